Source: an optimization exercise on an open RTL-to-GDS flow (aim: small area). Production flows keep margins and buffers that such runs may drop. At most, simulation tests tie the RTL to the original design; equivalence was not proved. Runs are listed by start time; runs that overlapped did not see each other's results, and the first one shown may already differ from the original design. The series may have gaps, and a smaller design here may also do less where the tests do not look. Function not checked in runs 2 to 6: the RTL went through the layout flow alone. The flow treats the clock pin as an ideal source, which a real chip does not have. Power and IR drop assume default switching activity.

$ cat flow/run.sh
#!/bin/bash
# synth_recipe.tcl (not shown) runs the flow's synth.tcl, then flattens the netlist and writes it again
# the make line also repeats each setting of config.mk as NAME=value (left out here)
make -C /OpenROAD-flow-scripts/flow DESIGN_CONFIG=/design/flow/config.mk WORK_HOME=/design/flow/orfs CLKGATE_MAP_FILE= SYNTH_SCRIPT=/design/flow/synth_recipe.tcl finish
$ cat flow/config.mk
export PLATFORM = sky130hd
export DESIGN_NAME = cfg_top
export DESIGN_NICKNAME = cfg_top
export VERILOG_FILES = /design/flow/design.v
export SDC_FILE = /design/flow/constraint.sdc
export NUM_CORES = 4
export LEC_CHECK = 0
export CAP_MARGIN = 20
export CORE_MARGIN = 2
export CORE_UTILIZATION = 30
export SLEW_MARGIN = 20
$ cat flow/constraint.sdc
create_clock -name core_clock -period 5.0 [get_ports {clk_pcie}]
set_input_delay 1.0000 -clock core_clock [delete_from_list [all_inputs] [get_ports {clk_pcie}]]
set_output_delay 1.0000 -clock core_clock [all_outputs]
set_load 0.01 [all_outputs]
$ cat flow/design.v
package cfg_pkg;
    typedef logic [63:0] cmd_word_t;     
    typedef logic [31:0] rsp_word_t;     
    typedef logic [15:0] reg_addr_t;     
    typedef logic [15:0] half_t;
    typedef logic [31:0] dword_t;
    typedef logic [9:0]  dwaddr_t;
    typedef logic [3:0]  byte_en_t;
    typedef logic [31:0] period_t;
    localparam int RO_BITS   = 160;
    localparam int RW_BITS   = 160;
    localparam int REG_BYTES = RO_BITS / 8;
    localparam int RO_OFS_MAGIC    = 'h0;
    localparam int RO_OFS_BUSY     = 'h2;
    localparam int RO_OFS_COUNT    = 'h4;
    localparam int RO_OFS_RESULT   = 'h8;
    localparam int RO_OFS_RES_ADDR = 'hc;
    localparam int RO_OFS_PCIE_ID  = 'he;
    localparam int RO_OFS_ZERO     = 'h10;
    localparam int RW_OFS_MAGIC  = 'h0;
    localparam int RW_OFS_CTRL   = 'h2;
    localparam int RW_OFS_COUNT  = 'h4;
    localparam int RW_OFS_DATA   = 'h8;
    localparam int RW_OFS_ADDR   = 'hc;
    localparam int RW_OFS_PERIOD = 'h10;
    localparam half_t RO_MAGIC = 16'h2301;
    localparam half_t RW_MAGIC = 16'h6745;
    localparam dwaddr_t CLEAR_DWADDR = 10'd1;
    localparam dword_t  CLEAR_DATA   = 32'hff000105;
    typedef enum logic [1:0] {
        ARB_IDLE,
        ARB_HOST,
        ARB_TIMER
    } arb_state_t;
endpackage
`timescale 1ns/100ps
module cfg_top #(
    parameter cfg_pkg::period_t CLEAR_PERIOD_RESET = 62500
) (
    input  logic                clk_pcie,
    input  logic                rst,
    input  logic                i_cmd_valid,
    output logic                o_cmd_ready,
    input  cfg_pkg::cmd_word_t  i_cmd_data,
    output logic                o_rsp_valid,
    input  logic                i_rsp_ready,
    output cfg_pkg::rsp_word_t  o_rsp_data,
    input  logic [15:0]         i_pcie_id,
    output logic                o_cfg_mgmt_rd_en,
    output logic                o_cfg_mgmt_wr_en,
    output cfg_pkg::dwaddr_t    o_cfg_mgmt_dwaddr,
    output cfg_pkg::dword_t     o_cfg_mgmt_di,
    output cfg_pkg::byte_en_t   o_cfg_mgmt_byte_en,
    output logic                o_cfg_mgmt_wr_readonly,
    output logic                o_cfg_mgmt_wr_rw1c_as_rw,
    input  cfg_pkg::dword_t     i_cfg_mgmt_do,
    input  logic                i_cfg_mgmt_rd_wr_done
);
    localparam int NB = cfg_pkg::REG_BYTES;      
    localparam logic [159:0] RW_RESET = {CLEAR_PERIOD_RESET,             
                                         16'h0000, 16'hf000,             
                                         32'h0,                          
                                         32'(cfg_pkg::REG_BYTES),        
                                         16'h0018,                       
                                         cfg_pkg::RW_MAGIC};             
    logic [159:0] rw_q;
    logic rd_en_q, wr_en_q, result_valid_q;
    logic busy;
    logic host_req, host_ready, timer_ready;
    logic tmr_req_q;
    logic [1:0] tmr_be_q;        
    logic [31:0] count_q;
    cfg_pkg::dword_t   result_data_q;
    cfg_pkg::dwaddr_t  result_dwaddr_q;
    cfg_pkg::byte_en_t result_be_q;
    logic [15:0] cmd_addr;
    logic [14:0] ofs;
    logic [7:0]  val_lo, val_hi, msk_lo, msk_hi;
    logic        fire, cmd_read, cmd_write;
    assign cmd_addr = i_cmd_data[31:16];
    assign ofs      = cmd_addr[14:0];
    assign val_lo   = i_cmd_data[63:56];
    assign val_hi   = i_cmd_data[55:48];
    assign msk_lo   = i_cmd_data[47:40];
    assign msk_hi   = i_cmd_data[39:32];
    assign busy = rd_en_q | wr_en_q;
    assign o_cmd_ready = ~(o_rsp_valid & ~i_rsp_ready) &
                         ~(rw_q[18] & (rw_q[16] | rw_q[17] | busy));
    assign fire      = i_cmd_valid & o_cmd_ready;
    assign cmd_read  = fire & i_cmd_data[12];
    assign cmd_write = fire & i_cmd_data[13] & cmd_addr[15];
    logic [7:0] d_ev, d_od, m_ev, m_od;
    logic [NB-1:0] bsel;
    logic [159:0] wen, wdat;
    assign d_ev = ofs[0] ? val_hi : val_lo;
    assign d_od = ofs[0] ? val_lo : val_hi;
    assign m_ev = (ofs[0] ? msk_hi : msk_lo) | {8{rst}};
    assign m_od = (ofs[0] ? msk_lo : msk_hi) | {8{rst}};
    always_comb begin
        for (int b = 0; b < NB; b++) begin
            bsel[b] = rst | (cmd_write & ((ofs == 15'(b)) | (b > 0 && ofs == 15'(b - 1))));
            for (int k = 0; k < 8; k++) begin
                wen[8*b+k]  = bsel[b] & (b[0] ? m_od[k] : m_ev[k]);
                wdat[8*b+k] = rst ? RW_RESET[8*b+k] : (b[0] ? d_od[k] : d_ev[k]);
            end
        end
        wen[16]  = wen[16] | (host_ready & rw_q[16]);
        wdat[16] = wdat[16] & (bsel[2] & m_ev[0]);
        wen[17]  = wen[17] | (host_ready & ~rw_q[16]);
        wdat[17] = wdat[17] & (bsel[2] & m_ev[1]);
    end
    always_ff @(posedge clk_pcie) begin
        for (int i = 0; i < 160; i++) begin
            if (wen[i]) rw_q[i] <= wdat[i];
        end
    end
    logic [159:0] ro;
    logic [7:0]   rd_ev, rd_od, rd_lo, rd_hi;
    logic [9:0]   sel_ev, sel_od;
    always_comb begin
        ro = '0;
        ro[15:0]    = cfg_pkg::RO_MAGIC;
        ro[16]      = rd_en_q;
        ro[17]      = wr_en_q;
        ro[63:32]   = 32'(cfg_pkg::REG_BYTES);
        ro[95:64]   = result_data_q;
        ro[105:96]  = result_dwaddr_q;
        ro[107]     = result_valid_q;
        ro[111:108] = result_be_q;
        ro[127:112] = i_pcie_id;
    end
    always_comb begin
        rd_ev = '0;
        rd_od = '0;
        for (int m = 0; m < NB / 2; m++) begin
            sel_ev[m] = (ofs == 15'(2 * m)) | (m > 0 && ofs == 15'(2 * m - 1));
            sel_od[m] = (ofs == 15'(2 * m)) | (ofs == 15'(2 * m + 1));
            rd_ev = rd_ev | ({8{sel_ev[m]}} & (cmd_addr[15] ? rw_q[16*m +: 8] : ro[16*m +: 8]));
            rd_od = rd_od | ({8{sel_od[m]}} & (cmd_addr[15] ? rw_q[16*m+8 +: 8] : ro[16*m+8 +: 8]));
        end
    end
    assign rd_lo = ofs[0] ? rd_od : rd_ev;
    assign rd_hi = ofs[0] ? rd_ev : rd_od;
    always_ff @(posedge clk_pcie) begin
        if (rst) begin
            o_rsp_valid <= 1'b0;
        end else if (cmd_read) begin
            o_rsp_valid <= 1'b1;
        end else if (i_rsp_ready) begin
            o_rsp_valid <= 1'b0;
        end
    end
    always_ff @(posedge clk_pcie) begin
        if (cmd_read) begin
            o_rsp_data <= {cmd_addr, rd_lo, rd_hi};
        end
    end
    assign host_req    = rw_q[16] | rw_q[17];
    assign host_ready  = ~busy & host_req;                    
    assign timer_ready = ~busy & ~host_req & tmr_req_q;
    assign o_cfg_mgmt_rd_en = rd_en_q & ~i_cfg_mgmt_rd_wr_done;
    assign o_cfg_mgmt_wr_en = wr_en_q & ~i_cfg_mgmt_rd_wr_done;
    always_ff @(posedge clk_pcie) begin
        if (rst) begin
            rd_en_q        <= 1'b0;
            wr_en_q        <= 1'b0;
            result_valid_q <= 1'b0;
        end else if (busy) begin
            if (i_cfg_mgmt_rd_wr_done) begin
                rd_en_q        <= 1'b0;
                wr_en_q        <= 1'b0;
                result_valid_q <= 1'b1;
            end
        end else if (host_ready | timer_ready) begin
            rd_en_q        <= host_ready & rw_q[16];
            wr_en_q        <= ~(host_ready & rw_q[16]);
            result_valid_q <= 1'b0;
        end
    end
    always_ff @(posedge clk_pcie) begin
        if (host_ready) begin
            o_cfg_mgmt_dwaddr        <= rw_q[96 +: 10];
            o_cfg_mgmt_di            <= rw_q[64 +: 32];
            o_cfg_mgmt_byte_en       <= rw_q[108 +: 4];
            o_cfg_mgmt_wr_readonly   <= rw_q[106];
            o_cfg_mgmt_wr_rw1c_as_rw <= rw_q[107];
        end else if (timer_ready) begin
            o_cfg_mgmt_dwaddr        <= cfg_pkg::CLEAR_DWADDR;
            o_cfg_mgmt_di            <= cfg_pkg::CLEAR_DATA;
            o_cfg_mgmt_byte_en       <= {tmr_be_q[1], 1'b0, tmr_be_q[0], tmr_be_q[0]};
            o_cfg_mgmt_wr_readonly   <= 1'b0;
            o_cfg_mgmt_wr_rw1c_as_rw <= 1'b0;
        end
        if (busy && i_cfg_mgmt_rd_wr_done) begin
            result_data_q   <= i_cfg_mgmt_do;
            result_dwaddr_q <= o_cfg_mgmt_dwaddr;
            result_be_q     <= o_cfg_mgmt_byte_en;
        end
    end
    logic tmr_on, advance, expired;
    assign tmr_on  = rw_q[19] | rw_q[20];
    assign advance = tmr_on & ~fire & ~busy & ~tmr_req_q;
    assign expired = count_q > rw_q[128 +: 32];
    always_ff @(posedge clk_pcie) begin
        if (rst || !tmr_on) begin
            count_q <= '0;
        end else if (advance) begin
            count_q <= expired ? '0 : count_q + 1'b1;
        end
    end
    always_ff @(posedge clk_pcie) begin
        if (rst) begin
            tmr_req_q <= 1'b0;
        end else if (advance && expired) begin
            tmr_req_q <= 1'b1;
        end else if (timer_ready) begin
            tmr_req_q <= 1'b0;
        end
    end
    always_ff @(posedge clk_pcie) begin
        if (advance && expired) begin
            tmr_be_q <= {rw_q[19], rw_q[20]};
        end
    end
endmodule
==> results of run 1 <==
==> power breakdown <==
| part | internal (mW) | switching [mW] |
|---|---|---|
| clock network | 1.57 | 1.12 |
| logic | 0.410 | 0.571 |
| registers | 3.30 | 0.119 |
==> area by class of cell <==
class | instances | share of cell area
sequential | 325 | 0.492
multi-input combinational | 820 | 0.280
timing repair buffer | 228 | 0.113
clock buffer | 55 | 0.0548
tap | 672 | 0.0441
inverter | 43 | 0.00846
clock inverter | 13 | 0.00702
antenna | 1 | 0.000131
==> cell usage in the layout, fill, tap and decap left out, drive strengths merged, types with 23 or more instances in the layout <==
master and n:
clkdlybuf4s50 183, clkbuf 55, nand3 30, mux2 23, a21oi 55, buf 45, nor2 244, inv 46
dfxtp 37, and2 40, mux2i 43, edfxtp 288, ha 33, nand2 50
==> stage by stage <==
step | power, mW | hold slack [ns]
after floorplan | 3.90 | 0.450
after global placement | 4.43 | 0.437
after detailed placement | 4.45 | 0.446
after CTS | 7.13 | 0.443
after global routing | 7.32 | 0.462
final | 7.09 | 0.453
==> worst max-delay path, cell delays in order <==
cell and delay [ns]:
clkdlybuf4s50_1 0.47, nor4_4 0.52, nand3_4 0.32, nor3_2 0.90, a21oi_1 0.54, nor2_1 0.25
==> cell families after synthesis <==
logic type	share of synthesized area
adder cells (fa/ha/maj)	0.0273
XOR/XNOR	0.0180
AO/OA/AOI/OAI	0.0904
buffers and inverters	0.0270
AND/OR/NAND/NOR	0.168
flip-flops	0.621
multiplexers	0.0486
==> path summary, 6_finish.rpt <==
kind	start	end	slack (ns)	depth (start not counted)
worst max-delay path	i_cmd_data[21]	rw_q[103]$_DFFE_PP_	1.22	6
worst min-delay path	o_cfg_mgmt_dwaddr[8]$_SDFFCE_PN0P_	result_dwaddr_q[8]$_DFFE_PP_	0.45	0
worst max register to register	rw_q[150]$_DFFE_PP_	count_q[11]$_SDFFE_PP0P_	1.95	9
worst min register to register	o_cfg_mgmt_dwaddr[8]$_SDFFCE_PN0P_	result_dwaddr_q[8]$_DFFE_PP_	0.45	0
==> sequential cells by signal, summed over array words and instances, names as in the netlist, 2 cells and up <==
register,cells
count_q,32
o_cfg_mgmt_byte_en,4
o_cfg_mgmt_di,32
o_cfg_mgmt_dwaddr,10
o_rsp_data,32
result_be_q,4
result_data_q,32
result_dwaddr_q,10
rw_q,160
tmr_be_q,2
==> routing by layer <==
layer	part of all wire	up-vias	track usage
met5	0	-	0
met4	0.031	0	0.0658
met2	0.47	518	0.283
met3	0.088	88	0.0465
li1	-	5047	-
met1	0.41	5509	0.233
==> results.txt, run 1 <==
status timing/DRC/antenna clean; total grt overflow 0; Yosys warning count 1; via/cell ratio 5.17; drt pass-1 iters 6; Max-slew headroom 0.276; DR vias 11,200; sequential fraction of the synthesis area 0.621; DRC 0; FMAX 264 MHz; synthesized flop and latch total 325; Starting Density 0.303; Max Cap Viol 0; Pwr Density 371 mW/mm^2; Post-synth EDFFs 288; WL/cell 22.2 microns; DP HPWL 34.9 mm; synth cell count leaders 288 x edfxtp_1, 237 x nor2_1, 53 x a21oi_1; Worst Tran Pin Value 1.08 ns; # rows 82; Worst setup SP type input port; Req. time, crit path 5.23 ns; # resized after CTS 0; GP Congestion 0.888; Inserted Clock Buffers 38; PnR worst setup slack 1.22 ns; initial antenna violation count 0; main area contributors after synthesis edfxtp_1 57%, nor2_1 5.9%, dfxtp_1 4.9%; Setup Viol. Count Final 0; Cells after DPL 2,088; RSZ-0062 raised after global routing no; Final nets 1,606; core area 0.0500 sq mm; Final Hold Vio Count 0; cell count after synthesis 1,241; Post-Syn Area per Cell 12.2 sq um; fin util 0.382; Initial DRC Count 1,249; Reg area 0.00939 sq mm; fill cell count 4,770; dpl cell area 0.0179 sq mm; pre-CTS WS 0.724 ns; Buffers on Ports 186; top-count cell post-synth edfxtp_1; post-route ant nets 0; final max-slew violation count 0; dominant cell type by area after synthesis edfxtp_1; asr flop ratio synth 0; Multi-input gate area 0.00534 sq mm; later-pin clock latency in the skew report 0.55 ns; Post-Syn Area 0.0151 sq mm; worst hold path class register to register; Crit Path Class input port to register; Die ar. 0.0522 sq mm; setup TNS 0 ns; CTS tree done; leakage 6.76 nW; first-pass GRT wire length 70.2 mm; crit path time final 3.78 ns; num ports 201; Setup crit end kind register; # Post-CTS Setup Buffers 0; Worst-path clk slew 0.06 ns; crit path DAT 4.01 ns; Synth top area share 0.572; Non-Filler Instances 2,157; htree depth 2; share of cells above drive strength 1 0.106; largest net degree at the start of global routing 51; vias in the first global route 11,100; Yosys cell types 72; Post-synth top flop edfxtp_1; fin crit share 0.756; Worst Clk Skew 0.0236 ns; chip width 228 microns; Post-Syn Nets 1,391; Max VDD drop 0.194 mV; drt total wl 47.8 mm; Crit Path Max Fanout 13; CTS Hold Bufs 0; P&R area growth vs syn 26.2%; clock sinks 325; Longest Clk Path Bufs 3; root buffer cell clkbuf_16; final instance area 0.0191 sq mm; overall routing resource usage 0.178; Die Y 228 microns
==> run 2, diff against run 1 <==
--- a/flow/design.v
+++ b/flow/design.v
@@ -202,3 +202,5 @@
     assign advance = tmr_on & ~fire & ~busy & ~tmr_req_q;
-    assign expired = count_q > rw_q[128 +: 32];
+    logic [32:0] cmp_sum;
+    assign cmp_sum = {1'b0, count_q} + {1'b0, ~rw_q[128 +: 32]};
+    assign expired = cmp_sum[32];
     always_ff @(posedge clk_pcie) begin
--- a/flow/config.mk
+++ b/flow/config.mk
@@ -7,5 +7,6 @@
 export LEC_CHECK = 0
-export CAP_MARGIN = 20
+export CAP_MARGIN = 0
 export CORE_MARGIN = 2
-export CORE_UTILIZATION = 30
-export SLEW_MARGIN = 20
+export CORE_UTILIZATION = 60
+export CTS_BUF_LIST = sky130_fd_sc_hd__clkbuf_8
+export SLEW_MARGIN = 0
==> run 2 against run 1 <==
  * Highest routed layer unchanged
  * Sequential cell count is the same
  * Largest cell class unchanged
  * Synthesized cell count down 1.1%
  * Via count increased by 1.4%
  * Fmax decreased by 1.7%
  * Sequential share of layout area up 2.3 points
==> results.txt, run 2 <==
crit path DAT 4.23 ns (+0.22 ns); most common cell after layout, fill and taps aside edfxtp_1; largest net degree at the start of global routing 39 (-24%); Max VDD drop 0.272 mV (+41%); Req. time, crit path 5.38 ns (+0.15 ns); later-pin clock latency in the skew report 0.59 ns (+0.04 ns); share of cells above drive strength 1 0.120 (+0.0140); htree depth 2 (unchanged); CTS Hold Bufs 0 (unchanged); Non-Filler Instances 1,828 (-15%); DR vias 11,300 (+1.4%); commonest cells after routing, fill and taps aside 288 x edfxtp_1, 255 x nor2_1, 183 x clkdlybuf4s50_1; # rows 57 (-30%); drt pass-1 iters 6 (unchanged); cell count after synthesis 1,227 (-1.1%); FMAX 260 MHz (-1.7%); Setup crit end kind register; Crit Path Max Fanout 6 (-7); status timing/DRC/antenna clean; final max-slew violation count 0 (unchanged); DRC 0 (unchanged); DP HPWL 30.5 mm (-13%); CTS tree done; via/cell ratio 6.19 (+20%); vias in the first global route 10,900 (-2.2%); max reg flops 160 (unchanged); GP Congestion 0.910 (+2.4%); Max Cap Viol 0 (unchanged); Cells after DPL 1,733 (-17%); synth cell count leaders 288 x edfxtp_1, 255 x nor2_1, 64 x a21oi_1; # Post-CTS Setup Buffers 0 (unchanged); P&R area growth vs syn 22.9%; Yosys cell types 58 (-19%); Reg with most FFs rw_q; Worst setup SP type input port; worst hold path class register to register; fin util 0.750 (+0.368); crit path time final 3.85 ns (+0.0656 ns); Final nets 1,612 (+0.37%); overall routing resource usage 0.336 (+0.158); sequential fraction of the synthesis area 0.633 (+0.0118); Worst R2R Setup Slack 1.57 ns (-0.38 ns); dominant cell type by area after synthesis edfxtp_1; post-route ant nets 0 (unchanged); top-count cell post-synth edfxtp_1; Worst Tran Pin Value 1.13 ns (+0.0491 ns); first-pass GRT wire length 64.9 mm (-7.6%); initial antenna violation count 2 (+2); drt total wl 43.8 mm (-8.4%); Longest Clk Path Bufs 3 (unchanged); core area 0.0243 sq mm (-51%); Synth top area share 0.583 (+0.0109); main area contributors after synthesis edfxtp_1 58%, nor2_1 6.5%, dfxtp_1 5.0%; leakage 6.76 nW (about the same); Post-synth EDFFs 288 (unchanged); Setup Viol. Count Final 0 (unchanged); Post-Syn Area 0.0148 sq mm (-1.9%); clock sinks 325 (unchanged); Worst Clk Skew 0.0270 ns (+0.00349 ns); Post-Syn Area per Cell 12.1 sq um (-0.75%); Yosys warning count 1 (unchanged); RSZ-0062 raised after global routing no; synthesized flop and latch total 325 (unchanged); total grt overflow 0 (unchanged); num ports 201 (unchanged); Pwr Density 359 mW/mm^2 (-3.3%); Initial DRC Count 1,875 (+50%); root buffer cell clkbuf_8; fill cell count 1,647 (-65%); asr flop ratio synth 0 (unchanged); Crit Path Class input port to register; Inserted Clock Buffers 52 (+37%); Starting Density 0.610 (+0.307); Die Y 161 microns (-29%); Buffers on Ports 186 (unchanged); Worst-path clk slew 0.06 ns (about the same); Post-Syn Nets 1,376 (-1.1%); chip width 161 microns (-29%); Final Hold Vio Count 0 (unchanged); # resized after CTS 0 (unchanged); Die ar. 0.0260 sq mm (-50%); fin crit share 0.769 (+0.0131); WL/cell 23.9 microns (+8.0%); Post-synth top flop edfxtp_1; setup TNS 0 ns (unchanged); Max-slew headroom 0.245 (-0.0308)
run 2: cell count changes in the layout (fill, tap and decap cells not counted), moves of 11 or more:
cell | previous run | this run
clkbuf_1 | 15 | 0
clkbuf_8 | 1 | 58
nand3_1 | 29 | 15
a21oi_1 | 53 | 64
mux2_2 | 23 | 40
clkbuf_16 | 39 | 0
nor2_1 | 236 | 255
run 2: worst max-delay path, stage by stage:
cell	delay (ns)
clkdlybuf4s50_1	0.50
nor4_1	0.54
nand3_1	0.39
nor2_1	0.66
buf_4	0.27
a221oi_1	0.08
o21ai_0	0.45
o21ai_0	0.19
o21ai_0	0.15
run 2: path summary, 6_finish.rpt:
path | start | end | cells past startpoint
setup / recovery | i_cmd_data[20] | o_rsp_data[2]$_DFFE_PP_ | 9
hold / removal | o_cfg_mgmt_byte_en[1]$_DFFE_PP_ | result_be_q[1]$_DFFE_PP_ | 0
setup reg to reg | rw_q[16]$_DFFE_PP_ | rw_q[16]$_DFFE_PP_ | 5
hold reg to reg | o_cfg_mgmt_byte_en[1]$_DFFE_PP_ | result_be_q[1]$_DFFE_PP_ | 0
run 2: kinds of logic after synthesis:
kind of cell,count (synthesis),share of synthesized area
multiplexers,76,0.0546
AO/OA/AOI/OAI,191,0.0885
XOR/XNOR,32,0.0189
AND/OR/NAND/NOR,481,0.154
buffers and inverters,90,0.0246
adder cells (fa/ha/maj),32,0.0270
flip-flops,325,0.633
run 2: layer usage:
layer,wire (microns),vias to the layer above,GRT usage,part of all wire
li1,-,4985,-,-
met1,17300,5451,0.479,0.39
met2,19900,795,0.521,0.45
met3,5660,88,0.0832,0.13
met4,930,0,0.0950,0.021
met5,0,-,0,0
run 2: cell type report:
cell class | instances | area [sq um] | share of cell area
flip-flops and latches | 325 | 9390 | 0.515
multi-input cells | 812 | 5110 | 0.280
repair buffers | 233 | 2200 | 0.121
clock buffers | 58 | 798 | 0.0438
well taps | 324 | 405 | 0.0222
clock inverters | 36 | 180 | 0.00988
inverters | 39 | 146 | 0.00803
diodes | 1 | 2.50 | 0.000137
run 2: per-stage QoR:
step | instance area, sq um | setup slack (ns) | total power [mW] | hold slack [ns]
after global routing | 18200 | 0.978 | 6.75 | 0.464
after CTS | 18200 | 1.31 | 6.55 | 0.450
after floorplan | 14800 | 1.47 | 3.88 | 0.451
after detailed placement | 17300 | 0.740 | 4.42 | 0.438
after global placement | 17300 | 0.798 | 4.39 | 0.434
final | 18200 | 1.15 | 6.55 | 0.449
run 2: power breakdown:
| part | internal, mW | switching (mW) |
|---|---|---|
| clock | 1.11 | 1.06 |
| combinational | 0.407 | 0.543 |
| sequential | 3.30 | 0.129 |
==> run 3, diff against run 2 <==
--- a/flow/config.mk
+++ b/flow/config.mk
@@ -7,6 +7,7 @@
 export LEC_CHECK = 0
-export CAP_MARGIN = 0
+export CAP_MARGIN = 20
 export CORE_MARGIN = 2
-export CORE_UTILIZATION = 60
-export CTS_BUF_LIST = sky130_fd_sc_hd__clkbuf_8
-export SLEW_MARGIN = 0
+export CORE_UTILIZATION = 30
+export CTS_BUF_LIST = sky130_fd_sc_hd__clkbuf_4
+export CTS_CLUSTER_SIZE = 30
+export SLEW_MARGIN = 20
==> run 3 against run 2 <==
  * First-iteration DRC count shrank 46%
  * Synthesized area unchanged
  * Synthesized cell count unchanged
  * Still clean
  * Via count shrank 2.1%
==> results.txt, run 3 <==
crit-path max cell delay 0.56 ns (-0.10 ns); vias in the first global route 11,200 (+2.7%); CTS Hold Bufs 0 (unchanged); # rows 81 (+42%); Post-Syn Area per Cell 12.1 sq um (unchanged); Final Hold Vio Count 0 (unchanged); met1 Use GR 0.241 (-0.238); CP max-delay cell clkdlybuf4s50_1; overall routing resource usage 0.178 (-0.158); GP Congestion 0.857 (-5.8%); drt pass-1 iters 7 (+1); post-route ant nets 0 (unchanged); Max VDD drop 0.127 mV (-53%); htree depth 3 (+1); total grt overflow 0 (unchanged); WHS 0.442 ns (-0.00631 ns); Reg area 0.00939 sq mm (unchanged); met2 usage 0.284 (-0.238); worst reg2reg path startpoint rw_q[16]$_DFFE_PP_; Post-synth EDFFs 288 (unchanged); Inserted Clock Buffers 87 (+67%); fin crit share 0.708 (-0.0619); Die ar. 0.0513 sq mm (+97%); fill cell count 4,763 (+190%); cell count after synthesis 1,227 (unchanged); worst hold path class register to register; Setup crit end kind output port; later-pin clock latency in the skew report 0.78 ns (+0.19 ns); crit path DAT 2.54 ns (-1.69 ns); WL/cell 20.5 microns (-14%); Max-slew headroom 0.259 (+0.0137); DP HPWL 33.6 mm (+10%); FF-to-FF path depth 5 (unchanged); root buffer cell clkbuf_4; first-pass GRT wire length 67.9 mm (+4.6%); num ports 201 (unchanged); Longest Clk Path Bufs 3 (unchanged); Worst Clk Skew 0.0852 ns (+0.0582 ns); Post-synth top flop edfxtp_1; CP delay by family, top buffers and inverters; initial antenna violation count 2 (unchanged); Worst setup SP type register; Setup Viol. Count Final 0 (unchanged); clock sinks 325 (unchanged); Post-Syn Area 0.0148 sq mm (unchanged); leakage 6.83 nW (+1.1%); largest net degree at the start of global routing 49 (+26%); Setup crit end o_cmd_ready; Req. time, crit path 4.00 ns (-1.38 ns); final max-slew violation count 0 (unchanged); Yosys cell types 58 (unchanged); setup TNS 0 ns (unchanged); max reg flops 160 (unchanged); top-count cell post-synth edfxtp_1; CP Depth 3 (-6); pre-CTS WS 0.813 ns (+0.0729 ns); synth cell count leaders 288 x edfxtp_1, 255 x nor2_1, 64 x a21oi_1; reg2reg end rw_q[111]$_DFFE_PP_; core area 0.0488 sq mm (+100%); Max Cap Viol 0 (unchanged); Post-Syn Nets 1,376 (unchanged); most common cell after layout, fill and taps aside edfxtp_1; CP startpoint rw_q[16]$_DFFE_PP_; drt total wl 45.6 mm (+4.2%); share of cells above drive strength 1 0.159 (+0.0384); Initial DRC Count 1,011 (-46%); Starting Density 0.304 (-0.306); most used routing layer met2; Crit Path Class register to output port; Yosys warning count 1 (unchanged); main area contributors after synthesis edfxtp_1 58%, nor2_1 6.5%, dfxtp_1 5.0%; met3 Resource Use GR 0.0409 (-0.0423); sequential fraction of the synthesis area 0.633 (unchanged); CP Cell Sequence or4_4, a21oi_1, clkdlybuf4s50_1; Reg with most FFs rw_q; Buffers on Ports 186 (unchanged); Multi-input gate area 0.00513 sq mm (+0.37%); via/cell ratio 4.97 (-20%); Worst R2R Setup Slack 1.68 ns (+0.11 ns); Worst-path clk slew 0.07 ns (about the same); dominant cell type by area after synthesis edfxtp_1; DRC 0 (unchanged); Die Y 226 microns (+40%); Pwr Density 354 mW/mm^2 (-1.4%); FMAX 283 MHz (+8.7%); DR vias 11,100 (-2.1%); chip width 226 microns (+40%); commonest cells after routing, fill and taps aside 288 x edfxtp_1, 255 x nor2_1, 183 x clkdlybuf4s50_1; Crit Path Max Fanout 8 (+2); asr flop ratio synth 0 (unchanged); PnR worst setup slack 1.46 ns (+0.309 ns); RSZ-0062 raised after global routing no; status timing/DRC/antenna clean; # Post-CTS Setup Buffers 0 (unchanged); # resized after CTS 0 (unchanged); P&R area growth vs syn 26.5%; Bufs and invs on worst path 1 (-1); synthesized flop and latch total 325 (unchanged); CTS tree done; Synth top area share 0.583 (unchanged); crit path time final 3.54 ns (-0.309 ns); Final nets 1,644 (+2.0%); Worst Tran Pin Value 1.11 ns (-0.0205 ns)
[run 3: power breakdown]
part	internal (mW)	switching [mW]	total [mW]
clock network	1.19	1.09	2.29
registers	3.30	0.120	3.42
logic	0.406	0.539	0.945
total	4.90	1.75	6.65
[run 3: area by class of cell]
type	instances	area share
Sequential cell	325	0.500
Multi-Input combinational cell	812	0.273
Timing Repair Buffer	230	0.116
Clock buffer	131	0.0524
Tap cell	664	0.0443
Inverter	39	0.00780
Clock inverter	24	0.00547
Antenna cell	2	0.000267
[run 3: cells by family (layout without fill, tap and decap cells)]
logic type | after synthesis | after routing | share of synthesized area
AND/OR/NAND/NOR | 481 | 481 | 0.154
flip-flops | 325 | 325 | 0.633
AO/OA/AOI/OAI | 191 | 191 | 0.0885
buffers and inverters | 90 | 424 | 0.0246
multiplexers | 76 | 76 | 0.0546
adder cells (fa/ha/maj) | 32 | 32 | 0.0270
XOR/XNOR | 32 | 32 | 0.0189
other | 0 | 2 | 0
[run 3: metrics by stage]
stage | cells | util | power (mW) | instance area [sq um]
6_report | 2227 | 0.384 | 6.65 | 18800
5_1_grt | 2227 | 0.384 | 6.96 | 18800
4_1_cts | 2225 | 0.384 | 6.72 | 18800
3_5_place_dp | 2070 | 0.362 | 4.43 | 17700
3_3_place_gp | 2070 | 0.362 | 4.41 | 17700
2_1_floorplan | 1227 | - | 3.88 | 14800
[run 3: routing by layer]
metal	share of wire	vias to the layer above	routed length [microns]
met2	0.46	489	21000
met4	0.016	0	736
li1	-	5104	-
met5	0	-	0
met3	0.077	62	3490
met1	0.45	5423	20300
[run 3: how the worst min path moves through the flow]
stage / end / slack [ns] / cells past startpoint / from
final: result_be_q[0]$_DFFE_PP_ / 0.44 / 0 / o_cfg_mgmt_byte_en[0]$_DFFE_PP_
after global routing: result_be_q[0]$_DFFE_PP_ / 0.47 / 0 / o_cfg_mgmt_byte_en[0]$_DFFE_PP_
after CTS: result_be_q[0]$_DFFE_PP_ / 0.44 / 0 / o_cfg_mgmt_byte_en[0]$_DFFE_PP_
after detailed placement: result_be_q[0]$_DFFE_PP_ / 0.44 / 0 / o_cfg_mgmt_byte_en[0]$_DFFE_PP_
after global placement: result_be_q[3]$_DFFE_PP_ / 0.44 / 0 / o_cfg_mgmt_byte_en[3]$_DFFE_PP_
after floorplan: tmr_be_q[1]$_DFFE_PP_ / 0.45 / 0 / rw_q[19]$_SDFFCE_PP1P_
==> run 4, diff against run 3 <==
==> flow/flow/run.sh (new file) <==
#!/bin/bash
# Standard layout, with the smallest buffer on every input and output port.
set -euo pipefail
export BUFFER_PORTS_ARGS="-buffer_cell sky130_fd_sc_hd__buf_1"
bash standard.sh > standard_flow.log 2>&1
==> flow/standard.sh (new file) <==
#!/bin/bash
# synth_recipe.tcl (not shown) runs the flow's synth.tcl, then flattens the netlist and writes it again
# the make line also repeats each setting of config.mk as NAME=value (left out here)
make -C /OpenROAD-flow-scripts/flow DESIGN_CONFIG=/design/flow/config.mk WORK_HOME=/design/flow/orfs CLKGATE_MAP_FILE= SYNTH_SCRIPT=/design/flow/synth_recipe.tcl "${@:-finish}"
==> flow/config.mk (replaced) <==
export PLATFORM = sky130hd
export DESIGN_NAME = cfg_top
export DESIGN_NICKNAME = cfg_top
export VERILOG_FILES = /design/flow/design.v
export SDC_FILE = /design/flow/constraint.sdc
export NUM_CORES = 4
export LEC_CHECK = 0
export CAP_MARGIN = 0
export CORE_MARGIN = 2
export CORE_UTILIZATION = 60
export CTS_BUF_LIST = sky130_fd_sc_hd__clkbuf_8
export SLEW_MARGIN = 0
removed: flow/run.sh
==> run 4 against run 3 <==
  * Design area shrank 9.1%
  * First-iteration DRC count is 53% higher
  * Total power down 5.2%
  * Core utilization is 32 points higher
  * Still clean on timing, DRC and antenna
  * Final cell count is 18% lower
  * Critical endpoint is now o_rsp_data[0]$_DFFE_PP_
  * Clock skew shrank 0.068 ns
  * Largest power group unchanged
  * Sequential cell count is the same
  * Synthesized area stayed put
  * Fmax down 1.5%
==> results.txt, run 4 <==
adder-cell share of the synthesized area 0.0270 (unchanged); Starting Density 0.610 (+0.306); # resized after CTS 0 (unchanged); chip width 161 microns (-29%); # rows 57 (-30%); Inserted Clock Buffers 51 (-41%); Setup Viol. Count Final 0 (unchanged); RSZ-0062 raised after global routing no; Final nets 1,607 (-2.3%); Seq pwr share 0.544 (+0.030); n_diodes 0 (-2); Synth top area share 0.583 (unchanged); DP HPWL 30.6 mm (-9.0%); Post-Syn Area per Cell 12.1 sq um (unchanged); Setup crit end kind register; leakage 6.26 nW (-8.4%); Reg with most FFs rw_q; Post-Syn Nets 1,376 (unchanged); Final Hold Vio Count 0 (unchanged); Multi-input gate area 0.00512 sq mm (-0.17%); Longest Clk Path Bufs 3 (unchanged); post-route ant nets 0 (unchanged); dominant cell type by area after synthesis edfxtp_1; top-count cell post-synth edfxtp_1; P_int 4.59 mW (-6.2%); max reg flops 160 (unchanged); DRC 0 (unchanged); FMAX 278 MHz (-1.5%); Buffers on Ports 186 (unchanged); Net Sw Frac 0.271 (+0.00776); Yosys cell types 58 (unchanged); largest family of logic cells by synthesized area simple AND/OR/NAND/NOR gates; Bufs and invs on worst path 2 (+1); Non-Filler Instances 1,824 (-18%); Compound-Gate Fraction of Synth Area 0.0885 (unchanged); Worst setup SP type input port; P_sw 1.71 mW (-2.4%); CTS Hold Bufs 0 (unchanged); GP Congestion 0.911 (+6.2%); fill cell count 1,878 (-61%); CP max-delay cell nor3b_2; Post-synth EDFFs 288 (unchanged); Worst Clk Skew 0.0173 ns (-0.0679 ns); main area contributors after synthesis edfxtp_1 58%, nor2_1 6.5%, dfxtp_1 5.0%; Max Cap Viol 0 (unchanged); vias in the first global route 10,800 (-3.0%); later-pin clock latency in the skew report 0.58 ns (-0.20 ns); largest net degree at the start of global routing 38 (-22%); worst hold path class register to register; # Post-CTS Setup Buffers 0 (unchanged); P&R area growth vs syn 14.9%; Initial DRC Count 1,549 (+53%); CTS tree done; Req. time, crit path 5.43 ns (+1.43 ns); sequential fraction of the synthesis area 0.633 (unchanged); xor-xnor portion of the synthesized cell area 0.0189 (unchanged); setup TNS 0 ns (unchanged); most common cell after layout, fill and taps aside edfxtp_1; Die ar. 0.0260 sq mm (-49%); htree depth 2 (-1); root buffer cell clkbuf_8; core area 0.0243 sq mm (-50%); first-pass GRT wire length 64.3 mm (-5.2%); drt total wl 43.5 mm (-4.7%); Die Y 161 microns (-29%); Reg area 0.00939 sq mm (unchanged); commonest cells after routing, fill and taps aside 288 x edfxtp_1, 255 x nor2_1, 183 x buf_1; Worst-path clk slew 0.06 ns (about the same); Max VDD drop 0.257 mV (+100%); final max-slew violation count 0 (unchanged); crit-path max cell delay 0.68 ns (+0.12 ns); overall routing resource usage 0.335 (+0.157); Yosys warning count 1 (unchanged); Logic pwr share 0.125 (-0.017); num ports 201 (unchanged); synth cell count leaders 288 x edfxtp_1, 255 x nor2_1, 64 x a21oi_1; crit path DAT 4.03 ns (+1.49 ns); share of cells above drive strength 1 0.119 (-0.0402); Pwr Density 370 mW/mm^2 (+4.3%); asr flop ratio synth 0 (unchanged); multiplexer area fraction after synthesis 0.0546 (unchanged); simple-gate share of the synthesized area 0.154 (unchanged); cell count after synthesis 1,227 (unchanged); drt pass-1 iters 6 (-1); WHS 0.445 ns (+0.00234 ns); initial antenna violation count 0 (-2); Post-Syn Area 0.0148 sq mm (unchanged); CP delay by family, top simple AND/OR/NAND/NOR gates; total grt overflow 0 (unchanged); Cells after DPL 1,729 (-16%); clock sinks 325 (unchanged); Worst Tran Pin Value 1.25 ns (+0.137 ns); DR vias 11,200 (+1.1%); CP Cell Sequence buf_1, nor4_1, nand3_1, nor3b_2, buf_4, a222oi_1, and3_1, o22ai_1, mux2_2; status timing/DRC/antenna clean; crit path time final 3.59 ns (+0.0529 ns); Max-slew headroom 0.169 (-0.0900); clock share of power 0.332 (-0.012); synthesized flop and latch total 325 (unchanged); via/cell ratio 6.14 (+23%); Post-synth top flop edfxtp_1; WL/cell 23.8 microns (+16%); Crit Path Class input port to register; fin crit share 0.718 (+0.0106); Crit Path Max Fanout 7 (-1)
## run 4: cell types whose count changed in the layout (fill, tap and decap cells not counted), sizes merged
cell	before	now
buf	47	226
clkbuf	131	60
clkdlybuf4s50	183	0
clkinv	19	16
clkinvlp	3	1
diode	2	0
inv	41	60
## run 4: layout make-up
class                      count  share of cell area
clock buffer                  57              0.0460
clock inverter                38             0.00961
inverter                      39             0.00859
multi-input combinational    812               0.301
sequential                   325               0.551
tap                          324              0.0238
timing repair buffer         229              0.0608
## run 4: metal layers
metal	vias to the layer above	GRT usage	wire length [microns]	share of wire
met4	0	0.110	1290	0.030
li1	4976	-	-	-
met3	85	0.0896	5440	0.13
met2	747	0.497	18900	0.44
met1	5388	0.486	17800	0.41
met5	-	0	0	0
## run 4: worst register-to-register path, delay by kind of cell, from the launching register on
kind	cells	cell delay (ns)
AND/OR/NAND/NOR	4	1.85
AO/OA/AOI/OAI	2	0.75
flip-flops	1	0.50
## run 4: kinds of logic after synthesis
kind of cell / after synthesis
mux: 76
flops: 325
simple gates: 481
xor+xnor: 32
fa+ha+maj: 32
buf+inv: 90
compound gates: 191
## run 4: power groups by stage
stage / Combinational, mW / Sequential, mW / Clock, mW
final: 0.785 / 3.43 / 2.09
after global routing: 0.846 / 3.45 / 2.23
after CTS: 0.778 / 3.42 / 2.10
after detailed placement: 0.772 / 3.48 / 0
after global placement: 0.755 / 3.47 / 0
after floorplan: 0.405 / 3.48 / 0
## run 4: worst paths after layout
path,from,end,slack [ns],depth (start not counted)
max,i_cmd_data[20],o_rsp_data[0]$_DFFE_PP_,1.41,9
min reg2reg,o_cfg_mgmt_dwaddr[4]$_SDFFCE_PN0P_,result_dwaddr_q[4]$_DFFE_PP_,0.44,0
min,o_cfg_mgmt_dwaddr[4]$_SDFFCE_PN0P_,result_dwaddr_q[4]$_DFFE_PP_,0.44,0
max reg2reg,rw_q[16]$_DFFE_PP_,rw_q[58]$_DFFE_PP_,1.61,6
## run 4: per-stage QoR
step	util	total power, mW	worst slack [ns]	instance area, sq um
floorplan	-	3.88	1.47	14800
global placement	0.662	4.23	1.00	16100
detailed placement	0.662	4.25	0.980	16100
CTS	0.701	6.30	1.56	17100
global route	0.701	6.52	1.21	17100
finish	0.701	6.30	1.41	17100
==> run 5, diff against run 4 <==
==> flow/flow/run.sh (replaced) <==
#!/bin/bash
# Standard layout, with the smallest buffer on every input and output port and a clock
# tree of few large leaf buffers without dummy loads.
set -euo pipefail
export BUFFER_PORTS_ARGS="-buffer_cell sky130_fd_sc_hd__buf_1"
export CTS_ARGS="-sink_clustering_enable -repair_clock_nets -dont_use_dummy_load -sink_clustering_size 30 -sink_clustering_max_diameter 60 -buf_list sky130_fd_sc_hd__clkbuf_16"
bash standard.sh > standard_flow.log 2>&1
--- a/flow/config.mk
+++ b/flow/config.mk
@@ -7,6 +7,6 @@
 export LEC_CHECK = 0
-export CAP_MARGIN = 0
+export CAP_MARGIN = 10
 export CORE_MARGIN = 2
-export CORE_UTILIZATION = 60
-export CTS_BUF_LIST = sky130_fd_sc_hd__clkbuf_8
-export SLEW_MARGIN = 0
+export CORE_UTILIZATION = 50
+export GPL_TIMING_DRIVEN = 0
+export SLEW_MARGIN = 10
==> run 5 against run 4 <==
  * Still clean
  * Fmax decreased by 16%
  * Critical path depth decreased by 3
  * Design area decreased by 0.65%
  * Worst setup slack got worse by 0.69 ns
  * Sequential share of layout area increased by 0.36 points
  * Non-clock buffer count increased by 17
  * Global-route usage decreased by 3.3 points
  * Critical path type unchanged
  * Highest routed layer unchanged
==> results.txt, run 5 <==
drt pass-1 iters 5 (-1); Setup crit end kind register; clock sinks 325 (unchanged); share of cells above drive strength 1 0.0807 (-0.0380); Synth top area share 0.583 (unchanged); Yosys cell types 58 (unchanged); Tot Pwr 6.16 mW (-2.2%); core area 0.0294 sq mm (+21%); chip width 176 microns (+9.3%); DRC 0 (unchanged); Max Cap Viol 0 (unchanged); Worst-path clk slew 0.09 ns (+0.03 ns); Crit Path Max Fanout 10 (+3); Max VDD drop 0.272 mV (+6.1%); Pwr Density 364 mW/mm^2 (-1.6%); Buffers on Ports 185 (-0.54%); Post-synth EDFFs 288 (unchanged); Die ar. 0.0311 sq mm (+19%); CTS Hold Bufs 0 (unchanged); Worst Tran Pin Value 1.24 ns (-0.0102 ns); setup TNS 0 ns (unchanged); FMAX 233 MHz (-16%); Post-synth top flop edfxtp_1; Non-Filler Instances 1,841 (+0.93%); sequential fraction of the synthesis area 0.633 (unchanged); CP Cell Sequence buf_1, clkbuf_1, buf_1, clkbuf_1, mux2i_1, nor2_1; root buffer cell clkbuf_16; Yosys warning count 1 (unchanged); max reg flops 160 (unchanged); most common cell after layout, fill and taps aside edfxtp_1; vias in the first global route 10,700 (-1.7%); Final Hold Vio Count 0 (unchanged); main area contributors after synthesis edfxtp_1 58%, nor2_1 6.5%, dfxtp_1 5.0%; Post-Syn Area 0.0148 sq mm (unchanged); DR vias 11,100 (-1.1%); # resized after CTS 0 (unchanged); CTS tree done; total grt overflow 0 (unchanged); cell count after synthesis 1,227 (unchanged); # Post-CTS Setup Buffers 0 (unchanged); initial antenna violation count 0 (unchanged); Reg with most FFs rw_q; crit-path max cell delay 0.99 ns (+0.31 ns); fin util 0.576 (-0.125); Post-Syn Area per Cell 12.1 sq um (unchanged); status timing/DRC/antenna clean; Inserted Clock Buffers 28 (-45%); Req. time, crit path 5.15 ns (-0.28 ns); fin crit share 0.857 (+0.139); CP max-delay cell nor2_1; synth cell count leaders 288 x edfxtp_1, 255 x nor2_1, 64 x a21oi_1; final max-slew violation count 0 (unchanged); Setup Viol. Count Final 0 (unchanged); Initial DRC Count 1,614 (+4.2%); Starting Density 0.505 (-0.105); # rows 63 (+11%); P&R area growth vs syn 14.2%; WHS 0.457 ns (+0.0125 ns); crit path time final 4.28 ns (+0.693 ns); synthesized flop and latch total 325 (unchanged); leakage 5.99 nW (-4.4%); Cells after DPL 1,812 (+4.8%); Max-slew headroom 0.173 (+0.00373); Longest Clk Path Bufs 3 (unchanged); first-pass GRT wire length 67.9 mm (+5.5%); dominant cell type by area after synthesis edfxtp_1; Final nets 1,601 (-0.37%); largest net degree at the start of global routing 51 (+34%); overall routing resource usage 0.302 (-0.0332); Crit Path Class input port to register; crit path DAT 4.43 ns (+0.40 ns); later-pin clock latency in the skew report 0.59 ns (about the same); top-count cell post-synth edfxtp_1; Worst setup SP type input port; RSZ-0062 raised after global routing no; drt total wl 47.3 mm (+8.7%); Worst Clk Skew 0.0778 ns (+0.0605 ns); num ports 201 (unchanged); worst hold path class register to register; Post-Syn Nets 1,376 (unchanged); DP HPWL 33.9 mm (+11%); GP Congestion 0.925 (+1.5%); commonest cells after routing, fill and taps aside 288 x edfxtp_1, 255 x nor2_1, 193 x buf_1; asr flop ratio synth 0 (unchanged); Die Y 176 microns (+9.3%); WL/cell 25.7 microns (+7.7%); post-route ant nets 0 (unchanged); htree depth 1 (-1); via/cell ratio 6.01 (-2.1%)
[run 5: worst max-delay path, delay by kind of cell]
family        cells  cell delay [ns]
simple gates      1             0.99
buf+inv           4             2.15
mux               1             0.28
[run 5: through the flow]
stage          setup slack [ns]  cell area [sq um]
3_3_place_gp             -0.199              16000
4_1_cts                   0.981              16900
6_report                  0.716              16900
5_1_grt                   0.826              16900
2_1_floorplan              1.47              14800
3_5_place_dp              0.469              16200
[run 5: path summary, 6_finish.rpt]
| check | cells after the start | to | slack [ns] | from |
|---|---|---|---|---|
| worst min register to register | 0 | result_dwaddr_q[5]$_DFFE_PP_ | 0.46 | o_cfg_mgmt_dwaddr[5]$_SDFFCE_PN0P_ |
| worst max-delay path | 6 | rw_q[139]$_DFFE_PP_ | 0.72 | i_cmd_data[16] |
| worst min-delay path | 0 | result_dwaddr_q[5]$_DFFE_PP_ | 0.46 | o_cfg_mgmt_dwaddr[5]$_SDFFCE_PN0P_ |
| worst max register to register | 7 | rw_q[36]$_DFFE_PP_ | 1.60 | rw_q[16]$_DFFE_PP_ |
[run 5: logic make-up after synthesis]
| family | after synthesis | share of synthesized area |
|---|---|---|
| multiplexers | 76 | 0.0546 |
| AND/OR/NAND/NOR | 481 | 0.154 |
| buffers and inverters | 90 | 0.0246 |
| AO/OA/AOI/OAI | 191 | 0.0885 |
| XOR/XNOR | 32 | 0.0189 |
| flip-flops | 325 | 0.633 |
| adder cells (fa/ha/maj) | 32 | 0.0270 |
[run 5: layer usage]
layer / wire (microns) / GRT usage / vias to the layer above
li1: - / - / 4934
met1: 19500 / 0.434 / 5388
met2: 20800 / 0.458 / 642
met3: 4990 / 0.0575 / 104
met4: 1950 / 0.114 / 0
met5: 0 / 0 / -
[run 5: layout make-up]
| class | instances | area (sq um) |
|---|---|---|
| Antenna cell | 1 | 2.50 |
| Tap cell | 390 | 488 |
| Timing Repair Buffer | 195 | 802 |
| Clock buffer | 28 | 701 |
| Fill cell | 2549 | 12500 |
| Buffer | 51 | 219 |
| Inverter | 39 | 146 |
| Sequential cell | 325 | 9390 |
| Multi-Input combinational cell | 812 | 5190 |
[run 5: power by group]
part,internal [mW],switching (mW)
logic,0.247,0.584
clock network,0.979,0.935
registers,3.30,0.118
total,4.52,1.64
==> run 6, diff against run 5 <==
==> flow/flow/run.sh (replaced) <==
#!/bin/bash
# Standard layout, with the smallest buffer on every input and output port and a clock
# tree of few large leaf buffers without dummy loads.
set -euo pipefail
export BUFFER_PORTS_ARGS="-buffer_cell sky130_fd_sc_hd__buf_1"
export CTS_ARGS="-sink_clustering_enable -repair_clock_nets -dont_use_dummy_load -sink_clustering_size 20 -sink_clustering_max_diameter 100 -buf_list sky130_fd_sc_hd__clkbuf_16"
bash standard.sh > standard_flow.log 2>&1
==> run 6 against run 5 <==
  * Still clean on timing, DRC and antenna
  * Worst hold slack lost 0.0013 ns
  * Worst setup slack gained 0.035 ns
  * Final cell count shrank 0.49%
  * Critical endpoint is now rw_q[123]$_DFFE_PP_
  * Highest routed layer unchanged
==> results.txt, run 6 <==
status timing/DRC/antenna clean; Pwr Density 348 mW/mm^2 (-4.3%); clock sinks 325 (unchanged); setup TNS 0 ns (unchanged); drt total wl 47.3 mm (about the same); fill cell count 2,560 (+0.43%); Worst Clk Skew 0.0834 ns (+0.00558 ns); Post-synth top flop edfxtp_1; # Post-CTS Setup Buffers 0 (unchanged); n_diodes 0 (-1); crit path DAT 4.37 ns (-0.06 ns); num ports 201 (unchanged); Synth top area share 0.583 (unchanged); CP delay by family, top buffers and inverters; drt pass-1 iters 5 (unchanged); Buffers on Ports 185 (unchanged); htree depth 1 (unchanged); Die Y 176 microns (unchanged); leakage 5.89 nW (-1.6%); Final Hold Vio Count 0 (unchanged); Worst R2R Setup Slack 1.60 ns (about the same); fin crit share 0.850 (-0.00708); Bufs and invs on worst path 4 (unchanged); vias in the first global route 10,600 (-0.38%); Inserted Clock Buffers 20 (-29%); Final nets 1,593 (-0.50%); Starting Density 0.505 (unchanged); total grt overflow 0 (unchanged); P&R area growth vs syn 12.8%; Crit Path Class input port to register; WL/cell 25.8 microns (+0.54%); Yosys warning count 1 (unchanged); Post-synth EDFFs 288 (unchanged); synth cell count leaders 288 x edfxtp_1, 255 x nor2_1, 64 x a21oi_1; Die ar. 0.0311 sq mm (unchanged); # rows 63 (unchanged); Worst setup SP type input port; Setup crit end kind register; hold_sp o_cfg_mgmt_dwaddr[5]$_SDFFCE_PN0P_; Worst-path clk slew 0.08 ns (about the same); first-pass GRT wire length 68.0 mm (+0.10%); Max-slew headroom 0.206 (+0.0333); largest net degree at the start of global routing 51 (unchanged); asr flop ratio synth 0 (unchanged); via/cell ratio 6.03 (+0.35%); commonest cells after routing, fill and taps aside 288 x edfxtp_1, 255 x nor2_1, 193 x buf_1; cell count after synthesis 1,227 (unchanged); Reg with most FFs rw_q; worst reg2reg path startpoint rw_q[16]$_DFFE_PP_; CP Cell Sequence buf_1, clkbuf_1, buf_1, clkbuf_1, mux2i_1, nor2_1; worst hold path class register to register; synthesized flop and latch total 325 (unchanged); later-pin clock latency in the skew report 0.56 ns (-0.03 ns); max reg flops 160 (unchanged); crit-path max cell delay 0.95 ns (-0.04 ns); final max-slew violation count 0 (unchanged); crit path time final 4.25 ns (-0.0354 ns); fin util 0.569 (-0.00689); Crit Path Max Fanout 10 (unchanged); # resized after CTS 0 (unchanged); Post-Syn Area per Cell 12.1 sq um (unchanged); post-route ant nets 0 (unchanged); CP startpoint i_cmd_data[16]; DR vias 11,100 (-0.14%); sequential fraction of the synthesis area 0.633 (unchanged); chip width 176 microns (unchanged); Post-Syn Area 0.0148 sq mm (unchanged); DRC 0 (unchanged); root buffer cell clkbuf_16; Longest Clk Path Bufs 3 (unchanged); FF-to-FF path depth 7 (unchanged); Yosys cell types 58 (unchanged); CTS Hold Bufs 0 (unchanged); Max VDD drop 0.273 mV (+0.45%); Setup Viol. Count Final 0 (unchanged); main area contributors after synthesis edfxtp_1 58%, nor2_1 6.5%, dfxtp_1 5.0%; RSZ-0062 raised after global routing no; CTS tree done; top-count cell post-synth edfxtp_1; Worst Tran Pin Value 1.19 ns (-0.0498 ns); Req. time, crit path 5.12 ns (-0.03 ns); reg2reg end rw_q[111]$_DFFE_PP_; GP Congestion 0.925 (unchanged); DP HPWL 33.9 mm (unchanged); overall routing resource usage 0.301 (-0.00138); Hold EP result_dwaddr_q[5]$_DFFE_PP_; core area 0.0294 sq mm (unchanged); dominant cell type by area after synthesis edfxtp_1; share of cells above drive strength 1 0.0756 (-0.00510); Initial DRC Count 1,490 (-7.7%); Max Cap Viol 0 (unchanged); Post-Syn Nets 1,376 (unchanged); initial antenna violation count 0 (unchanged); FMAX 235 MHz (+0.83%); CP max-delay cell nor2_1; most common cell after layout, fill and taps aside edfxtp_1; worst hold path depth 0 (unchanged)
==> run 6: cell count changes in the layout (fill, tap and decap cells not counted), sizes merged <==
cell    previous run  this run
diode              1         0
clkbuf            64        56
==> run 6: cells by family (layout without fill, tap and decap cells) <==
logic type,Yosys count,after routing,synth area share
muxes,76,76,0.0546
xor gates and xnor gates,32,32,0.0189
and+or+nand+nor,481,481,0.154
DFF,325,325,0.633
AOI/OAI and AO/OA,191,191,0.0885
buffers and inverters,90,305,0.0246
adders and majority gates,32,32,0.0270
==> run 6: how the worst max path moves through the flow <==
stage	depth (start not counted)	slack [ns]	endpoint
3_5_place_dp	6	0.47	rw_q[59]$_DFFE_PP_
2_1_floorplan	1	1.47	result_be_q[0]$_DFFE_PP_
6_report	6	0.75	rw_q[123]$_DFFE_PP_
5_1_grt	6	0.79	rw_q[123]$_DFFE_PP_
4_1_cts	6	0.95	rw_q[123]$_DFFE_PP_
3_3_place_gp	2	-0.20	result_data_q[15]$_DFFE_PP_
==> run 6: final cells by class <==
class / count / area, sq um / area share
multi-input cells: 812 / 5190 / 0.310
plain buffers: 51 / 219 / 0.0131
well taps: 390 / 488 / 0.0292
clock buffers: 20 / 500 / 0.0299
repair buffers: 195 / 802 / 0.0479
flip-flops and latches: 325 / 9390 / 0.561
inverters: 39 / 146 / 0.00875
==> run 6: power by group <==
part | switching, mW | internal (mW) | total, mW
registers | 0.118 | 3.30 | 3.41
logic | 0.585 | 0.247 | 0.833
clock network | 0.868 | 0.712 | 1.58
==> run 6: routing by layer <==
metal | up-vias | wire length (microns) | global-route usage
met3 | 69 | 4720 | 0.0547
met4 | 0 | 1260 | 0.0809
met2 | 609 | 21400 | 0.468
met5 | - | 0 | 0
met1 | 5469 | 19900 | 0.436
li1 | 4905 | - | -
==> run 6: metrics by stage <==
step / cell area, sq um / instances / hold WS [ns] / power [mW] / worst slack [ns]
2_1_floorplan: 14800 / 1227 / 0.451 / 3.88 / 1.47
3_3_place_gp: 16000 / 1802 / 0.432 / 4.27 / -0.199
3_5_place_dp: 16200 / 1812 / 0.439 / 4.29 / 0.469
4_1_cts: 16700 / 1832 / 0.459 / 5.83 / 0.953
5_1_grt: 16700 / 1832 / 0.466 / 6.01 / 0.795
6_report: 16700 / 1832 / 0.456 / 5.83 / 0.752
==> run 6: worst reg2reg max path: cells and delay by family (launching register included) <==
| family | cells | cell delay (ns) |
|---|---|---|
| AND/OR/NAND/NOR | 3 | 1.01 |
| buffers and inverters | 2 | 0.64 |
| flip-flops | 1 | 0.52 |
| AO/OA/AOI/OAI | 2 | 0.86 |
==> run 7, diff against run 6 <==
--- a/flow/design.v
+++ b/flow/design.v
@@ -91,52 +91,164 @@
     assign cmd_write = fire & i_cmd_data[13] & cmd_addr[15];
-    logic [7:0] d_ev, d_od, m_ev, m_od;
-    logic [NB-1:0] bsel;
-    logic [159:0] wen, wdat;
-    assign d_ev = ofs[0] ? val_hi : val_lo;
-    assign d_od = ofs[0] ? val_lo : val_hi;
-    assign m_ev = (ofs[0] ? msk_hi : msk_lo) | {8{rst}};
-    assign m_od = (ofs[0] ? msk_lo : msk_hi) | {8{rst}};
+    logic [7:0] d_ev, d_od, nm_ev, nm_od;
+    logic [7:0] d0_ev, d1_ev, d0_od, d1_od;     
+    logic [9:0] sel_ev, sel_od;                  
+    logic [NB-1:0] nbsel;
+    logic [159:0] wen, wen_w, wdat;
     always_comb begin
-        for (int b = 0; b < NB; b++) begin
-            bsel[b] = rst | (cmd_write & ((ofs == 15'(b)) | (b > 0 && ofs == 15'(b - 1))));
-            for (int k = 0; k < 8; k++) begin
-                wen[8*b+k]  = bsel[b] & (b[0] ? m_od[k] : m_ev[k]);
-                wdat[8*b+k] = rst ? RW_RESET[8*b+k] : (b[0] ? d_od[k] : d_ev[k]);
-            end
+        for (int m = 0; m < NB / 2; m++) begin
+            sel_ev[m] = (ofs == 15'(2 * m)) | (m > 0 && ofs == 15'(2 * m - 1));
+            sel_od[m] = (ofs == 15'(2 * m)) | (ofs == 15'(2 * m + 1));
         end
-        wen[16]  = wen[16] | (host_ready & rw_q[16]);
-        wdat[16] = wdat[16] & (bsel[2] & m_ev[0]);
-        wen[17]  = wen[17] | (host_ready & ~rw_q[16]);
-        wdat[17] = wdat[17] & (bsel[2] & m_ev[1]);
     end
-    always_ff @(posedge clk_pcie) begin
-        for (int i = 0; i < 160; i++) begin
-            if (wen[i]) rw_q[i] <= wdat[i];
+    assign d_ev  = ofs[0] ? val_hi : val_lo;
+    assign d_od  = ofs[0] ? val_lo : val_hi;
+    assign d0_ev = d_ev & {8{~rst}};
+    assign d1_ev = d_ev | {8{rst}};
+    assign d0_od = d_od & {8{~rst}};
+    assign d1_od = d_od | {8{rst}};
+    assign nm_ev = ~((ofs[0] ? msk_hi : msk_lo) | {8{rst}});
+    assign nm_od = ~((ofs[0] ? msk_lo : msk_hi) | {8{rst}});
+    for (genvar b = 0; b < NB; b++) begin : g_wbyte
+        if (b % 2 == 0) begin : g_ev
+            assign nbsel[b] = ~(rst | (cmd_write & sel_ev[b / 2]));
+        end else begin : g_od
+            assign nbsel[b] = ~(rst | (cmd_write & sel_od[b / 2]));
+        end
+        for (genvar k = 0; k < 8; k++) begin : g_wbit
+            cfg_nor2 u_en (.a(nbsel[b]), .b((b % 2 == 0) ? nm_ev[k] : nm_od[k]), .y(wen_w[8 * b + k]));
+            if (RW_RESET[8 * b + k]) begin : g_r1
+                assign wdat[8 * b + k] = (b % 2 == 0) ? d1_ev[k] : d1_od[k];
+            end else begin : g_r0
+                assign wdat[8 * b + k] = (b % 2 == 0) ? d0_ev[k] : d0_od[k];
+            end
         end
     end
-    logic [159:0] ro;
-    logic [7:0]   rd_ev, rd_od, rd_lo, rd_hi;
-    logic [9:0]   sel_ev, sel_od;
     always_comb begin
-        ro = '0;
-        ro[15:0]    = cfg_pkg::RO_MAGIC;
-        ro[16]      = rd_en_q;
-        ro[17]      = wr_en_q;
-        ro[63:32]   = 32'(cfg_pkg::REG_BYTES);
-        ro[95:64]   = result_data_q;
-        ro[105:96]  = result_dwaddr_q;
-        ro[107]     = result_valid_q;
-        ro[111:108] = result_be_q;
-        ro[127:112] = i_pcie_id;
+        wen = wen_w;
+        wen[16] = wen_w[16] | (host_ready & rw_q[16]);
+        wen[17] = wen_w[17] | (host_ready & ~rw_q[16]);
     end
-    always_comb begin
-        rd_ev = '0;
-        rd_od = '0;
-        for (int m = 0; m < NB / 2; m++) begin
-            sel_ev[m] = (ofs == 15'(2 * m)) | (m > 0 && ofs == 15'(2 * m - 1));
-            sel_od[m] = (ofs == 15'(2 * m)) | (ofs == 15'(2 * m + 1));
-            rd_ev = rd_ev | ({8{sel_ev[m]}} & (cmd_addr[15] ? rw_q[16*m +: 8] : ro[16*m +: 8]));
-            rd_od = rd_od | ({8{sel_od[m]}} & (cmd_addr[15] ? rw_q[16*m+8 +: 8] : ro[16*m+8 +: 8]));
+    always_ff @(posedge clk_pcie) begin
+        for (int i = 0; i < 160; i++) begin
+            if (wen[i]) rw_q[i] <= wdat[i] & (i != 16 && i != 17 || wen_w[i]);
         end
     end
+    logic [7:0]   rd_ev, rd_od, rd_lo, rd_hi;
+    logic [9:0] sw_ev, sw_od, so_ev, so_od;
+    assign sw_ev = sel_ev & {10{cmd_addr[15]}};
+    assign sw_od = sel_od & {10{cmd_addr[15]}};
+    assign so_ev = sel_ev & {10{~cmd_addr[15]}};
+    assign so_od = sel_od & {10{~cmd_addr[15]}};
+    logic g_ev0_0, g_ev0_1, g_ev0_2, g_ev0_3, g_ev0_4;
+    cfg_aoi222 u_g_ev0_0 (.a1(sw_ev[0]), .a2(rw_q[0]), .b1(sw_ev[1]), .b2(rw_q[16]), .c1(so_ev[1]), .c2(rd_en_q), .y(g_ev0_0));
+    cfg_aoi222 u_g_ev0_1 (.a1(sw_ev[2]), .a2(rw_q[32]), .b1(sw_ev[3]), .b2(rw_q[48]), .c1(sw_ev[4]), .c2(rw_q[64]), .y(g_ev0_1));
+    cfg_aoi222 u_g_ev0_2 (.a1(so_ev[4]), .a2(result_data_q[0]), .b1(sw_ev[5]), .b2(rw_q[80]), .c1(so_ev[5]), .c2(result_data_q[16]), .y(g_ev0_2));
+    cfg_aoi222 u_g_ev0_3 (.a1(sw_ev[6]), .a2(rw_q[96]), .b1(so_ev[6]), .b2(result_dwaddr_q[0]), .c1(sw_ev[7]), .c2(rw_q[112]), .y(g_ev0_3));
+    cfg_aoi222 u_g_ev0_4 (.a1(so_ev[7]), .a2(i_pcie_id[0]), .b1(sw_ev[8]), .b2(rw_q[128]), .c1(sw_ev[9]), .c2(rw_q[144]), .y(g_ev0_4));
+    assign rd_ev[0] = ~g_ev0_0 | ~g_ev0_1 | ~g_ev0_2 | ~g_ev0_3 | ~g_ev0_4 | so_ev[0];
+    logic g_ev1_0, g_ev1_1, g_ev1_2, g_ev1_3, g_ev1_4;
+    cfg_aoi222 u_g_ev1_0 (.a1(sw_ev[0]), .a2(rw_q[1]), .b1(sw_ev[1]), .b2(rw_q[17]), .c1(so_ev[1]), .c2(wr_en_q), .y(g_ev1_0));
+    cfg_aoi222 u_g_ev1_1 (.a1(sw_ev[2]), .a2(rw_q[33]), .b1(sw_ev[3]), .b2(rw_q[49]), .c1(sw_ev[4]), .c2(rw_q[65]), .y(g_ev1_1));
+    cfg_aoi222 u_g_ev1_2 (.a1(so_ev[4]), .a2(result_data_q[1]), .b1(sw_ev[5]), .b2(rw_q[81]), .c1(so_ev[5]), .c2(result_data_q[17]), .y(g_ev1_2));
+    cfg_aoi222 u_g_ev1_3 (.a1(sw_ev[6]), .a2(rw_q[97]), .b1(so_ev[6]), .b2(result_dwaddr_q[1]), .c1(sw_ev[7]), .c2(rw_q[113]), .y(g_ev1_3));
+    cfg_aoi222 u_g_ev1_4 (.a1(so_ev[7]), .a2(i_pcie_id[1]), .b1(sw_ev[8]), .b2(rw_q[129]), .c1(sw_ev[9]), .c2(rw_q[145]), .y(g_ev1_4));
+    assign rd_ev[1] = ~g_ev1_0 | ~g_ev1_1 | ~g_ev1_2 | ~g_ev1_3 | ~g_ev1_4;
+    logic g_ev2_0, g_ev2_1, g_ev2_2, g_ev2_3, g_ev2_4;
+    cfg_aoi222 u_g_ev2_0 (.a1(sw_ev[0]), .a2(rw_q[2]), .b1(sw_ev[1]), .b2(rw_q[18]), .c1(sw_ev[2]), .c2(rw_q[34]), .y(g_ev2_0));
+    cfg_aoi222 u_g_ev2_1 (.a1(sw_ev[3]), .a2(rw_q[50]), .b1(sw_ev[4]), .b2(rw_q[66]), .c1(so_ev[4]), .c2(result_data_q[2]), .y(g_ev2_1));
+    cfg_aoi222 u_g_ev2_2 (.a1(sw_ev[5]), .a2(rw_q[82]), .b1(so_ev[5]), .b2(result_data_q[18]), .c1(sw_ev[6]), .c2(rw_q[98]), .y(g_ev2_2));
+    cfg_aoi222 u_g_ev2_3 (.a1(so_ev[6]), .a2(result_dwaddr_q[2]), .b1(sw_ev[7]), .b2(rw_q[114]), .c1(so_ev[7]), .c2(i_pcie_id[2]), .y(g_ev2_3));
+    cfg_aoi22 u_g_ev2_4 (.a1(sw_ev[8]), .a2(rw_q[130]), .b1(sw_ev[9]), .b2(rw_q[146]), .y(g_ev2_4));
+    assign rd_ev[2] = ~g_ev2_0 | ~g_ev2_1 | ~g_ev2_2 | ~g_ev2_3 | ~g_ev2_4 | so_ev[2];
+    logic g_ev3_0, g_ev3_1, g_ev3_2, g_ev3_3, g_ev3_4;
+    cfg_aoi222 u_g_ev3_0 (.a1(sw_ev[0]), .a2(rw_q[3]), .b1(sw_ev[1]), .b2(rw_q[19]), .c1(sw_ev[2]), .c2(rw_q[35]), .y(g_ev3_0));
+    cfg_aoi222 u_g_ev3_1 (.a1(sw_ev[3]), .a2(rw_q[51]), .b1(sw_ev[4]), .b2(rw_q[67]), .c1(so_ev[4]), .c2(result_data_q[3]), .y(g_ev3_1));
+    cfg_aoi222 u_g_ev3_2 (.a1(sw_ev[5]), .a2(rw_q[83]), .b1(so_ev[5]), .b2(result_data_q[19]), .c1(sw_ev[6]), .c2(rw_q[99]), .y(g_ev3_2));
+    cfg_aoi222 u_g_ev3_3 (.a1(so_ev[6]), .a2(result_dwaddr_q[3]), .b1(sw_ev[7]), .b2(rw_q[115]), .c1(so_ev[7]), .c2(i_pcie_id[3]), .y(g_ev3_3));
+    cfg_aoi22 u_g_ev3_4 (.a1(sw_ev[8]), .a2(rw_q[131]), .b1(sw_ev[9]), .b2(rw_q[147]), .y(g_ev3_4));
+    assign rd_ev[3] = ~g_ev3_0 | ~g_ev3_1 | ~g_ev3_2 | ~g_ev3_3 | ~g_ev3_4;
+    logic g_ev4_0, g_ev4_1, g_ev4_2, g_ev4_3, g_ev4_4;
+    cfg_aoi222 u_g_ev4_0 (.a1(sw_ev[0]), .a2(rw_q[4]), .b1(sw_ev[1]), .b2(rw_q[20]), .c1(sw_ev[2]), .c2(rw_q[36]), .y(g_ev4_0));
+    cfg_aoi222 u_g_ev4_1 (.a1(sw_ev[3]), .a2(rw_q[52]), .b1(sw_ev[4]), .b2(rw_q[68]), .c1(so_ev[4]), .c2(result_data_q[4]), .y(g_ev4_1));
+    cfg_aoi222 u_g_ev4_2 (.a1(sw_ev[5]), .a2(rw_q[84]), .b1(so_ev[5]), .b2(result_data_q[20]), .c1(sw_ev[6]), .c2(rw_q[100]), .y(g_ev4_2));
+    cfg_aoi222 u_g_ev4_3 (.a1(so_ev[6]), .a2(result_dwaddr_q[4]), .b1(sw_ev[7]), .b2(rw_q[116]), .c1(so_ev[7]), .c2(i_pcie_id[4]), .y(g_ev4_3));
+    cfg_aoi22 u_g_ev4_4 (.a1(sw_ev[8]), .a2(rw_q[132]), .b1(sw_ev[9]), .b2(rw_q[148]), .y(g_ev4_4));
+    assign rd_ev[4] = ~g_ev4_0 | ~g_ev4_1 | ~g_ev4_2 | ~g_ev4_3 | ~g_ev4_4 | so_ev[2];
+    logic g_ev5_0, g_ev5_1, g_ev5_2, g_ev5_3, g_ev5_4;
+    cfg_aoi222 u_g_ev5_0 (.a1(sw_ev[0]), .a2(rw_q[5]), .b1(sw_ev[1]), .b2(rw_q[21]), .c1(sw_ev[2]), .c2(rw_q[37]), .y(g_ev5_0));
+    cfg_aoi222 u_g_ev5_1 (.a1(sw_ev[3]), .a2(rw_q[53]), .b1(sw_ev[4]), .b2(rw_q[69]), .c1(so_ev[4]), .c2(result_data_q[5]), .y(g_ev5_1));
+    cfg_aoi222 u_g_ev5_2 (.a1(sw_ev[5]), .a2(rw_q[85]), .b1(so_ev[5]), .b2(result_data_q[21]), .c1(sw_ev[6]), .c2(rw_q[101]), .y(g_ev5_2));
+    cfg_aoi222 u_g_ev5_3 (.a1(so_ev[6]), .a2(result_dwaddr_q[5]), .b1(sw_ev[7]), .b2(rw_q[117]), .c1(so_ev[7]), .c2(i_pcie_id[5]), .y(g_ev5_3));
+    cfg_aoi22 u_g_ev5_4 (.a1(sw_ev[8]), .a2(rw_q[133]), .b1(sw_ev[9]), .b2(rw_q[149]), .y(g_ev5_4));
+    assign rd_ev[5] = ~g_ev5_0 | ~g_ev5_1 | ~g_ev5_2 | ~g_ev5_3 | ~g_ev5_4;
+    logic g_ev6_0, g_ev6_1, g_ev6_2, g_ev6_3, g_ev6_4;
+    cfg_aoi222 u_g_ev6_0 (.a1(sw_ev[0]), .a2(rw_q[6]), .b1(sw_ev[1]), .b2(rw_q[22]), .c1(sw_ev[2]), .c2(rw_q[38]), .y(g_ev6_0));
+    cfg_aoi222 u_g_ev6_1 (.a1(sw_ev[3]), .a2(rw_q[54]), .b1(sw_ev[4]), .b2(rw_q[70]), .c1(so_ev[4]), .c2(result_data_q[6]), .y(g_ev6_1));
+    cfg_aoi222 u_g_ev6_2 (.a1(sw_ev[5]), .a2(rw_q[86]), .b1(so_ev[5]), .b2(result_data_q[22]), .c1(sw_ev[6]), .c2(rw_q[102]), .y(g_ev6_2));
+    cfg_aoi222 u_g_ev6_3 (.a1(so_ev[6]), .a2(result_dwaddr_q[6]), .b1(sw_ev[7]), .b2(rw_q[118]), .c1(so_ev[7]), .c2(i_pcie_id[6]), .y(g_ev6_3));
+    cfg_aoi22 u_g_ev6_4 (.a1(sw_ev[8]), .a2(rw_q[134]), .b1(sw_ev[9]), .b2(rw_q[150]), .y(g_ev6_4));
+    assign rd_ev[6] = ~g_ev6_0 | ~g_ev6_1 | ~g_ev6_2 | ~g_ev6_3 | ~g_ev6_4;
+    logic g_ev7_0, g_ev7_1, g_ev7_2, g_ev7_3, g_ev7_4;
+    cfg_aoi222 u_g_ev7_0 (.a1(sw_ev[0]), .a2(rw_q[7]), .b1(sw_ev[1]), .b2(rw_q[23]), .c1(sw_ev[2]), .c2(rw_q[39]), .y(g_ev7_0));
+    cfg_aoi222 u_g_ev7_1 (.a1(sw_ev[3]), .a2(rw_q[55]), .b1(sw_ev[4]), .b2(rw_q[71]), .c1(so_ev[4]), .c2(result_data_q[7]), .y(g_ev7_1));
+    cfg_aoi222 u_g_ev7_2 (.a1(sw_ev[5]), .a2(rw_q[87]), .b1(so_ev[5]), .b2(result_data_q[23]), .c1(sw_ev[6]), .c2(rw_q[103]), .y(g_ev7_2));
+    cfg_aoi222 u_g_ev7_3 (.a1(so_ev[6]), .a2(result_dwaddr_q[7]), .b1(sw_ev[7]), .b2(rw_q[119]), .c1(so_ev[7]), .c2(i_pcie_id[7]), .y(g_ev7_3));
+    cfg_aoi22 u_g_ev7_4 (.a1(sw_ev[8]), .a2(rw_q[135]), .b1(sw_ev[9]), .b2(rw_q[151]), .y(g_ev7_4));
+    assign rd_ev[7] = ~g_ev7_0 | ~g_ev7_1 | ~g_ev7_2 | ~g_ev7_3 | ~g_ev7_4;
+    logic g_od0_0, g_od0_1, g_od0_2, g_od0_3, g_od0_4;
+    cfg_aoi222 u_g_od0_0 (.a1(sw_od[0]), .a2(rw_q[8]), .b1(sw_od[1]), .b2(rw_q[24]), .c1(sw_od[2]), .c2(rw_q[40]), .y(g_od0_0));
+    cfg_aoi222 u_g_od0_1 (.a1(sw_od[3]), .a2(rw_q[56]), .b1(sw_od[4]), .b2(rw_q[72]), .c1(so_od[4]), .c2(result_data_q[8]), .y(g_od0_1));
+    cfg_aoi222 u_g_od0_2 (.a1(sw_od[5]), .a2(rw_q[88]), .b1(so_od[5]), .b2(result_data_q[24]), .c1(sw_od[6]), .c2(rw_q[104]), .y(g_od0_2));
+    cfg_aoi222 u_g_od0_3 (.a1(so_od[6]), .a2(result_dwaddr_q[8]), .b1(sw_od[7]), .b2(rw_q[120]), .c1(so_od[7]), .c2(i_pcie_id[8]), .y(g_od0_3));
+    cfg_aoi22 u_g_od0_4 (.a1(sw_od[8]), .a2(rw_q[136]), .b1(sw_od[9]), .b2(rw_q[152]), .y(g_od0_4));
+    assign rd_od[0] = ~g_od0_0 | ~g_od0_1 | ~g_od0_2 | ~g_od0_3 | ~g_od0_4 | so_od[0];
+    logic g_od1_0, g_od1_1, g_od1_2, g_od1_3, g_od1_4;
+    cfg_aoi222 u_g_od1_0 (.a1(sw_od[0]), .a2(rw_q[9]), .b1(sw_od[1]), .b2(rw_q[25]), .c1(sw_od[2]), .c2(rw_q[41]), .y(g_od1_0));
+    cfg_aoi222 u_g_od1_1 (.a1(sw_od[3]), .a2(rw_q[57]), .b1(sw_od[4]), .b2(rw_q[73]), .c1(so_od[4]), .c2(result_data_q[9]), .y(g_od1_1));
+    cfg_aoi222 u_g_od1_2 (.a1(sw_od[5]), .a2(rw_q[89]), .b1(so_od[5]), .b2(result_data_q[25]), .c1(sw_od[6]), .c2(rw_q[105]), .y(g_od1_2));
+    cfg_aoi222 u_g_od1_3 (.a1(so_od[6]), .a2(result_dwaddr_q[9]), .b1(sw_od[7]), .b2(rw_q[121]), .c1(so_od[7]), .c2(i_pcie_id[9]), .y(g_od1_3));
+    cfg_aoi22 u_g_od1_4 (.a1(sw_od[8]), .a2(rw_q[137]), .b1(sw_od[9]), .b2(rw_q[153]), .y(g_od1_4));
+    assign rd_od[1] = ~g_od1_0 | ~g_od1_1 | ~g_od1_2 | ~g_od1_3 | ~g_od1_4 | so_od[0];
+    logic g_od2_0, g_od2_1, g_od2_2, g_od2_3, g_od2_4;
+    cfg_aoi222 u_g_od2_0 (.a1(sw_od[0]), .a2(rw_q[10]), .b1(sw_od[1]), .b2(rw_q[26]), .c1(sw_od[2]), .c2(rw_q[42]), .y(g_od2_0));
+    cfg_aoi222 u_g_od2_1 (.a1(sw_od[3]), .a2(rw_q[58]), .b1(sw_od[4]), .b2(rw_q[74]), .c1(so_od[4]), .c2(result_data_q[10]), .y(g_od2_1));
+    cfg_aoi222 u_g_od2_2 (.a1(sw_od[5]), .a2(rw_q[90]), .b1(so_od[5]), .b2(result_data_q[26]), .c1(sw_od[6]), .c2(rw_q[106]), .y(g_od2_2));
+    cfg_aoi22 u_g_od2_3 (.a1(sw_od[7]), .a2(rw_q[122]), .b1(so_od[7]), .b2(i_pcie_id[10]), .y(g_od2_3));
+    cfg_aoi22 u_g_od2_4 (.a1(sw_od[8]), .a2(rw_q[138]), .b1(sw_od[9]), .b2(rw_q[154]), .y(g_od2_4));
+    assign rd_od[2] = ~g_od2_0 | ~g_od2_1 | ~g_od2_2 | ~g_od2_3 | ~g_od2_4;
+    logic g_od3_0, g_od3_1, g_od3_2, g_od3_3, g_od3_4;
+    cfg_aoi222 u_g_od3_0 (.a1(sw_od[0]), .a2(rw_q[11]), .b1(sw_od[1]), .b2(rw_q[27]), .c1(sw_od[2]), .c2(rw_q[43]), .y(g_od3_0));
+    cfg_aoi222 u_g_od3_1 (.a1(sw_od[3]), .a2(rw_q[59]), .b1(sw_od[4]), .b2(rw_q[75]), .c1(so_od[4]), .c2(result_data_q[11]), .y(g_od3_1));
+    cfg_aoi222 u_g_od3_2 (.a1(sw_od[5]), .a2(rw_q[91]), .b1(so_od[5]), .b2(result_data_q[27]), .c1(sw_od[6]), .c2(rw_q[107]), .y(g_od3_2));
+    cfg_aoi222 u_g_od3_3 (.a1(so_od[6]), .a2(result_valid_q), .b1(sw_od[7]), .b2(rw_q[123]), .c1(so_od[7]), .c2(i_pcie_id[11]), .y(g_od3_3));
+    cfg_aoi22 u_g_od3_4 (.a1(sw_od[8]), .a2(rw_q[139]), .b1(sw_od[9]), .b2(rw_q[155]), .y(g_od3_4));
+    assign rd_od[3] = ~g_od3_0 | ~g_od3_1 | ~g_od3_2 | ~g_od3_3 | ~g_od3_4;
+    logic g_od4_0, g_od4_1, g_od4_2, g_od4_3, g_od4_4;
+    cfg_aoi222 u_g_od4_0 (.a1(sw_od[0]), .a2(rw_q[12]), .b1(sw_od[1]), .b2(rw_q[28]), .c1(sw_od[2]), .c2(rw_q[44]), .y(g_od4_0));
+    cfg_aoi222 u_g_od4_1 (.a1(sw_od[3]), .a2(rw_q[60]), .b1(sw_od[4]), .b2(rw_q[76]), .c1(so_od[4]), .c2(result_data_q[12]), .y(g_od4_1));
+    cfg_aoi222 u_g_od4_2 (.a1(sw_od[5]), .a2(rw_q[92]), .b1(so_od[5]), .b2(result_data_q[28]), .c1(sw_od[6]), .c2(rw_q[108]), .y(g_od4_2));
+    cfg_aoi222 u_g_od4_3 (.a1(so_od[6]), .a2(result_be_q[0]), .b1(sw_od[7]), .b2(rw_q[124]), .c1(so_od[7]), .c2(i_pcie_id[12]), .y(g_od4_3));
+    cfg_aoi22 u_g_od4_4 (.a1(sw_od[8]), .a2(rw_q[140]), .b1(sw_od[9]), .b2(rw_q[156]), .y(g_od4_4));
+    assign rd_od[4] = ~g_od4_0 | ~g_od4_1 | ~g_od4_2 | ~g_od4_3 | ~g_od4_4;
+    logic g_od5_0, g_od5_1, g_od5_2, g_od5_3, g_od5_4;
+    cfg_aoi222 u_g_od5_0 (.a1(sw_od[0]), .a2(rw_q[13]), .b1(sw_od[1]), .b2(rw_q[29]), .c1(sw_od[2]), .c2(rw_q[45]), .y(g_od5_0));
+    cfg_aoi222 u_g_od5_1 (.a1(sw_od[3]), .a2(rw_q[61]), .b1(sw_od[4]), .b2(rw_q[77]), .c1(so_od[4]), .c2(result_data_q[13]), .y(g_od5_1));
+    cfg_aoi222 u_g_od5_2 (.a1(sw_od[5]), .a2(rw_q[93]), .b1(so_od[5]), .b2(result_data_q[29]), .c1(sw_od[6]), .c2(rw_q[109]), .y(g_od5_2));
+    cfg_aoi222 u_g_od5_3 (.a1(so_od[6]), .a2(result_be_q[1]), .b1(sw_od[7]), .b2(rw_q[125]), .c1(so_od[7]), .c2(i_pcie_id[13]), .y(g_od5_3));
+    cfg_aoi22 u_g_od5_4 (.a1(sw_od[8]), .a2(rw_q[141]), .b1(sw_od[9]), .b2(rw_q[157]), .y(g_od5_4));
+    assign rd_od[5] = ~g_od5_0 | ~g_od5_1 | ~g_od5_2 | ~g_od5_3 | ~g_od5_4 | so_od[0];
+    logic g_od6_0, g_od6_1, g_od6_2, g_od6_3, g_od6_4;
+    cfg_aoi222 u_g_od6_0 (.a1(sw_od[0]), .a2(rw_q[14]), .b1(sw_od[1]), .b2(rw_q[30]), .c1(sw_od[2]), .c2(rw_q[46]), .y(g_od6_0));
+    cfg_aoi222 u_g_od6_1 (.a1(sw_od[3]), .a2(rw_q[62]), .b1(sw_od[4]), .b2(rw_q[78]), .c1(so_od[4]), .c2(result_data_q[14]), .y(g_od6_1));
+    cfg_aoi222 u_g_od6_2 (.a1(sw_od[5]), .a2(rw_q[94]), .b1(so_od[5]), .b2(result_data_q[30]), .c1(sw_od[6]), .c2(rw_q[110]), .y(g_od6_2));
+    cfg_aoi222 u_g_od6_3 (.a1(so_od[6]), .a2(result_be_q[2]), .b1(sw_od[7]), .b2(rw_q[126]), .c1(so_od[7]), .c2(i_pcie_id[14]), .y(g_od6_3));
+    cfg_aoi22 u_g_od6_4 (.a1(sw_od[8]), .a2(rw_q[142]), .b1(sw_od[9]), .b2(rw_q[158]), .y(g_od6_4));
+    assign rd_od[6] = ~g_od6_0 | ~g_od6_1 | ~g_od6_2 | ~g_od6_3 | ~g_od6_4;
+    logic g_od7_0, g_od7_1, g_od7_2, g_od7_3, g_od7_4;
+    cfg_aoi222 u_g_od7_0 (.a1(sw_od[0]), .a2(rw_q[15]), .b1(sw_od[1]), .b2(rw_q[31]), .c1(sw_od[2]), .c2(rw_q[47]), .y(g_od7_0));
+    cfg_aoi222 u_g_od7_1 (.a1(sw_od[3]), .a2(rw_q[63]), .b1(sw_od[4]), .b2(rw_q[79]), .c1(so_od[4]), .c2(result_data_q[15]), .y(g_od7_1));
+    cfg_aoi222 u_g_od7_2 (.a1(sw_od[5]), .a2(rw_q[95]), .b1(so_od[5]), .b2(result_data_q[31]), .c1(sw_od[6]), .c2(rw_q[111]), .y(g_od7_2));
+    cfg_aoi222 u_g_od7_3 (.a1(so_od[6]), .a2(result_be_q[3]), .b1(sw_od[7]), .b2(rw_q[127]), .c1(so_od[7]), .c2(i_pcie_id[15]), .y(g_od7_3));
+    cfg_aoi22 u_g_od7_4 (.a1(sw_od[8]), .a2(rw_q[143]), .b1(sw_od[9]), .b2(rw_q[159]), .y(g_od7_4));
+    assign rd_od[7] = ~g_od7_0 | ~g_od7_1 | ~g_od7_2 | ~g_od7_3 | ~g_od7_4;
     assign rd_lo = ofs[0] ? rd_od : rd_ev;
@@ -202,12 +314,38 @@
     assign advance = tmr_on & ~fire & ~busy & ~tmr_req_q;
-    logic [32:0] cmp_sum;
-    assign cmp_sum = {1'b0, count_q} + {1'b0, ~rw_q[128 +: 32]};
-    assign expired = cmp_sum[32];
-    always_ff @(posedge clk_pcie) begin
-        if (rst || !tmr_on) begin
-            count_q <= '0;
-        end else if (advance) begin
-            count_q <= expired ? '0 : count_q + 1'b1;
+    logic        cnt_clr, cnt_inc, cnt_hold;
+    logic [31:0] cnt_p1;         
+    logic [32:1] cnt_c;          
+    logic [31:0] cnt_d;
+    assign cnt_clr  = rst | ~tmr_on | tmr_req_q;
+    assign cnt_inc  = advance & ~cnt_clr;
+    assign cnt_hold = ~advance & ~cnt_clr;
+    assign cnt_p1[0] = ~count_q[0];
+    assign cnt_c[1]  = count_q[0];
+    assign cnt_c[16] = &count_q[15:0];
+    for (genvar i = 1; i < 32; i++) begin : g_inc
+        if (i == 15) begin : g_lo_top
+            assign cnt_p1[i] = count_q[i] ^ cnt_c[i];
+        end else begin : g_ha
+            cfg_ha u_ha (.a(count_q[i]), .b(cnt_c[i]), .s(cnt_p1[i]), .co(cnt_c[i + 1]));
         end
     end
+    for (genvar i = 0; i < 32; i++) begin : g_cnt
+        cfg_ao22 u_d (.a1(cnt_inc), .a2(cnt_p1[i]), .b1(cnt_hold), .b2(count_q[i]), .y(cnt_d[i]));
+    end
+    always_ff @(posedge clk_pcie) begin
+        count_q <= cnt_d;
+    end
+    logic [31:0] per_n;
+    logic [16:1] cmp_lo;         
+    logic [32:17] cmp_hi;        
+    logic [31:16] cmp_eq;
+    assign per_n = ~rw_q[128 +: 32];
+    assign cmp_lo[1]  = count_q[0] & per_n[0];
+    assign cmp_hi[17] = count_q[16] & per_n[16];
+    for (genvar i = 1; i < 16; i++) begin : g_cmp
+        cfg_maj3 u_lo (.a(count_q[i]), .b(per_n[i]), .c(cmp_lo[i]), .y(cmp_lo[i + 1]));
+        cfg_maj3 u_hi (.a(count_q[16 + i]), .b(per_n[16 + i]), .c(cmp_hi[16 + i]), .y(cmp_hi[17 + i]));
+    end
+    assign cmp_eq  = ~(count_q[31:16] ^ rw_q[144 +: 16]);
+    assign expired = cmp_hi[32] | (&cmp_eq & cmp_lo[16]);
     always_ff @(posedge clk_pcie) begin
@@ -227 +365,43 @@
 endmodule
+module cfg_aoi222 (
+    input  logic a1, a2, b1, b2, c1, c2,
+    output logic y
+);
+    assign y = ~((a1 & a2) | (b1 & b2) | (c1 & c2));
+endmodule
+module cfg_aoi22 (
+    input  logic a1, a2, b1, b2,
+    output logic y
+);
+    assign y = ~((a1 & a2) | (b1 & b2));
+endmodule
+module cfg_nand2 (
+    input  logic a, b,
+    output logic y
+);
+    assign y = ~(a & b);
+endmodule
+module cfg_ha (
+    input  logic a, b,
+    output logic s, co
+);
+    assign {co, s} = a + b;
+endmodule
+module cfg_ao22 (
+    input  logic a1, a2, b1, b2,
+    output logic y
+);
+    assign y = (a1 & a2) | (b1 & b2);
+endmodule
+module cfg_maj3 (
+    input  logic a, b, c,
+    output logic y
+);
+    assign y = (a & b) | (a & c) | (b & c);
+endmodule
+module cfg_nor2 (
+    input  logic a, b,
+    output logic y
+);
+    assign y = ~(a | b);
+endmodule
--- a/flow/config.mk
+++ b/flow/config.mk
@@ -12 +12,2 @@
 export SLEW_MARGIN = 10
+export SYNTH_HIERARCHICAL = 1
==> run 7 against run 6 <==
  * Now fails the layout checks on setup timing
  * Total power shrank 2.2%
  * Global-route usage shrank 1.5 points
  * Critical path depth grew 15
  * Synthesized cell count shrank 13%
  * Clock-buffer cell count is the same
  * Clock skew shrank 0.036 ns
  * Worst setup slack lost 1.6 ns
  * Fmax shrank 27%
  * Design area shrank 2.7%
  * Largest power group unchanged
==> results.txt, run 7 <==
root buffer cell clkbuf_16; FMAX 171 MHz (-27%); Bufs and invs on worst path 1 (-3); core area 0.0279 sq mm (-5.0%); Inserted Clock Buffers 20 (unchanged); commonest cells after routing, fill and taps aside 288 x edfxtp_1, 218 x nor2_1, 185 x buf_1; drt pass-1 iters 9 (+4); crit path DAT 6.22 ns (+1.85 ns); fill cell count 2,372 (-7.3%); crit-path max cell delay 0.41 ns (-0.54 ns); reg2reg end tmr_req_q$_SDFFE_PP0P_; RSZ-0062 raised after global routing yes; CP Cell Sequence nor2_1, maj3_2, maj3_2, maj3_2, maj3_2, maj3_2, maj3_2, maj3_2, maj3_2, maj3_2, maj3_2, maj3_2, maj3_2, maj3_2, maj3_2, maj3_2, nand2_2, nor4_2, nand4_1, buf_4, a221oi_2; Yosys cell types 48 (-17%); Pwr Density 350 mW/mm^2 (+0.55%); initial antenna violation count 2 (+2); Post-Syn Area per Cell 13.3 sq um (+10%); Buffers on Ports 185 (unchanged); worst hold path class register to register; final max-slew violation count 0 (unchanged); main area contributors after synthesis edfxtp_1 61%, nor2_1 5.8%, dfxtp_1 5.2%; status finished with violations; overall routing resource usage 0.285 (-0.0153); Max-slew headroom 0.165 (-0.0405); total grt overflow 0 (unchanged); FF-to-FF path depth 21 (+14); leakage 5.86 nW (-0.47%); Setup Viol. Count Final 3 (+3); Synth top area share 0.606 (+0.0236); drt total wl 43.1 mm (-8.9%); synth cell count leaders 288 x edfxtp_1, 219 x nor2_1, 65 x a222oi_1; Post-Syn Area 0.0143 sq mm (-3.9%); sequential fraction of the synthesis area 0.658 (+0.0256); DR vias 10,300 (-6.9%); Post-synth top flop edfxtp_1; Setup crit end kind register; first-pass GRT wire length 63.2 mm (-7.0%); PnR worst setup slack -0.841 ns (-1.59 ns); worst reg2reg path startpoint rw_q[128]$_DFFE_PP_; htree depth 1 (unchanged); dpl cell area 0.0157 sq mm (-2.9%); max reg flops 160 (unchanged); CTS tree done; Multi-input gate area 0.00475 sq mm (-8.6%); fin util 0.583 (+0.0136); Worst setup SP type register; crit path time final 5.84 ns (+1.59 ns); Crit Path Class register to register; Post-Syn Nets 1,219 (-11%); Crit Path Max Fanout 2 (-8); dominant cell type by area after synthesis edfxtp_1; Worst Tran Pin Value 1.24 ns (+0.0556 ns); via/cell ratio 6.13 (+1.7%); DP HPWL 31.9 mm (-6.0%); Yosys warning count 7 (+6); P&R area growth vs syn 14.2%; setup TNS -2.52 ns (-2.52 ns); post-route ant nets 0 (unchanged); Worst Clk Skew 0.0475 ns (-0.0359 ns); Max Cap Viol 0 (unchanged); GP Congestion 0.931 (+0.69%); CP max-delay cell edfxtp_1; Req. time, crit path 5.38 ns (+0.26 ns); worst hold path depth 0 (unchanged); Worst path most repeated cell maj3_2; largest net degree at the start of global routing 33 (-35%); Worst R2R Setup Slack -0.84 ns (-2.44 ns); Max VDD drop 0.276 mV (+0.91%); fin crit share 1.17 (+0.319); hold_sp o_cfg_mgmt_dwaddr[8]$_SDFFCE_PN0P_; Fail Reasons setup timing; cell count after synthesis 1,071 (-13%); DRC 0 (unchanged); later-pin clock latency in the skew report 0.53 ns (-0.03 ns); Longest Clk Path Bufs 3 (unchanged); Final nets 1,447 (-9.2%); Post-synth EDFFs 288 (unchanged); asr flop ratio synth 0 (unchanged); Die Y 173 microns (-1.9%); WHS 0.456 ns (-0.00000200 ns); num ports 201 (unchanged); synthesized flop and latch total 325 (unchanged); Starting Density 0.510 (+0.00586); share of cells above drive strength 1 0.0995 (+0.0239); vias in the first global route 9,926 (-6.5%); Initial DRC Count 1,634 (+9.7%); Final Hold Vio Count 0 (unchanged); top-count cell post-synth edfxtp_1; final instance area 0.0163 sq mm (-2.7%); WL/cell 25.7 microns (-0.50%); Reg with most FFs rw_q; clock sinks 325 (unchanged); most common cell after layout, fill and taps aside edfxtp_1; Die ar. 0.0299 sq mm (-3.8%); Reg area 0.00939 sq mm (about the same); chip width 173 microns (-1.9%); Worst-path clk slew 0.09 ns (about the same); CP delay by family, top adder cells; Hold EP result_dwaddr_q[8]$_DFFE_PP_; # rows 61 (-3.2%)
==> run 7: modules after synthesis (local to each module, per instance) <==
module / times used / cell area (sq um) / cells inside
cfg_ha: 30 / 12.5 / 1
cfg_aoi22: 15 / 12.5 / 1
cfg_top: 1 / 11800 / 739
cfg_nor2: 160 / 3.75 / 1
cfg_maj3: 30 / 11.3 / 1
cfg_ao22: 32 / 8.76 / 1
cfg_aoi222: 65 / 10.0 / 1
==> run 7: power breakdown <==
part / internal (mW) / leakage, nW / total, mW / switching, mW
clock network: 0.712 / 0.246 / 1.55 / 0.839
registers: 3.29 / 2.98 / 3.42 / 0.126
logic: 0.217 / 2.63 / 0.730 / 0.513
total: 4.22 / 5.86 / 5.70 / 1.48
==> run 7: logic make-up (layout without fill, tap and decap cells) <==
logic type	Yosys count	count (layout)	synth area share
multiplexers	26	26	0.0183
AO/OA/AOI/OAI	175	175	0.107
other	0	2	0
XOR/XNOR	17	17	0.0104
AND/OR/NAND/NOR	402	402	0.138
adder cells (fa/ha/maj)	61	61	0.0509
buffers and inverters	65	291	0.0175
flip-flops	325	325	0.658
==> run 7: what timing repair did <==
action / CTS / global route
setup buffers: 1 / 0
setup endpoints to repair: 3 / 3
pin swaps: 1 / 0
hold buffers: 0 / 0
resized for setup: 1 / 2
==> run 7: how the worst max path moves through the flow <==
stage                         from  slack [ns]  cells after the start                endpoint
6_report       rw_q[128]$_DFFE_PP_       -0.84                     21  tmr_req_q$_SDFFE_PP0P_
5_1_grt        rw_q[128]$_DFFE_PP_       -0.96                     20   tmr_be_q[1]$_DFFE_PP_
4_1_cts        rw_q[128]$_DFFE_PP_       -0.82                     20   tmr_be_q[1]$_DFFE_PP_
3_5_place_dp   rw_q[128]$_DFFE_PP_       -0.80                     20   tmr_be_q[0]$_DFFE_PP_
3_3_place_gp                   rst       -1.49                      4     count_q[13]$_DFF_P_
2_1_floorplan  rw_q[144]$_DFFE_PP_       -0.40                     19   tmr_be_q[0]$_DFFE_PP_
==> run 7: per-layer routing <==
metal / up-vias / wire [microns] / global-route usage
met5: - / 0 / 0
met4: 0 / 949 / 0.0671
met3: 57 / 5310 / 0.0618
met2: 634 / 18900 / 0.428
met1: 5050 / 17900 / 0.426
li1: 4547 / - / -
==> run 7: stage by stage <==
| stage | setup WS (ns) | cells | power, mW |
|---|---|---|---|
| final | -0.841 | 1677 | 5.70 |
| after global routing | -0.955 | 1677 | 5.91 |
| after CTS | -0.821 | 1675 | 5.73 |
| after detailed placement | -0.803 | 1654 | 4.20 |
| after global placement | -1.49 | 1634 | 4.13 |
| after floorplan | -0.397 | 1071 | 3.81 |
==> run 7: cell type report <==
type                       instances  area share
sequential                       325       0.577
inverter                          38     0.00876
clock buffer                      20      0.0307
buffer                            27     0.00653
antenna                            2    0.000307
multi-input combinational        681       0.291
timing repair buffer             206      0.0564
tap                              378      0.0290
==> run 8, diff against run 7 <==
==> flow/flow/run.sh (replaced) <==
#!/bin/bash
# Standard layout, with the smallest buffer on every input and output port and a clock
# tree of few large leaf buffers without dummy loads.
set -euo pipefail
export BUFFER_PORTS_ARGS="-buffer_cell sky130_fd_sc_hd__buf_1"
export CTS_ARGS="-sink_clustering_enable -repair_clock_nets -dont_use_dummy_load -sink_clustering_size 30 -sink_clustering_max_diameter 80 -buf_list sky130_fd_sc_hd__clkbuf_16"
bash standard.sh > standard_flow.log 2>&1
--- a/flow/config.mk
+++ b/flow/config.mk
@@ -9,3 +9,3 @@
 export CORE_MARGIN = 2
-export CORE_UTILIZATION = 50
+export CORE_UTILIZATION = 65
 export GPL_TIMING_DRIVEN = 0
==> run 8 against run 7 <==
  * Still fails the layout checks on setup timing
  * Clock skew increased by 0.024 ns
  * Highest routed layer unchanged
  * Clock power decreased by 15%
  * Synthesized area unchanged
  * Worst setup slack improved by 0.019 ns
  * Fmax increased by 0.33%
  * Synthesized cell count unchanged
  * Final cell count decreased by 6.4%
  * Design area decreased by 1.9%
  * Sequential share of layout area increased by 1.2 points
==> results.txt, run 8 <==
Crit Path Class register to register; fill cell count 1,547 (-35%); Final nets 1,439 (-0.55%); Max-slew headroom 0.255 (+0.0893); Pwr Density 341 mW/mm^2 (-2.5%); Post-synth EDFFs 288 (unchanged); chip width 152 microns (-12%); FMAX 172 MHz (+0.33%); Setup crit end kind register; Worst Tran Pin Value 1.11 ns (-0.129 ns); P_sw 1.41 mW (-4.6%); root buffer cell clkbuf_16; sequential fraction of the synthesis area 0.658 (unchanged); fin crit share 1.16 (-0.00389); Bufs and invs on worst path 1 (unchanged); drt pass-1 iters 6 (-3); htree depth 1 (unchanged); Worst Clk Skew 0.0717 ns (+0.0243 ns); Initial DRC Count 1,826 (+12%); Fail Reasons setup timing; dpl cell area 0.0155 sq mm (-1.4%); vias in the first global route 9,921 (-0.050%); Reg area 0.00939 sq mm (about the same); clock sinks 325 (unchanged); clock share of power 0.242 (-0.030); Post-Syn Nets 1,219 (unchanged); P_int 4.04 mW (-4.4%); overall routing resource usage 0.346 (+0.0608); main area contributors after synthesis edfxtp_1 61%, nor2_1 5.8%, dfxtp_1 5.2%; most common cell after layout, fill and taps aside edfxtp_1; Die ar. 0.0231 sq mm (-23%); first-pass GRT wire length 60.6 mm (-4.1%); share of cells above drive strength 1 0.0946 (-0.00481); DR vias 10,500 (+2.3%); CP Cell Sequence inv_2, nor2_1, maj3_2, maj3_2, maj3_2, maj3_2, maj3_2, maj3_2, maj3_2, maj3_2, maj3_2, maj3_2, maj3_2, maj3_2, maj3_2, maj3_2, maj3_2, nand2_2, nor4_2, nand4_1, a21oi_2; Net Sw Frac 0.259 (-0.000524); synth cell count leaders 288 x edfxtp_1, 219 x nor2_1, 65 x a222oi_1; Reg with most FFs rw_q; asr flop ratio synth 0 (unchanged); Non-Filler Instances 1,569 (-6.4%); crit path time final 5.82 ns (-0.0194 ns); WL/cell 25.8 microns (+0.61%); drt total wl 40.5 mm (-5.9%); xor-xnor portion of the synthesized cell area 0.0104 (unchanged); largest net degree at the start of global routing 33 (unchanged); # rows 54 (-11%); RSZ-0062 raised after global routing yes; Multi-input gate area 0.00475 sq mm (unchanged); Buffers on Ports 185 (unchanged); multiplexer area fraction after synthesis 0.0183 (unchanged); max reg flops 160 (unchanged); CP delay by family, top adder cells; Longest Clk Path Bufs 3 (unchanged); Post-Syn Area 0.0143 sq mm (unchanged); PnR worst setup slack -0.822 ns (+0.0194 ns); Worst setup SP type register; commonest cells after routing, fill and taps aside 288 x edfxtp_1, 218 x nor2_1, 185 x buf_1; CTS tree done; fin util 0.736 (+0.153); Final Hold Vio Count 0 (unchanged); DRC 0 (unchanged); Inserted Clock Buffers 15 (-25%); core area 0.0217 sq mm (-22%); cell count after synthesis 1,071 (unchanged); crit path DAT 6.11 ns (-0.11 ns); Setup Viol. Count Final 3 (unchanged); total grt overflow 0 (unchanged); via/cell ratio 6.71 (+9.3%); Max VDD drop 0.328 mV (+19%); initial antenna violation count 0 (-2); GP Congestion 0.964 (+3.6%); Post-synth top flop edfxtp_1; largest family of logic cells by synthesized area simple AND/OR/NAND/NOR gates; crit-path max cell delay 0.36 ns (-0.05 ns); Yosys cell types 48 (unchanged); status finished with violations; num ports 201 (unchanged); Logic pwr share 0.131 (+0.003); leakage 5.76 nW (-1.6%); WHS 0.452 ns (-0.00340 ns); Yosys warning count 7 (unchanged); CP max-delay cell dfxtp_4; Seq pwr share 0.627 (+0.027); Starting Density 0.657 (+0.147); final instance area 0.0160 sq mm (-1.9%); worst hold path class register to register; Crit Path Max Fanout 2 (unchanged); dominant cell type by area after synthesis edfxtp_1; final max-slew violation count 0 (unchanged); synthesized flop and latch total 325 (unchanged); top-count cell post-synth edfxtp_1; Worst-path clk slew 0.12 ns (+0.03 ns); DP HPWL 29.9 mm (-6.4%); Synth top area share 0.606 (unchanged); post-route ant nets 0 (unchanged); later-pin clock latency in the skew report 0.53 ns (about the same); simple-gate share of the synthesized area 0.138 (unchanged); Die Y 152 microns (-12%); Compound-Gate Fraction of Synth Area 0.107 (unchanged); n_diodes 0 (-2); Cells after DPL 1,550 (-6.3%); setup TNS -2.46 ns (+0.0617 ns); Req. time, crit path 5.28 ns (-0.10 ns); Max Cap Viol 0 (unchanged); P&R area growth vs syn 12.0%; adder-cell share of the synthesized area 0.0509 (unchanged); Post-Syn Area per Cell 13.3 sq um (unchanged); Worst path most repeated cell maj3_2
[run 8: metrics by stage]
stage	setup WS, ns	power [mW]
floorplan	-0.397	3.81
global placement	-1.01	4.11
detailed placement	-0.779	4.16
CTS	-0.787	5.44
global route	-0.964	5.60
finish	-0.822	5.45
[run 8: final timing paths]
path              cells past startpoint                               start  slack (ns)                      endpoint
setup reg to reg                     21                  count_q[0]$_DFF_P_       -0.82         tmr_be_q[0]$_DFFE_PP_
hold reg to reg                       0  o_cfg_mgmt_dwaddr[6]$_SDFFCE_PN0P_        0.45  result_dwaddr_q[6]$_DFFE_PP_
setup / recovery                     21                  count_q[0]$_DFF_P_       -0.82         tmr_be_q[0]$_DFFE_PP_
hold / removal                        0  o_cfg_mgmt_dwaddr[6]$_SDFFCE_PN0P_        0.45  result_dwaddr_q[6]$_DFFE_PP_
[run 8: worst register-to-register path: cells and delay by family, from the launching register on]
| kind | cells | cell delay (ns) |
|---|---|---|
| compound gates | 1 | 0.12 |
| buf+inv | 1 | 0.06 |
| fa+ha+maj | 15 | 4.72 |
| flops | 1 | 0.36 |
| simple gates | 4 | 0.38 |
[run 8: cells by family after synthesis]
family	after synthesis
buf+inv	65
fa+ha+maj	61
flops	325
compound gates	175
xor+xnor	17
mux	26
simple gates	402
[run 8: cell type report]
class                      instances  share of cell area
timing repair buffer             203              0.0535
multi-input combinational        681               0.297
inverter                          38             0.00893
tap                              280              0.0219
clock buffer                      15              0.0235
sequential                       325               0.588
buffer                            27             0.00666
[run 8: routing by layer]
| metal | part of all wire | GRT usage | routed length, microns |
|---|---|---|---|
| met1 | 0.39 | 0.520 | 15700 |
| met3 | 0.14 | 0.0724 | 5760 |
| met2 | 0.45 | 0.528 | 18100 |
| met4 | 0.025 | 0.0814 | 1010 |
| met5 | 0 | 0 | 0 |
[run 8: power by group through the flow]
stage	Combinational (mW)	Sequential [mW]	Clock (mW)
floorplan	0.323	3.48	0
global placement	0.637	3.48	0
detailed placement	0.688	3.47	0
CTS	0.697	3.41	1.33
global route	0.761	3.44	1.40
finish	0.711	3.42	1.32
[run 8: what timing repair did]
| item | CTS | global route |
|---|---|---|
| hold buffers | 0 | 0 |
| endpoints found under the setup margin | 3 | 3 |
| resized for setup | 2 | 3 |
| setup buffers | 3 | 1 |
| cloned | 0 | 0 |
| endpoints found under the hold margin | 0 | 0 |
| pin swaps | 3 | 1 |
[run 8: modules after synthesis, one instance, submodules excluded, a selection]
module      flops+latches  cell area [sq um]
cfg_ha                  0               12.5
cfg_maj3                0               11.3
cfg_aoi222              0               10.0
cfg_top               325              11800
cfg_ao22                0               8.76
cfg_aoi22               0               12.5
==> run 9, diff against run 8 <==
--- a/flow/design.v
+++ b/flow/design.v
@@ -155,3 +155,3 @@
     assign rd_ev[1] = ~g_ev1_0 | ~g_ev1_1 | ~g_ev1_2 | ~g_ev1_3 | ~g_ev1_4;
-    logic g_ev2_0, g_ev2_1, g_ev2_2, g_ev2_3, g_ev2_4;
+    logic g_ev2_0, g_ev2_1, g_ev2_2, g_ev2_3, g_ev2_4, g_ev2_5;
     cfg_aoi222 u_g_ev2_0 (.a1(sw_ev[0]), .a2(rw_q[2]), .b1(sw_ev[1]), .b2(rw_q[18]), .c1(sw_ev[2]), .c2(rw_q[34]), .y(g_ev2_0));
@@ -160,5 +160,6 @@
     cfg_aoi222 u_g_ev2_3 (.a1(so_ev[6]), .a2(result_dwaddr_q[2]), .b1(sw_ev[7]), .b2(rw_q[114]), .c1(so_ev[7]), .c2(i_pcie_id[2]), .y(g_ev2_3));
-    cfg_aoi22 u_g_ev2_4 (.a1(sw_ev[8]), .a2(rw_q[130]), .b1(sw_ev[9]), .b2(rw_q[146]), .y(g_ev2_4));
-    assign rd_ev[2] = ~g_ev2_0 | ~g_ev2_1 | ~g_ev2_2 | ~g_ev2_3 | ~g_ev2_4 | so_ev[2];
-    logic g_ev3_0, g_ev3_1, g_ev3_2, g_ev3_3, g_ev3_4;
+    cfg_nand2 u_g_ev2_4 (.a(sw_ev[8]), .b(rw_q[130]), .y(g_ev2_4));
+    cfg_nand2 u_g_ev2_5 (.a(sw_ev[9]), .b(rw_q[146]), .y(g_ev2_5));
+    assign rd_ev[2] = ~g_ev2_0 | ~g_ev2_1 | ~g_ev2_2 | ~g_ev2_3 | ~g_ev2_4 | ~g_ev2_5 | so_ev[2];
+    logic g_ev3_0, g_ev3_1, g_ev3_2, g_ev3_3, g_ev3_4, g_ev3_5;
     cfg_aoi222 u_g_ev3_0 (.a1(sw_ev[0]), .a2(rw_q[3]), .b1(sw_ev[1]), .b2(rw_q[19]), .c1(sw_ev[2]), .c2(rw_q[35]), .y(g_ev3_0));
@@ -167,5 +168,6 @@
     cfg_aoi222 u_g_ev3_3 (.a1(so_ev[6]), .a2(result_dwaddr_q[3]), .b1(sw_ev[7]), .b2(rw_q[115]), .c1(so_ev[7]), .c2(i_pcie_id[3]), .y(g_ev3_3));
-    cfg_aoi22 u_g_ev3_4 (.a1(sw_ev[8]), .a2(rw_q[131]), .b1(sw_ev[9]), .b2(rw_q[147]), .y(g_ev3_4));
-    assign rd_ev[3] = ~g_ev3_0 | ~g_ev3_1 | ~g_ev3_2 | ~g_ev3_3 | ~g_ev3_4;
-    logic g_ev4_0, g_ev4_1, g_ev4_2, g_ev4_3, g_ev4_4;
+    cfg_nand2 u_g_ev3_4 (.a(sw_ev[8]), .b(rw_q[131]), .y(g_ev3_4));
+    cfg_nand2 u_g_ev3_5 (.a(sw_ev[9]), .b(rw_q[147]), .y(g_ev3_5));
+    assign rd_ev[3] = ~g_ev3_0 | ~g_ev3_1 | ~g_ev3_2 | ~g_ev3_3 | ~g_ev3_4 | ~g_ev3_5;
+    logic g_ev4_0, g_ev4_1, g_ev4_2, g_ev4_3, g_ev4_4, g_ev4_5;
     cfg_aoi222 u_g_ev4_0 (.a1(sw_ev[0]), .a2(rw_q[4]), .b1(sw_ev[1]), .b2(rw_q[20]), .c1(sw_ev[2]), .c2(rw_q[36]), .y(g_ev4_0));
@@ -174,5 +176,6 @@
     cfg_aoi222 u_g_ev4_3 (.a1(so_ev[6]), .a2(result_dwaddr_q[4]), .b1(sw_ev[7]), .b2(rw_q[116]), .c1(so_ev[7]), .c2(i_pcie_id[4]), .y(g_ev4_3));
-    cfg_aoi22 u_g_ev4_4 (.a1(sw_ev[8]), .a2(rw_q[132]), .b1(sw_ev[9]), .b2(rw_q[148]), .y(g_ev4_4));
-    assign rd_ev[4] = ~g_ev4_0 | ~g_ev4_1 | ~g_ev4_2 | ~g_ev4_3 | ~g_ev4_4 | so_ev[2];
-    logic g_ev5_0, g_ev5_1, g_ev5_2, g_ev5_3, g_ev5_4;
+    cfg_nand2 u_g_ev4_4 (.a(sw_ev[8]), .b(rw_q[132]), .y(g_ev4_4));
+    cfg_nand2 u_g_ev4_5 (.a(sw_ev[9]), .b(rw_q[148]), .y(g_ev4_5));
+    assign rd_ev[4] = ~g_ev4_0 | ~g_ev4_1 | ~g_ev4_2 | ~g_ev4_3 | ~g_ev4_4 | ~g_ev4_5 | so_ev[2];
+    logic g_ev5_0, g_ev5_1, g_ev5_2, g_ev5_3, g_ev5_4, g_ev5_5;
     cfg_aoi222 u_g_ev5_0 (.a1(sw_ev[0]), .a2(rw_q[5]), .b1(sw_ev[1]), .b2(rw_q[21]), .c1(sw_ev[2]), .c2(rw_q[37]), .y(g_ev5_0));
@@ -181,5 +184,6 @@
     cfg_aoi222 u_g_ev5_3 (.a1(so_ev[6]), .a2(result_dwaddr_q[5]), .b1(sw_ev[7]), .b2(rw_q[117]), .c1(so_ev[7]), .c2(i_pcie_id[5]), .y(g_ev5_3));
-    cfg_aoi22 u_g_ev5_4 (.a1(sw_ev[8]), .a2(rw_q[133]), .b1(sw_ev[9]), .b2(rw_q[149]), .y(g_ev5_4));
-    assign rd_ev[5] = ~g_ev5_0 | ~g_ev5_1 | ~g_ev5_2 | ~g_ev5_3 | ~g_ev5_4;
-    logic g_ev6_0, g_ev6_1, g_ev6_2, g_ev6_3, g_ev6_4;
+    cfg_nand2 u_g_ev5_4 (.a(sw_ev[8]), .b(rw_q[133]), .y(g_ev5_4));
+    cfg_nand2 u_g_ev5_5 (.a(sw_ev[9]), .b(rw_q[149]), .y(g_ev5_5));
+    assign rd_ev[5] = ~g_ev5_0 | ~g_ev5_1 | ~g_ev5_2 | ~g_ev5_3 | ~g_ev5_4 | ~g_ev5_5;
+    logic g_ev6_0, g_ev6_1, g_ev6_2, g_ev6_3, g_ev6_4, g_ev6_5;
     cfg_aoi222 u_g_ev6_0 (.a1(sw_ev[0]), .a2(rw_q[6]), .b1(sw_ev[1]), .b2(rw_q[22]), .c1(sw_ev[2]), .c2(rw_q[38]), .y(g_ev6_0));
@@ -188,5 +192,6 @@
     cfg_aoi222 u_g_ev6_3 (.a1(so_ev[6]), .a2(result_dwaddr_q[6]), .b1(sw_ev[7]), .b2(rw_q[118]), .c1(so_ev[7]), .c2(i_pcie_id[6]), .y(g_ev6_3));
-    cfg_aoi22 u_g_ev6_4 (.a1(sw_ev[8]), .a2(rw_q[134]), .b1(sw_ev[9]), .b2(rw_q[150]), .y(g_ev6_4));
-    assign rd_ev[6] = ~g_ev6_0 | ~g_ev6_1 | ~g_ev6_2 | ~g_ev6_3 | ~g_ev6_4;
-    logic g_ev7_0, g_ev7_1, g_ev7_2, g_ev7_3, g_ev7_4;
+    cfg_nand2 u_g_ev6_4 (.a(sw_ev[8]), .b(rw_q[134]), .y(g_ev6_4));
+    cfg_nand2 u_g_ev6_5 (.a(sw_ev[9]), .b(rw_q[150]), .y(g_ev6_5));
+    assign rd_ev[6] = ~g_ev6_0 | ~g_ev6_1 | ~g_ev6_2 | ~g_ev6_3 | ~g_ev6_4 | ~g_ev6_5;
+    logic g_ev7_0, g_ev7_1, g_ev7_2, g_ev7_3, g_ev7_4, g_ev7_5;
     cfg_aoi222 u_g_ev7_0 (.a1(sw_ev[0]), .a2(rw_q[7]), .b1(sw_ev[1]), .b2(rw_q[23]), .c1(sw_ev[2]), .c2(rw_q[39]), .y(g_ev7_0));
@@ -195,5 +200,6 @@
     cfg_aoi222 u_g_ev7_3 (.a1(so_ev[6]), .a2(result_dwaddr_q[7]), .b1(sw_ev[7]), .b2(rw_q[119]), .c1(so_ev[7]), .c2(i_pcie_id[7]), .y(g_ev7_3));
-    cfg_aoi22 u_g_ev7_4 (.a1(sw_ev[8]), .a2(rw_q[135]), .b1(sw_ev[9]), .b2(rw_q[151]), .y(g_ev7_4));
-    assign rd_ev[7] = ~g_ev7_0 | ~g_ev7_1 | ~g_ev7_2 | ~g_ev7_3 | ~g_ev7_4;
-    logic g_od0_0, g_od0_1, g_od0_2, g_od0_3, g_od0_4;
+    cfg_nand2 u_g_ev7_4 (.a(sw_ev[8]), .b(rw_q[135]), .y(g_ev7_4));
+    cfg_nand2 u_g_ev7_5 (.a(sw_ev[9]), .b(rw_q[151]), .y(g_ev7_5));
+    assign rd_ev[7] = ~g_ev7_0 | ~g_ev7_1 | ~g_ev7_2 | ~g_ev7_3 | ~g_ev7_4 | ~g_ev7_5;
+    logic g_od0_0, g_od0_1, g_od0_2, g_od0_3, g_od0_4, g_od0_5;
     cfg_aoi222 u_g_od0_0 (.a1(sw_od[0]), .a2(rw_q[8]), .b1(sw_od[1]), .b2(rw_q[24]), .c1(sw_od[2]), .c2(rw_q[40]), .y(g_od0_0));
@@ -202,5 +208,6 @@
     cfg_aoi222 u_g_od0_3 (.a1(so_od[6]), .a2(result_dwaddr_q[8]), .b1(sw_od[7]), .b2(rw_q[120]), .c1(so_od[7]), .c2(i_pcie_id[8]), .y(g_od0_3));
-    cfg_aoi22 u_g_od0_4 (.a1(sw_od[8]), .a2(rw_q[136]), .b1(sw_od[9]), .b2(rw_q[152]), .y(g_od0_4));
-    assign rd_od[0] = ~g_od0_0 | ~g_od0_1 | ~g_od0_2 | ~g_od0_3 | ~g_od0_4 | so_od[0];
-    logic g_od1_0, g_od1_1, g_od1_2, g_od1_3, g_od1_4;
+    cfg_nand2 u_g_od0_4 (.a(sw_od[8]), .b(rw_q[136]), .y(g_od0_4));
+    cfg_nand2 u_g_od0_5 (.a(sw_od[9]), .b(rw_q[152]), .y(g_od0_5));
+    assign rd_od[0] = ~g_od0_0 | ~g_od0_1 | ~g_od0_2 | ~g_od0_3 | ~g_od0_4 | ~g_od0_5 | so_od[0];
+    logic g_od1_0, g_od1_1, g_od1_2, g_od1_3, g_od1_4, g_od1_5;
     cfg_aoi222 u_g_od1_0 (.a1(sw_od[0]), .a2(rw_q[9]), .b1(sw_od[1]), .b2(rw_q[25]), .c1(sw_od[2]), .c2(rw_q[41]), .y(g_od1_0));
@@ -209,4 +216,5 @@
     cfg_aoi222 u_g_od1_3 (.a1(so_od[6]), .a2(result_dwaddr_q[9]), .b1(sw_od[7]), .b2(rw_q[121]), .c1(so_od[7]), .c2(i_pcie_id[9]), .y(g_od1_3));
-    cfg_aoi22 u_g_od1_4 (.a1(sw_od[8]), .a2(rw_q[137]), .b1(sw_od[9]), .b2(rw_q[153]), .y(g_od1_4));
-    assign rd_od[1] = ~g_od1_0 | ~g_od1_1 | ~g_od1_2 | ~g_od1_3 | ~g_od1_4 | so_od[0];
+    cfg_nand2 u_g_od1_4 (.a(sw_od[8]), .b(rw_q[137]), .y(g_od1_4));
+    cfg_nand2 u_g_od1_5 (.a(sw_od[9]), .b(rw_q[153]), .y(g_od1_5));
+    assign rd_od[1] = ~g_od1_0 | ~g_od1_1 | ~g_od1_2 | ~g_od1_3 | ~g_od1_4 | ~g_od1_5 | so_od[0];
     logic g_od2_0, g_od2_1, g_od2_2, g_od2_3, g_od2_4;
@@ -215,6 +223,6 @@
     cfg_aoi222 u_g_od2_2 (.a1(sw_od[5]), .a2(rw_q[90]), .b1(so_od[5]), .b2(result_data_q[26]), .c1(sw_od[6]), .c2(rw_q[106]), .y(g_od2_2));
-    cfg_aoi22 u_g_od2_3 (.a1(sw_od[7]), .a2(rw_q[122]), .b1(so_od[7]), .b2(i_pcie_id[10]), .y(g_od2_3));
-    cfg_aoi22 u_g_od2_4 (.a1(sw_od[8]), .a2(rw_q[138]), .b1(sw_od[9]), .b2(rw_q[154]), .y(g_od2_4));
+    cfg_aoi222 u_g_od2_3 (.a1(sw_od[7]), .a2(rw_q[122]), .b1(so_od[7]), .b2(i_pcie_id[10]), .c1(sw_od[8]), .c2(rw_q[138]), .y(g_od2_3));
+    cfg_nand2 u_g_od2_4 (.a(sw_od[9]), .b(rw_q[154]), .y(g_od2_4));
     assign rd_od[2] = ~g_od2_0 | ~g_od2_1 | ~g_od2_2 | ~g_od2_3 | ~g_od2_4;
-    logic g_od3_0, g_od3_1, g_od3_2, g_od3_3, g_od3_4;
+    logic g_od3_0, g_od3_1, g_od3_2, g_od3_3, g_od3_4, g_od3_5;
     cfg_aoi222 u_g_od3_0 (.a1(sw_od[0]), .a2(rw_q[11]), .b1(sw_od[1]), .b2(rw_q[27]), .c1(sw_od[2]), .c2(rw_q[43]), .y(g_od3_0));
@@ -223,5 +231,6 @@
     cfg_aoi222 u_g_od3_3 (.a1(so_od[6]), .a2(result_valid_q), .b1(sw_od[7]), .b2(rw_q[123]), .c1(so_od[7]), .c2(i_pcie_id[11]), .y(g_od3_3));
-    cfg_aoi22 u_g_od3_4 (.a1(sw_od[8]), .a2(rw_q[139]), .b1(sw_od[9]), .b2(rw_q[155]), .y(g_od3_4));
-    assign rd_od[3] = ~g_od3_0 | ~g_od3_1 | ~g_od3_2 | ~g_od3_3 | ~g_od3_4;
-    logic g_od4_0, g_od4_1, g_od4_2, g_od4_3, g_od4_4;
+    cfg_nand2 u_g_od3_4 (.a(sw_od[8]), .b(rw_q[139]), .y(g_od3_4));
+    cfg_nand2 u_g_od3_5 (.a(sw_od[9]), .b(rw_q[155]), .y(g_od3_5));
+    assign rd_od[3] = ~g_od3_0 | ~g_od3_1 | ~g_od3_2 | ~g_od3_3 | ~g_od3_4 | ~g_od3_5;
+    logic g_od4_0, g_od4_1, g_od4_2, g_od4_3, g_od4_4, g_od4_5;
     cfg_aoi222 u_g_od4_0 (.a1(sw_od[0]), .a2(rw_q[12]), .b1(sw_od[1]), .b2(rw_q[28]), .c1(sw_od[2]), .c2(rw_q[44]), .y(g_od4_0));
@@ -230,5 +239,6 @@
     cfg_aoi222 u_g_od4_3 (.a1(so_od[6]), .a2(result_be_q[0]), .b1(sw_od[7]), .b2(rw_q[124]), .c1(so_od[7]), .c2(i_pcie_id[12]), .y(g_od4_3));
-    cfg_aoi22 u_g_od4_4 (.a1(sw_od[8]), .a2(rw_q[140]), .b1(sw_od[9]), .b2(rw_q[156]), .y(g_od4_4));
-    assign rd_od[4] = ~g_od4_0 | ~g_od4_1 | ~g_od4_2 | ~g_od4_3 | ~g_od4_4;
-    logic g_od5_0, g_od5_1, g_od5_2, g_od5_3, g_od5_4;
+    cfg_nand2 u_g_od4_4 (.a(sw_od[8]), .b(rw_q[140]), .y(g_od4_4));
+    cfg_nand2 u_g_od4_5 (.a(sw_od[9]), .b(rw_q[156]), .y(g_od4_5));
+    assign rd_od[4] = ~g_od4_0 | ~g_od4_1 | ~g_od4_2 | ~g_od4_3 | ~g_od4_4 | ~g_od4_5;
+    logic g_od5_0, g_od5_1, g_od5_2, g_od5_3, g_od5_4, g_od5_5;
     cfg_aoi222 u_g_od5_0 (.a1(sw_od[0]), .a2(rw_q[13]), .b1(sw_od[1]), .b2(rw_q[29]), .c1(sw_od[2]), .c2(rw_q[45]), .y(g_od5_0));
@@ -237,5 +247,6 @@
     cfg_aoi222 u_g_od5_3 (.a1(so_od[6]), .a2(result_be_q[1]), .b1(sw_od[7]), .b2(rw_q[125]), .c1(so_od[7]), .c2(i_pcie_id[13]), .y(g_od5_3));
-    cfg_aoi22 u_g_od5_4 (.a1(sw_od[8]), .a2(rw_q[141]), .b1(sw_od[9]), .b2(rw_q[157]), .y(g_od5_4));
-    assign rd_od[5] = ~g_od5_0 | ~g_od5_1 | ~g_od5_2 | ~g_od5_3 | ~g_od5_4 | so_od[0];
-    logic g_od6_0, g_od6_1, g_od6_2, g_od6_3, g_od6_4;
+    cfg_nand2 u_g_od5_4 (.a(sw_od[8]), .b(rw_q[141]), .y(g_od5_4));
+    cfg_nand2 u_g_od5_5 (.a(sw_od[9]), .b(rw_q[157]), .y(g_od5_5));
+    assign rd_od[5] = ~g_od5_0 | ~g_od5_1 | ~g_od5_2 | ~g_od5_3 | ~g_od5_4 | ~g_od5_5 | so_od[0];
+    logic g_od6_0, g_od6_1, g_od6_2, g_od6_3, g_od6_4, g_od6_5;
     cfg_aoi222 u_g_od6_0 (.a1(sw_od[0]), .a2(rw_q[14]), .b1(sw_od[1]), .b2(rw_q[30]), .c1(sw_od[2]), .c2(rw_q[46]), .y(g_od6_0));
@@ -244,5 +255,6 @@
     cfg_aoi222 u_g_od6_3 (.a1(so_od[6]), .a2(result_be_q[2]), .b1(sw_od[7]), .b2(rw_q[126]), .c1(so_od[7]), .c2(i_pcie_id[14]), .y(g_od6_3));
-    cfg_aoi22 u_g_od6_4 (.a1(sw_od[8]), .a2(rw_q[142]), .b1(sw_od[9]), .b2(rw_q[158]), .y(g_od6_4));
-    assign rd_od[6] = ~g_od6_0 | ~g_od6_1 | ~g_od6_2 | ~g_od6_3 | ~g_od6_4;
-    logic g_od7_0, g_od7_1, g_od7_2, g_od7_3, g_od7_4;
+    cfg_nand2 u_g_od6_4 (.a(sw_od[8]), .b(rw_q[142]), .y(g_od6_4));
+    cfg_nand2 u_g_od6_5 (.a(sw_od[9]), .b(rw_q[158]), .y(g_od6_5));
+    assign rd_od[6] = ~g_od6_0 | ~g_od6_1 | ~g_od6_2 | ~g_od6_3 | ~g_od6_4 | ~g_od6_5;
+    logic g_od7_0, g_od7_1, g_od7_2, g_od7_3, g_od7_4, g_od7_5;
     cfg_aoi222 u_g_od7_0 (.a1(sw_od[0]), .a2(rw_q[15]), .b1(sw_od[1]), .b2(rw_q[31]), .c1(sw_od[2]), .c2(rw_q[47]), .y(g_od7_0));
@@ -251,4 +263,5 @@
     cfg_aoi222 u_g_od7_3 (.a1(so_od[6]), .a2(result_be_q[3]), .b1(sw_od[7]), .b2(rw_q[127]), .c1(so_od[7]), .c2(i_pcie_id[15]), .y(g_od7_3));
-    cfg_aoi22 u_g_od7_4 (.a1(sw_od[8]), .a2(rw_q[143]), .b1(sw_od[9]), .b2(rw_q[159]), .y(g_od7_4));
-    assign rd_od[7] = ~g_od7_0 | ~g_od7_1 | ~g_od7_2 | ~g_od7_3 | ~g_od7_4;
+    cfg_nand2 u_g_od7_4 (.a(sw_od[8]), .b(rw_q[143]), .y(g_od7_4));
+    cfg_nand2 u_g_od7_5 (.a(sw_od[9]), .b(rw_q[159]), .y(g_od7_5));
+    assign rd_od[7] = ~g_od7_0 | ~g_od7_1 | ~g_od7_2 | ~g_od7_3 | ~g_od7_4 | ~g_od7_5;
     assign rd_lo = ofs[0] ? rd_od : rd_ev;
@@ -337,15 +350,5 @@
     end
-    logic [31:0] per_n;
-    logic [16:1] cmp_lo;         
-    logic [32:17] cmp_hi;        
-    logic [31:16] cmp_eq;
-    assign per_n = ~rw_q[128 +: 32];
-    assign cmp_lo[1]  = count_q[0] & per_n[0];
-    assign cmp_hi[17] = count_q[16] & per_n[16];
-    for (genvar i = 1; i < 16; i++) begin : g_cmp
-        cfg_maj3 u_lo (.a(count_q[i]), .b(per_n[i]), .c(cmp_lo[i]), .y(cmp_lo[i + 1]));
-        cfg_maj3 u_hi (.a(count_q[16 + i]), .b(per_n[16 + i]), .c(cmp_hi[16 + i]), .y(cmp_hi[17 + i]));
-    end
-    assign cmp_eq  = ~(count_q[31:16] ^ rw_q[144 +: 16]);
-    assign expired = cmp_hi[32] | (&cmp_eq & cmp_lo[16]);
+    logic [32:0] cmp_sum;
+    assign cmp_sum = {1'b0, count_q} + {1'b0, ~rw_q[128 +: 32]};
+    assign expired = cmp_sum[32];
     always_ff @(posedge clk_pcie) begin
==> run 9 against run 8 <==
  * Now clean on timing, DRC and antenna
  * Core utilization down 0.13 points
  * Fmax up 35%
  * Synthesized cell count up 5.4%
  * Critical endpoint is now o_rsp_data[12]$_DFFE_PP_
  * Largest cell class unchanged
  * Via count up 2.8%
  * Synthesized area up 0.27%
  * Routed wire length up 2.7%
==> results.txt, run 9 <==
Worst-path clk slew 0.11 ns (about the same); cell count after synthesis 1,129 (+5.4%); Final nets 1,518 (+5.5%); most common cell after layout, fill and taps aside edfxtp_1; final instance area 0.0159 sq mm (-0.17%); CP delay by family, top simple AND/OR/NAND/NOR gates; final max-slew violation count 0 (unchanged); Setup Viol. Count Final 0 (-3); Post-synth top flop edfxtp_1; xor-xnor portion of the synthesized cell area 0.00123 (-0.00922); Inserted Clock Buffers 15 (unchanged); Non-Filler Instances 1,618 (+3.1%); Worst setup SP type input port; GP Congestion 0.963 (about the same); commonest cells after routing, fill and taps aside 288 x edfxtp_1, 221 x nor2_1, 188 x buf_1; status timing/DRC/antenna clean; # rows 54 (unchanged); DP HPWL 30.3 mm (+1.5%); # Post-CTS Setup Buffers 0 (-3); Net Sw Frac 0.263 (+0.00457); PnR worst setup slack 0.700 ns (+1.52 ns); crit-path max cell delay 0.80 ns (+0.44 ns); leakage 5.96 nW (+3.4%); CP Cell Sequence buf_1, or4_1, nor4_4, nand2_1, or2_1, clkbuf_1, nor2_1, a222oi_1, nand4_1, nor2_1, a31oi_1; RSZ-0062 raised after global routing no; asr flop ratio synth 0 (unchanged); WL/cell 25.7 microns (-0.42%); Max VDD drop 0.296 mV (-9.8%); root buffer cell clkbuf_16; P_int 4.05 mW (+0.24%); n_diodes 0 (unchanged); Worst path most repeated cell nor2_1; # resized after CTS 0 (-2); largest net degree at the start of global routing 51 (+55%); fin crit share 0.860 (-0.304); Compound-Gate Fraction of Synth Area 0.101 (-0.00598); Initial DRC Count 1,690 (-7.4%); later-pin clock latency in the skew report 0.53 ns (about the same); vias in the first global route 10,200 (+2.6%); Cells after DPL 1,603 (+3.4%); multiplexer area fraction after synthesis 0.0177 (-0.000575); clock share of power 0.241 (about the same); largest family of logic cells by synthesized area simple AND/OR/NAND/NOR gates; FMAX 233 MHz (+35%); Max-slew headroom 0.131 (-0.123); Bufs and invs on worst path 2 (+1); Longest Clk Path Bufs 3 (unchanged); first-pass GRT wire length 61.4 mm (+1.3%); Starting Density 0.659 (+0.00179); Setup crit end kind register; Tot Pwr 5.49 mW (+0.86%); drt pass-1 iters 9 (+3); crit path time final 4.30 ns (-1.52 ns); crit path DAT 4.59 ns (-1.52 ns); Worst R2R Setup Slack 1.12 ns (+1.94 ns); Die Y 152 microns (+0.13%); Post-synth EDFFs 288 (unchanged); CTS tree done; synth cell count leaders 288 x edfxtp_1, 222 x nor2_1, 77 x nand2_1; htree depth 1 (unchanged); worst hold path class register to register; Seq pwr share 0.623 (-0.004); chip width 152 microns (+0.13%); drt total wl 41.6 mm (+2.7%); Die ar. 0.0232 sq mm (+0.26%); Worst Tran Pin Value 1.29 ns (+0.179 ns); fin util 0.735 (-0.00127); total grt overflow 0 (unchanged); Pwr Density 345 mW/mm^2 (+1.0%); Crit Path Class input port to register; Logic pwr share 0.136 (+0.005); P_sw 1.45 mW (+2.6%); core area 0.0217 sq mm (unchanged); share of cells above drive strength 1 0.0411 (-0.0535); Crit Path Max Fanout 8 (+6); via/cell ratio 6.69 (-0.32%); initial antenna violation count 2 (+2); num ports 201 (unchanged); post-route ant nets 0 (unchanged); Yosys warning count 7 (unchanged); dpl cell area 0.0156 sq mm (+0.16%); Post-Syn Area 0.0143 sq mm (+0.27%); synthesized flop and latch total 325 (unchanged); top-count cell post-synth edfxtp_1; Buffers on Ports 185 (unchanged); main area contributors after synthesis edfxtp_1 60%, nor2_1 5.8%, ha_1 5.3%; simple-gate share of the synthesized area 0.152 (+0.0138); clock sinks 325 (unchanged); CTS Hold Bufs 0 (unchanged); pre-CTS WS 0.509 ns (+1.29 ns); Req. time, crit path 5.29 ns (about the same); Max Cap Viol 0 (unchanged); Final Hold Vio Count 0 (unchanged); CP max-delay cell nor2_1; adder-cell share of the synthesized area 0.0534 (+0.00249); Worst Clk Skew 0.0663 ns (-0.00541 ns); max reg flops 160 (unchanged); DR vias 10,800 (+2.8%); Post-Syn Area per Cell 12.7 sq um (-4.9%); Synth top area share 0.605 (-0.00165); overall routing resource usage 0.354 (+0.00806); P&R area growth vs syn 11.5%; Yosys cell types 48 (unchanged); Post-Syn Nets 1,307 (+7.2%); sequential fraction of the synthesis area 0.657 (-0.00179); Reg with most FFs rw_q; DRC 0 (unchanged); dominant cell type by area after synthesis edfxtp_1
run 9: cell type report:
| class | count | area (sq um) |
|---|---|---|
| Buffer | 31 | 118 |
| Clock buffer | 15 | 375 |
| Fill cell | 1539 | 5750 |
| Inverter | 40 | 150 |
| Multi-Input combinational cell | 733 | 4760 |
| Sequential cell | 325 | 9390 |
| Tap cell | 280 | 350 |
| Timing Repair Buffer | 194 | 802 |
run 9: path summary, 6_finish.rpt:
path                                                         start                            to  cells after the start
worst max-delay path                                i_cmd_data[21]      o_rsp_data[12]$_DFFE_PP_                     11
worst min-delay path            o_cfg_mgmt_dwaddr[6]$_SDFFCE_PN0P_  result_dwaddr_q[6]$_DFFE_PP_                      0
worst max register to register                 count_q[15]$_DFF_P_           count_q[31]$_DFF_P_                     19
worst min register to register  o_cfg_mgmt_dwaddr[6]$_SDFFCE_PN0P_  result_dwaddr_q[6]$_DFFE_PP_                      0
run 9: kinds of logic after synthesis:
group / Yosys count
AO/OA/AOI/OAI: 180
AND/OR/NAND/NOR: 465
XOR/XNOR: 2
buffers and inverters: 71
flip-flops: 325
adder cells (fa/ha/maj): 61
multiplexers: 25
run 9: modules after synthesis, one instance, submodules excluded:
module | cell area (sq um) | times used
cfg_nand2 | 3.75 | 27
cfg_ha | 12.5 | 30
cfg_nor2 | 3.75 | 160
cfg_ao22 | 8.76 | 32
cfg_top | 12300 | 1
cfg_aoi222 | 10.0 | 66
run 9: through the flow:
stage	hold slack [ns]	setup TNS, ns
2_1_floorplan	0.451	0
3_3_place_gp	0.427	-17.79
3_5_place_dp	0.432	0
4_1_cts	0.457	0
5_1_grt	0.489	0
6_report	0.456	0
run 9: metal layers:
metal | vias up | wire length, microns | global-route usage
met2 | 847 | 18500 | 0.543
met3 | 112 | 5610 | 0.0754
met4 | 2 | 1820 | 0.131
met1 | 5139 | 15700 | 0.507
met5 | - | 12 | 0
li1 | 4718 | - | -
run 9: power groups by stage:
| stage | Clock (mW) | Sequential, mW | Combinational (mW) |
|---|---|---|---|
| 3_5_place_dp | 0 | 3.48 | 0.731 |
| 2_1_floorplan | 0 | 3.49 | 0.345 |
| 6_report | 1.33 | 3.42 | 0.747 |
| 5_1_grt | 1.41 | 3.44 | 0.799 |
| 4_1_cts | 1.33 | 3.42 | 0.739 |
| 3_3_place_gp | 0 | 3.48 | 0.687 |
run 9: worst register-to-register path, stage by stage (launching register included):
cell     delay [ns]
dfxtp_1        0.38
nand4_1        0.12
nor4_1         0.06
ha_1           0.19
ha_1           0.19
ha_1           0.18
ha_1           0.18
ha_1           0.18
ha_1           0.19
ha_1           0.19
ha_1           0.21
ha_1           0.19
ha_1           0.18
ha_1           0.18
ha_1           0.18
ha_1           0.18
ha_1           0.18
ha_1           0.19
ha_1           0.28
a22o_1         0.20
==> run 10, diff against run 9 <==
--- a/flow/flow/run.sh
+++ b/flow/flow/run.sh
@@ -6,2 +6,3 @@
 export CTS_ARGS="-sink_clustering_enable -repair_clock_nets -dont_use_dummy_load -sink_clustering_size 30 -sink_clustering_max_diameter 80 -buf_list sky130_fd_sc_hd__clkbuf_16"
+export RECOVER_POWER=100
 bash standard.sh > standard_flow.log 2>&1
==> run 10 against run 9 <==
  * Now fails the layout checks on capacitance limit, slew limit
  * Clock power hardly changed
  * Worst hold slack better by 0.00063 ns
  * Non-clock buffer count stayed put
  * Critical path type unchanged
==> results.txt, run 10 <==
cell count after synthesis 1,129 (unchanged); root buffer cell clkbuf_16; RSZ-0062 raised after global routing no; DR vias 10,800 (+0.21%); setup TNS 0 ns (unchanged); Initial DRC Count 1,675 (-0.89%); synth cell count leaders 288 x edfxtp_1, 222 x nor2_1, 77 x nand2_1; Worst-path clk slew 0.11 ns (about the same); share of cells above drive strength 1 0.0262 (-0.0149); num ports 201 (unchanged); Pwr Density 347 mW/mm^2 (+0.67%); Die ar. 0.0232 sq mm (unchanged); vias in the first global route 10,200 (unchanged); Tot Pwr 5.49 mW (-0.11%); main area contributors after synthesis edfxtp_1 60%, nor2_1 5.8%, ha_1 5.3%; Post-Syn Area per Cell 12.7 sq um (unchanged); most common cell after layout, fill and taps aside edfxtp_1; synthesized flop and latch total 325 (unchanged); Bufs and invs on worst path 3 (+1); Worst R2R Setup Slack 1.00 ns (-0.12 ns); Worst Clk Skew 0.0633 ns (-0.00300 ns); via/cell ratio 6.70 (+0.21%); Reg with most FFs rw_q; most used routing layer met2; Non-Filler Instances 1,618 (unchanged); # resized after CTS 0 (unchanged); Max Cap Viol 8 (+8); dominant cell type by area after synthesis edfxtp_1; Buffers on Ports 185 (unchanged); final max-slew violation count 135 (+135); chip width 152 microns (unchanged); fin crit share 0.856 (-0.00377); Final Hold Vio Count 0 (unchanged); Post-Syn Nets 1,307 (unchanged); Cells after DPL 1,603 (unchanged); Req. time, crit path 5.29 ns (about the same); Yosys warning count 7 (unchanged); Crit Path Class input port to register; fill cell count 1,558 (+1.2%); Reg area 0.00939 sq mm (unchanged); Post-synth EDFFs 288 (unchanged); pre-CTS WS 0.509 ns (unchanged); # rows 54 (unchanged); max reg flops 160 (unchanged); Post-Syn Area 0.0143 sq mm (unchanged); WL/cell 25.8 microns (+0.11%); Worst setup SP type input port; CP delay by family, top simple AND/OR/NAND/NOR gates; CP Cell Sequence buf_1, or4_1, nor4_4, nand2_1, or2_1, clkbuf_1, nor3_1, clkbuf_1, a222oi_1, nand2_1, nor2_1, a31oi_1; sequential fraction of the synthesis area 0.657 (unchanged); Max VDD drop 0.295 mV (-0.14%); met1 Use GR 0.507 (unchanged); Setup crit end kind register; Fail Reasons capacitance limit, slew limit; commonest cells after routing, fill and taps aside 288 x edfxtp_1, 221 x nor2_1, 183 x buf_1; drt pass-1 iters 7 (-2); crit path time final 4.28 ns (-0.0189 ns); crit-path max cell delay 0.65 ns (-0.15 ns); Die Y 152 microns (unchanged); PnR worst setup slack 0.719 ns (+0.0189 ns); P&R area growth vs syn 10.6%; first-pass GRT wire length 61.4 mm (unchanged); top-count cell post-synth edfxtp_1; Multi-input gate area 0.00468 sq mm (-1.5%); post-route ant nets 0 (unchanged); Setup Viol. Count Final 0 (unchanged); Worst Tran Pin Value 2.45 ns (+1.16 ns); asr flop ratio synth 0 (unchanged); CTS Hold Bufs 0 (unchanged); Synth top area share 0.605 (unchanged); fin util 0.729 (-0.00571); largest net degree at the start of global routing 51 (unchanged); clock sinks 325 (unchanged); crit path DAT 4.57 ns (-0.02 ns); Final nets 1,518 (unchanged); met2 usage 0.543 (unchanged); n_diodes 0 (unchanged); FMAX 234 MHz (+0.44%); worst hold path class register to register; Longest Clk Path Bufs 3 (unchanged); Inserted Clock Buffers 15 (unchanged); htree depth 1 (unchanged); later-pin clock latency in the skew report 0.53 ns (about the same); DP HPWL 30.3 mm (unchanged); status finished with violations; total grt overflow 0 (unchanged); # Post-CTS Setup Buffers 0 (unchanged); Yosys cell types 48 (unchanged); Max-slew headroom -0.638 (-0.769); CP max-delay cell or4_1; Post-synth top flop edfxtp_1; Crit Path Max Fanout 7 (-1); Starting Density 0.659 (unchanged); core area 0.0217 sq mm (unchanged); initial antenna violation count 2 (unchanged); leakage 5.91 nW (-0.84%); CTS tree done; drt total wl 41.7 mm (+0.11%); GP Congestion 0.963 (unchanged); DRC 0 (unchanged); overall routing resource usage 0.354 (unchanged); met3 Resource Use GR 0.0754 (unchanged)
[run 10: changes by cell type in the layout (fill, tap and decap cells not counted), moves of 3 or more]
| cell | delta |
|---|---|
| clkbuf_1 | +11 |
| a211oi_1 | +8 |
| a211oi_2 | -8 |
| buf_1 | -5 |
| and2_0 | +4 |
| and2_1 | -4 |
| buf_4 | -3 |
[run 10: area by class of cell]
| type | count | share of cell area |
|---|---|---|
| Buffer | 31 | 0.00736 |
| Clock buffer | 15 | 0.0237 |
| Inverter | 40 | 0.00949 |
| Multi-Input combinational cell | 733 | 0.296 |
| Sequential cell | 325 | 0.594 |
| Tap cell | 280 | 0.0222 |
| Timing Repair Buffer | 194 | 0.0475 |
[run 10: stage by stage]
stage,instance area [sq um],hold WS [ns]
after global placement,15300,0.427
after CTS,15900,0.457
after detailed placement,15600,0.432
final,15800,0.457
after global routing,15800,0.489
after floorplan,14300,0.451
[run 10: path summary, 6_finish.rpt]
kind                                                    startpoint                      endpoint  cells past startpoint
worst min register to register  o_cfg_mgmt_dwaddr[4]$_SDFFCE_PN0P_  result_dwaddr_q[4]$_DFFE_PP_                      0
worst min-delay path            o_cfg_mgmt_dwaddr[4]$_SDFFCE_PN0P_  result_dwaddr_q[4]$_DFFE_PP_                      0
worst max-delay path                                i_cmd_data[21]       o_rsp_data[2]$_DFFE_PP_                     12
worst max register to register                rd_en_q$_SDFFE_PP0P_  result_dwaddr_q[7]$_DFFE_PP_                      3
[run 10: kinds of logic (layout without fill, tap and decap cells)]
group                      after synthesis  after routing  synth area share
adders and majority gates               61             61            0.0534
muxes                                   25             25            0.0177
and+or+nand+nor                        465            465             0.152
buffers and inverters                   71            280            0.0187
DFF                                    325            325             0.657
xor gates and xnor gates                 2              2           0.00123
AOI/OAI and AO/OA                      180            180             0.101
[run 10: routing by layer]
layer,up-vias,wire length (microns)
met5,-,12
met4,2,1810
met3,115,5580
met2,837,18600
met1,5161,15700
li1,4726,-
[run 10: modules after synthesis, one instance, submodules excluded]
module      copies in the design  flops+latches  cell area [sq um]
cfg_top                        1            325              12300
cfg_ha                        30              0               12.5
cfg_aoi222                    66              0               10.0
cfg_ao22                      32              0               8.76
cfg_nand2                     27              0               3.75
cfg_nor2                     160              0               3.75
[run 10: report_power, final]
group          switching, mW  total, mW  internal (mW)
clock                  0.786       1.33          0.544
sequential             0.118       3.43           3.31
combinational          0.540      0.727          0.187
==> run 11, diff against run 10 <==
==> flow/flow/run.sh (replaced) <==
#!/bin/bash
# Standard layout, with the smallest buffer on every input and output port and a clock
# tree of few large leaf buffers without dummy loads.
set -euo pipefail
export BUFFER_PORTS_ARGS="-buffer_cell sky130_fd_sc_hd__buf_1"
export CTS_ARGS="-sink_clustering_enable -repair_clock_nets -dont_use_dummy_load -sink_clustering_size 45 -sink_clustering_max_diameter 70 -buf_list sky130_fd_sc_hd__clkbuf_16"
bash standard.sh > standard_flow.log 2>&1
==> run 11 against run 10 <==
  * Now clean on timing, DRC and antenna
  * Die area unchanged
  * Total power rose by 0.99%
  * Worst hold slack lost 0.0013 ns
  * Sequential power about the same
  * Design area rose by 0.94%
  * First-iteration DRC count increased by 12%
  * Core utilization increased by 0.69 points
  * Combinational power rose by 3.2%
  * Worst setup slack improved by 0.048 ns
  * Global-route usage shrank 0.065 points
  * Sequential cell count did not move
  * Critical path type unchanged
  * Largest cell class unchanged
==> results.txt, run 11 <==
status timing/DRC/antenna clean; P_sw 1.46 mW (+1.1%); share of cells above drive strength 1 0.0418 (+0.0157); Req. time, crit path 5.33 ns (+0.04 ns); drt pass-1 iters 8 (+1); vias in the first global route 10,100 (-0.83%); clock sinks 325 (unchanged); crit path time final 4.23 ns (-0.0480 ns); synthesized flop and latch total 325 (unchanged); Setup Viol. Count Final 0 (unchanged); Worst-path clk slew 0.11 ns (about the same); Worst path most repeated cell nor2_1; CP Cell Sequence buf_1, or4_1, nor4_4, nand2_1, or2_1, clkbuf_1, nor2_1, a222oi_1, nand4_1, nor2_1, a31oi_1; overall routing resource usage 0.353 (-0.000646); Pwr Density 347 mW/mm^2 (about the same); Yosys warning count 7 (unchanged); Reg with most FFs rw_q; commonest cells after routing, fill and taps aside 288 x edfxtp_1, 221 x nor2_1, 188 x buf_1; FF-to-FF path depth 19 (+16); first-pass GRT wire length 61.2 mm (-0.31%); Net Sw Frac 0.264 (about the same); num ports 201 (unchanged); P_int 4.08 mW (+0.96%); hold_sp o_cfg_mgmt_dwaddr[4]$_SDFFCE_PN0P_; Starting Density 0.659 (unchanged); RSZ-0062 raised after global routing no; largest net degree at the start of global routing 51 (unchanged); DR vias 10,900 (+0.51%); fin crit share 0.847 (-0.00960); WL/cell 25.8 microns (+0.33%); core area 0.0217 sq mm (unchanged); FMAX 236 MHz (+1.1%); Die Y 152 microns (unchanged); Synth top area share 0.605 (unchanged); Die ar. 0.0232 sq mm (unchanged); Initial DRC Count 1,875 (+12%); final max-slew violation count 0 (-100%); Cells after DPL 1,603 (unchanged); cell count after synthesis 1,129 (unchanged); P&R area growth vs syn 11.7%; worst reg2reg path startpoint count_q[3]$_DFF_P_; # rows 54 (unchanged); Worst R2R Setup Slack 1.17 ns (+0.17 ns); Logic pwr share 0.135 (+0.002); chip width 152 microns (unchanged); Inserted Clock Buffers 16 (+1); leakage 5.97 nW (+1.1%); DP HPWL 30.3 mm (unchanged); root buffer cell clkbuf_16; Buffers on Ports 185 (unchanged); Post-Syn Area 0.0143 sq mm (unchanged); Non-Filler Instances 1,619 (+0.062%); Worst setup SP type input port; CTS tree done; htree depth 1 (unchanged); initial antenna violation count 1 (-1); top-count cell post-synth edfxtp_1; setup TNS 0 ns (unchanged); drt total wl 41.8 mm (+0.39%); # Post-CTS Setup Buffers 0 (unchanged); Post-Syn Nets 1,307 (unchanged); Hold EP result_dwaddr_q[4]$_DFFE_PP_; Yosys cell types 48 (unchanged); sequential fraction of the synthesis area 0.657 (unchanged); Setup crit end kind register; dominant cell type by area after synthesis edfxtp_1; worst hold path class register to register; most common cell after layout, fill and taps aside edfxtp_1; max reg flops 160 (unchanged); reg2reg end count_q[31]$_DFF_P_; via/cell ratio 6.73 (+0.45%); Crit Path Class input port to register; GP Congestion 0.963 (unchanged); Post-Syn Area per Cell 12.7 sq um (unchanged); Tot Pwr 5.54 mW (+0.99%); Max Cap Viol 0 (-8); later-pin clock latency in the skew report 0.53 ns (about the same); dpl cell area 0.0156 sq mm (unchanged); fin util 0.736 (+0.00687); Seq pwr share 0.617 (-0.008); final instance area 0.0160 sq mm (+0.94%); synth cell count leaders 288 x edfxtp_1, 222 x nor2_1, 77 x nand2_1; n_diodes 0 (unchanged); Worst Tran Pin Value 1.27 ns (-1.18 ns); Max VDD drop 0.317 mV (+7.4%); Final nets 1,519 (+0.066%); asr flop ratio synth 0 (unchanged); crit-path max cell delay 0.75 ns (+0.10 ns); crit path DAT 4.56 ns (about the same); Crit Path Max Fanout 8 (+1); CTS Hold Bufs 0 (unchanged); main area contributors after synthesis edfxtp_1 60%, nor2_1 5.8%, ha_1 5.3%; # resized after CTS 0 (unchanged); DRC 0 (unchanged); clock share of power 0.247 (+0.005); CP max-delay cell nor2_1; Worst Clk Skew 0.0495 ns (-0.0138 ns); worst hold path depth 0 (unchanged); total grt overflow 0 (unchanged); post-route ant nets 0 (unchanged); Longest Clk Path Bufs 3 (unchanged); Final Hold Vio Count 0 (unchanged); Post-synth EDFFs 288 (unchanged); Max-slew headroom 0.147 (+0.785); Post-synth top flop edfxtp_1
## run 11: cell types whose count changed in the layout (fill, tap and decap cells not counted), moves of 3 or more
cell and change:
a211oi_1 -8, a211oi_2 +8, and2_0 -4, and2_1 +4, buf_1 +5, buf_4 +3
clkbuf_1 -11
## run 11: cells by family after synthesis
group,Yosys count,share of synthesized area
AO/OA/AOI/OAI,180,0.101
XOR/XNOR,2,0.00123
adder cells (fa/ha/maj),61,0.0534
buffers and inverters,71,0.0187
flip-flops,325,0.657
multiplexers,25,0.0177
AND/OR/NAND/NOR,465,0.152
## run 11: per-module statistics from Yosys (local to each module, per instance)
module	cells	cell area, sq um	times used	flops+latches
cfg_nor2	1	3.75	160	0
cfg_ao22	1	8.76	32	0
cfg_ha	1	12.5	30	0
cfg_nand2	1	3.75	27	0
cfg_top	814	12300	1	325
cfg_aoi222	1	10.0	66	0
## run 11: worst max-delay path by stage
stage,from,to,depth (start not counted)
global placement,i_cfg_mgmt_rd_wr_done,result_data_q[12]$_DFFE_PP_,2
CTS,i_cmd_data[23],o_rsp_data[10]$_DFFE_PP_,11
detailed placement,i_cmd_data[23],o_rsp_data[10]$_DFFE_PP_,9
floorplan,count_q[15]$_DFF_P_,count_q[31]$_DFF_P_,19
finish,i_cmd_data[21],o_rsp_data[12]$_DFFE_PP_,11
global route,i_cmd_data[21],o_rsp_data[5]$_DFFE_PP_,11
## run 11: layer usage
| metal | part of all wire | GRT usage | wire length [microns] | vias to the layer above |
|---|---|---|---|---|
| met2 | 0.45 | 0.542 | 18700 | 881 |
| met5 | 0.00029 | 0 | 12 | - |
| li1 | - | - | - | 4728 |
| met3 | 0.14 | 0.0703 | 5740 | 92 |
| met4 | 0.038 | 0.125 | 1580 | 2 |
| met1 | 0.38 | 0.513 | 15800 | 5193 |
## run 11: cell type report
cell class                 instances  area, sq um
inverter                          40          150
clock buffer                      16          400
fill                            1529         5720
tap                              280          350
multi-input combinational        733         4760
buffer                            31          118
timing repair buffer             194          802
sequential                       325         9390
## run 11: worst max-delay path: cells and delay by family
| kind | cells | cell delay [ns] |
|---|---|---|
| buf+inv | 2 | 0.30 |
| simple gates | 7 | 2.56 |
| compound gates | 2 | 0.68 |
## run 11: through the flow
step | hold slack (ns) | worst slack [ns]
final | 0.456 | 0.767
after global routing | 0.479 | 0.800
after CTS | 0.454 | 0.973
after detailed placement | 0.432 | 0.509
after global placement | 0.427 | -0.385
after floorplan | 0.451 | 1.41
## run 11: power by group through the flow
stage                     registers, mW  clock network (mW)  logic (mW)
after global routing               3.44                1.45       0.799
after global placement             3.48                   0       0.687
final                              3.42                1.37       0.750
after floorplan                    3.49                   0       0.345
after detailed placement           3.48                   0       0.731
after CTS                          3.42                1.37       0.738
==> run 12, diff against run 11 <==
==> flow/flow/run.sh (replaced) <==
#!/bin/bash
# Standard layout, with the smallest buffer on every input and output port and a clock
# tree of few large leaf buffers without dummy loads.
set -euo pipefail
export BUFFER_PORTS_ARGS="-buffer_cell sky130_fd_sc_hd__buf_1"
export CTS_ARGS="-sink_clustering_enable -repair_clock_nets -dont_use_dummy_load -sink_clustering_size 16 -sink_clustering_max_diameter 60 -buf_list sky130_fd_sc_hd__clkbuf_8"
bash standard.sh > standard_flow.log 2>&1
==> run 12 against run 11 <==
  * Critical endpoint is now o_rsp_data[10]$_DFFE_PP_
  * Core utilization down 0.17 points
  * Routed wire length down 0.34%
  * Via count about the same
  * Clock power down 8%
  * Worst hold slack worse by 0.0040 ns
  * Worst setup slack better by 0.067 ns
  * Clock skew up 0.029 ns
  * Sequential cell count unchanged
  * Clock-buffer cell count up 10
==> results.txt, run 12 <==
status timing/DRC/antenna clean; Crit Path Max Fanout 8 (unchanged); RSZ-0062 raised after global routing no; DRC 0 (unchanged); synth cell count leaders 288 x edfxtp_1, 222 x nor2_1, 77 x nand2_1; fin crit share 0.833 (-0.0134); Max VDD drop 0.261 mV (-18%); pre-CTS WS 0.509 ns (unchanged); P_int 3.97 mW (-2.8%); DR vias 10,900 (+0.018%); Cells after DPL 1,603 (unchanged); Post-Syn Nets 1,307 (unchanged); Crit Path Class input port to register; Post-Syn Area 0.0143 sq mm (unchanged); later-pin clock latency in the skew report 0.59 ns (+0.06 ns); vias in the first global route 10,100 (+0.23%); dominant cell type by area after synthesis edfxtp_1; Reg with most FFs rw_q; num ports 201 (unchanged); P&R area growth vs syn 11.4%; Starting Density 0.659 (unchanged); worst hold path class register to register; Pwr Density 341 mW/mm^2 (-1.8%); Post-synth top flop edfxtp_1; Worst Clk Skew 0.0787 ns (+0.0292 ns); main area contributors after synthesis edfxtp_1 60%, nor2_1 5.8%, ha_1 5.3%; Net Sw Frac 0.269 (+0.00576); DP HPWL 30.3 mm (unchanged); overall routing resource usage 0.354 (+0.000905); crit path time final 4.17 ns (-0.0671 ns); largest net degree at the start of global routing 51 (unchanged); hold_sp o_cfg_mgmt_dwaddr[4]$_SDFFCE_PN0P_; max reg flops 160 (unchanged); leakage 5.96 nW (-0.17%); Worst Tran Pin Value 1.11 ns (-0.163 ns); PnR worst setup slack 0.834 ns (+0.0671 ns); crit-path max cell delay 0.73 ns (-0.02 ns); first-pass GRT wire length 61.4 mm (+0.28%); Initial DRC Count 1,836 (-2.1%); Die Y 152 microns (unchanged); Seq pwr share 0.630 (+0.013); asr flop ratio synth 0 (unchanged); Worst path most repeated cell nand2_1; Non-Filler Instances 1,629 (+0.62%); Req. time, crit path 5.33 ns (about the same); most common cell after layout, fill and taps aside edfxtp_1; # Post-CTS Setup Buffers 0 (unchanged); htree depth 1 (unchanged); fill cell count 1,548 (+1.2%); Setup Viol. Count Final 0 (unchanged); final instance area 0.0159 sq mm (-0.23%); Yosys cell types 48 (unchanged); Buffers on Ports 185 (unchanged); total grt overflow 0 (unchanged); initial antenna violation count 1 (unchanged); P_sw 1.46 mW (+0.15%); clock sinks 325 (unchanged); dpl cell area 0.0156 sq mm (unchanged); via/cell ratio 6.69 (-0.60%); Post-synth EDFFs 288 (unchanged); synthesized flop and latch total 325 (unchanged); Longest Clk Path Bufs 3 (unchanged); share of cells above drive strength 1 0.0497 (+0.00784); drt total wl 41.7 mm (-0.34%); reg2reg end count_q[31]$_DFF_P_; chip width 152 microns (unchanged); FF-to-FF path depth 19 (unchanged); Hold EP result_dwaddr_q[4]$_DFFE_PP_; cell count after synthesis 1,129 (unchanged); # resized after CTS 0 (unchanged); FMAX 240 MHz (+1.6%); core area 0.0217 sq mm (unchanged); worst hold path depth 0 (unchanged); Max-slew headroom 0.257 (+0.110); Final nets 1,529 (+0.66%); crit path DAT 4.50 ns (-0.06 ns); Worst-path clk slew 0.10 ns (about the same); sequential fraction of the synthesis area 0.657 (unchanged); commonest cells after routing, fill and taps aside 288 x edfxtp_1, 221 x nor2_1, 188 x buf_1; Worst setup SP type input port; WL/cell 25.6 microns (-0.96%); Max Cap Viol 0 (unchanged); Logic pwr share 0.138 (+0.003); drt pass-1 iters 9 (+1); setup TNS 0 ns (unchanged); Die ar. 0.0232 sq mm (unchanged); CTS tree done; clock share of power 0.232 (-0.015); # rows 54 (unchanged); CP startpoint i_cmd_data[23]; Setup crit end kind register; Synth top area share 0.605 (unchanged); Post-Syn Area per Cell 12.7 sq um (unchanged); Yosys warning count 7 (unchanged); worst reg2reg path startpoint count_q[15]$_DFF_P_; root buffer cell clkbuf_8; top-count cell post-synth edfxtp_1; Worst R2R Setup Slack 1.14 ns (-0.03 ns); CP max-delay cell nor2_1; Inserted Clock Buffers 26 (+10); GP Congestion 0.963 (unchanged); fin util 0.734 (-0.00173); CTS Hold Bufs 0 (unchanged); post-route ant nets 0 (unchanged); n_diodes 0 (unchanged); Final Hold Vio Count 0 (unchanged); CP Cell Sequence buf_1, or4_1, nor4_4, nand2_1, or2_1, clkbuf_1, nor2_1, a222oi_1, nand2_1, nor4_1, a32oi_1; final max-slew violation count 0 (unchanged)
[run 12: cell counts after synthesis]
No cell type changed its count.
[run 12: power groups by stage]
stage                     clock network [mW]  logic, mW  registers [mW]
after detailed placement                   0      0.731            3.48
after floorplan                            0      0.345            3.49
final                                   1.26      0.747            3.42
after global routing                    1.37      0.799            3.44
after global placement                     0      0.687            3.48
after CTS                               1.27      0.737            3.42
[run 12: worst max-delay path: cells and delay by family]
family | cells | cell delay, ns
AOI/OAI and AO/OA | 2 | 0.66
and+or+nand+nor | 7 | 2.53
buffers and inverters | 2 | 0.30
[run 12: kinds of logic after synthesis]
family | Yosys count | synth area share
DFF | 325 | 0.657
muxes | 25 | 0.0177
xor gates and xnor gates | 2 | 0.00123
AOI/OAI and AO/OA | 180 | 0.101
buffers and inverters | 71 | 0.0187
adders and majority gates | 61 | 0.0534
and+or+nand+nor | 465 | 0.152
[run 12: how the worst max path moves through the flow]
stage | slack, ns | endpoint | cells after the start
global route | 0.79 | o_rsp_data[10]$_DFFE_PP_ | 11
detailed placement | 0.51 | o_rsp_data[10]$_DFFE_PP_ | 9
global placement | -0.39 | result_data_q[12]$_DFFE_PP_ | 2
CTS | 1.09 | o_rsp_data[10]$_DFFE_PP_ | 10
finish | 0.83 | o_rsp_data[10]$_DFFE_PP_ | 11
floorplan | 1.41 | count_q[31]$_DFF_P_ | 19
[run 12: layer usage]
layer  vias up  share of wire  GRT usage
li1       4729              -          -
met1      5170           0.37      0.520
met2       907           0.45      0.539
met3        92           0.14     0.0728
met4         0          0.038      0.116
met5         -              0          0
[run 12: through the flow]
stage / hold slack [ns] / total power [mW]
after global placement: 0.427 / 4.17
after global routing: 0.470 / 5.61
after detailed placement: 0.432 / 4.21
after floorplan: 0.451 / 3.84
after CTS: 0.454 / 5.43
final: 0.451 / 5.43
[run 12: Yosys stat by module, one instance, submodules excluded]
module,area [sq um],flip-flops and latches,times used
cfg_ha,12.5,0,30
cfg_top,12300,325,1
cfg_aoi222,10.0,0,66
cfg_nor2,3.75,0,160
cfg_nand2,3.75,0,27
cfg_ao22,8.76,0,32
[run 12: final cells by class]
class | count | area (sq um) | area share
well taps | 280 | 350 | 0.0220
plain buffers | 31 | 118 | 0.00738
flip-flops and latches | 325 | 9390 | 0.589
inverters | 40 | 150 | 0.00943
repair buffers | 194 | 802 | 0.0504
clock buffers | 26 | 358 | 0.0225
multi-input cells | 733 | 4760 | 0.299
==> run 13, diff against run 12 <==
--- a/flow/design.v
+++ b/flow/design.v
@@ -327,22 +327,17 @@
     assign advance = tmr_on & ~fire & ~busy & ~tmr_req_q;
-    logic        cnt_clr, cnt_inc, cnt_hold;
-    logic [31:0] cnt_p1;         
-    logic [32:1] cnt_c;          
+    logic        cnt_clr;
+    logic [31:0] cnt_s;          
+    logic [32:0] cnt_c;          
     logic [31:0] cnt_d;
-    assign cnt_clr  = rst | ~tmr_on | tmr_req_q;
-    assign cnt_inc  = advance & ~cnt_clr;
-    assign cnt_hold = ~advance & ~cnt_clr;
-    assign cnt_p1[0] = ~count_q[0];
-    assign cnt_c[1]  = count_q[0];
-    assign cnt_c[16] = &count_q[15:0];
-    for (genvar i = 1; i < 32; i++) begin : g_inc
-        if (i == 15) begin : g_lo_top
-            assign cnt_p1[i] = count_q[i] ^ cnt_c[i];
+    assign cnt_clr   = rst | ~tmr_on | tmr_req_q;
+    assign cnt_c[0]  = advance;
+    assign cnt_c[16] = advance & (&count_q[15:0]);
+    for (genvar i = 0; i < 32; i++) begin : g_inc
+        if (i == 15 || i == 31) begin : g_top
+            assign cnt_s[i] = count_q[i] ^ cnt_c[i];
         end else begin : g_ha
-            cfg_ha u_ha (.a(count_q[i]), .b(cnt_c[i]), .s(cnt_p1[i]), .co(cnt_c[i + 1]));
+            cfg_ha u_ha (.a(count_q[i]), .b(cnt_c[i]), .s(cnt_s[i]), .co(cnt_c[i + 1]));
         end
     end
-    for (genvar i = 0; i < 32; i++) begin : g_cnt
-        cfg_ao22 u_d (.a1(cnt_inc), .a2(cnt_p1[i]), .b1(cnt_hold), .b2(count_q[i]), .y(cnt_d[i]));
-    end
+    assign cnt_d = cnt_s & {32{~cnt_clr}};
     always_ff @(posedge clk_pcie) begin
==> flow/flow/run.sh (replaced) <==
#!/bin/bash
# Standard layout, with the smallest buffer on every input and output port and a clock
# tree of few large leaf buffers without dummy loads.
set -euo pipefail
export BUFFER_PORTS_ARGS="-buffer_cell sky130_fd_sc_hd__buf_1"
export CTS_ARGS="-sink_clustering_enable -repair_clock_nets -dont_use_dummy_load -sink_clustering_size 30 -sink_clustering_max_diameter 80 -buf_list sky130_fd_sc_hd__clkbuf_16"
bash standard.sh > standard_flow.log 2>&1
==> run 13 against run 12 <==
  * Clock power rose by 6%
  * Sequential cell count did not move
  * Routed wire length down 2.5%
  * Sequential share of layout area up 0.48 points
  * Core utilization is 0.37 points lower
  * Clock skew fell by 0.034 ns
  * Global-route usage hardly changed
  * Synthesized cell count decreased by 2.5%
  * Worst hold slack better by 0.0092 ns
  * First-iteration DRC count rose by 4.7%
  * Critical endpoint is now count_q[31]$_DFF_P_
  * Largest cell class unchanged
==> results.txt, run 13 <==
Max VDD drop 0.340 mV (+30%); Die Y 152 microns (-0.44%); Worst-path clk slew 0.11 ns (about the same); drt pass-1 iters 9 (unchanged); asr flop ratio synth 0 (unchanged); Yosys cell types 54 (+13%); Starting Density 0.655 (-0.00396); core area 0.0216 sq mm (-0.31%); Max-slew headroom 0.0930 (-0.164); top-count cell post-synth edfxtp_1; Longest Clk Path Bufs 3 (unchanged); Inserted Clock Buffers 15 (-42%); Post-Syn Nets 1,279 (-2.1%); initial antenna violation count 0 (-1); commonest cells after routing, fill and taps aside 288 x edfxtp_1, 214 x nor2_1, 186 x buf_1; via/cell ratio 6.59 (-1.6%); # resized after CTS 0 (unchanged); FMAX 212 MHz (-12%); Req. time, crit path 5.36 ns (+0.03 ns); Synth top area share 0.610 (+0.00555); worst reg2reg path startpoint rw_q[16]$_DFFE_PP_; Initial DRC Count 1,923 (+4.7%); CP max-delay cell edfxtp_1; RSZ-0062 raised after global routing no; Post-synth top flop edfxtp_1; Final Hold Vio Count 0 (unchanged); Yosys warning count 7 (unchanged); Crit Path Class register to register; DRC 0 (unchanged); cell count after synthesis 1,101 (-2.5%); WHS 0.461 ns (+0.00925 ns); crit path DAT 5.07 ns (+0.57 ns); crit-path max cell delay 0.50 ns (-0.23 ns); Reg with most FFs rw_q; Worst setup SP type register; GP Congestion 1.03 (+6.6%); leakage 5.84 nW (-2.0%); CP Cell Sequence or4_4, a21oi_4, a2111oi_2, and2_1, ha_1, ha_1, ha_1, ha_1, ha_1, ha_1, ha_1, ha_1, ha_1, ha_1, ha_1, ha_1, ha_1, ha_1, ha_1, xnor2_1, nor3_1; CP startpoint rw_q[16]$_DFFE_PP_; Post-Syn Area 0.0142 sq mm (-0.91%); n_diodes 0 (unchanged); total grt overflow 0 (unchanged); share of cells above drive strength 1 0.0519 (+0.00224); Post-synth EDFFs 288 (unchanged); fin crit share 0.942 (+0.109); # Post-CTS Setup Buffers 0 (unchanged); Setup crit end kind register; final max-slew violation count 0 (unchanged); most common cell after layout, fill and taps aside edfxtp_1; crit path time final 4.71 ns (+0.544 ns); Pwr Density 344 mW/mm^2 (+0.72%); sequential fraction of the synthesis area 0.663 (+0.00603); Buffers on Ports 186 (+0.54%); Post-Syn Area per Cell 12.9 sq um (+1.6%); CTS Hold Bufs 0 (unchanged); Max Cap Viol 0 (unchanged); vias in the first global route 9,935 (-1.8%); post-route ant nets 0 (unchanged); CTS tree done; hold_sp o_cfg_mgmt_dwaddr[3]$_SDFFCE_PN0P_; DR vias 10,500 (-3.9%); Die ar. 0.0230 sq mm (-0.88%); num ports 201 (unchanged); # rows 54 (unchanged); fill cell count 1,532 (-1.0%); synthesized flop and latch total 325 (unchanged); drt total wl 40.6 mm (-2.5%); Crit Path Max Fanout 6 (-2); status timing/DRC/antenna clean; dominant cell type by area after synthesis edfxtp_1; P&R area growth vs syn 11.5%; clock sinks 325 (unchanged); first-pass GRT wire length 58.7 mm (-4.4%); largest net degree at the start of global routing 34 (-33%); Worst Clk Skew 0.0443 ns (-0.0344 ns); WL/cell 25.6 microns (-0.16%); DP HPWL 29.6 mm (-2.4%); chip width 152 microns (-0.44%); Non-Filler Instances 1,590 (-2.4%); overall routing resource usage 0.355 (about the same); later-pin clock latency in the skew report 0.53 ns (-0.06 ns); Worst Tran Pin Value 1.35 ns (+0.244 ns); worst hold path class register to register; Final nets 1,490 (-2.6%); htree depth 1 (unchanged); Setup Viol. Count Final 0 (unchanged); Worst path most repeated cell ha_1; root buffer cell clkbuf_16; main area contributors after synthesis edfxtp_1 61%, nor2_1 5.7%, ha_1 5.4%; Cells after DPL 1,575 (-1.7%); max reg flops 160 (unchanged); synth cell count leaders 288 x edfxtp_1, 214 x nor2_1, 77 x and2_1
run 13: logic make-up after synthesis:
| logic type | synth area share |
|---|---|
| buffers and inverters | 0.0176 |
| multiplexers | 0.0215 |
| flip-flops | 0.663 |
| AND/OR/NAND/NOR | 0.159 |
| AO/OA/AOI/OAI | 0.0832 |
| XOR/XNOR | 0.00247 |
| adder cells (fa/ha/maj) | 0.0539 |
run 13: path summary, 6_finish.rpt:
path | endpoint | slack (ns) | cells past startpoint
worst max-delay path | count_q[31]$_DFF_P_ | 0.29 | 21
worst min-delay path | result_dwaddr_q[3]$_DFFE_PP_ | 0.46 | 0
worst max register to register | count_q[31]$_DFF_P_ | 0.29 | 21
worst min register to register | result_dwaddr_q[3]$_DFFE_PP_ | 0.46 | 0
run 13: power by group:
group	leakage (nW)	internal, mW	switching, mW	total (mW)
registers	2.98	3.29	0.114	3.40
clock network	0.185	0.544	0.784	1.33
logic	2.68	0.194	0.501	0.695
run 13: per-module statistics from Yosys (local to each module, per instance):
module	copies in the design	area [sq um]	flops+latches
cfg_ha	30	12.5	0
cfg_aoi222	66	10.0	0
cfg_top	1	12400	325
cfg_nor2	160	3.75	0
cfg_nand2	27	3.75	0
run 13: metal layers:
| metal | vias up | global-route usage | share of wire |
|---|---|---|---|
| met1 | 5031 | 0.499 | 0.37 |
| met4 | 0 | 0.128 | 0.038 |
| met5 | - | 0 | 0 |
| met3 | 110 | 0.0734 | 0.14 |
| li1 | 4546 | - | - |
| met2 | 785 | 0.554 | 0.45 |
run 13: per-stage QoR:
step / TNS [ns] / area (sq um) / setup slack, ns / total power [mW] / util
finish: 0 / 15800 / 0.290 / 5.43 / 0.731
global placement: -15.88 / 15200 / -0.345 / 4.10 / 0.704
detailed placement: 0 / 15400 / 0.0656 / 4.14 / 0.713
CTS: 0 / 15800 / 0.302 / 5.42 / 0.730
floorplan: 0 / 14200 / 0.586 / 3.79 / -
global route: 0 / 15800 / 0.0431 / 5.58 / 0.731
run 13: critical path, delay by kind of cell, from the launching register on:
family,cells,cell delay [ns]
AO/OA/AOI/OAI,2,0.42
XOR/XNOR,1,0.15
adder cells (fa/ha/maj),15,2.78
flip-flops,1,0.50
AND/OR/NAND/NOR,3,0.71
run 13: cell type report:
| class | count | area, sq um | area share |
|---|---|---|---|
| Sequential cell | 325 | 9390 | 0.594 |
| Inverter | 38 | 143 | 0.00903 |
| Buffer | 27 | 106 | 0.00673 |
| Tap cell | 280 | 350 | 0.0222 |
| Multi-Input combinational cell | 711 | 4650 | 0.295 |
| Timing Repair Buffer | 194 | 781 | 0.0494 |
| Clock buffer | 15 | 375 | 0.0238 |
==> run 14, diff against run 13 <==
--- a/flow/flow/run.sh
+++ b/flow/flow/run.sh
@@ -6,2 +6,3 @@
 export CTS_ARGS="-sink_clustering_enable -repair_clock_nets -dont_use_dummy_load -sink_clustering_size 30 -sink_clustering_max_diameter 80 -buf_list sky130_fd_sc_hd__clkbuf_16"
+export RECOVER_POWER=100
 bash standard.sh > standard_flow.log 2>&1
--- a/flow/config.mk
+++ b/flow/config.mk
@@ -7,3 +7,3 @@
 export LEC_CHECK = 0
-export CAP_MARGIN = 10
+export CAP_MARGIN = 30
 export CORE_MARGIN = 2
@@ -11,3 +11,3 @@
 export GPL_TIMING_DRIVEN = 0
-export SLEW_MARGIN = 10
+export SLEW_MARGIN = 30
 export SYNTH_HIERARCHICAL = 1
==> run 14 against run 13 <==
  * The layout now fails its checks (capacitance limit, slew limit)
  * Design area is 0.62% lower
  * First-iteration DRC count fell by 9.1%
  * Largest power group unchanged
  * Clock power about the same
  * Clock-buffer cell count did not move
  * Core utilization is 0.45 points lower
==> results.txt, run 14 <==
status finished with violations; Fail Reasons capacitance limit, slew limit; clock sinks 325 (unchanged); largest net degree at the start of global routing 34 (unchanged); PnR worst setup slack 0.291 ns (+0.00108 ns); Post-synth EDFFs 288 (unchanged); Crit Path Max Fanout 6 (unchanged); crit path DAT 5.08 ns (about the same); worst hold path class register to register; top-count cell post-synth edfxtp_1; drt total wl 40.7 mm (about the same); # Post-CTS Setup Buffers 0 (unchanged); DR vias 10,400 (-0.94%); asr flop ratio synth 0 (unchanged); Synth top area share 0.610 (unchanged); Worst R2R Setup Slack 0.29 ns (about the same); fill cell count 1,559 (+1.8%); Yosys cell types 54 (unchanged); pre-CTS WS 0.0556 ns (-0.00995 ns); synth cell count leaders 288 x edfxtp_1, 214 x nor2_1, 77 x and2_1; Max VDD drop 0.305 mV (-10%); Worst setup SP type register; max reg flops 160 (unchanged); Setup crit end kind register; GP Congestion 1.03 (unchanged); # rows 54 (unchanged); Setup Viol. Count Final 0 (unchanged); Worst-path clk slew 0.11 ns (about the same); sequential fraction of the synthesis area 0.663 (unchanged); chip width 152 microns (unchanged); Initial DRC Count 1,748 (-9.1%); fin util 0.726 (-0.00451); FMAX 212 MHz (about the same); Final Hold Vio Count 0 (unchanged); Buffers on Ports 186 (unchanged); Die ar. 0.0230 sq mm (unchanged); first-pass GRT wire length 58.5 mm (-0.33%); FF-to-FF path depth 21 (unchanged); synthesized flop and latch total 325 (unchanged); drt pass-1 iters 9 (unchanged); Setup crit end count_q[31]$_DFF_P_; via/cell ratio 6.52 (-1.0%); share of cells above drive strength 1 0.0359 (-0.0161); vias in the first global route 9,988 (+0.53%); num ports 201 (unchanged); cell count after synthesis 1,101 (unchanged); initial antenna violation count 0 (unchanged); dominant cell type by area after synthesis edfxtp_1; crit path time final 4.71 ns (-0.00108 ns); main area contributors after synthesis edfxtp_1 61%, nor2_1 5.7%, ha_1 5.4%; htree depth 1 (unchanged); most common cell after layout, fill and taps aside edfxtp_1; total grt overflow 0 (unchanged); Post-Syn Area 0.0142 sq mm (unchanged); final max-slew violation count 116 (+116); RSZ-0062 raised after global routing no; leakage 5.77 nW (-1.2%); Post-Syn Nets 1,279 (unchanged); Non-Filler Instances 1,591 (+0.063%); Final nets 1,491 (+0.067%); later-pin clock latency in the skew report 0.52 ns (about the same); WL/cell 25.6 microns (about the same); Max-slew headroom -0.386 (-0.479); setup TNS 0 ns (unchanged); fin crit share 0.942 (about the same); Worst Tran Pin Value 2.07 ns (+0.716 ns); CTS Hold Bufs 0 (unchanged); # resized after CTS 0 (unchanged); post-route ant nets 0 (unchanged); Yosys warning count 7 (unchanged); Reg with most FFs rw_q; Die Y 152 microns (unchanged); DRC 0 (unchanged); worst reg2reg path startpoint rw_q[16]$_DFFE_PP_; CP startpoint rw_q[16]$_DFFE_PP_; core area 0.0216 sq mm (unchanged); Max Cap Viol 9 (+9); overall routing resource usage 0.354 (-0.00102); Post-Syn Area per Cell 12.9 sq um (unchanged); root buffer cell clkbuf_16; Cells after DPL 1,576 (+0.063%); P&R area growth vs syn 10.8%; Req. time, crit path 5.37 ns (about the same); DP HPWL 29.7 mm (+0.47%); Longest Clk Path Bufs 3 (unchanged); Worst Clk Skew 0.0375 ns (-0.00684 ns); Tot Pwr 5.40 mW (-0.48%); Starting Density 0.655 (unchanged); Crit Path Class register to register; CTS tree done; Inserted Clock Buffers 15 (unchanged); Post-synth top flop edfxtp_1; commonest cells after routing, fill and taps aside 288 x edfxtp_1, 214 x nor2_1, 182 x buf_1; Pwr Density 344 mW/mm^2 (+0.14%); n_diodes 0 (unchanged); reg2reg end count_q[31]$_DFF_P_
-- run 14: cell counts after synthesis --
Identical to the previous run, type by type.
-- run 14: power breakdown --
group	total (mW)	switching [mW]	internal (mW)
clock network	1.32	0.778	0.543
registers	3.41	0.114	3.29
logic	0.671	0.495	0.176
-- run 14: worst min-delay path by stage --
stage / endpoint / startpoint / depth (start not counted)
floorplan: tmr_be_q[0]$_DFFE_PP_ / rw_q[20]$_DFFE_PP_ / 0
global placement: result_dwaddr_q[7]$_DFFE_PP_ / o_cfg_mgmt_dwaddr[7]$_SDFFCE_PN0P_ / 0
detailed placement: result_be_q[2]$_DFFE_PP_ / o_cfg_mgmt_byte_en[2]$_SDFFCE_PN0P_ / 0
CTS: result_dwaddr_q[0]$_DFFE_PP_ / o_cfg_mgmt_dwaddr[0]$_SDFFCE_PN1P_ / 0
global route: result_dwaddr_q[3]$_DFFE_PP_ / o_cfg_mgmt_dwaddr[3]$_SDFFCE_PN0P_ / 0
finish: result_dwaddr_q[7]$_DFFE_PP_ / o_cfg_mgmt_dwaddr[7]$_SDFFCE_PN0P_ / 0
-- run 14: cells by family after synthesis --
logic type,share of synthesized area
compound gates,0.0832
xor+xnor,0.00247
fa+ha+maj,0.0539
buf+inv,0.0176
flops,0.663
mux,0.0215
simple gates,0.159
-- run 14: modules after synthesis, one instance, submodules excluded --
module / flip-flops and latches / cells / area, sq um
cfg_aoi222: 0 / 1 / 10.0
cfg_nand2: 0 / 1 / 3.75
cfg_ha: 0 / 1 / 12.5
cfg_nor2: 0 / 1 / 3.75
cfg_top: 325 / 818 / 12400
-- run 14: critical path, stage by stage (launching register included) --
cell and delay [ns]:
edfxtp_1 0.50, or4_4 0.47, a21oi_4 0.27, a2111oi_2 0.17, and2_0 0.18, ha_1 0.18
ha_1 0.18, ha_1 0.18, ha_1 0.18, ha_1 0.18, ha_1 0.18, ha_1 0.18
ha_1 0.19, ha_1 0.21, ha_1 0.19, ha_1 0.19, ha_1 0.18, ha_1 0.18
ha_1 0.19, ha_1 0.19, xnor2_1 0.15, nor3_1 0.06
-- run 14: metrics by stage --
stage | cell area [sq um] | hold slack, ns
after floorplan | 14200 | 0.451
after detailed placement | 15500 | 0.433
after global routing | 15700 | 0.475
after global placement | 15200 | 0.428
final | 15700 | 0.460
after CTS | 15900 | 0.460
-- run 14: per-layer routing --
layer  share of wire  track usage
met4           0.045        0.149
met3            0.14       0.0838
met1            0.37        0.488
met5               0            0
met2            0.45        0.545
-- run 14: final cells by class --
type                            instances  area [sq um]  area share
Sequential cell                       325          9390       0.598
Multi-Input combinational cell        711          4610       0.293
Timing Repair Buffer                  195           734      0.0468
Clock buffer                           15           375      0.0239
Tap cell                              280           350      0.0223
Inverter                               38           143     0.00908
Buffer                                 27           103     0.00653
==> run 15, diff against run 14 <==
==> flow/flow/run.sh (replaced) <==
#!/bin/bash
# Standard layout, with the smallest buffer on every input and output port, a clock tree of
# few large leaf buffers without dummy loads, and gates downsized off the critical paths
# after clock tree synthesis.
set -euo pipefail
export BUFFER_PORTS_ARGS="-buffer_cell sky130_fd_sc_hd__buf_1"
export CTS_ARGS="-sink_clustering_enable -repair_clock_nets -dont_use_dummy_load -sink_clustering_size 30 -sink_clustering_max_diameter 80 -buf_list sky130_fd_sc_hd__clkbuf_16"
export POST_CTS_TCL="$PWD/flow/post_cts.tcl"
bash standard.sh > standard_flow.log 2>&1
==> flow/flow/post_cts.tcl (new file) <==
# After clock tree synthesis: downsize gates off the critical paths, then repair any slew
# or capacitance limits that the smaller gates miss, and legalize the placement again.
estimate_parasitics -placement
repair_timing -recover_power 100 -verbose
repair_design -slew_margin 20 -cap_margin 20 -verbose
detailed_placement
check_placement -verbose
--- a/flow/config.mk
+++ b/flow/config.mk
@@ -7,7 +7,7 @@
 export LEC_CHECK = 0
-export CAP_MARGIN = 30
+export CAP_MARGIN = 10
 export CORE_MARGIN = 2
-export CORE_UTILIZATION = 65
+export CORE_UTILIZATION = 55
 export GPL_TIMING_DRIVEN = 0
-export SLEW_MARGIN = 30
+export SLEW_MARGIN = 10
 export SYNTH_HIERARCHICAL = 1
==> run 15 against run 14 <==
  * The run now finishes clean
  * Fmax fell by 1.0%
  * Sequential cell count did not move
  * Via count fell by 0.18%
  * Design area rose by 1.5%
  * Clock power barely moved
  * Combinational power rose by 4.6%
  * Core utilization fell by 9.5 points
  * Routed wire length rose by 3.0%
  * Worst setup slack got worse by 0.049 ns
  * Critical path depth did not move
  * Die area rose by 18%
  * Critical path type unchanged
==> results.txt, run 15 <==
status timing/DRC/antenna clean; clock sinks 325 (unchanged); core area 0.0253 sq mm (+17%); CP max-delay cell or4_1; DP HPWL 30.5 mm (+2.6%); Hold EP result_dwaddr_q[6]$_DFFE_PP_; most common cell after layout, fill and taps aside edfxtp_1; RSZ-0062 raised after global routing no; Reg with most FFs rw_q; final max-slew violation count 0 (-100%); Post-Syn Area 0.0142 sq mm (unchanged); CTS tree done; Cells after DPL 1,627 (+3.2%); Reg area 0.00939 sq mm (unchanged); routed wl met2 19.0 mm (+3.9%); Die Y 165 microns (+8.5%); Post-Syn Nets 1,279 (unchanged); Worst setup SP type register; DR vias 10,400 (-0.18%); Synth top area share 0.610 (unchanged); Starting Density 0.561 (-0.0943); Net Sw Frac 0.260 (+0.00279); clock share of power 0.247 (+0.002); Worst path most repeated cell ha_1; Max VDD drop 0.310 mV (+1.5%); max reg flops 160 (unchanged); Worst Clk Skew 0.0312 ns (-0.00632 ns); PnR worst setup slack 0.242 ns (-0.0490 ns); hold_sp o_cfg_mgmt_dwaddr[6]$_SDFFCE_PN0P_; highest routed metal layer met4; worst reg2reg path startpoint rw_q[17]$_DFFE_PP_; worst hold path class register to register; DRC 0 (unchanged); dominant cell type by area after synthesis edfxtp_1; Crit Path Max Fanout 5 (-1); met3 WL 4.60 mm (-17%); leakage 5.87 nW (+1.8%); # rows 58 (+7.4%); later-pin clock latency in the skew report 0.52 ns (about the same); fin crit share 0.952 (+0.00980); Tot Pwr 5.45 mW (+0.89%); overall routing resource usage 0.308 (-0.0453); Max-slew headroom 0.160 (+0.546); P_sw 1.41 mW (+2.0%); post-route ant nets 0 (unchanged); drt pass-1 iters 6 (-3); Buffers on Ports 186 (unchanged); Worst-path clk slew 0.12 ns (about the same); share of cells above drive strength 1 0.0498 (+0.0140); setup TNS 0 ns (unchanged); Multi-input gate area 0.00464 sq mm (+0.62%); Setup crit end kind register; Yosys warning count 7 (unchanged); GP Congestion 0.980 (-4.5%); chip width 165 microns (+8.5%); drt total wl 41.9 mm (+3.0%); Post-synth top flop edfxtp_1; Yosys cell types 54 (unchanged); Seq pwr share 0.625 (-0.006); Req. time, crit path 5.36 ns (about the same); Worst R2R Setup Slack 0.24 ns (-0.05 ns); reg2reg end count_q[31]$_DFF_P_; worst hold path depth 0 (unchanged); synthesized flop and latch total 325 (unchanged); initial antenna violation count 0 (unchanged); Post-synth EDFFs 288 (unchanged); fill cell count 2,040 (+31%); sequential fraction of the synthesis area 0.663 (unchanged); met1 wire length 17.1 mm (+14%); pre-CTS WS 0.0345 ns (-0.0211 ns); via/cell ratio 6.26 (-4.0%); Setup Viol. Count Final 0 (unchanged); P_int 4.03 mW (+0.52%); crit-path max cell delay 0.56 ns (+0.06 ns); crit path DAT 5.11 ns (+0.03 ns); synth cell count leaders 288 x edfxtp_1, 214 x nor2_1, 77 x and2_1; largest net degree at the start of global routing 33 (-2.9%); WL/cell 25.3 microns (-0.94%); Pwr Density 342 mW/mm^2 (-0.63%); Non-Filler Instances 1,655 (+4.0%); Crit Path Class register to register; total grt overflow 0 (unchanged); FF-to-FF path depth 21 (unchanged); asr flop ratio synth 0 (unchanged); crit path time final 4.76 ns (+0.0490 ns); Initial DRC Count 1,562 (-11%); P&R area growth vs syn 12.5%; FMAX 210 MHz (-1.0%); main area contributors after synthesis edfxtp_1 61%, nor2_1 5.7%, ha_1 5.4%; Max Cap Viol 0 (-9); Final Hold Vio Count 0 (unchanged); CP Cell Sequence or4_1, a21oi_4, a2111oi_2, and2_0, ha_1, ha_1, ha_1, ha_1, ha_1, ha_1, ha_1, ha_1, ha_1, ha_1, ha_1, ha_1, ha_1, ha_1, ha_1, xnor2_1, nor3_1; Die ar. 0.0271 sq mm (+18%); Post-Syn Area per Cell 12.9 sq um (unchanged); top-count cell post-synth edfxtp_1; commonest cells after routing, fill and taps aside 288 x edfxtp_1, 214 x nor2_1, 183 x buf_1; cell count after synthesis 1,101 (unchanged); Worst Tran Pin Value 1.25 ns (-0.816 ns); Logic pwr share 0.129 (+0.005); vias in the first global route 9,840 (-1.5%); first-pass GRT wire length 60.2 mm (+2.9%); Final nets 1,504 (+0.87%); num ports 201 (unchanged)
-- run 15: cell counts after synthesis --
Identical to the previous run, type by type.
-- run 15: critical path: cells and delay by family (launching register included) --
kind,cells,cell delay (ns)
xor+xnor,1,0.15
flops,1,0.44
simple gates,3,0.80
compound gates,2,0.44
fa+ha+maj,15,2.77
-- run 15: kinds of logic (layout without fill, tap and decap cells) --
| family | count (synthesis) | count (layout) | synth area share |
|---|---|---|---|
| simple gates | 471 | 471 | 0.159 |
| flops | 325 | 325 | 0.663 |
| compound gates | 145 | 145 | 0.0832 |
| buf+inv | 65 | 288 | 0.0176 |
| fa+ha+maj | 61 | 61 | 0.0539 |
| mux | 30 | 30 | 0.0215 |
| xor+xnor | 4 | 4 | 0.00247 |
| other cells | 0 | 1 | 0 |
-- run 15: metal layers --
layer | GRT usage | up-vias
met3 | 0.0608 | 63
met4 | 0.0909 | 0
met1 | 0.437 | 5078
met2 | 0.487 | 633
met5 | 0 | -
li1 | - | 4581
-- run 15: per-module statistics from Yosys (local to each module, per instance) --
| module | cell area (sq um) | flip-flops and latches | copies in the design | cells |
|---|---|---|---|---|
| cfg_top | 12400 | 325 | 1 | 818 |
| cfg_ha | 12.5 | 0 | 30 | 1 |
| cfg_aoi222 | 10.0 | 0 | 66 | 1 |
| cfg_nand2 | 3.75 | 0 | 27 | 1 |
| cfg_nor2 | 3.75 | 0 | 160 | 1 |
-- run 15: final cells by class --
| type | instances | area share |
|---|---|---|
| flip-flops and latches | 325 | 0.589 |
| multi-input cells | 711 | 0.291 |
| repair buffers | 208 | 0.0553 |
| well taps | 330 | 0.0259 |
| clock buffers | 15 | 0.0235 |
| inverters | 38 | 0.00895 |
| plain buffers | 27 | 0.00644 |
| diodes | 1 | 0.000157 |
-- run 15: metrics by stage --
stage                      util  hold WS [ns]  instance area [sq um]
after floorplan               -         0.451                  14200
after global placement    0.605         0.430                  15300
final                     0.631         0.458                  15900
after global routing      0.631         0.470                  15900
after detailed placement  0.614         0.432                  15500
-- run 15: worst max path at each step --
stage,slack [ns],end,start,cells past startpoint
2_1_floorplan,0.59,count_q[31]$_DFF_P_,i_rsp_ready,21
3_3_place_gp,-0.37,result_data_q[14]$_DFFE_PP_,i_cfg_mgmt_rd_wr_done,2
3_5_place_dp,0.03,count_q[31]$_DFF_P_,i_rsp_ready,22
5_1_grt,0.02,count_q[31]$_DFF_P_,rw_q[17]$_DFFE_PP_,21
6_report,0.24,count_q[31]$_DFF_P_,rw_q[17]$_DFFE_PP_,21
-- run 15: power by group through the flow --
stage | Sequential (mW) | Combinational, mW | Clock (mW)
2_1_floorplan | 3.47 | 0.320 | 0
3_3_place_gp | 3.47 | 0.648 | 0
3_5_place_dp | 3.46 | 0.678 | 0
5_1_grt | 3.43 | 0.758 | 1.43
6_report | 3.40 | 0.702 | 1.34
==> run 16, diff against run 15 <==
==> flow/flow/run.sh (replaced) <==
#!/bin/bash
# Standard layout, with the smallest buffer on every input and output port and a clock
# tree of few large leaf buffers without dummy loads.
set -euo pipefail
export BUFFER_PORTS_ARGS="-buffer_cell sky130_fd_sc_hd__buf_1"
export CTS_ARGS="-sink_clustering_enable -repair_clock_nets -dont_use_dummy_load -sink_clustering_size 30 -sink_clustering_max_diameter 80 -buf_list sky130_fd_sc_hd__clkbuf_16"
bash standard.sh > standard_flow.log 2>&1
removed: flow/flow/post_cts.tcl
==> run 16 against run 15 <==
  * Non-clock buffer count decreased by 12
  * Largest cell class unchanged
  * First-iteration DRC count decreased by 4.8%
  * Clock skew about the same
  * Worst setup slack improved by 0.027 ns
  * Design area decreased by 0.36%
==> results.txt, run 16 <==
Synth top area share 0.610 (unchanged); overall routing resource usage 0.306 (-0.00214); main area contributors after synthesis edfxtp_1 61%, nor2_1 5.7%, ha_1 5.4%; Max Cap Viol 0 (unchanged); Crit Path Max Fanout 6 (+1); final max-slew violation count 0 (unchanged); htree depth 1; Longest Clk Path Bufs 3; Post-Syn Area per Cell 12.9 sq um (unchanged); Worst Clk Skew 0.0313 ns (+0.000168 ns); most common cell after layout, fill and taps aside edfxtp_1; Initial DRC Count 1,487 (-4.8%); clock sinks 325 (unchanged); Die Y 165 microns (unchanged); cell count after synthesis 1,101 (unchanged); dpl cell area 0.0155 sq mm (unchanged); top-count cell post-synth edfxtp_1; Net Sw Frac 0.259 (-0.000642); FMAX 211 MHz (+0.57%); Inserted Clock Buffers 15; num ports 201 (unchanged); Crit Path Class register to register; crit path time final 4.73 ns (-0.0272 ns); Logic pwr share 0.126 (-0.003); Starting Density 0.561 (unchanged); Worst-path clk slew 0.11 ns (about the same); crit path DAT 5.09 ns (-0.02 ns); initial antenna violation count 0 (unchanged); pre-CTS WS 0.0345 ns (unchanged); root buffer cell clkbuf_16; clock share of power 0.247 (about the same); DRC 0 (unchanged); DP HPWL 30.5 mm (unchanged); Yosys warning count 7 (unchanged); chip width 165 microns (unchanged); dominant cell type by area after synthesis edfxtp_1; Worst Tran Pin Value 1.32 ns (+0.0653 ns); CTS tree done; commonest cells after routing, fill and taps aside 288 x edfxtp_1, 214 x nor2_1, 186 x buf_1; asr flop ratio synth 0 (unchanged); Setup Viol. Count Final 0 (unchanged); drt total wl 41.6 mm (-0.77%); core area 0.0253 sq mm (unchanged); Pwr Density 342 mW/mm^2 (about the same); total grt overflow 0 (unchanged); synth cell count leaders 288 x edfxtp_1, 214 x nor2_1, 77 x and2_1; Reg area 0.00939 sq mm (unchanged); PnR worst setup slack 0.269 ns (+0.0272 ns); worst hold path class register to register; Non-Filler Instances 1,642 (-0.79%); WL/cell 25.3 microns (about the same); # resized after CTS 0; final instance area 0.0159 sq mm (-0.36%); setup TNS 0 ns (unchanged); Multi-input gate area 0.00467 sq mm (+0.76%); Req. time, crit path 5.35 ns (about the same); Setup crit end kind register; Die ar. 0.0271 sq mm (unchanged); n_diodes 0 (-1); DR vias 10,300 (-0.68%); first-pass GRT wire length 59.8 mm (-0.62%); Reg with most FFs rw_q; synthesized flop and latch total 325 (unchanged); # Post-CTS Setup Buffers 0; via/cell ratio 6.26 (+0.11%); Max-slew headroom 0.116 (-0.0438); Worst setup SP type register; vias in the first global route 9,790 (-0.51%); Seq pwr share 0.627 (+0.002); Final Hold Vio Count 0 (unchanged); RSZ-0062 raised after global routing no; Yosys cell types 54 (unchanged); WHS 0.464 ns (+0.00523 ns); post-route ant nets 0 (unchanged); Post-synth EDFFs 288 (unchanged); # rows 58 (unchanged); Final nets 1,492 (-0.80%); Post-Syn Nets 1,279 (unchanged); drt pass-1 iters 7 (+1); leakage 5.85 nW (-0.37%); Post-synth top flop edfxtp_1; Buffers on Ports 186 (unchanged); P_int 4.02 mW (-0.24%); sequential fraction of the synthesis area 0.663 (unchanged); fill cell count 2,046 (+0.29%); P_sw 1.41 mW (-0.58%); Max VDD drop 0.312 mV (+0.68%); Cells after DPL 1,627 (unchanged); share of cells above drive strength 1 0.0549 (+0.00503); GP Congestion 0.980 (unchanged); largest net degree at the start of global routing 51 (+55%); later-pin clock latency in the skew report 0.52 ns (about the same); CTS Hold Bufs 0; Post-Syn Area 0.0142 sq mm (unchanged); fin crit share 0.946 (-0.00544); status timing/DRC/antenna clean; max reg flops 160 (unchanged); P&R area growth vs syn 12.1%
==> run 16: final cells by class <==
cell class / instances / share of cell area
Inverter: 38 / 0.00898
Tap cell: 330 / 0.0260
Buffer: 27 / 0.00670
Clock buffer: 15 / 0.0236
Multi-Input combinational cell: 711 / 0.294
Timing Repair Buffer: 196 / 0.0495
Sequential cell: 325 / 0.591
==> run 16: layer usage <==
metal  share of wire  track usage
met5               0            0
met4           0.034       0.0984
met3            0.12       0.0663
met2            0.45        0.482
met1            0.40        0.428
==> run 16: per-stage QoR <==
step / power [mW] / utilization
after CTS: 5.44 / 0.628
final: 5.43 / 0.629
after detailed placement: 4.14 / 0.614
after floorplan: 3.79 / -
after global routing: 5.60 / 0.629
after global placement: 4.12 / 0.605
==> run 16: worst paths after layout <==
path	startpoint	to	slack [ns]	cells after the start
hold reg to reg	o_cfg_mgmt_dwaddr[6]$_SDFFCE_PN0P_	result_dwaddr_q[6]$_DFFE_PP_	0.46	0
hold / removal	o_cfg_mgmt_dwaddr[6]$_SDFFCE_PN0P_	result_dwaddr_q[6]$_DFFE_PP_	0.46	0
setup / recovery	rw_q[16]$_DFFE_PP_	count_q[31]$_DFF_P_	0.27	21
setup reg to reg	rw_q[16]$_DFFE_PP_	count_q[31]$_DFF_P_	0.27	21
==> run 16: Yosys stat by module, one instance, submodules excluded <==
module      flops+latches  times used
cfg_nand2               0          27
cfg_top               325           1
cfg_aoi222              0          66
cfg_ha                  0          30
cfg_nor2                0         160
==> run 16: cell families (layout without fill, tap and decap cells) <==
logic type / Yosys count / after routing / share of synthesized area
AO/OA/AOI/OAI: 145 / 145 / 0.0832
flip-flops: 325 / 325 / 0.663
multiplexers: 30 / 30 / 0.0215
buffers and inverters: 65 / 276 / 0.0176
AND/OR/NAND/NOR: 471 / 471 / 0.159
adder cells (fa/ha/maj): 61 / 61 / 0.0539
XOR/XNOR: 4 / 4 / 0.00247
==> run 16: critical path: stages (launching register included) <==
cell and delay, ns:
edfxtp_1 0.50, or4_4 0.47, a21oi_4 0.28, a2111oi_2 0.16, and2_1 0.18, ha_1 0.18
ha_1 0.18, ha_1 0.18, ha_1 0.19, ha_1 0.18, ha_1 0.19, ha_1 0.19
ha_1 0.18, ha_1 0.19, ha_1 0.18, ha_1 0.19, ha_1 0.19, ha_1 0.18
ha_1 0.18, ha_1 0.19, xnor2_1 0.15, nor3_1 0.06
==> run 16: power groups by stage <==
stage | combinational (mW) | clock [mW] | sequential (mW)
after floorplan | 0.320 | 0 | 3.47
after global placement | 0.648 | 0 | 3.47
after detailed placement | 0.678 | 0 | 3.46
after CTS | 0.683 | 1.36 | 3.40
after global routing | 0.741 | 1.43 | 3.43
final | 0.684 | 1.34 | 3.41
==> run 17, diff against run 16 <==
--- a/flow/design.v
+++ b/flow/design.v
@@ -71,3 +71,3 @@
     logic [1:0] tmr_be_q;        
-    logic [31:0] count_q;
+    logic [31:0] cnt_n_q;
     cfg_pkg::dword_t   result_data_q;
@@ -328,22 +328,28 @@
     logic        cnt_clr;
-    logic [31:0] cnt_s;          
-    logic [32:0] cnt_c;          
+    logic [32:0] cnt_b;          
+    logic [31:0] cnt_x;          
     logic [31:0] cnt_d;
     assign cnt_clr   = rst | ~tmr_on | tmr_req_q;
-    assign cnt_c[0]  = advance;
-    assign cnt_c[16] = advance & (&count_q[15:0]);
-    for (genvar i = 0; i < 32; i++) begin : g_inc
-        if (i == 15 || i == 31) begin : g_top
-            assign cnt_s[i] = count_q[i] ^ cnt_c[i];
-        end else begin : g_ha
-            cfg_ha u_ha (.a(count_q[i]), .b(cnt_c[i]), .s(cnt_s[i]), .co(cnt_c[i + 1]));
+    assign cnt_b[0]  = ~advance;
+    assign cnt_b[16] = ~advance | (|cnt_n_q[15:0]);
+    for (genvar i = 0; i < 32; i++) begin : g_dec
+        if (i % 2 == 0) begin : g_ev
+            assign cnt_x[i] = ~(cnt_n_q[i] ^ cnt_b[i]);
+            if (i != 15 && i != 31) begin : g_b
+                cfg_nor2 u_b (.a(cnt_n_q[i]), .b(cnt_b[i]), .y(cnt_b[i + 1]));
+            end
+        end else begin : g_od
+            assign cnt_x[i] = cnt_n_q[i] ^ cnt_b[i];
+            if (i != 15 && i != 31) begin : g_b
+                cfg_orn u_b (.a(cnt_n_q[i]), .b(cnt_b[i]), .y(cnt_b[i + 1]));
+            end
         end
     end
-    assign cnt_d = cnt_s & {32{~cnt_clr}};
+    assign cnt_d = cnt_x | {32{cnt_clr}};
     always_ff @(posedge clk_pcie) begin
-        count_q <= cnt_d;
+        cnt_n_q <= cnt_d;
     end
     logic [32:0] cmp_sum;
-    assign cmp_sum = {1'b0, count_q} + {1'b0, ~rw_q[128 +: 32]};
-    assign expired = cmp_sum[32];
+    assign cmp_sum = {1'b0, rw_q[128 +: 32]} + {1'b0, cnt_n_q} + 33'd1;
+    assign expired = ~cmp_sum[32];
     always_ff @(posedge clk_pcie) begin
@@ -405 +411,7 @@
 endmodule
+module cfg_orn (
+    input  logic a, b,
+    output logic y
+);
+    assign y = a | ~b;
+endmodule
==> run 17 against run 16 <==
  * First-iteration DRC count increased by 12%
  * Design area decreased by 0.42%
  * Non-clock buffer count increased by 8
  * Global-route usage increased by 0.48 points
  * Worst setup slack improved by 0.63 ns
  * Synthesized cell count increased by 2.0%
  * Final cell count increased by 1.6%
  * Fmax increased by 15%
  * Clock skew increased by 0.0064 ns
  * Core utilization decreased by 0.082 points
  * Critical path type is now input port to register
==> results.txt, run 17 <==
status timing/DRC/antenna clean; drt pass-1 iters 8 (+1); final instance area 0.0158 sq mm (-0.42%); P_int 4.12 mW (+2.3%); FMAX 244 MHz (+15%); crit path DAT 4.50 ns (-0.59 ns); Pwr Density 355 mW/mm^2 (+3.8%); sequential fraction of the synthesis area 0.666 (+0.00383); synth cell count leaders 288 x edfxtp_1, 249 x nor2_1, 104 x nand2_1; Die Y 164 microns (-0.28%); Initial DRC Count 1,670 (+12%); cell count after synthesis 1,123 (+2.0%); leakage 5.29 nW (-9.6%); dominant cell type by area after synthesis edfxtp_1; # Post-CTS Setup Buffers 0 (unchanged); htree depth 1 (unchanged); crit path time final 4.10 ns (-0.629 ns); first-pass GRT wire length 59.9 mm (+0.16%); overall routing resource usage 0.311 (+0.00476); Post-synth top flop edfxtp_1; synthesized flop and latch total 325 (unchanged); Max-slew headroom 0.288 (+0.172); Compound-Gate Fraction of Synth Area 0.0845 (+0.00128); num ports 201 (unchanged); Setup crit end kind register; total grt overflow 0 (unchanged); FF-to-FF path depth 21 (unchanged); Logic pwr share 0.145 (+0.019); simple-gate share of the synthesized area 0.170 (+0.0112); Worst R2R Setup Slack 0.97 ns (+0.70 ns); Post-synth EDFFs 288 (unchanged); clock share of power 0.239 (-0.008); Req. time, crit path 5.40 ns (+0.05 ns); fill cell count 2,096 (+2.4%); drt total wl 42.0 mm (+1.0%); CTS Hold Bufs 0 (unchanged); later-pin clock latency in the skew report 0.52 ns (about the same); top-count cell post-synth edfxtp_1; max reg flops 160 (unchanged); WL/cell 25.2 microns (-0.56%); Buffers on Ports 185 (-0.54%); # resized after CTS 0 (unchanged); Tot Pwr 5.62 mW (+3.4%); Yosys warning count 7 (unchanged); Crit Path Max Fanout 3 (-3); Yosys cell types 50 (-7.4%); Die ar. 0.0269 sq mm (-0.56%); P&R area growth vs syn 12.3%; Seq pwr share 0.615 (-0.012); P_sw 1.50 mW (+6.4%); main area contributors after synthesis edfxtp_1 61%, nor2_1 6.6%, dfxtp_1 5.3%; Post-Syn Nets 1,271 (-0.63%); Worst-path clk slew 0.11 ns (about the same); Final nets 1,488 (-0.27%); Starting Density 0.559 (-0.00161); chip width 164 microns (-0.28%); Inserted Clock Buffers 15 (unchanged); DRC 0 (unchanged); core area 0.0252 sq mm (-0.29%); post-route ant nets 0 (unchanged); adder-cell share of the synthesized area 0.0275 (-0.0263); PnR worst setup slack 0.898 ns (+0.629 ns); largest net degree at the start of global routing 33 (-35%); DP HPWL 31.0 mm (+1.7%); Final Hold Vio Count 0 (unchanged); Post-Syn Area per Cell 12.5 sq um (-2.5%); Synth top area share 0.614 (+0.00352); n_diodes 0 (unchanged); root buffer cell clkbuf_16; final max-slew violation count 0 (unchanged); worst hold path class register to register; Worst setup SP type input port; DR vias 10,300 (+0.039%); pre-CTS WS 0.364 ns (+0.330 ns); via/cell ratio 6.17 (-1.5%); asr flop ratio synth 0 (unchanged); Worst Clk Skew 0.0377 ns (+0.00638 ns); largest family of logic cells by synthesized area simple AND/OR/NAND/NOR gates; xor-xnor portion of the synthesized cell area 0.0205 (+0.0180); RSZ-0062 raised after global routing no; share of cells above drive strength 1 0.0508 (-0.00406); # rows 58 (unchanged); fin crit share 0.820 (-0.126); Net Sw Frac 0.267 (+0.00764); Worst Tran Pin Value 1.06 ns (-0.252 ns); vias in the first global route 9,694 (-0.98%); clock sinks 325 (unchanged); commonest cells after routing, fill and taps aside 288 x edfxtp_1, 248 x nor2_1, 187 x buf_1; dpl cell area 0.0154 sq mm (-0.40%); Crit Path Class input port to register; Max VDD drop 0.276 mV (-12%); Setup Viol. Count Final 0 (unchanged); Reg with most FFs rw_q; CTS tree done; setup TNS 0 ns (unchanged); WHS 0.450 ns (-0.0137 ns); most common cell after layout, fill and taps aside edfxtp_1; multiplexer area fraction after synthesis 0.0206 (-0.000941); Post-Syn Area 0.0141 sq mm (-0.57%); initial antenna violation count 1 (+1); GP Congestion 0.945 (-3.6%); Longest Clk Path Bufs 3 (unchanged); Max Cap Viol 0 (unchanged); worst hold path depth 0 (unchanged)
run 17: cell count changes after synthesis, sizes merged, moves of 20 or more:
| cell | change |
|---|---|
| ha | -30 |
| nand2b | +20 |
| nand2 | +31 |
| and2 | -31 |
| inv | -32 |
| nor2 | +35 |
run 17: kinds of logic (layout without fill, tap and decap cells):
| kind of cell | count (synthesis) | after routing |
|---|---|---|
| AO/OA/AOI/OAI | 145 | 145 |
| flip-flops | 325 | 325 |
| buffers and inverters | 36 | 251 |
| XOR/XNOR | 33 | 33 |
| multiplexers | 29 | 29 |
| adder cells (fa/ha/maj) | 31 | 31 |
| AND/OR/NAND/NOR | 524 | 524 |
run 17: power groups by stage:
| stage | combinational, mW | clock (mW) | sequential, mW |
|---|---|---|---|
| 5_1_grt | 0.884 | 1.45 | 3.48 |
| 6_report | 0.816 | 1.34 | 3.46 |
| 3_5_place_dp | 0.811 | 0 | 3.51 |
| 4_1_cts | 0.813 | 1.37 | 3.45 |
| 3_3_place_gp | 0.746 | 0 | 3.53 |
| 2_1_floorplan | 0.374 | 0 | 3.54 |
run 17: cell type report:
| type | instances | area (sq um) | area share |
|---|---|---|---|
| buffer | 31 | 129 | 0.00815 |
| clock buffer | 15 | 375 | 0.0237 |
| inverter | 5 | 18.8 | 0.00119 |
| multi-input combinational | 762 | 4650 | 0.294 |
| sequential | 325 | 9390 | 0.594 |
| tap | 330 | 413 | 0.0261 |
| timing repair buffer | 200 | 842 | 0.0532 |
run 17: final timing paths:
kind                                                          from                            to
worst max-delay path                                   i_rsp_ready           cnt_n_q[31]$_DFF_P_
worst min-delay path            o_cfg_mgmt_dwaddr[4]$_SDFFCE_PN0P_  result_dwaddr_q[4]$_DFFE_PP_
worst max register to register                rd_en_q$_SDFFE_PP0P_           cnt_n_q[31]$_DFF_P_
worst min register to register  o_cfg_mgmt_dwaddr[4]$_SDFFCE_PN0P_  result_dwaddr_q[4]$_DFFE_PP_
run 17: critical path: stages:
cell and delay, ns:
buf_1 0.09, nand2b_1 0.19, a311o_1 0.48, or2_2 0.35, nor2_1 0.18, nand2b_1 0.11
nor2_1 0.19, nand2b_1 0.12, nor2_1 0.18, nand2b_1 0.11, nor2_1 0.17, nand2b_1 0.10
nor2_1 0.18, nand2b_1 0.11, nor2_1 0.18, nand2b_1 0.11, nor2_1 0.18, nand2b_1 0.11
nor2_1 0.16, xnor2_1 0.14, nand2_1 0.06
run 17: Yosys stat by module (local to each module, per instance):
module	cell area, sq um	flops+latches	times used
cfg_aoi222	10.0	0	66
cfg_nand2	3.75	0	27
cfg_top	12600	325	1
cfg_orn	6.26	0	14
cfg_nor2	3.75	0	176
run 17: per-stage QoR:
step                      cells   util
after floorplan            1123      -
after global placement     1638  0.603
after detailed placement   1653  0.613
after CTS                  1668  0.628
after global routing       1668  0.628
final                      1668  0.628
run 17: per-layer routing:
metal / vias to the layer above / part of all wire / global-route usage
met3: 70 / 0.12 / 0.0722
met4: 0 / 0.031 / 0.0893
li1: 4629 / - / -
met1: 4984 / 0.39 / 0.437
met2: 606 / 0.46 / 0.488
met5: - / 0 / 0
==> run 18, diff against run 17 <==
--- a/flow/design.v
+++ b/flow/design.v
@@ -351,5 +351,32 @@
     end
-    logic [32:0] cmp_sum;
-    assign cmp_sum = {1'b0, rw_q[128 +: 32]} + {1'b0, cnt_n_q} + 33'd1;
-    assign expired = ~cmp_sum[32];
+    logic [31:0] per;
+    logic [31:0] cg, cp;         
+    logic [32:0] cc;             
+    logic        hi_gen, hi_prop;
+    assign per = rw_q[128 +: 32];
+    for (genvar i = 0; i < 32; i++) begin : g_cmp
+        if (i == 0) begin : g_b0
+            cfg_nor2 u_c (.a(per[i]), .b(cnt_n_q[i]), .y(cc[i + 1]));
+        end else if (i == 16) begin : g_b16
+            cfg_nand2 u_g (.a(per[i]), .b(cnt_n_q[i]), .y(cg[i]));
+            cfg_nor2  u_p (.a(per[i]), .b(cnt_n_q[i]), .y(cp[i]));
+            assign cc[i + 1] = cg[i];
+        end else if (i % 2 == 0) begin : g_ev
+            cfg_and2  u_g (.a(per[i]), .b(cnt_n_q[i]), .y(cg[i]));
+            cfg_or2   u_p (.a(per[i]), .b(cnt_n_q[i]), .y(cp[i]));
+            cfg_o21ai u_c (.a1(cg[i]), .a2(cc[i]), .b1(cp[i]), .y(cc[i + 1]));
+        end else begin : g_od
+            cfg_nand2 u_g (.a(per[i]), .b(cnt_n_q[i]), .y(cg[i]));
+            cfg_nor2  u_p (.a(per[i]), .b(cnt_n_q[i]), .y(cp[i]));
+            cfg_o21ai u_c (.a1(cp[i]), .a2(cc[i]), .b1(cg[i]), .y(cc[i + 1]));
+        end
+    end
+    always_comb begin
+        hi_prop = 1'b1;
+        for (int i = 16; i < 32; i++) begin
+            hi_prop = hi_prop & ((i % 2 == 0 && i != 16) ? (cp[i] & ~cg[i]) : (cg[i] & ~cp[i]));
+        end
+    end
+    assign hi_gen  = cc[32];
+    assign expired = ~(hi_gen | (hi_prop & cc[16]));
     always_ff @(posedge clk_pcie) begin
@@ -417 +444,19 @@
 endmodule
+module cfg_and2 (
+    input  logic a, b,
+    output logic y
+);
+    assign y = a & b;
+endmodule
+module cfg_or2 (
+    input  logic a, b,
+    output logic y
+);
+    assign y = a | b;
+endmodule
+module cfg_o21ai (
+    input  logic a1, a2, b1,
+    output logic y
+);
+    assign y = ~((a1 | a2) & b1);
+endmodule
==> run 18 against run 17 <==
  * Still clean on timing, DRC and antenna
  * Clock-buffer cell count unchanged
  * Non-clock buffer count fell by 4
  * Final cell count is 1.7% higher
  * Core utilization is 0.23 points lower
  * Combinational power decreased by 13%
  * Synthesized cell count increased by 2.8%
  * Clock power hardly changed
  * Sequential power about the same
  * Fmax shrank 0.47%
  * Design area is 0.66% lower
  * Worst hold slack improved by 0.0094 ns
  * Sequential share of layout area up 0.39 points
  * Largest cell class unchanged
==> results.txt, run 18 <==
crit-path max cell delay 0.56 ns (+0.08 ns); Worst-path clk slew 0.10 ns (about the same); GP Congestion 0.996 (+5.4%); Max VDD drop 0.324 mV (+18%); final max-slew violation count 0 (unchanged); Setup crit end kind register; WL/cell 25.2 microns (about the same); via/cell ratio 6.21 (+0.69%); status timing/DRC/antenna clean; Setup Viol. Count Final 0 (unchanged); CP startpoint i_rsp_ready; leakage 5.18 nW (-2.2%); Post-synth top flop edfxtp_1; Pwr Density 348 mW/mm^2 (-1.9%); Post-Syn Area 0.0140 sq mm (-0.42%); FMAX 243 MHz (-0.47%); sequential fraction of the synthesis area 0.669 (+0.00279); post-route ant nets 0 (unchanged); root buffer cell clkbuf_16; Worst R2R Setup Slack 1.02 ns (+0.05 ns); Worst setup SP type input port; chip width 164 microns (-0.20%); total grt overflow 0 (unchanged); max reg flops 160 (unchanged); largest net degree at the start of global routing 51 (+55%); Req. time, crit path 5.35 ns (-0.05 ns); clock sinks 325 (unchanged); Starting Density 0.559 (-0.000725); RSZ-0062 raised after global routing no; core area 0.0251 sq mm (-0.29%); first-pass GRT wire length 61.4 mm (+2.5%); Buffers on Ports 186 (+0.54%); FF-to-FF path depth 20 (-4.8%); Yosys cell types 46 (-8.0%); num ports 201 (unchanged); Worst Tran Pin Value 1.25 ns (+0.189 ns); initial antenna violation count 1 (unchanged); main area contributors after synthesis edfxtp_1 62%, nor2_1 6.8%, dfxtp_1 5.3%; reg2reg end cnt_n_q[31]$_DFF_P_; PnR worst setup slack 0.879 ns (-0.0193 ns); htree depth 1 (unchanged); drt total wl 42.8 mm (+1.8%); overall routing resource usage 0.319 (+0.00833); # Post-CTS Setup Buffers 0 (unchanged); Crit Path Class input port to register; DP HPWL 31.7 mm (+2.4%); Final nets 1,485 (-0.20%); pre-CTS WS 0.413 ns (+0.0488 ns); Yosys warning count 7 (unchanged); Post-Syn Nets 1,271 (unchanged); dominant cell type by area after synthesis edfxtp_1; Synth top area share 0.616 (+0.00257); CP max-delay cell a311oi_4; Worst Clk Skew 0.0361 ns (-0.00158 ns); Crit Path Max Fanout 5 (+2); fill cell count 2,116 (+0.95%); share of cells above drive strength 1 0.0454 (-0.00543); # resized after CTS 0 (unchanged); Post-synth EDFFs 288 (unchanged); Tot Pwr 5.47 mW (-2.5%); later-pin clock latency in the skew report 0.51 ns (about the same); worst hold path class register to register; DRC 0 (unchanged); vias in the first global route 9,847 (+1.6%); Max-slew headroom 0.158 (-0.130); Max Cap Viol 0 (unchanged); Die ar. 0.0268 sq mm (-0.41%); Setup crit end cnt_n_q[31]$_DFF_P_; synth cell count leaders 288 x edfxtp_1, 254 x nor2_1, 127 x nand2_1; drt pass-1 iters 9 (+1); top-count cell post-synth edfxtp_1; cell count after synthesis 1,154 (+2.8%); Reg with most FFs rw_q; Longest Clk Path Bufs 3 (unchanged); Final Hold Vio Count 0 (unchanged); synthesized flop and latch total 325 (unchanged); Post-Syn Area per Cell 12.2 sq um (-3.1%); worst reg2reg path startpoint rd_en_q$_SDFFE_PP0P_; Die Y 164 microns (-0.20%); CTS tree done; setup TNS 0 ns (unchanged); DR vias 10,500 (+2.4%); WHS 0.459 ns (+0.00939 ns); most common cell after layout, fill and taps aside edfxtp_1; P&R area growth vs syn 12.0%; CP Cell Sequence buf_1, nand2b_1, a311oi_4, nand2_1, nor2_1, nand2b_1, nor2_1, nand2b_1, nor2_1, nand2b_1, nor2_1, nand2b_1, nor2_1, nand2b_1, nor2_1, nand2b_1, nor2_1, nand2b_1, nor2_1, xnor2_1, nand2_1; # rows 58 (unchanged); Inserted Clock Buffers 15 (unchanged); commonest cells after routing, fill and taps aside 288 x edfxtp_1, 254 x nor2_1, 189 x buf_1; asr flop ratio synth 0 (unchanged); crit path DAT 4.47 ns (-0.03 ns); CTS Hold Bufs 0 (unchanged); crit path time final 4.12 ns (+0.0193 ns); fin crit share 0.824 (+0.00386); Initial DRC Count 1,579 (-5.4%)
## run 18: cell count changes in the layout (fill, tap and decap cells not counted), sizes merged, moves of 6 or more
cell    delta
nor4       +6
nand2     +23
nand3      +7
and3       +7
a31oi      +6
ha        -31
or2       +12
o21ai     +25
a21oi      -9
mux2i      -7
and2      +18
nor4bb     +6
nand2b    -18
## run 18: area by class of cell
cell class                      count  area, sq um  area share
Buffer                             30          119     0.00756
Inverter                            6         22.5     0.00143
Sequential cell                   325         9390       0.598
Timing Repair Buffer              197          792      0.0504
Tap cell                          330          413      0.0263
Multi-Input combinational cell    793         4600       0.293
Antenna cell                        1         2.50    0.000159
Clock buffer                       15          375      0.0239
## run 18: layer usage
layer / wire length, microns / part of all wire / vias up / track usage
li1: - / - / 4722 / -
met1: 17000 / 0.40 / 5131 / 0.449
met2: 19600 / 0.46 / 612 / 0.497
met3: 4810 / 0.11 / 75 / 0.0747
met4: 1310 / 0.031 / 0 / 0.0985
met5: 0 / 0 / - / 0
## run 18: worst min path at each step
stage	startpoint	end	slack (ns)	depth (start not counted)
after floorplan	rw_q[20]$_DFFE_PP_	tmr_be_q[0]$_DFFE_PP_	0.45	0
after global routing	o_cfg_mgmt_dwaddr[8]$_SDFFCE_PN0P_	result_dwaddr_q[8]$_DFFE_PP_	0.48	0
after CTS	o_cfg_mgmt_dwaddr[3]$_SDFFCE_PN0P_	result_dwaddr_q[3]$_DFFE_PP_	0.46	0
after global placement	o_cfg_mgmt_dwaddr[3]$_SDFFCE_PN0P_	result_dwaddr_q[3]$_DFFE_PP_	0.43	0
after detailed placement	o_cfg_mgmt_byte_en[2]$_SDFFCE_PN0P_	result_be_q[2]$_DFFE_PP_	0.44	0
final	o_cfg_mgmt_dwaddr[3]$_SDFFCE_PN0P_	result_dwaddr_q[3]$_DFFE_PP_	0.46	0
## run 18: Yosys stat by module (local to each module, per instance)
| module | area (sq um) | cells | flops+latches |
|---|---|---|---|
| cfg_nand2 | 3.75 | 1 | 0 |
| cfg_aoi222 | 10.0 | 1 | 0 |
| cfg_or2 | 6.26 | 1 | 0 |
| cfg_o21ai | 5.00 | 1 | 0 |
| cfg_top | 12100 | 778 | 325 |
| cfg_nor2 | 3.75 | 1 | 0 |
| cfg_and2 | 6.26 | 1 | 0 |
| cfg_orn | 6.26 | 1 | 0 |
## run 18: report_power, final
group | total, mW | internal, mW | leakage, nW | switching [mW]
registers | 3.44 | 3.31 | 2.99 | 0.128
clock network | 1.33 | 0.544 | 0.185 | 0.782
logic | 0.712 | 0.194 | 2.00 | 0.517
total | 5.47 | 4.04 | 5.18 | 1.43
## run 18: kinds of logic (layout without fill, tap and decap cells)
| group | count (synthesis) | after routing | synth area share |
|---|---|---|---|
| other | 0 | 1 | 0 |
| multiplexers | 22 | 22 | 0.0157 |
| buffers and inverters | 36 | 248 | 0.0101 |
| AND/OR/NAND/NOR | 582 | 582 | 0.197 |
| XOR/XNOR | 32 | 32 | 0.0200 |
| flip-flops | 325 | 325 | 0.669 |
| AO/OA/AOI/OAI | 157 | 157 | 0.0882 |
## run 18: critical path, delay by kind of cell
kind | cells | cell delay (ns)
AND/OR/NAND/NOR | 18 | 2.72
XOR/XNOR | 1 | 0.13
AO/OA/AOI/OAI | 1 | 0.56
buffers and inverters | 1 | 0.06
## run 18: metrics by stage
| stage | utilization | instances | cell area [sq um] |
|---|---|---|---|
| floorplan | - | 1154 | 14000 |
| detailed placement | 0.610 | 1681 | 15300 |
| CTS | 0.625 | 1696 | 15700 |
| finish | 0.626 | 1697 | 15700 |
| global placement | 0.603 | 1670 | 15100 |
| global route | 0.626 | 1696 | 15700 |
==> run 19, diff against run 18 <==
--- a/flow/config.mk
+++ b/flow/config.mk
@@ -9,4 +9,5 @@
 export CORE_MARGIN = 2
-export CORE_UTILIZATION = 55
+export CORE_UTILIZATION = 60
 export GPL_TIMING_DRIVEN = 0
+export PLACE_DENSITY = 0.75
 export SLEW_MARGIN = 10
==> run 19 against run 18 <==
  * Clock power is essentially flat
  * Routed wire length shrank 4.0%
  * Worst hold slack lost 0.0080 ns
  * Largest power group unchanged
  * Via count grew 1.3%
==> results.txt, run 19 <==
Yosys warning count 7 (unchanged); status timing/DRC/antenna clean; overall routing resource usage 0.331 (+0.0118); Multi-input gate area 0.00460 sq mm (-0.11%); sequential fraction of the synthesis area 0.669 (unchanged); crit path time final 4.06 ns (-0.0590 ns); commonest cells after routing, fill and taps aside 288 x edfxtp_1, 254 x nor2_1, 189 x buf_1; PnR worst setup slack 0.938 ns (+0.0590 ns); CTS Hold Bufs 0 (unchanged); Reg with most FFs rw_q; largest net degree at the start of global routing 51 (unchanged); Longest Clk Path Bufs 3 (unchanged); max reg flops 160 (unchanged); drt pass-1 iters 7 (-2); P&R area growth vs syn 11.6%; worst hold path class register to register; Yosys cell types 46 (unchanged); Non-Filler Instances 1,676 (-1.2%); Reg area 0.00939 sq mm (unchanged); via/cell ratio 6.37 (+2.6%); Post-synth EDFFs 288 (unchanged); Starting Density 0.616 (+0.0572); dpl cell area 0.0153 sq mm (-0.39%); Worst setup SP type input port; WHS 0.451 ns (-0.00799 ns); DP HPWL 29.9 mm (-5.7%); Tot Pwr 5.48 mW (+0.17%); Post-Syn Area 0.0140 sq mm (unchanged); Req. time, crit path 5.31 ns (-0.04 ns); # resized after CTS 0 (unchanged); first-pass GRT wire length 59.2 mm (-3.5%); top-count cell post-synth edfxtp_1; later-pin clock latency in the skew report 0.52 ns (about the same); FMAX 246 MHz (+1.5%); fin crit share 0.812 (-0.0118); Final nets 1,482 (-0.20%); # rows 55 (-5.2%); synth cell count leaders 288 x edfxtp_1, 254 x nor2_1, 127 x nand2_1; WL/cell 24.5 microns (-2.8%); leakage 5.16 nW (-0.36%); Max VDD drop 0.242 mV (-25%); setup TNS 0 ns (unchanged); chip width 157 microns (-4.2%); n_diodes 0 (-1); Worst Clk Skew 0.0298 ns (-0.00636 ns); main area contributors after synthesis edfxtp_1 62%, nor2_1 6.8%, dfxtp_1 5.3%; htree depth 1 (unchanged); # Post-CTS Setup Buffers 0 (unchanged); most common cell after layout, fill and taps aside edfxtp_1; cell count after synthesis 1,154 (unchanged); Setup crit end kind register; drt total wl 41.1 mm (-4.0%); Post-Syn Area per Cell 12.2 sq um (unchanged); RSZ-0062 raised after global routing no; num ports 201 (unchanged); dominant cell type by area after synthesis edfxtp_1; CTS tree done; synthesized flop and latch total 325 (unchanged); final instance area 0.0157 sq mm (-0.40%); total grt overflow 0 (unchanged); Die Y 157 microns (-4.2%); initial antenna violation count 0 (-1); DR vias 10,700 (+1.3%); fill cell count 1,745 (-18%); Synth top area share 0.616 (unchanged); Post-synth top flop edfxtp_1; DRC 0 (unchanged); Crit Path Class input port to register; Worst Tran Pin Value 1.41 ns (+0.155 ns); root buffer cell clkbuf_16; Max-slew headroom 0.0542 (-0.104); clock sinks 325 (unchanged); vias in the first global route 10,000 (+1.8%); core area 0.0228 sq mm (-9.3%); GP Congestion 0.966 (-2.9%); Final Hold Vio Count 0 (unchanged); Crit Path Max Fanout 8 (+3); asr flop ratio synth 0 (unchanged); final max-slew violation count 0 (unchanged); Initial DRC Count 1,761 (+12%); Setup Viol. Count Final 0 (unchanged); fin util 0.687 (+0.0613); Die ar. 0.0246 sq mm (-8.1%); pre-CTS WS 0.487 ns (+0.0739 ns); Cells after DPL 1,661 (-1.2%); Buffers on Ports 186 (unchanged); post-route ant nets 0 (unchanged); Post-Syn Nets 1,271 (unchanged); Worst-path clk slew 0.10 ns (about the same); crit path DAT 4.38 ns (-0.09 ns); Inserted Clock Buffers 15 (unchanged); Max Cap Viol 0 (unchanged); Pwr Density 350 mW/mm^2 (+0.57%); share of cells above drive strength 1 0.0426 (-0.00283)
[run 19: cell counts after synthesis]
No cell type changed its count.
[run 19: cell families after synthesis]
| group | synth area share |
|---|---|
| simple gates | 0.197 |
| flops | 0.669 |
| compound gates | 0.0882 |
| buf+inv | 0.0101 |
| xor+xnor | 0.0200 |
| mux | 0.0157 |
[run 19: area by class of cell]
cell class / instances / share of cell area
Timing Repair Buffer: 194 / 0.0484
Clock buffer: 15 / 0.0240
Inverter: 6 / 0.00144
Multi-Input combinational cell: 793 / 0.294
Tap cell: 313 / 0.0250
Sequential cell: 325 / 0.600
Buffer: 30 / 0.00759
[run 19: report_power, final]
group | switching [mW] | internal [mW] | leakage [nW] | total (mW)
Combinational | 0.522 | 0.191 | 1.99 | 0.713
Clock | 0.789 | 0.544 | 0.185 | 1.33
Sequential | 0.128 | 3.31 | 2.99 | 3.43
Total | 1.44 | 4.04 | 5.16 | 5.48
[run 19: per-module statistics from Yosys (local to each module, per instance)]
module	area (sq um)	cells inside	flip-flops and latches	times used
cfg_and2	6.26	1	0	14
cfg_aoi222	10.0	1	0	66
cfg_nand2	3.75	1	0	44
cfg_nor2	3.75	1	0	194
cfg_o21ai	5.00	1	0	30
cfg_or2	6.26	1	0	14
cfg_orn	6.26	1	0	14
cfg_top	12100	778	325	1
[run 19: metal layers]
metal	global-route usage	share of wire	vias to the layer above
met5	0	0	-
li1	-	-	4711
met1	0.456	0.37	5102
met4	0.0861	0.026	0
met2	0.534	0.47	794
met3	0.0812	0.14	74
[run 19: path summary, 6_finish.rpt]
check	from	end	slack, ns	cells past startpoint
hold / removal	o_cfg_mgmt_dwaddr[9]$_SDFFCE_PN0P_	result_dwaddr_q[9]$_DFFE_PP_	0.45	0
hold reg to reg	o_cfg_mgmt_dwaddr[9]$_SDFFCE_PN0P_	result_dwaddr_q[9]$_DFFE_PP_	0.45	0
setup / recovery	i_cmd_data[26]	o_rsp_data[1]$_DFFE_PP_	0.94	10
setup reg to reg	cnt_n_q[1]$_DFF_P_	tmr_be_q[0]$_DFFE_PP_	1.05	20
[run 19: worst max-delay path: stages]
cell      delay (ns)
buf_1           0.11
nor4_4          0.54
and2_1          0.27
nand2_1         0.23
nor3_1          1.13
a222oi_1        0.29
and3_1          0.33
nand3_1         0.13
nor2_1          0.05
a31oi_1         0.28
==> run 20, diff against run 19 <==
--- a/flow/config.mk
+++ b/flow/config.mk
@@ -7,8 +7,7 @@
 export LEC_CHECK = 0
-export CAP_MARGIN = 10
+export CAP_MARGIN = 5
 export CORE_MARGIN = 2
-export CORE_UTILIZATION = 60
+export CORE_UTILIZATION = 55
 export GPL_TIMING_DRIVEN = 0
-export PLACE_DENSITY = 0.75
-export SLEW_MARGIN = 10
+export SLEW_MARGIN = 5
 export SYNTH_HIERARCHICAL = 1
==> run 20 against run 19 <==
  * Fmax shrank 1.4%
  * Critical endpoint is now cnt_n_q[15]$_DFF_P_
  * Synthesized cell count is the same
  * Critical path type unchanged
  * First-iteration DRC count shrank 7.8%
==> results.txt, run 20 <==
status timing/DRC/antenna clean; Max Cap Viol 0 (unchanged); Pwr Density 352 mW/mm^2 (+0.38%); share of cells above drive strength 1 0.0426 (unchanged); DR vias 10,500 (-1.3%); htree depth 1 (unchanged); Multi-input gate area 0.00460 sq mm (unchanged); Setup crit end kind register; Yosys cell types 46 (unchanged); DRC 0 (unchanged); Hold EP result_dwaddr_q[8]$_DFFE_PP_; clock sinks 325 (unchanged); WHS 0.454 ns (+0.00239 ns); later-pin clock latency in the skew report 0.53 ns (about the same); worst hold path class register to register; Reg area 0.00939 sq mm (unchanged); Die ar. 0.0268 sq mm (+8.9%); Setup Viol. Count Final 0 (unchanged); # Post-CTS Setup Buffers 0 (unchanged); synthesized flop and latch total 325 (unchanged); DP HPWL 31.7 mm (+5.9%); setup TNS 0 ns (unchanged); chip width 164 microns (+4.3%); CTS tree done; Worst R2R Setup Slack 1.03 ns (-0.02 ns); fill cell count 2,069 (+19%); Req. time, crit path 5.36 ns (+0.05 ns); Crit Path Class input port to register; sequential fraction of the synthesis area 0.669 (unchanged); root buffer cell clkbuf_16; commonest cells after routing, fill and taps aside 288 x edfxtp_1, 254 x nor2_1, 189 x buf_1; cell count after synthesis 1,154 (unchanged); n_diodes 0 (unchanged); largest net degree at the start of global routing 51 (unchanged); Post-Syn Area per Cell 12.2 sq um (unchanged); pre-CTS WS 0.398 ns (-0.0888 ns); Final Hold Vio Count 0 (unchanged); Die Y 164 microns (+4.3%); # rows 58 (+5.5%); fin util 0.625 (-0.0618); Post-synth EDFFs 288 (unchanged); worst reg2reg path startpoint rd_en_q$_SDFFE_PP0P_; synth cell count leaders 288 x edfxtp_1, 254 x nor2_1, 127 x nand2_1; top-count cell post-synth edfxtp_1; reg2reg end cnt_n_q[15]$_DFF_P_; dominant cell type by area after synthesis edfxtp_1; WL/cell 25.3 microns (+3.4%); drt total wl 42.9 mm (+4.4%); Longest Clk Path Bufs 3 (unchanged); GP Congestion 0.996 (+3.0%); RSZ-0062 raised after global routing no; total grt overflow 0 (unchanged); main area contributors after synthesis edfxtp_1 62%, nor2_1 6.8%, dfxtp_1 5.3%; max reg flops 160 (unchanged); asr flop ratio synth 0 (unchanged); Inserted Clock Buffers 16 (+1); CTS Hold Bufs 0 (unchanged); initial antenna violation count 2 (+2); Post-Syn Area 0.0140 sq mm (unchanged); crit path DAT 4.48 ns (+0.10 ns); Post-synth top flop edfxtp_1; post-route ant nets 0 (unchanged); Worst setup SP type input port; first-pass GRT wire length 61.8 mm (+4.4%); Buffers on Ports 186 (unchanged); Worst Tran Pin Value 1.29 ns (-0.118 ns); Initial DRC Count 1,624 (-7.8%); Worst-path clk slew 0.08 ns (-0.02 ns); crit path time final 4.12 ns (+0.0569 ns); Post-Syn Nets 1,271 (unchanged); most common cell after layout, fill and taps aside edfxtp_1; core area 0.0251 sq mm (+10%); Crit Path Max Fanout 5 (-3); FMAX 243 MHz (-1.4%); num ports 201 (unchanged); vias in the first global route 10,000 (+0.050%); Starting Density 0.559 (-0.0572); Synth top area share 0.616 (unchanged); fin crit share 0.824 (+0.0114); worst hold path depth 0 (unchanged); Yosys warning count 7 (unchanged); leakage 5.17 nW (+0.18%); # resized after CTS 0 (unchanged); Max VDD drop 0.295 mV (+22%); P&R area growth vs syn 11.9%; drt pass-1 iters 8 (+1); overall routing resource usage 0.321 (-0.00959); Worst Clk Skew 0.0556 ns (+0.0258 ns); hold_sp o_cfg_mgmt_dwaddr[8]$_SDFFCE_PN0P_; Final nets 1,482 (unchanged); FF-to-FF path depth 20 (unchanged); final max-slew violation count 0 (unchanged); Max-slew headroom 0.133 (+0.0790); Reg with most FFs rw_q; PnR worst setup slack 0.881 ns (-0.0569 ns); via/cell ratio 6.22 (-2.3%)
-- run 20: per-module statistics from Yosys (local to each module, per instance), a selection --
module,flip-flops and latches,cells,times used
cfg_or2,0,1,14
cfg_o21ai,0,1,30
cfg_top,325,778,1
cfg_and2,0,1,14
cfg_orn,0,1,14
cfg_nand2,0,1,44
-- run 20: final cells by class --
cell class,instances,area share
Buffer,30,0.00757
Timing Repair Buffer,193,0.0485
Clock buffer,16,0.0255
Inverter,6,0.00143
Multi-Input combinational cell,793,0.293
Tap cell,330,0.0263
Sequential cell,325,0.598
-- run 20: cells by family after synthesis --
family          Yosys count  share of synthesized area
mux                      22                     0.0157
compound gates          157                     0.0882
simple gates            582                      0.197
flops                   325                      0.669
xor+xnor                 32                     0.0200
buf+inv                  36                     0.0101
-- run 20: metrics by stage --
step / instance area [sq um] / total power [mW] / instances
2_1_floorplan: 14000 / 3.83 / 1154
3_3_place_gp: 15100 / 4.18 / 1670
3_5_place_dp: 15300 / 4.20 / 1677
4_1_cts: 15700 / 5.54 / 1693
5_1_grt: 15700 / 5.71 / 1693
6_report: 15700 / 5.52 / 1693
-- run 20: how the worst max path moves through the flow --
stage                            from                  end  slack (ns)  depth (start not counted)
after global placement    i_rsp_ready  cnt_n_q[15]$_DFF_P_        0.45                         21
final                     i_rsp_ready  cnt_n_q[15]$_DFF_P_        0.88                         21
after floorplan           i_rsp_ready  cnt_n_q[15]$_DFF_P_        1.09                         20
after global routing      i_rsp_ready  cnt_n_q[31]$_DFF_P_        0.48                         21
after CTS                 i_rsp_ready  cnt_n_q[15]$_DFF_P_        0.90                         21
after detailed placement  i_rsp_ready  cnt_n_q[15]$_DFF_P_        0.40                         21
-- run 20: routing by layer --
| metal | up-vias | part of all wire | GRT usage |
|---|---|---|---|
| li1 | 4698 | - | - |
| met1 | 5146 | 0.39 | 0.449 |
| met2 | 614 | 0.46 | 0.497 |
| met3 | 78 | 0.12 | 0.0816 |
| met4 | 2 | 0.033 | 0.105 |
| met5 | - | 0.00030 | 0 |
-- run 20: power by group --
group          switching, mW  internal (mW)
Combinational          0.518          0.192
Clock                  0.798          0.578
Sequential             0.128           3.31
Total                   1.44           4.08
-- run 20: worst max-delay path: stages --
cell,delay (ns)
buf_1,0.06
nand2b_1,0.26
a311oi_4,0.54
inv_1,0.20
nor2_1,0.21
nand2b_1,0.11
nor2_1,0.18
nand2b_1,0.11
nor2_1,0.18
nand2b_1,0.11
nor2_1,0.19
nand2b_1,0.11
nor2_1,0.18
nand2b_1,0.11
nor2_1,0.18
nand2b_1,0.11
nor2_1,0.18
nand2b_1,0.11
nor2_1,0.15
xnor2_1,0.13
nand2_1,0.06
==> run 21, diff against run 20 <==
--- a/flow/config.mk
+++ b/flow/config.mk
@@ -9,4 +9,5 @@
 export CORE_MARGIN = 2
-export CORE_UTILIZATION = 55
+export CORE_UTILIZATION = 60
 export GPL_TIMING_DRIVEN = 0
+export PLACE_DENSITY = 0.75
 export SLEW_MARGIN = 5
==> run 21 against run 20 <==
  * Fmax hardly changed
  * Final cell count decreased by 0.89%
  * Global-route usage up 1.0 points
  * Clock skew down 0.022 ns
  * Clock power decreased by 4%
  * Synthesized area unchanged
  * Worst hold slack got worse by 0.00060 ns
  * Register-to-register slack better by 0.02 ns
==> results.txt, run 21 <==
num ports 201 (unchanged); Worst Tran Pin Value 1.33 ns (+0.0427 ns); Final nets 1,484 (+0.13%); Worst Clk Skew 0.0335 ns (-0.0221 ns); Post-synth top flop edfxtp_1; status timing/DRC/antenna clean; worst hold path depth 0 (unchanged); cell count after synthesis 1,154 (unchanged); # resized after CTS 0 (unchanged); simple-gate share of the synthesized area 0.197 (unchanged); largest net degree at the start of global routing 51 (unchanged); leakage 5.17 nW (about the same); Worst R2R Setup Slack 1.05 ns (+0.02 ns); Post-Syn Area per Cell 12.2 sq um (unchanged); # Post-CTS Setup Buffers 0 (unchanged); synthesized flop and latch total 325 (unchanged); WL/cell 24.4 microns (-3.5%); CTS Hold Bufs 0 (unchanged); Setup Viol. Count Final 0 (unchanged); crit path DAT 4.35 ns (-0.13 ns); Post-synth EDFFs 288 (unchanged); Yosys warning count 7 (unchanged); CP startpoint i_cmd_data[26]; top-count cell post-synth edfxtp_1; fin util 0.688 (+0.0626); multiplexer area fraction after synthesis 0.0157 (unchanged); FF-to-FF path depth 20 (unchanged); Initial DRC Count 1,595 (-1.8%); via/cell ratio 6.44 (+3.4%); overall routing resource usage 0.332 (+0.0103); Worst setup SP type input port; drt total wl 41.0 mm (-4.4%); Reg with most FFs rw_q; Hold EP result_dwaddr_q[9]$_DFFE_PP_; DRC 0 (unchanged); Starting Density 0.616 (+0.0572); Die ar. 0.0246 sq mm (-8.1%); root buffer cell clkbuf_16; hold_sp o_cfg_mgmt_dwaddr[9]$_SDFFCE_PN0P_; setup TNS 0 ns (unchanged); Final Hold Vio Count 0 (unchanged); clock sinks 325 (unchanged); RSZ-0062 raised after global routing no; first-pass GRT wire length 59.3 mm (-4.0%); Max Cap Viol 0 (unchanged); post-route ant nets 0 (unchanged); Post-Syn Area 0.0140 sq mm (unchanged); Post-Syn Nets 1,271 (unchanged); dominant cell type by area after synthesis edfxtp_1; most common cell after layout, fill and taps aside edfxtp_1; chip width 157 microns (-4.2%); total grt overflow 0 (unchanged); sequential fraction of the synthesis area 0.669 (unchanged); fill cell count 1,727 (-17%); main area contributors after synthesis edfxtp_1 62%, nor2_1 6.8%, dfxtp_1 5.3%; n_diodes 0 (unchanged); Worst-path clk slew 0.09 ns (about the same); FMAX 243 MHz (about the same); worst reg2reg path startpoint rd_en_q$_SDFFE_PP0P_; core area 0.0228 sq mm (-9.3%); P&R area growth vs syn 11.7%; Die Y 157 microns (-4.2%); Compound-Gate Fraction of Synth Area 0.0882 (unchanged); max reg flops 160 (unchanged); DP HPWL 30.1 mm (-5.1%); Synth top area share 0.616 (unchanged); Buffers on Ports 186 (unchanged); crit path time final 4.12 ns (+0.00135 ns); Max VDD drop 0.242 mV (-18%); largest family of logic cells by synthesized area simple AND/OR/NAND/NOR gates; Crit Path Class input port to register; adder-cell share of the synthesized area 0 (unchanged); commonest cells after routing, fill and taps aside 288 x edfxtp_1, 254 x nor2_1, 189 x buf_1; initial antenna violation count 1 (-1); Inserted Clock Buffers 15 (-1); share of cells above drive strength 1 0.0418 (-0.000795); Yosys cell types 46 (unchanged); drt pass-1 iters 8 (unchanged); later-pin clock latency in the skew report 0.51 ns (-0.02 ns); final max-slew violation count 0 (unchanged); reg2reg end cnt_n_q[15]$_DFF_P_; CTS tree done; fin crit share 0.824 (about the same); # rows 55 (-5.2%); htree depth 1 (unchanged); xor-xnor portion of the synthesized cell area 0.0200 (unchanged); Setup crit end kind register; GP Congestion 0.966 (-2.9%); Crit Path Max Fanout 8 (+3); Max-slew headroom 0.105 (-0.0287); worst hold path class register to register; Pwr Density 350 mW/mm^2 (-0.50%); Req. time, crit path 5.23 ns (-0.13 ns); asr flop ratio synth 0 (unchanged); synth cell count leaders 288 x edfxtp_1, 254 x nor2_1, 127 x nand2_1; Longest Clk Path Bufs 3 (unchanged); DR vias 10,800 (+2.5%); vias in the first global route 10,000 (+0.11%)
==> run 21: cell families (layout without fill, tap and decap cells) <==
| family | count (synthesis) | in the layout |
|---|---|---|
| AND/OR/NAND/NOR | 582 | 582 |
| flip-flops | 325 | 325 |
| AO/OA/AOI/OAI | 157 | 157 |
| buffers and inverters | 36 | 247 |
| XOR/XNOR | 32 | 32 |
| multiplexers | 22 | 22 |
==> run 21: per-layer routing <==
metal / vias to the layer above / share of wire / global-route usage
li1: 4714 / - / -
met1: 5173 / 0.37 / 0.456
met2: 801 / 0.46 / 0.524
met3: 112 / 0.14 / 0.0757
met4: 0 / 0.037 / 0.118
met5: - / 0 / 0
==> run 21: per-stage QoR <==
step	setup slack [ns]	hold slack (ns)	cell area, sq um	cells	total power [mW]
after floorplan	1.09	0.451	14000	1154	3.83
after global placement	0.543	0.436	15100	1653	4.16
after detailed placement	0.481	0.433	15300	1663	4.20
after CTS	0.997	0.457	15700	1678	5.48
after global routing	0.610	0.475	15700	1678	5.64
final	0.880	0.453	15700	1678	5.48
==> run 21: layout make-up <==
| class | instances | area [sq um] | area share |
|---|---|---|---|
| sequential | 325 | 9390 | 0.599 |
| multi-input combinational | 793 | 4580 | 0.292 |
| timing repair buffer | 196 | 795 | 0.0507 |
| tap | 313 | 392 | 0.0250 |
| clock buffer | 15 | 375 | 0.0240 |
| buffer | 30 | 119 | 0.00759 |
| inverter | 6 | 22.5 | 0.00144 |
==> run 21: how the worst max path moves through the flow <==
stage	endpoint	slack (ns)	cells past startpoint
finish	o_rsp_data[2]$_DFFE_PP_	0.88	9
global route	cnt_n_q[31]$_DFF_P_	0.61	21
floorplan	cnt_n_q[15]$_DFF_P_	1.09	20
detailed placement	cnt_n_q[15]$_DFF_P_	0.48	21
CTS	cnt_n_q[15]$_DFF_P_	1.0	21
global placement	cnt_n_q[15]$_DFF_P_	0.54	21
==> run 21: report_power, final <==
| part | leakage, nW | internal (mW) | switching [mW] |
|---|---|---|---|
| Combinational | 2.00 | 0.197 | 0.524 |
| Clock | 0.185 | 0.544 | 0.783 |
| Sequential | 2.99 | 3.31 | 0.126 |
==> run 21: per-module statistics from Yosys (local to each module, per instance) <==
module / times used / flops+latches / cells inside
cfg_orn: 14 / 0 / 1
cfg_nand2: 44 / 0 / 1
cfg_or2: 14 / 0 / 1
cfg_nor2: 194 / 0 / 1
cfg_and2: 14 / 0 / 1
cfg_top: 1 / 325 / 778
cfg_aoi222: 66 / 0 / 1
cfg_o21ai: 30 / 0 / 1
==> run 21: worst max-delay path: stages <==
cell and delay, ns:
buf_1 0.11, nor4_4 0.56, and2_1 0.29, nand2_1 0.21, nor3_1 1.11, a222oi_1 0.22, and4_1 0.30, nand3_1 0.09
a21boi_0 0.45
==> run 22, diff against run 21 <==
==> flow/flow/run.sh (replaced) <==
#!/bin/bash
# Standard layout, with the smallest buffer on every input and output port and a clock
# tree of few large leaf buffers without dummy loads.
set -euo pipefail
export BUFFER_PORTS_ARGS="-buffer_cell sky130_fd_sc_hd__buf_1"
export CTS_ARGS="-sink_clustering_enable -repair_clock_nets -dont_use_dummy_load -sink_clustering_size 30 -sink_clustering_max_diameter 80 -buf_list sky130_fd_sc_hd__clkbuf_16 -root_buf sky130_fd_sc_hd__clkbuf_4 -tree_buf sky130_fd_sc_hd__clkbuf_8"
bash standard.sh > standard_flow.log 2>&1
--- a/flow/config.mk
+++ b/flow/config.mk
@@ -7,3 +7,3 @@
 export LEC_CHECK = 0
-export CAP_MARGIN = 5
+export CAP_MARGIN = 10
 export CORE_MARGIN = 2
@@ -12,3 +12,3 @@
 export PLACE_DENSITY = 0.75
-export SLEW_MARGIN = 5
+export SLEW_MARGIN = 10
 export SYNTH_HIERARCHICAL = 1
==> run 22 against run 21 <==
  * Worst setup slack improved by 0.12 ns
  * Critical path depth did not move
  * Worst hold slack got worse by 0.013 ns
  * Final cell count barely moved
  * Design area fell by 0.44%
  * Clock power fell by 7%
  * Routed wire length rose by 0.36%
  * Combinational power fell by 1%
  * First-iteration DRC count fell by 2.0%
  * Total power fell by 1.7%
  * Non-clock buffer count fell by 2
  * Critical path type unchanged
==> results.txt, run 22 <==
status timing/DRC/antenna clean; chip width 157 microns (unchanged); DR vias 10,700 (-1.0%); later-pin clock latency in the skew report 0.71 ns (+0.20 ns); # resized after CTS 0 (unchanged); Cells after DPL 1,661 (-0.12%); initial antenna violation count 3 (+2); total grt overflow 0 (unchanged); Final Hold Vio Count 0 (unchanged); FF-to-FF path depth 20 (unchanged); sequential fraction of the synthesis area 0.669 (unchanged); most common cell after layout, fill and taps aside edfxtp_1; Post-Syn Nets 1,271 (unchanged); Worst-path clk slew 0.11 ns (+0.02 ns); overall routing resource usage 0.332 (about the same); num ports 201 (unchanged); largest net degree at the start of global routing 51 (unchanged); clock share of power 0.230 (-0.012); crit path time final 4.00 ns (-0.119 ns); Reg with most FFs rw_q; Seq pwr share 0.638 (+0.012); main area contributors after synthesis edfxtp_1 62%, nor2_1 6.8%, dfxtp_1 5.3%; Req. time, crit path 5.45 ns (+0.22 ns); Pwr Density 345 mW/mm^2 (-1.3%); WHS 0.440 ns (-0.0129 ns); Die Y 157 microns (unchanged); Yosys warning count 7 (unchanged); Setup Viol. Count Final 0 (unchanged); crit-path max cell delay 1.17 ns (+0.06 ns); synthesized flop and latch total 325 (unchanged); drt pass-1 iters 7 (-1); asr flop ratio synth 0 (unchanged); worst reg2reg path startpoint cnt_n_q[1]$_DFF_P_; clock sinks 325 (unchanged); Non-Filler Instances 1,677 (-0.060%); fill cell count 1,750 (+1.3%); # Post-CTS Setup Buffers 0 (unchanged); Crit Path Max Fanout 8 (unchanged); crit path DAT 4.46 ns (+0.11 ns); P_sw 1.43 mW (about the same); Max-slew headroom 0.0362 (-0.0683); CTS Hold Bufs 0 (unchanged); Multi-input gate area 0.00460 sq mm (+0.38%); commonest cells after routing, fill and taps aside 288 x edfxtp_1, 254 x nor2_1, 189 x buf_1; Crit Path Class input port to register; Post-synth EDFFs 288 (unchanged); vias in the first global route 10,100 (+0.21%); Reg area 0.00939 sq mm (unchanged); Synth top area share 0.616 (unchanged); P_int 3.95 mW (-2.4%); Post-Syn Area per Cell 12.2 sq um (unchanged); root buffer cell clkbuf_4; FMAX 250 MHz (+3.0%); Net Sw Frac 0.266 (+0.00467); Setup crit end kind register; reg2reg end tmr_be_q[0]$_DFFE_PP_; P&R area growth vs syn 11.2%; share of cells above drive strength 1 0.0426 (+0.000795); first-pass GRT wire length 59.1 mm (-0.47%); Yosys cell types 46 (unchanged); Die ar. 0.0246 sq mm (unchanged); core area 0.0228 sq mm (unchanged); Inserted Clock Buffers 15 (unchanged); Hold EP result_data_q[16]$_DFFE_PP_; Post-synth top flop edfxtp_1; worst hold path depth 1 (+1); via/cell ratio 6.37 (-0.99%); dominant cell type by area after synthesis edfxtp_1; DRC 0 (unchanged); Worst Tran Pin Value 1.43 ns (+0.102 ns); Max Cap Viol 0 (unchanged); htree depth 1 (unchanged); hold_sp i_cfg_mgmt_do[16]; Logic pwr share 0.133 (about the same); drt total wl 41.1 mm (+0.36%); fin crit share 0.800 (-0.0238); Worst setup SP type input port; max reg flops 160 (unchanged); CP max-delay cell nor3_1; Worst R2R Setup Slack 1.06 ns (about the same); cell count after synthesis 1,154 (unchanged); setup TNS 0 ns (unchanged); Buffers on Ports 186 (unchanged); worst hold path class input port to register; leakage 5.14 nW (-0.73%); GP Congestion 0.966 (unchanged); Post-Syn Area 0.0140 sq mm (unchanged); CTS tree done; # rows 55 (unchanged); top-count cell post-synth edfxtp_1; Worst Clk Skew 0.0352 ns (+0.00172 ns); synth cell count leaders 288 x edfxtp_1, 254 x nor2_1, 127 x nand2_1; Starting Density 0.616 (unchanged); RSZ-0062 raised after global routing no; DP HPWL 29.9 mm (-0.42%); Initial DRC Count 1,563 (-2.0%); post-route ant nets 0 (unchanged); Final nets 1,482 (-0.13%); final max-slew violation count 0 (unchanged); Max VDD drop 0.242 mV (-0.13%); CP Cell Sequence buf_1, nor4_4, and2_1, nand2_1, nor3_1, a222oi_1, and4_1, nand3_1, a21boi_0; WL/cell 24.5 microns (+0.42%); Longest Clk Path Bufs 3 (unchanged)
[run 22: cell counts after synthesis]
Identical to the previous run, type by type.
[run 22: worst max-delay path by stage]
| stage | startpoint | to | slack [ns] |
|---|---|---|---|
| final | i_cmd_data[26] | o_rsp_data[2]$_DFFE_PP_ | 1.0 |
| after global routing | rd_en_q$_SDFFE_PP0P_ | cnt_n_q[31]$_DFF_P_ | 0.65 |
| after CTS | rd_en_q$_SDFFE_PP0P_ | cnt_n_q[15]$_DFF_P_ | 1.12 |
| after detailed placement | i_rsp_ready | cnt_n_q[15]$_DFF_P_ | 0.49 |
| after global placement | i_rsp_ready | cnt_n_q[15]$_DFF_P_ | 0.54 |
| after floorplan | i_rsp_ready | cnt_n_q[15]$_DFF_P_ | 1.09 |
[run 22: through the flow]
stage | util | setup WS [ns] | area (sq um) | power [mW]
2_1_floorplan | - | 1.09 | 14000 | 3.83
3_3_place_gp | 0.664 | 0.543 | 15100 | 4.16
3_5_place_dp | 0.670 | 0.487 | 15300 | 4.19
4_1_cts | 0.684 | 1.12 | 15600 | 5.37
5_1_grt | 0.685 | 0.648 | 15600 | 5.53
6_report | 0.685 | 0.998 | 15600 | 5.39
[run 22: per-layer routing]
layer / GRT usage / vias to the layer above / share of wire
met2: 0.528 / 749 / 0.46
met1: 0.446 / 5142 / 0.37
met5: 0 / - / 0
met4: 0.0992 / 0 / 0.031
li1: - / 4710 / -
met3: 0.0991 / 86 / 0.14
[run 22: cell families (layout without fill, tap and decap cells)]
family	Yosys count	in the layout	share of synthesized area
simple gates	582	582	0.197
flops	325	325	0.669
compound gates	157	157	0.0882
buf+inv	36	245	0.0101
xor+xnor	32	32	0.0200
mux	22	22	0.0157
other cells	0	1	0
[run 22: layout make-up]
type,count,share of cell area
Sequential cell,325,0.602
Multi-Input combinational cell,793,0.295
Timing Repair Buffer,194,0.0486
Tap cell,313,0.0251
Clock buffer,15,0.0207
Buffer,30,0.00762
Inverter,6,0.00144
Antenna cell,1,0.000160
[run 22: Yosys stat by module (local to each module, per instance)]
module      cell area (sq um)  flops+latches
cfg_orn                  6.26              0
cfg_o21ai                5.00              0
cfg_and2                 6.26              0
cfg_aoi222               10.0              0
cfg_top                 12100            325
cfg_or2                  6.26              0
cfg_nor2                 3.75              0
cfg_nand2                3.75              0
[run 22: critical path: cells and delay by family]
family | cells | cell delay, ns
buffers and inverters | 1 | 0.11
and+or+nand+nor | 6 | 2.65
AOI/OAI and AO/OA | 2 | 0.68
[run 22: power groups by stage]
stage | clock (mW) | sequential (mW) | combinational [mW]
6_report | 1.24 | 3.43 | 0.714
5_1_grt | 1.31 | 3.46 | 0.763
4_1_cts | 1.24 | 3.43 | 0.701
3_5_place_dp | 0 | 3.49 | 0.699
3_3_place_gp | 0 | 3.49 | 0.668
2_1_floorplan | 0 | 3.50 | 0.329
==> run 23, diff against run 22 <==
==> flow/flow/run.sh (replaced) <==
#!/bin/bash
# Standard layout, with the smallest buffer on every input and output port and a clock
# tree of few large leaf buffers without dummy loads.
set -euo pipefail
export BUFFER_PORTS_ARGS="-buffer_cell sky130_fd_sc_hd__buf_1"
export CTS_ARGS="-sink_clustering_enable -repair_clock_nets -dont_use_dummy_load -sink_clustering_size 30 -sink_clustering_max_diameter 80 -buf_list sky130_fd_sc_hd__clkbuf_16 -root_buf sky130_fd_sc_hd__clkbuf_2 -tree_buf sky130_fd_sc_hd__clkbuf_4"
bash standard.sh > standard_flow.log 2>&1
==> run 23 against run 22 <==
  * Sequential power is essentially flat
  * Via count shrank 0.40%
  * Critical path depth grew 11
  * Synthesized area is the same
  * Clock skew grew 0.0041 ns
  * Sequential share of layout area is essentially flat
  * Total power shrank 0.29%
  * Critical endpoint is now tmr_be_q[0]$_DFFE_PP_
==> results.txt, run 23 <==
crit path time final 3.94 ns (-0.0582 ns); worst reg2reg path startpoint cnt_n_q[1]$_DFF_P_; Max VDD drop 0.241 mV (about the same); root buffer cell clkbuf_2; initial antenna violation count 3 (unchanged); first-pass GRT wire length 59.1 mm (about the same); Setup crit end kind register; top-count cell post-synth edfxtp_1; WL/cell 24.4 microns (-0.39%); asr flop ratio synth 0 (unchanged); DR vias 10,600 (-0.40%); Longest Clk Path Bufs 3 (unchanged); Final nets 1,482 (unchanged); # Post-CTS Setup Buffers 0 (unchanged); synthesized flop and latch total 325 (unchanged); CTS Hold Bufs 0 (unchanged); most common cell after layout, fill and taps aside edfxtp_1; total grt overflow 0 (unchanged); Inserted Clock Buffers 15 (unchanged); dominant cell type by area after synthesis edfxtp_1; WHS 0.277 ns (-0.163 ns); Post-synth EDFFs 288 (unchanged); Post-synth top flop edfxtp_1; Starting Density 0.616 (unchanged); GP Congestion 0.966 (unchanged); vias in the first global route 10,100 (+0.0099%); commonest cells after routing, fill and taps aside 288 x edfxtp_1, 254 x nor2_1, 189 x buf_1; Die Y 157 microns (unchanged); Post-Syn Area per Cell 12.2 sq um (unchanged); Synth top area share 0.616 (unchanged); largest net degree at the start of global routing 51 (unchanged); via/cell ratio 6.35 (-0.40%); Worst-path clk slew 0.12 ns (about the same); DRC 0 (unchanged); Worst setup SP type register; setup TNS 0 ns (unchanged); final instance area 0.0156 sq mm (about the same); Yosys cell types 46 (unchanged); FMAX 254 MHz (+1.5%); Worst Clk Skew 0.0393 ns (+0.00406 ns); CP startpoint cnt_n_q[1]$_DFF_P_; Reg with most FFs rw_q; leakage 5.13 nW (about the same); clock sinks 325 (unchanged); # rows 55 (unchanged); Buffers on Ports 186 (unchanged); overall routing resource usage 0.332 (about the same); DP HPWL 29.9 mm (unchanged); status timing/DRC/antenna clean; crit path DAT 4.53 ns (+0.07 ns); # resized after CTS 0 (unchanged); max reg flops 160 (unchanged); htree depth 1 (unchanged); fin crit share 0.789 (-0.0116); final max-slew violation count 0 (unchanged); Worst Tran Pin Value 1.30 ns (-0.133 ns); dpl cell area 0.0153 sq mm (unchanged); sequential fraction of the synthesis area 0.669 (unchanged); drt total wl 41.0 mm (-0.39%); later-pin clock latency in the skew report 0.88 ns (+0.17 ns); chip width 157 microns (unchanged); P&R area growth vs syn 11.2% (about the same); worst hold path class input port to register; num ports 201 (unchanged); post-route ant nets 0 (unchanged); Yosys warning count 7 (unchanged); share of cells above drive strength 1 0.0426 (unchanged); Initial DRC Count 1,564 (+0.064%); Max Cap Viol 0 (unchanged); synth cell count leaders 288 x edfxtp_1, 254 x nor2_1, 127 x nand2_1; Final Hold Vio Count 0 (unchanged); Req. time, crit path 5.59 ns (+0.14 ns); Post-Syn Area 0.0140 sq mm (unchanged); Max-slew headroom 0.125 (+0.0891); Setup Viol. Count Final 0 (unchanged); hold_sp i_cfg_mgmt_do[5]; Crit Path Class register to register; main area contributors after synthesis edfxtp_1 62%, nor2_1 6.8%, dfxtp_1 5.3%; CTS tree done; Die ar. 0.0246 sq mm (unchanged); Crit Path Max Fanout 5 (-3); drt pass-1 iters 8 (+1); Pwr Density 344 mW/mm^2 (-0.24%); core area 0.0228 sq mm (unchanged); RSZ-0062 raised after global routing no; cell count after synthesis 1,154 (unchanged); Post-Syn Nets 1,271 (unchanged)
==> run 23: kinds of logic (layout without fill, tap and decap cells) <==
| logic type | Yosys count | count (layout) | share of synthesized area |
|---|---|---|---|
| flip-flops | 325 | 325 | 0.669 |
| other | 0 | 1 | 0 |
| buffers and inverters | 36 | 245 | 0.0101 |
| AND/OR/NAND/NOR | 582 | 582 | 0.197 |
| multiplexers | 22 | 22 | 0.0157 |
| AO/OA/AOI/OAI | 157 | 157 | 0.0882 |
| XOR/XNOR | 32 | 32 | 0.0200 |
==> run 23: layout make-up <==
cell class | instances | area [sq um]
sequential | 325 | 9390
fill | 1755 | 7180
multi-input combinational | 793 | 4600
timing repair buffer | 194 | 758
tap | 313 | 392
clock buffer | 15 | 315
buffer | 30 | 119
inverter | 6 | 22.5
antenna | 1 | 2.50
==> run 23: critical path, stage by stage, from the launching register on <==
cell	delay (ns)
dfxtp_1	0.46
nor2_1	0.08
o21ai_1	0.11
o21ai_1	0.08
o21ai_1	0.13
o21ai_1	0.08
o21ai_1	0.17
o21ai_1	0.10
o21ai_1	0.21
o21ai_1	0.11
o21ai_1	0.14
o21ai_1	0.08
o21ai_1	0.13
o21ai_1	0.08
o21ai_1	0.13
o21ai_1	0.09
o21ai_1	0.12
nor4bb_1	0.26
nand2_1	0.08
nor4_1	0.87
nor3_1	0.16
==> run 23: metal layers <==
layer / vias up / track usage / wire length, microns
met5: - / 0 / 0
met4: 0 / 0.0992 / 1150
met3: 75 / 0.0991 / 5770
met2: 767 / 0.528 / 19000
met1: 5102 / 0.446 / 15100
li1: 4700 / - / -
==> run 23: final timing paths <==
kind | end | slack, ns | cells past startpoint
max | tmr_be_q[0]$_DFFE_PP_ | 1.06 | 20
min reg2reg | result_dwaddr_q[9]$_DFFE_PP_ | 0.45 | 0
min | result_data_q[5]$_DFFE_PP_ | 0.28 | 1
max reg2reg | tmr_be_q[0]$_DFFE_PP_ | 1.06 | 20
==> run 23: through the flow <==
stage          utilization  worst slack (ns)  cells  total power [mW]
3_5_place_dp         0.670             0.487   1661              4.19
4_1_cts              0.684              1.12   1676              5.35
2_1_floorplan            -              1.09   1154              3.83
5_1_grt              0.685             0.647   1677              5.52
6_report             0.685              1.06   1677              5.37
3_3_place_gp         0.664             0.543   1653              4.16
==> run 23: power breakdown <==
part           total (mW)  switching (mW)  internal, mW
Sequential           3.43           0.128          3.31
Clock                1.22           0.785         0.437
Combinational       0.713           0.522         0.191
==> run 23: modules after synthesis (local to each module, per instance) <==
module      area (sq um)  flip-flops and latches
cfg_and2            6.26                       0
cfg_aoi222          10.0                       0
cfg_nand2           3.75                       0
cfg_nor2            3.75                       0
cfg_o21ai           5.00                       0
cfg_or2             6.26                       0
cfg_orn             6.26                       0
cfg_top            12100                     325
==> run 24, diff against run 23 <==
==> flow/flow/run.sh (replaced) <==
#!/bin/bash
# Standard layout, with the smallest buffer on every input and output port and a clock
# tree of few large leaf buffers without dummy loads.
set -euo pipefail
export BUFFER_PORTS_ARGS="-buffer_cell sky130_fd_sc_hd__buf_1"
export CTS_ARGS="-sink_clustering_enable -repair_clock_nets -dont_use_dummy_load -sink_clustering_size 30 -sink_clustering_max_diameter 80 -buf_list sky130_fd_sc_hd__clkbuf_16 -root_buf sky130_fd_sc_hd__clkbuf_4 -tree_buf sky130_fd_sc_hd__clkbuf_8"
export PRE_GLOBAL_PLACE_TCL="$PWD/flow/pre_gpl.tcl"
bash standard.sh > standard_flow.log 2>&1
==> flow/flow/pre_gpl.tcl (new file) <==
remove_buffers
==> run 24 against run 23 <==
  * Sequential share of layout area increased by 0.11 points
  * Sequential cell count unchanged
  * Sequential power about the same
  * Fmax shrank 4.0%
  * Die area is the same
  * Worst setup slack got worse by 0.16 ns
  * Combinational power is 4.6% lower
  * Clock-buffer cell count stayed put
  * Core utilization decreased by 0.13 points
  * Critical path type unchanged
  * Critical endpoint is now cnt_n_q[15]$_DFF_P_
==> results.txt, run 24 <==
cell count after synthesis 1,154 (unchanged); Initial DRC Count 1,668 (+6.6%); FMAX 243 MHz (-4.0%); # resized after CTS 0 (unchanged); Inserted Clock Buffers 15 (unchanged); main area contributors after synthesis edfxtp_1 62%, nor2_1 6.8%, dfxtp_1 5.3%; overall routing resource usage 0.318 (-0.0142); reg2reg end cnt_n_q[15]$_DFF_P_; Logic pwr share 0.127 (-0.006); FF-to-FF path depth 20 (unchanged); chip width 157 microns (unchanged); Max-slew headroom 0.100 (-0.0249); Yosys warning count 7 (unchanged); Pwr Density 343 mW/mm^2 (-0.42%); # rows 55 (unchanged); Worst Clk Skew 0.0326 ns (-0.00669 ns); crit path DAT 4.64 ns (+0.11 ns); synthesized flop and latch total 325 (unchanged); status timing/DRC/antenna clean; fill cell count 1,714 (-2.3%); share of cells above drive strength 1 0.0471 (+0.00457); synth cell count leaders 288 x edfxtp_1, 254 x nor2_1, 127 x nand2_1; DRC 0 (unchanged); root buffer cell clkbuf_4; DP HPWL 28.1 mm (-6.0%); Worst R2R Setup Slack 0.89 ns (-0.16 ns); drt pass-1 iters 8 (unchanged); Max Cap Viol 0 (unchanged); clock sinks 325 (unchanged); Post-synth EDFFs 288 (unchanged); Final Hold Vio Count 0 (unchanged); Worst Tran Pin Value 1.34 ns (+0.0371 ns); Worst-path clk slew 0.11 ns (about the same); GP Congestion 0.956 (-1.1%); Req. time, crit path 5.54 ns (-0.05 ns); Final nets 1,456 (-1.8%); worst hold path class input port to register; leakage 5.12 nW (-0.18%); Buffers on Ports 186 (unchanged); worst reg2reg path startpoint rd_en_q$_SDFFE_PP0P_; hold_sp i_cfg_mgmt_do[9]; commonest cells after routing, fill and taps aside 288 x edfxtp_1, 251 x nor2_1, 184 x buf_1; # Post-CTS Setup Buffers 0 (unchanged); drt total wl 39.1 mm (-4.7%); later-pin clock latency in the skew report 0.69 ns (-0.19 ns); Post-synth top flop edfxtp_1; most common cell after layout, fill and taps aside edfxtp_1; clock share of power 0.229 (about the same); num ports 201 (unchanged); P&R area growth vs syn 11.0%; Seq pwr share 0.644 (+0.004); Setup Viol. Count Final 0 (unchanged); final max-slew violation count 0 (unchanged); P_sw 1.39 mW (-3.4%); htree depth 1 (unchanged); first-pass GRT wire length 57.3 mm (-3.0%); Cells after DPL 1,635 (-1.6%); Starting Density 0.616 (unchanged); top-count cell post-synth edfxtp_1; setup TNS 0 ns (unchanged); fin crit share 0.821 (+0.0328); via/cell ratio 6.38 (+0.50%); core area 0.0228 sq mm (unchanged); Net Sw Frac 0.260 (-0.00743); post-route ant nets 0 (unchanged); crit path time final 4.11 ns (+0.164 ns); asr flop ratio synth 0 (unchanged); Non-Filler Instances 1,651 (-1.6%); vias in the first global route 9,757 (-3.1%); Longest Clk Path Bufs 3 (unchanged); Tot Pwr 5.34 mW (-0.60%); largest net degree at the start of global routing 51 (unchanged); Setup crit end kind register; DR vias 10,500 (-1.1%); Post-Syn Area 0.0140 sq mm (unchanged); Crit Path Class register to register; Hold EP result_data_q[9]$_DFFE_PP_; Post-Syn Area per Cell 12.2 sq um (unchanged); RSZ-0062 raised after global routing no; initial antenna violation count 1 (-2); P_int 3.95 mW (+0.41%); Die ar. 0.0246 sq mm (unchanged); Yosys cell types 46 (unchanged); Synth top area share 0.616 (unchanged); WL/cell 23.7 microns (-3.2%); Die Y 157 microns (unchanged); fin util 0.683 (-0.00126); Crit Path Max Fanout 15 (+10); total grt overflow 0 (unchanged); max reg flops 160 (unchanged); CTS Hold Bufs 0 (unchanged); CTS tree done; Post-Syn Nets 1,271 (unchanged); dominant cell type by area after synthesis edfxtp_1; Max VDD drop 0.267 mV (+11%); Reg with most FFs rw_q; sequential fraction of the synthesis area 0.669 (unchanged); worst hold path depth 1 (unchanged); Worst setup SP type register
run 24: cell counts after synthesis:
Identical to the previous run, type by type.
run 24: critical path, cell delays in order (launching register included):
cell,delay (ns)
dfxtp_1,0.38
or2_2,0.52
a311oi_4,0.42
inv_1,0.16
nor2_1,0.20
nand2b_1,0.11
nor2_1,0.19
nand2b_1,0.11
nor2_1,0.20
nand2b_1,0.12
nor2_1,0.21
nand2b_1,0.13
nor2_1,0.18
nand2b_1,0.12
nor2_1,0.18
nand2b_1,0.11
nor2_1,0.18
nand2b_1,0.11
nor2_1,0.14
xnor2_1,0.12
nand2_1,0.06
run 24: cells by family after synthesis:
family / Yosys count / share of synthesized area
compound gates: 157 / 0.0882
xor+xnor: 32 / 0.0200
buf+inv: 36 / 0.0101
flops: 325 / 0.669
mux: 22 / 0.0157
simple gates: 582 / 0.197
run 24: power by group through the flow:
| stage | logic [mW] | registers, mW | clock network [mW] |
|---|---|---|---|
| detailed placement | 0.674 | 3.49 | 0 |
| finish | 0.680 | 3.44 | 1.22 |
| global route | 0.735 | 3.46 | 1.30 |
| floorplan | 0.329 | 3.50 | 0 |
| global placement | 0.632 | 3.50 | 0 |
| CTS | 0.675 | 3.43 | 1.23 |
run 24: metal layers:
metal | routed length (microns) | global-route usage
met5 | 0 | 0
met4 | 707 | 0.0682
met3 | 5050 | 0.0476
met2 | 18600 | 0.518
met1 | 14700 | 0.460
run 24: area by class of cell:
cell class                      count  area (sq um)  share of cell area
Tap cell                          313           392              0.0252
Inverter                            6          22.5             0.00145
Clock buffer                       15           323              0.0207
Sequential cell                   325          9390               0.603
Timing Repair Buffer              198           823              0.0529
Multi-Input combinational cell    793          4610               0.296
Antenna cell                        1          2.50            0.000161
run 24: through the flow:
stage | area [sq um] | hold slack, ns | setup WS, ns
floorplan | 14000 | 0.451 | 1.09
global placement | 15000 | 0.432 | -1.82
detailed placement | 15200 | 0.439 | 0.449
CTS | 15500 | 0.445 | 0.941
global route | 15600 | 0.467 | 0.518
finish | 15600 | 0.465 | 0.893
run 24: modules after synthesis (local to each module, per instance):
module	cell area (sq um)	flip-flops and latches	copies in the design	cells inside
cfg_or2	6.26	0	14	1
cfg_aoi222	10.0	0	66	1
cfg_nand2	3.75	0	44	1
cfg_nor2	3.75	0	194	1
cfg_and2	6.26	0	14	1
cfg_orn	6.26	0	14	1
cfg_o21ai	5.00	0	30	1
cfg_top	12100	325	1	778
run 24: worst max path at each step:
stage	depth (start not counted)	end	slack, ns	start
5_1_grt	20	cnt_n_q[15]$_DFF_P_	0.52	rd_en_q$_SDFFE_PP0P_
6_report	20	cnt_n_q[15]$_DFF_P_	0.89	rd_en_q$_SDFFE_PP0P_
3_5_place_dp	21	cnt_n_q[15]$_DFF_P_	0.45	i_rsp_ready
2_1_floorplan	20	cnt_n_q[15]$_DFF_P_	1.09	i_rsp_ready
3_3_place_gp	4	rw_q[99]$_DFFE_PP_	-1.82	i_cmd_data[16]
4_1_cts	20	cnt_n_q[15]$_DFF_P_	0.94	rd_en_q$_SDFFE_PP0P_
==> run 25, diff against run 24 <==
==> flow/flow/run.sh (replaced) <==
#!/bin/bash
# Standard layout (bash standard.sh, which runs ORFS with the standard flow's config), with these changes:
# - every input and output port gets the smallest buffer (buf_1);
# - synthesis buffers are removed before global placement (flow/pre_gpl.tcl);
# - the clock tree has a few large leaf buffers, small root and branch buffers, and no dummy
#   loads.
# ORFS writes each step's full log under orfs/logs/; make's own output goes to standard_flow.log.
set -euo pipefail
export BUFFER_PORTS_ARGS="-buffer_cell sky130_fd_sc_hd__buf_1"
export CTS_ARGS="-sink_clustering_enable -repair_clock_nets -dont_use_dummy_load -sink_clustering_size 30 -sink_clustering_max_diameter 80 -buf_list sky130_fd_sc_hd__clkbuf_16 -root_buf sky130_fd_sc_hd__clkbuf_2 -tree_buf sky130_fd_sc_hd__clkbuf_4"
export PRE_GLOBAL_PLACE_TCL="$PWD/flow/pre_gpl.tcl"
bash standard.sh > standard_flow.log 2>&1
==> flow/flow/pre_gpl.tcl (replaced) <==
# Before global placement: drop the buffers synthesis inserted; the placement-stage repair
# buffers only the nets whose slew or capacitance needs it.
remove_buffers
==> run 25 against run 24 <==
  * Still clean
  * Worst hold slack worse by 0.15 ns
  * Worst setup slack worse by 0.0074 ns
  * Via count is 0.40% lower
  * First-iteration DRC count is 1.4% higher
  * Routed wire length is 0.18% higher
  * Fmax is 0.18% lower
  * Register-to-register slack hardly changed
  * Largest cell class unchanged
==> results.txt, run 25 <==
Max Cap Viol 0 (unchanged); leakage 5.12 nW (about the same); # Post-CTS Setup Buffers 0 (unchanged); fin crit share 0.823 (+0.00149); overall routing resource usage 0.318 (unchanged); first-pass GRT wire length 57.3 mm (unchanged); Seq pwr share 0.646 (+0.002); dominant cell type by area after synthesis edfxtp_1; Cells after DPL 1,635 (unchanged); Setup crit end kind register; num ports 201 (unchanged); Post-Syn Nets 1,271 (unchanged); drt total wl 39.1 mm (+0.18%); RSZ-0062 raised after global routing no; Worst Clk Skew 0.0367 ns (+0.00413 ns); # rows 55 (unchanged); GP Congestion 0.956 (unchanged); Post-synth top flop edfxtp_1; Longest Clk Path Bufs 3 (unchanged); total grt overflow 0 (unchanged); Max VDD drop 0.268 mV (+0.19%); # resized after CTS 0 (unchanged); DR vias 10,500 (-0.40%); via/cell ratio 6.35 (-0.40%); root buffer cell clkbuf_2; later-pin clock latency in the skew report 0.84 ns (+0.15 ns); largest net degree at the start of global routing 51 (unchanged); worst reg2reg path startpoint wr_en_q$_SDFFE_PP0P_; Initial DRC Count 1,692 (+1.4%); drt pass-1 iters 10 (+2); Starting Density 0.616 (unchanged); hold_sp i_cfg_mgmt_do[9]; main area contributors after synthesis edfxtp_1 62%, nor2_1 6.8%, dfxtp_1 5.3%; Worst R2R Setup Slack 0.89 ns (about the same); DRC 0 (unchanged); Hold EP result_data_q[9]$_DFFE_PP_; status timing/DRC/antenna clean; fill cell count 1,716 (+0.12%); post-route ant nets 0 (unchanged); Max-slew headroom 0.110 (+0.00939); chip width 157 microns (unchanged); commonest cells after routing, fill and taps aside 288 x edfxtp_1, 251 x nor2_1, 184 x buf_1; CTS tree done; Crit Path Class register to register; WL/cell 23.7 microns (+0.18%); Worst Tran Pin Value 1.33 ns (-0.0140 ns); clock share of power 0.227 (-0.002); Setup Viol. Count Final 0 (unchanged); final max-slew violation count 0 (unchanged); dpl cell area 0.0152 sq mm (unchanged); reg2reg end cnt_n_q[15]$_DFF_P_; share of cells above drive strength 1 0.0471 (unchanged); Post-Syn Area 0.0140 sq mm (unchanged); Worst setup SP type register; WHS 0.317 ns (-0.148 ns); most common cell after layout, fill and taps aside edfxtp_1; P_sw 1.39 mW (about the same); P&R area growth vs syn 10.9% (about the same); Crit Path Max Fanout 15 (unchanged); clock sinks 325 (unchanged); synthesized flop and latch total 325 (unchanged); Yosys cell types 46 (unchanged); top-count cell post-synth edfxtp_1; Net Sw Frac 0.261 (+0.000806); Inserted Clock Buffers 15 (unchanged); Worst-path clk slew 0.12 ns (about the same); CP startpoint wr_en_q$_SDFFE_PP0P_; synth cell count leaders 288 x edfxtp_1, 254 x nor2_1, 127 x nand2_1; sequential fraction of the synthesis area 0.669 (unchanged); crit path DAT 4.80 ns (+0.16 ns); htree depth 1 (unchanged); FF-to-FF path depth 20 (unchanged); vias in the first global route 9,757 (unchanged); DP HPWL 28.1 mm (unchanged); core area 0.0228 sq mm (unchanged); Final Hold Vio Count 0 (unchanged); final instance area 0.0156 sq mm (about the same); Pwr Density 342 mW/mm^2 (-0.27%); FMAX 243 MHz (-0.18%); Synth top area share 0.616 (unchanged); P_int 3.93 mW (-0.42%); Buffers on Ports 186 (unchanged); Non-Filler Instances 1,651 (unchanged); crit path time final 4.11 ns (+0.00743 ns); Die ar. 0.0246 sq mm (unchanged); Req. time, crit path 5.68 ns (+0.14 ns); Reg with most FFs rw_q; worst hold path depth 1 (unchanged); initial antenna violation count 1 (unchanged); CTS Hold Bufs 0 (unchanged); worst hold path class input port to register; Post-synth EDFFs 288 (unchanged); max reg flops 160 (unchanged); Die Y 157 microns (unchanged); Final nets 1,456 (unchanged); asr flop ratio synth 0 (unchanged); cell count after synthesis 1,154 (unchanged); Post-Syn Area per Cell 12.2 sq um (unchanged); Yosys warning count 7 (unchanged); Logic pwr share 0.128 (about the same); setup TNS 0 ns (unchanged); Tot Pwr 5.32 mW (-0.32%)
==> run 25: routing by layer <==
layer  vias up  GRT usage  share of wire
li1       4651          -              -
met1      5053      0.460           0.39
met2       731      0.518           0.47
met3        54     0.0476           0.12
met4         0     0.0682          0.017
met5         -          0              0
==> run 25: cell type report <==
class,instances,area (sq um),area share
Antenna cell,1,2.50,0.000161
Inverter,6,22.5,0.00145
Timing Repair Buffer,198,823,0.0529
Sequential cell,325,9390,0.604
Multi-Input combinational cell,793,4610,0.297
Clock buffer,15,315,0.0203
Tap cell,313,392,0.0252
==> run 25: metrics by stage <==
stage | setup WS (ns) | utilization
6_report | 0.885 | 0.683
2_1_floorplan | 1.09 | -
4_1_cts | 0.940 | 0.682
3_3_place_gp | -1.82 | 0.659
5_1_grt | 0.518 | 0.683
3_5_place_dp | 0.449 | 0.668
==> run 25: how the worst max path moves through the flow <==
stage               slack (ns)                   to  cells after the start
global route              0.52  cnt_n_q[15]$_DFF_P_                     20
detailed placement        0.45  cnt_n_q[15]$_DFF_P_                     21
CTS                       0.94  cnt_n_q[15]$_DFF_P_                     20
floorplan                 1.09  cnt_n_q[15]$_DFF_P_                     20
global placement         -1.82   rw_q[99]$_DFFE_PP_                      4
finish                    0.89  cnt_n_q[15]$_DFF_P_                     20
==> run 25: worst max-delay path: stages (launching register included) <==
cell	delay, ns
dfxtp_1	0.39
or2_2	0.51
a311oi_4	0.43
inv_1	0.16
nor2_1	0.20
nand2b_1	0.11
nor2_1	0.19
nand2b_1	0.11
nor2_1	0.20
nand2b_1	0.12
nor2_1	0.21
nand2b_1	0.13
nor2_1	0.18
nand2b_1	0.12
nor2_1	0.18
nand2b_1	0.11
nor2_1	0.18
nand2b_1	0.11
nor2_1	0.14
xnor2_1	0.12
nand2_1	0.06
==> run 25: cells by family (layout without fill, tap and decap cells) <==
group,Yosys count,after routing,synth area share
AND/OR/NAND/NOR,582,582,0.197
flip-flops,325,325,0.669
buffers and inverters,36,219,0.0101
multiplexers,22,22,0.0157
other,0,1,0
AO/OA/AOI/OAI,157,157,0.0882
XOR/XNOR,32,32,0.0200
==> run 25: power by group through the flow <==
| stage | Clock [mW] | Combinational, mW | Sequential, mW |
|---|---|---|---|
| floorplan | 0 | 0.329 | 3.50 |
| global placement | 0 | 0.632 | 3.50 |
| detailed placement | 0 | 0.674 | 3.49 |
| CTS | 1.21 | 0.675 | 3.43 |
| global route | 1.28 | 0.735 | 3.46 |
| finish | 1.21 | 0.680 | 3.44 |
==> run 25: Yosys stat by module (local to each module, per instance) <==
module      flops+latches  cells inside  area (sq um)  copies in the design
cfg_or2                 0             1          6.26                    14
cfg_o21ai               0             1          5.00                    30
cfg_and2                0             1          6.26                    14
cfg_nand2               0             1          3.75                    44
cfg_top               325           778         12100                     1
cfg_nor2                0             1          3.75                   194
cfg_aoi222              0             1          10.0                    66
cfg_orn                 0             1          6.26                    14

-- what the ideal ports hide --
The flow's constraints put no driver on any port. The routed layouts listed below were extracted and timed again, unchanged, in two steps.
Step 1 (the two cells are an assumption about what drives the block):
set clk [get_ports {clk_pcie}]
set_driving_cell -lib_cell sky130_fd_sc_hd__clkbuf_16 $clk
set_driving_cell -lib_cell sky130_fd_sc_hd__buf_2 [delete_from_list [all_inputs] $clk]
Step 2, shift: input delay + t, output delay - t, t = (earliest + latest rising clock arrival at the registers) / 2. This alone moves slack from input paths to output paths.
Three values: no drivers, after step 1, after step 2; two values: the first two.
| run | shift t [ns] | setup slack, ns | worst register clock-pin slew, ns |
|---|---|---|---|
| run 1 | 0.588 | 1.218 / 1.250 / 0.662 | 0.06 / 0.06 |
| run 2 | 0.623 | 1.153 / 1.168 / 0.545 | 0.07 / 0.07 |
| run 3 | 0.785 | 1.462 / 1.413 / 0.730 | 0.07 / 0.07 |
| run 4 | 0.618 | 1.409 / 1.429 / 0.811 | 0.06 / 0.06 |
| run 5 | 0.607 | 0.716 / 0.740 / 0.133 | 0.09 / 0.09 |
| run 6 | 0.572 | 0.752 / 0.775 / 0.203 | 0.09 / 0.09 |
| run 7 | 0.550 | -0.841 / -0.841 / -0.841 | 0.09 / 0.09 |
| run 8 | 0.537 | -0.822 / -0.822 / -0.822 | 0.12 / 0.12 |
| run 9 | 0.553 | 0.700 / 0.733 / 0.179 | 0.11 / 0.11 |
| run 10 | 0.553 | 0.719 / 0.751 / 0.198 | 0.11 / 0.11 |
| run 11 | 0.559 | 0.767 / 0.797 / 0.237 | 0.12 / 0.12 |
| run 12 | 0.605 | 0.834 / 0.860 / 0.255 | 0.10 / 0.10 |
| run 13 | 0.556 | 0.290 / 0.290 / 0.048 | 0.12 / 0.12 |
| run 14 | 0.549 | 0.291 / 0.291 / 0.010 | 0.11 / 0.11 |
| run 15 | 0.552 | 0.242 / 0.242 / 0.023 | 0.12 / 0.12 |
| run 16 | 0.553 | 0.269 / 0.269 / 0.046 | 0.12 / 0.12 |
| run 17 | 0.550 | 0.898 / 0.924 / 0.374 | 0.11 / 0.11 |
| run 18 | 0.547 | 0.879 / 0.902 / 0.354 | 0.12 / 0.12 |
| run 19 | 0.546 | 0.938 / 0.961 / 0.415 | 0.11 / 0.11 |
| run 20 | 0.562 | 0.881 / 0.911 / 0.349 | 0.11 / 0.11 |
| run 21 | 0.545 | 0.880 / 0.903 / 0.358 | 0.12 / 0.12 |
| run 22 | 0.740 | 0.998 / 1.017 / 0.276 | 0.11 / 0.11 |
| run 23 | 0.903 | 1.057 / 1.057 / 0.327 | 0.12 / 0.12 |
| run 24 | 0.716 | 0.893 / 0.893 / 0.355 | 0.11 / 0.11 |
| run 25 | 0.863 | 0.885 / 0.885 / 0.355 | 0.12 / 0.12 |
For run 3, which loses most, drivers alone change the setup slack by -0.049 ns; drivers and shift together by -0.732 ns.
